Context: an optimization exercise on an open-source flow, tuned for a short achievable clock period and few clock cycles. The choices shown serve that exercise and are no tape-out recipe. RTL that was checked went through simulation tests only; none was proved equivalent to the original. The runs stand in the order in which they began. Some may have run side by side, so a run need not build on the results above it, and the first need not be the original design. The series may have gaps, and a smaller design here may also do less where the tests do not look. No functional check of the RTL was part of run 5. Power is estimated from default activity; no workload was simulated.

==> design.v <==
`default_nettype none
package mips_pkg;
	typedef logic [31:0] word_t;
	typedef logic [4:0]  reg_addr_t;
	typedef logic [5:0]  opcode_t;
	typedef logic [5:0]  funct_t;
	typedef logic [4:0]  shamt_t;
	typedef enum logic [3:0] {
		ALU_ADD,
		ALU_SUB,
		ALU_AND,
		ALU_OR,
		ALU_XOR,
		ALU_SLT,
		ALU_SLTU,
		ALU_SLL,
		ALU_SRL,
		ALU_LUI
	} alu_op_t;
	typedef enum logic [2:0] {
		PC_SEQ,
		PC_BEQ,
		PC_BNE,
		PC_JUMP,
		PC_REG    
	} next_pc_t;
	typedef struct packed {
		alu_op_t  alu_op;
		next_pc_t next_pc;
		logic     reg_write;
		logic     reg_dst_rd;    
		logic     alu_src_imm;
		logic     mem_read;
		logic     mem_write;
		logic     mem_to_reg;
	} ctrl_t;
	localparam opcode_t OP_SPECIAL = 6'h00;
	localparam opcode_t OP_J       = 6'h02;
	localparam opcode_t OP_BEQ     = 6'h04;
	localparam opcode_t OP_BNE     = 6'h05;
	localparam opcode_t OP_ADDIU   = 6'h09;
	localparam opcode_t OP_SLTI    = 6'h0a;
	localparam opcode_t OP_ANDI    = 6'h0c;
	localparam opcode_t OP_ORI     = 6'h0d;
	localparam opcode_t OP_XORI    = 6'h0e;
	localparam opcode_t OP_LUI     = 6'h0f;
	localparam opcode_t OP_LW      = 6'h23;
	localparam opcode_t OP_SW      = 6'h2b;
	localparam funct_t FN_SLL  = 6'h00;
	localparam funct_t FN_SRL  = 6'h02;
	localparam funct_t FN_JR   = 6'h08;
	localparam funct_t FN_ADDU = 6'h21;
	localparam funct_t FN_SUBU = 6'h23;
	localparam funct_t FN_AND  = 6'h24;
	localparam funct_t FN_OR   = 6'h25;
	localparam funct_t FN_XOR  = 6'h26;
	localparam funct_t FN_SLT  = 6'h2a;
	localparam funct_t FN_SLTU = 6'h2b;
	localparam word_t HALT_ADDRESS = 32'h0000_0000;
endpackage
`default_nettype wire
`timescale 1ns/1ps
`default_nettype none
module mips_decoder (
	input  mips_pkg::word_t     instruction,
	output mips_pkg::ctrl_t     ctrl,
	output mips_pkg::reg_addr_t rs,
	output mips_pkg::reg_addr_t rt,
	output mips_pkg::reg_addr_t rd_dest,
	output mips_pkg::shamt_t    shamt,
	output mips_pkg::word_t     imm,
	output logic [25:0]         jump_index
);
	mips_pkg::opcode_t   opcode;
	mips_pkg::funct_t    funct;
	mips_pkg::reg_addr_t rd;
	logic                zero_ext;
	assign opcode     = instruction[31:26];
	assign rs         = instruction[25:21];
	assign rt         = instruction[20:16];
	assign rd         = instruction[15:11];
	assign shamt      = instruction[10:6];
	assign funct      = instruction[5:0];
	assign jump_index = instruction[25:0];
	assign imm     = zero_ext ? {16'h0000, instruction[15:0]}
	                          : {{16{instruction[15]}}, instruction[15:0]};
	assign rd_dest = ctrl.reg_dst_rd ? rd : rt;
	always_comb begin
		ctrl.alu_op      = mips_pkg::ALU_ADD;
		ctrl.next_pc     = mips_pkg::PC_SEQ;
		ctrl.reg_write   = 1'b0;    
		ctrl.reg_dst_rd  = 1'b0;
		ctrl.alu_src_imm = 1'b0;
		ctrl.mem_read    = 1'b0;
		ctrl.mem_write   = 1'b0;
		ctrl.mem_to_reg  = 1'b0;
		zero_ext         = 1'b0;
		case (opcode)
			mips_pkg::OP_SPECIAL: begin
				ctrl.reg_dst_rd = 1'b1;
				ctrl.reg_write  = 1'b1;
				case (funct)
					mips_pkg::FN_ADDU: ctrl.alu_op = mips_pkg::ALU_ADD;
					mips_pkg::FN_SUBU: ctrl.alu_op = mips_pkg::ALU_SUB;
					mips_pkg::FN_AND:  ctrl.alu_op = mips_pkg::ALU_AND;
					mips_pkg::FN_OR:   ctrl.alu_op = mips_pkg::ALU_OR;
					mips_pkg::FN_XOR:  ctrl.alu_op = mips_pkg::ALU_XOR;
					mips_pkg::FN_SLT:  ctrl.alu_op = mips_pkg::ALU_SLT;
					mips_pkg::FN_SLTU: ctrl.alu_op = mips_pkg::ALU_SLTU;
					mips_pkg::FN_SLL:  ctrl.alu_op = mips_pkg::ALU_SLL;
					mips_pkg::FN_SRL:  ctrl.alu_op = mips_pkg::ALU_SRL;
					mips_pkg::FN_JR: begin
						ctrl.reg_write = 1'b0;
						ctrl.next_pc   = mips_pkg::PC_REG;
					end
					default: ctrl.reg_write = 1'b0;
				endcase
			end
			mips_pkg::OP_ADDIU, mips_pkg::OP_SLTI, mips_pkg::OP_LUI,
			mips_pkg::OP_ANDI, mips_pkg::OP_ORI, mips_pkg::OP_XORI: begin
				ctrl.reg_write   = 1'b1;
				ctrl.alu_src_imm = 1'b1;
				case (opcode)
					mips_pkg::OP_SLTI: ctrl.alu_op = mips_pkg::ALU_SLT;
					mips_pkg::OP_LUI:  ctrl.alu_op = mips_pkg::ALU_LUI;
					mips_pkg::OP_ANDI: ctrl.alu_op = mips_pkg::ALU_AND;
					mips_pkg::OP_ORI:  ctrl.alu_op = mips_pkg::ALU_OR;
					mips_pkg::OP_XORI: ctrl.alu_op = mips_pkg::ALU_XOR;
					default:           ctrl.alu_op = mips_pkg::ALU_ADD;
				endcase
				zero_ext = (opcode == mips_pkg::OP_ANDI) || (opcode == mips_pkg::OP_ORI) ||
				           (opcode == mips_pkg::OP_XORI);
			end
			mips_pkg::OP_LW: begin
				ctrl.reg_write   = 1'b1;
				ctrl.alu_src_imm = 1'b1;
				ctrl.mem_read    = 1'b1;
				ctrl.mem_to_reg  = 1'b1;
			end
			mips_pkg::OP_SW: begin
				ctrl.alu_src_imm = 1'b1;
				ctrl.mem_write   = 1'b1;
			end
			mips_pkg::OP_BEQ: begin
				ctrl.alu_op  = mips_pkg::ALU_SUB;    
				ctrl.next_pc = mips_pkg::PC_BEQ;
			end
			mips_pkg::OP_BNE: begin
				ctrl.alu_op  = mips_pkg::ALU_SUB;
				ctrl.next_pc = mips_pkg::PC_BNE;
			end
			mips_pkg::OP_J: ctrl.next_pc = mips_pkg::PC_JUMP;
			default: ;
		endcase
	end
endmodule
`default_nettype wire
`timescale 1ns/1ps
`default_nettype none
module mips_alu (
	input  mips_pkg::word_t   a,
	input  mips_pkg::word_t   b,
	input  mips_pkg::shamt_t  shamt,
	input  mips_pkg::alu_op_t op,
	output mips_pkg::word_t   result,
	output logic              zero
);
	logic signed_lt;
	logic unsigned_lt;
	assign signed_lt   = $signed(a) < $signed(b);
	assign unsigned_lt = a < b;
	always_comb begin
		case (op)
			mips_pkg::ALU_ADD: begin
				result = a + b;    
			end
			mips_pkg::ALU_SUB: begin
				result = a - b;
			end
			mips_pkg::ALU_AND: begin
				result = a & b;
			end
			mips_pkg::ALU_OR: begin
				result = a | b;
			end
			mips_pkg::ALU_XOR: begin
				result = a ^ b;
			end
			mips_pkg::ALU_SLT: begin
				result = {31'd0, signed_lt};
			end
			mips_pkg::ALU_SLTU: begin
				result = {31'd0, unsigned_lt};
			end
			mips_pkg::ALU_SLL: begin
				result = b << shamt;    
			end
			mips_pkg::ALU_SRL: begin
				result = b >> shamt;
			end
			mips_pkg::ALU_LUI: begin
				result = {b[15:0], 16'h0000};
			end
			default: begin
				result = '0;
			end
		endcase
	end
	assign zero = (result == '0);
endmodule
`default_nettype wire
`timescale 1ns/1ps
`default_nettype none
module mips_register_file (
	input  logic                clk,
	input  logic                reset,
	input  logic                clk_enable,
	input  mips_pkg::reg_addr_t read_addr_a,
	input  mips_pkg::reg_addr_t read_addr_b,
	input  mips_pkg::reg_addr_t write_addr,
	input  mips_pkg::word_t     write_data,
	input  logic                write_enable,
	output mips_pkg::word_t     read_data_a,
	output mips_pkg::word_t     read_data_b,
	output mips_pkg::word_t     register_v0
);
	mips_pkg::word_t regs [32];
	always_ff @(posedge clk) begin
		if (!reset && clk_enable && write_enable && (write_addr != 5'd0)) begin
			regs[write_addr] <= write_data;
		end
	end
	assign read_data_a = (read_addr_a == 5'd0) ? '0 : regs[read_addr_a];
	assign read_data_b = (read_addr_b == 5'd0) ? '0 : regs[read_addr_b];
	assign register_v0 = regs[2];
endmodule
`default_nettype wire
`timescale 1ns/1ps
`default_nettype none
module mips_pc #(
	parameter mips_pkg::word_t RESET_VECTOR = 32'hBFC0_0000
) (
	input  logic               clk,
	input  logic               reset,
	input  logic               clk_enable,
	input  mips_pkg::next_pc_t next_pc,
	input  logic               zero,
	input  mips_pkg::word_t    imm,
	input  logic [25:0]        jump_index,
	input  mips_pkg::word_t    reg_target,
	output mips_pkg::word_t    pc,
	output logic               active
);
	mips_pkg::word_t pc_plus4;
	mips_pkg::word_t branch_target;
	mips_pkg::word_t jump_target;
	mips_pkg::word_t pc_next;
	assign pc_plus4      = pc + 32'd4;
	assign branch_target = pc_plus4 + {imm[29:0], 2'b00};
	assign jump_target   = {pc_plus4[31:28], jump_index, 2'b00};
	always_comb begin
		case (next_pc)
			mips_pkg::PC_BEQ:  pc_next = zero ? branch_target : pc_plus4;
			mips_pkg::PC_BNE:  pc_next = zero ? pc_plus4 : branch_target;
			mips_pkg::PC_JUMP: pc_next = jump_target;
			mips_pkg::PC_REG:  pc_next = reg_target;
			default:           pc_next = pc_plus4;
		endcase
	end
	always_ff @(posedge clk) begin
		if (reset) begin
			pc     <= RESET_VECTOR;
			active <= 1'b1;
		end else if (clk_enable && active) begin
			pc <= pc_next;
			if (pc_next == mips_pkg::HALT_ADDRESS) begin
				active <= 1'b0;    
			end
		end
	end
endmodule
`default_nettype wire
`timescale 1ns/1ps
`default_nettype none
module mips_cpu_harvard #(
	parameter mips_pkg::word_t RESET_VECTOR = 32'hBFC0_0000
) (
	input  logic        clk,
	input  logic        reset,
	output logic        active,
	output logic [31:0] register_v0,
	input  logic        clk_enable,
	output logic [31:0] instr_address,
	input  logic [31:0] instr_readdata,
	output logic [31:0] data_address,
	output logic        data_write,
	output logic        data_read,
	output logic [31:0] data_writedata,
	input  logic [31:0] data_readdata
);
	mips_pkg::ctrl_t     ctrl;
	mips_pkg::reg_addr_t rs;
	mips_pkg::reg_addr_t rt;
	mips_pkg::reg_addr_t rd_dest;
	mips_pkg::shamt_t    shamt;
	mips_pkg::word_t     imm;
	logic [25:0]         jump_index;
	mips_pkg::word_t reg_read_a;
	mips_pkg::word_t reg_read_b;
	mips_pkg::word_t alu_b;
	mips_pkg::word_t alu_result;
	mips_pkg::word_t writeback;
	logic            alu_zero;
	logic            running;
	logic            reg_write_en;
	assign running = active && !reset;
	assign alu_b     = ctrl.alu_src_imm ? imm : reg_read_b;
	assign writeback = ctrl.mem_to_reg ? data_readdata : alu_result;
	assign reg_write_en   = ctrl.reg_write && running;
	assign data_read      = ctrl.mem_read && running;
	assign data_write     = ctrl.mem_write && running;
	assign data_address   = alu_result;    
	assign data_writedata = reg_read_b;
	mips_decoder u_decoder (
		.instruction (instr_readdata),
		.ctrl        (ctrl),
		.rs          (rs),
		.rt          (rt),
		.rd_dest     (rd_dest),
		.shamt       (shamt),
		.imm         (imm),
		.jump_index  (jump_index)
	);
	mips_register_file u_register_file (
		.clk          (clk),
		.reset        (reset),
		.clk_enable   (clk_enable),
		.read_addr_a  (rs),
		.read_addr_b  (rt),
		.write_addr   (rd_dest),
		.write_data   (writeback),
		.write_enable (reg_write_en),
		.read_data_a  (reg_read_a),
		.read_data_b  (reg_read_b),
		.register_v0  (register_v0)
	);
	mips_alu u_alu (
		.a      (reg_read_a),
		.b      (alu_b),
		.shamt  (shamt),
		.op     (ctrl.alu_op),
		.result (alu_result),
		.zero   (alu_zero)
	);
	mips_pc #(
		.RESET_VECTOR (RESET_VECTOR)
	) u_pc (
		.clk        (clk),
		.reset      (reset),
		.clk_enable (clk_enable),
		.next_pc    (ctrl.next_pc),
		.zero       (alu_zero),
		.imm        (imm),
		.jump_index (jump_index),
		.reg_target (reg_read_a),    
		.pc         (instr_address),
		.active     (active)
	);
endmodule
`default_nettype wire
==> run.sh <==
#!/bin/bash
# synth_recipe.tcl (not shown) runs the flow's synth.tcl, then flattens the netlist and writes it again
# the make line also repeats each setting of config.mk as NAME=value (left out here)
make -C /OpenROAD-flow-scripts/flow DESIGN_CONFIG=/design/flow/config.mk WORK_HOME=/design/flow/orfs CLKGATE_MAP_FILE= SYNTH_SCRIPT=/design/flow/synth_recipe.tcl finish
==> config.mk <==
export PLATFORM = sky130hd
export DESIGN_NAME = mips_cpu_harvard
export DESIGN_NICKNAME = mips_cpu_harvard
export VERILOG_FILES = /design/flow/design.v
export SDC_FILE = /design/flow/constraint.sdc
export NUM_CORES = 4
export LEC_CHECK = 0
export CAP_MARGIN = 20
export CORE_MARGIN = 2
export CORE_UTILIZATION = 40
export PLACE_DENSITY = 0.6
export SETUP_SLACK_MARGIN = 0.3
export SLEW_MARGIN = 20
==> constraint.sdc <==
create_clock -name core_clock -period 11.0 [get_ports {clk}]
set_input_delay 2.2000 -clock core_clock [delete_from_list [all_inputs] [get_ports {clk}]]
set_output_delay 2.2000 -clock core_clock [all_outputs]
set_load 0.01 [all_outputs]
==> results.cfg, run 1 <==
[timing]
fin_worst_hold_slack_ns = 0.515
tightestPinTransition_ns = 1.26
timing_hold_violations_final = 0
fin_crit_sh = 0.960
max_clock_freq_mhz = 94.7
timing.final.setup_violations = 0
finalCriticalPeriod_ns = 10.55
relSlewSlack = 0.154
finClkSkew_ns = 0.0712
final_max_slew_viol_count = 0
rsz0062_at_grt = true

[layout]
ff_latch_area_sq_mm = 0.0314
layout-area-overhead-vs-synth_pct = 18.8
most_common_library_cell_in_the_layout_ignoring_fill_and_taps = sky130_fd_sc_hd__edfxtp_1
design_area_sq_mm = 0.0750
finish.net_count = 5507
mostFrequentLayoutCells = sky130_fd_sc_hd__edfxtp_1 (1,024), sky130_fd_sc_hd__buf_4 (507), sky130_fd_sc_hd__mux4_2 (448)
share_of_post_route_cells_with_drive_strength_above_1 = 0.259
final-instance-count-excl-fill = 7462
multi_input_combinational_cell_area_sq_mm = 0.0302
n_fill_cell = 13700

[synth]
ys_types = 115
synth_seq_cells = 1057
mapped_avg_cell_area_sq_um = 13.2
synth.cell_area_sq_mm = 0.0631
seq_area_frac_synth = 0.498
yosys.area.top_type = sky130_fd_sc_hd__edfxtp_1
ys_top_cells_by_area = sky130_fd_sc_hd__edfxtp_1 (49%), sky130_fd_sc_hd__mux4_2 (16%), sky130_fd_sc_hd__mux2i_1 (5.7%)
commonest_register_cell_after_synthesis = sky130_fd_sc_hd__edfxtp_1
synth_top_area_share = 0.487
ys_async_sr_fraction = 0
number_of_synthesized_flops_with_an_enable_pin = 1024
post_synth_inst_count = 4779
yosys_warning_total = 4

[setup_path]
critPathRequiredTime_ns = 8.80
cp_slowest_stage_delay_ns = 0.55
startpoint_type = input port
critical_path_arrival_ns = 8.35
crit_fanout = 10
path_cells = buf_2, nand2b_2, buf_4, a21oi_1, nor4_2, buf_4, a22o_1, inv_1, ha_1, nor2_1, o311a_1, o221a_2, a31oi_2, a31oi_1, buf_4, buf_4, a311o_1, a21oi_1, nor2_1, o31ai_1, xnor2_1, o211ai_1, buf_12, clkdlybuf4s50_1
start_to_end_type_of_the_worst_setup_path = input port to output port
cp_slowest_cell = sky130_fd_sc_hd__clkdlybuf4s50_1
crit_top_cell = sky130_fd_sc_hd__buf_4
critical_path.endpoint_type = output port

[die]
fp.dieW_um = 401
die_area_sq_mm = 0.161
design.core.area_sq_mm = 0.156
die-height_um = 401
start_util = 0.403
floorplan.rows = 145
pin_count = 198

[global_route]
pin_count_of_the_biggest_net_entering_global_routing = 82
top_usage_layer = met2
number_of_antenna_violations_at_the_first_check_in_global_routing = 19
grt_use_total = 0.347
wire_length_of_the_first_global_routing_pass_mm = 392
first_global_vias = 48200
globalRouteMet1Util = 0.459
gr-usage-met3 = 0.0721
global_route_congestion_overflow_total = 0
grt_util_met2 = 0.539

[drt]
firstDrtPassIters = 6
routed_wire_length_per_instance_um = 38.5
drt_drc_violations_left = 0
route.vias.total = 50600
drt-total-wl_mm = 287
route.antenna.remaining_nets = 0
route.detailed.vias_per_inst = 6.78
drt-initial-drc-count = 7170

[run]
maxCapViolCount = 0

[clocking]
clock_tree.root_cell = sky130_fd_sc_hd__clkbuf_16
cts.htree.levels = 3
clk_pin_slew_worst_paths_ns = 0.06
cts_inserted_buffers = 112
cts_hold_buffers = 0
insertion_delay_ns = 0.76
cts_tree = done
cts.path.max_buffers = 3
numClockSinks = 1057

[power]
cellLeakagePower_nw = 26.2
p_total_mw = 12.8
power.ir.vdd_worst_v = 0.000192
power-per-cell-area_mw_per_mm2 = 170

[run_status]
outcome = timing/DRC/antenna clean

[placed_design]
io_buffers = 197
detailed_place.area_sq_mm = 0.0710
detailed_place_hpwl_mm = 201
placedCellCount = 7243
place.gp.congestion = 1.05

[hold_path]
hp-class = flip-flop to flip-flop
-- repair_timing --
item	4_1_cts	5_1_grt
hold endpoints to repair	0	0
pin swaps	1	5
gates cloned	0	2
endpoints found under the setup margin	7	12
resized for setup	10	44
setup buffers	6	1
-- sequential cells by signal, indices dropped and copies added (netlist names) --
name	flops
u_register_file.regs	1024
u_pc.active	1
u_pc.pc	32
-- power breakdown --
part	switching [mW]	internal, mW	total, mW
Combinational	2.55	1.29	3.84
Clock	1.66	2.14	3.80
Sequential	0.0308	5.09	5.12
Total	4.24	8.52	12.8
-- synth_stat cells, types with 33 or more instances --
cell type,count
sky130_fd_sc_hd__nor3_1,81
sky130_fd_sc_hd__dfxtp_1,33
sky130_fd_sc_hd__buf_2,51
sky130_fd_sc_hd__o22ai_1,34
sky130_fd_sc_hd__a22oi_1,174
sky130_fd_sc_hd__a211oi_1,60
sky130_fd_sc_hd__nor2_1,313
sky130_fd_sc_hd__nor2b_1,37
sky130_fd_sc_hd__xnor2_1,61
sky130_fd_sc_hd__nand2_1,261
sky130_fd_sc_hd__nor4_1,45
sky130_fd_sc_hd__a21oi_1,247
sky130_fd_sc_hd__mux2_2,60
sky130_fd_sc_hd__clkbuf_1,212
sky130_fd_sc_hd__ha_1,129
sky130_fd_sc_hd__a21o_1,38
sky130_fd_sc_hd__inv_1,130
sky130_fd_sc_hd__mux2i_1,359
sky130_fd_sc_hd__mux4_2,448
sky130_fd_sc_hd__o211ai_1,37
sky130_fd_sc_hd__buf_1,58
sky130_fd_sc_hd__nand3_1,77
sky130_fd_sc_hd__a31oi_1,36
sky130_fd_sc_hd__edfxtp_1,1024
sky130_fd_sc_hd__o21ai_0,162
-- kinds of logic after synthesis --
kind of cell | synth area share
AOI/OAI and AO/OA | 0.122
muxes | 0.228
xor gates and xnor gates | 0.0111
buffers and inverters | 0.0350
and+or+nand+nor | 0.0793
other | 0.0000594
adders and majority gates | 0.0265
DFF | 0.498
-- cell type report --
type                    instances  area share
inverters                     137     0.00689
well taps                    2058      0.0343
diodes                          4    0.000134
repair buffers                745      0.0881
flip-flops and latches       1057       0.419
clock buffers                 133      0.0384
clock inverters                73      0.0102
multi-input cells            3255       0.403
-- critical path: cells and delay by family --
| kind | cells | cell delay [ns] |
|---|---|---|
| XOR/XNOR | 1 | 0.14 |
| adder cells (fa/ha/maj) | 1 | 0.33 |
| AND/OR/NAND/NOR | 4 | 0.97 |
| buffers and inverters | 8 | 2.13 |
| AO/OA/AOI/OAI | 10 | 2.54 |
-- through the flow --
stage	util	worst slack (ns)	setup TNS [ns]
after floorplan	-	0.329	0
after global placement	0.454	-0.0476	-0.0581
after detailed placement	0.454	-0.0679	-0.102
after CTS	0.478	0.303	0
after global routing	0.479	0.243	0
final	0.479	0.445	0
-- worst paths after layout --
path | start | to | slack, ns | cells past startpoint
worst max-delay path | instr_readdata[20] | data_address[27] | 0.45 | 24
worst min-delay path | u_pc.pc[22]$_SDFFE_PP1P_ | u_pc.pc[22]$_SDFFE_PP1P_ | 0.51 | 2
worst max register to register | u_register_file.regs[2][3]$_DFFE_PP_ | u_pc.active$_SDFFE_PP1P_ | 2.43 | 28
worst min register to register | u_pc.pc[22]$_SDFFE_PP1P_ | u_pc.pc[22]$_SDFFE_PP1P_ | 0.51 | 2
-- layer usage --
layer	wire length, um	part of all wire
met4	18700	0.065
met5	60	0.00021
met2	129000	0.45
met1	109000	0.38
met3	30700	0.11
Testbench counts, summed over its fixed seeds: cycles 35,804.
==> run 2, diff against run 1 <==
==> design.v (replaced) <==
`default_nettype none
package mips_pkg;
	typedef logic [31:0] word_t;
	typedef logic [4:0]  reg_addr_t;
	typedef logic [5:0]  opcode_t;
	typedef logic [5:0]  funct_t;
	typedef logic [4:0]  shamt_t;
	typedef enum logic [3:0] {
		ALU_ADD,
		ALU_SUB,
		ALU_AND,
		ALU_OR,
		ALU_XOR,
		ALU_SLT,
		ALU_SLTU,
		ALU_SLL,
		ALU_SRL,
		ALU_LUI
	} alu_op_t;
	typedef enum logic [2:0] {
		PC_SEQ,
		PC_BEQ,
		PC_BNE,
		PC_JUMP,
		PC_REG    
	} next_pc_t;
	typedef struct packed {
		alu_op_t  alu_op;
		next_pc_t next_pc;
		logic     reg_write;
		logic     reg_dst_rd;    
		logic     alu_src_imm;
		logic     mem_read;
		logic     mem_write;
		logic     mem_to_reg;
	} ctrl_t;
	localparam opcode_t OP_SPECIAL = 6'h00;
	localparam opcode_t OP_J       = 6'h02;
	localparam opcode_t OP_BEQ     = 6'h04;
	localparam opcode_t OP_BNE     = 6'h05;
	localparam opcode_t OP_ADDIU   = 6'h09;
	localparam opcode_t OP_SLTI    = 6'h0a;
	localparam opcode_t OP_ANDI    = 6'h0c;
	localparam opcode_t OP_ORI     = 6'h0d;
	localparam opcode_t OP_XORI    = 6'h0e;
	localparam opcode_t OP_LUI     = 6'h0f;
	localparam opcode_t OP_LW      = 6'h23;
	localparam opcode_t OP_SW      = 6'h2b;
	localparam funct_t FN_SLL  = 6'h00;
	localparam funct_t FN_SRL  = 6'h02;
	localparam funct_t FN_JR   = 6'h08;
	localparam funct_t FN_ADDU = 6'h21;
	localparam funct_t FN_SUBU = 6'h23;
	localparam funct_t FN_AND  = 6'h24;
	localparam funct_t FN_OR   = 6'h25;
	localparam funct_t FN_XOR  = 6'h26;
	localparam funct_t FN_SLT  = 6'h2a;
	localparam funct_t FN_SLTU = 6'h2b;
	localparam word_t HALT_ADDRESS = 32'h0000_0000;
endpackage
`default_nettype wire
`timescale 1ns/1ps
`default_nettype none
module mips_decoder (
	input  mips_pkg::word_t     instruction,
	output mips_pkg::alu_op_t   alu_op,
	output mips_pkg::reg_addr_t rs,
	output mips_pkg::reg_addr_t rt,
	output mips_pkg::reg_addr_t wa,          
	output logic                use_imm,     
	output mips_pkg::word_t     imm,         
	output logic                uses_rs,
	output logic                uses_rt,
	output logic                is_load,
	output logic                is_store,
	output logic                is_beq,
	output logic                is_bne,
	output logic                is_j,
	output logic                is_jr
);
	mips_pkg::opcode_t   opcode;
	mips_pkg::funct_t    funct;
	mips_pkg::reg_addr_t rd;
	logic                we;
	logic                dst_rd;
	logic                zext;
	logic                lui;
	assign opcode = instruction[31:26];
	assign rs     = instruction[25:21];
	assign rt     = instruction[20:16];
	assign rd     = instruction[15:11];
	assign funct  = instruction[5:0];
	assign imm = lui  ? {instruction[15:0], 16'h0000} :
	             zext ? {16'h0000, instruction[15:0]} :
	                    {{16{instruction[15]}}, instruction[15:0]};
	assign wa  = !we ? 5'd0 : dst_rd ? rd : rt;
	always_comb begin
		alu_op   = mips_pkg::ALU_ADD;
		we       = 1'b0;
		dst_rd   = 1'b0;
		use_imm  = 1'b0;
		zext     = 1'b0;
		lui      = 1'b0;
		uses_rs  = 1'b0;
		uses_rt  = 1'b0;
		is_load  = 1'b0;
		is_store = 1'b0;
		is_beq   = 1'b0;
		is_bne   = 1'b0;
		is_j     = 1'b0;
		is_jr    = 1'b0;
		case (opcode)
			mips_pkg::OP_SPECIAL: begin
				dst_rd  = 1'b1;
				we      = 1'b1;
				uses_rs = 1'b1;
				uses_rt = 1'b1;
				case (funct)
					mips_pkg::FN_ADDU: alu_op = mips_pkg::ALU_ADD;
					mips_pkg::FN_SUBU: alu_op = mips_pkg::ALU_SUB;
					mips_pkg::FN_AND:  alu_op = mips_pkg::ALU_AND;
					mips_pkg::FN_OR:   alu_op = mips_pkg::ALU_OR;
					mips_pkg::FN_XOR:  alu_op = mips_pkg::ALU_XOR;
					mips_pkg::FN_SLT:  alu_op = mips_pkg::ALU_SLT;
					mips_pkg::FN_SLTU: alu_op = mips_pkg::ALU_SLTU;
					mips_pkg::FN_SLL: begin
						alu_op  = mips_pkg::ALU_SLL;
						uses_rs = 1'b0;
					end
					mips_pkg::FN_SRL: begin
						alu_op  = mips_pkg::ALU_SRL;
						uses_rs = 1'b0;
					end
					mips_pkg::FN_JR: begin
						we      = 1'b0;
						uses_rt = 1'b0;
						is_jr   = 1'b1;
					end
					default: begin
						we      = 1'b0;
						uses_rs = 1'b0;
						uses_rt = 1'b0;
					end
				endcase
			end
			mips_pkg::OP_ADDIU, mips_pkg::OP_SLTI, mips_pkg::OP_LUI,
			mips_pkg::OP_ANDI, mips_pkg::OP_ORI, mips_pkg::OP_XORI: begin
				we      = 1'b1;
				use_imm = 1'b1;
				uses_rs = 1'b1;
				case (opcode)
					mips_pkg::OP_SLTI: alu_op = mips_pkg::ALU_SLT;
					mips_pkg::OP_LUI: begin
						alu_op  = mips_pkg::ALU_LUI;
						lui     = 1'b1;
						uses_rs = 1'b0;
					end
					mips_pkg::OP_ANDI: alu_op = mips_pkg::ALU_AND;
					mips_pkg::OP_ORI:  alu_op = mips_pkg::ALU_OR;
					mips_pkg::OP_XORI: alu_op = mips_pkg::ALU_XOR;
					default:           alu_op = mips_pkg::ALU_ADD;
				endcase
				zext = (opcode == mips_pkg::OP_ANDI) || (opcode == mips_pkg::OP_ORI) ||
				       (opcode == mips_pkg::OP_XORI);
			end
			mips_pkg::OP_LW: begin
				we      = 1'b1;
				use_imm = 1'b1;
				uses_rs = 1'b1;
				is_load = 1'b1;
			end
			mips_pkg::OP_SW: begin
				use_imm  = 1'b1;
				uses_rs  = 1'b1;
				uses_rt  = 1'b1;
				is_store = 1'b1;
			end
			mips_pkg::OP_BEQ: begin
				uses_rs = 1'b1;
				uses_rt = 1'b1;
				is_beq  = 1'b1;
			end
			mips_pkg::OP_BNE: begin
				uses_rs = 1'b1;
				uses_rt = 1'b1;
				is_bne  = 1'b1;
			end
			mips_pkg::OP_J: is_j = 1'b1;
			default: ;
		endcase
		if (!we || (dst_rd ? rd : rt) == 5'd0) begin
			we = 1'b0;
		end
	end
endmodule
`default_nettype wire
`timescale 1ns/1ps
`default_nettype none
module mips_alu (
	input  mips_pkg::word_t   a,
	input  mips_pkg::word_t   b,
	input  mips_pkg::shamt_t  shamt,
	input  mips_pkg::alu_op_t op,
	output mips_pkg::word_t   result
);
	logic signed_lt;
	logic unsigned_lt;
	assign signed_lt   = $signed(a) < $signed(b);
	assign unsigned_lt = a < b;
	always_comb begin
		case (op)
			mips_pkg::ALU_ADD:  result = a + b;    
			mips_pkg::ALU_SUB:  result = a - b;
			mips_pkg::ALU_AND:  result = a & b;
			mips_pkg::ALU_OR:   result = a | b;
			mips_pkg::ALU_XOR:  result = a ^ b;
			mips_pkg::ALU_SLT:  result = {31'd0, signed_lt};
			mips_pkg::ALU_SLTU: result = {31'd0, unsigned_lt};
			mips_pkg::ALU_SLL:  result = b << shamt;    
			mips_pkg::ALU_SRL:  result = b >> shamt;
			mips_pkg::ALU_LUI:  result = b;             
			default:            result = '0;
		endcase
	end
endmodule
`default_nettype wire
`timescale 1ns/1ps
`default_nettype none
module mips_register_file (
	input  logic                clk,
	input  logic                write_enable,    
	input  mips_pkg::reg_addr_t read_addr_a,
	input  mips_pkg::reg_addr_t read_addr_b,
	input  mips_pkg::reg_addr_t write_addr,      
	input  mips_pkg::word_t     write_data,
	output mips_pkg::word_t     read_data_a,
	output mips_pkg::word_t     read_data_b,
	output mips_pkg::word_t     register_v0
);
	mips_pkg::word_t regs [32];
	mips_pkg::word_t raw_a;
	mips_pkg::word_t raw_b;
	always_ff @(posedge clk) begin
		if (write_enable && (write_addr != 5'd0)) begin
			regs[write_addr] <= write_data;
		end
	end
	assign raw_a = (read_addr_a == 5'd0) ? '0 : regs[read_addr_a];
	assign raw_b = (read_addr_b == 5'd0) ? '0 : regs[read_addr_b];
	assign read_data_a = (write_addr != 5'd0 && write_addr == read_addr_a) ? write_data : raw_a;
	assign read_data_b = (write_addr != 5'd0 && write_addr == read_addr_b) ? write_data : raw_b;
	assign register_v0 = regs[2];
endmodule
`default_nettype wire
`timescale 1ns/1ps
`default_nettype none
module mips_pc #(
	parameter mips_pkg::word_t RESET_VECTOR = 32'hBFC0_0000
) (
	input  logic            clk,
	input  logic            reset,
	input  logic            advance,         
	input  logic            redirect,        
	input  mips_pkg::word_t redirect_pc,
	input  logic            hold,            
	input  logic            is_j,
	input  logic            predict_taken,
	input  logic [25:0]     jump_index,
	input  logic [15:0]     offset,
	output mips_pkg::word_t pc,
	output mips_pkg::word_t pc_plus4,
	output mips_pkg::word_t branch_target,
	output mips_pkg::word_t jump_target
);
	mips_pkg::word_t pc_next;
	assign pc_plus4      = pc + 32'd4;
	assign branch_target = pc_plus4 + {{14{offset[15]}}, offset, 2'b00};
	assign jump_target   = {pc_plus4[31:28], jump_index, 2'b00};
	always_comb begin
		if (redirect)           pc_next = redirect_pc;
		else if (hold)          pc_next = pc;
		else if (is_j)          pc_next = jump_target;
		else if (predict_taken) pc_next = branch_target;
		else                    pc_next = pc_plus4;
	end
	always_ff @(posedge clk) begin
		if (reset) begin
			pc <= RESET_VECTOR;
		end else if (advance) begin
			pc <= pc_next;
		end
	end
endmodule
`default_nettype wire
`timescale 1ns/1ps
`default_nettype none
module mips_cpu_harvard #(
	parameter mips_pkg::word_t RESET_VECTOR = 32'hBFC0_0000
) (
	input  logic        clk,
	input  logic        reset,
	output logic        active,
	output logic [31:0] register_v0,
	input  logic        clk_enable,
	output logic [31:0] instr_address,
	input  logic [31:0] instr_readdata,
	output logic [31:0] data_address,
	output logic        data_write,
	output logic        data_read,
	output logic [31:0] data_writedata,
	input  logic [31:0] data_readdata
);
	logic advance;
	mips_pkg::alu_op_t   f_alu_op;
	mips_pkg::reg_addr_t f_rs;
	mips_pkg::reg_addr_t f_rt;
	mips_pkg::reg_addr_t f_wa;
	logic                f_use_imm;
	mips_pkg::word_t     f_imm;
	logic                f_uses_rs;
	logic                f_uses_rt;
	logic                f_ld;
	logic                f_st;
	logic                f_beq;
	logic                f_bne;
	logic                f_j;
	logic                f_jr;
	logic                f_pred;
	logic                f_stall;
	logic                f_enter;
	mips_pkg::word_t     f_a;
	mips_pkg::word_t     f_b;
	mips_pkg::word_t     f_pc4;
	mips_pkg::word_t     f_btarget;
	mips_pkg::word_t     f_jtarget;
	mips_pkg::alu_op_t   e_alu_op;
	mips_pkg::word_t     e_a;
	mips_pkg::word_t     e_b;        
	mips_pkg::word_t     e_opb;      
	mips_pkg::shamt_t    e_shamt;
	mips_pkg::reg_addr_t e_wa;
	logic                e_fwd_a;
	logic                e_fwd_b;
	logic                e_fwd_opb;
	logic                e_ld;
	logic                e_st;
	logic                e_beq;
	logic                e_bne;
	logic                e_j;
	logic                e_jr;
	logic                e_pred;
	mips_pkg::word_t     e_target;
	mips_pkg::word_t     e_pc4;
	mips_pkg::word_t     x_a;
	mips_pkg::word_t     x_b;
	mips_pkg::word_t     x_opb;
	mips_pkg::word_t     x_result;
	logic                x_taken;
	logic                x_redirect;
	mips_pkg::word_t     x_redirect_pc;
	logic                x_halt;
	mips_pkg::word_t     m_result;
	mips_pkg::word_t     m_sd;
	mips_pkg::reg_addr_t m_wa;
	logic                m_rd;
	logic                m_wr;
	mips_pkg::word_t     m_wdata;
	assign advance = clk_enable && active;
	mips_decoder u_decoder (
		.instruction (instr_readdata),
		.alu_op      (f_alu_op),
		.rs          (f_rs),
		.rt          (f_rt),
		.wa          (f_wa),
		.use_imm     (f_use_imm),
		.imm         (f_imm),
		.uses_rs     (f_uses_rs),
		.uses_rt     (f_uses_rt),
		.is_load     (f_ld),
		.is_store    (f_st),
		.is_beq      (f_beq),
		.is_bne      (f_bne),
		.is_j        (f_j),
		.is_jr       (f_jr)
	);
	assign f_pred  = (f_beq || f_bne) && instr_readdata[15];
	assign f_stall = e_ld && (e_wa != 5'd0) &&
	                 ((f_uses_rs && e_wa == f_rs) || (f_uses_rt && e_wa == f_rt));
	assign f_enter = !x_redirect && !f_stall;
	assign m_wdata = m_rd ? data_readdata : m_result;
	mips_register_file u_register_file (
		.clk          (clk),
		.write_enable (advance && !reset),
		.read_addr_a  (f_rs),
		.read_addr_b  (f_rt),
		.write_addr   (m_wa),
		.write_data   (m_wdata),
		.read_data_a  (f_a),
		.read_data_b  (f_b),
		.register_v0  (register_v0)
	);
	mips_pc #(
		.RESET_VECTOR (RESET_VECTOR)
	) u_pc (
		.clk           (clk),
		.reset         (reset),
		.advance       (advance),
		.redirect      (x_redirect),
		.redirect_pc   (x_redirect_pc),
		.hold          (f_stall),
		.is_j          (f_j),
		.predict_taken (f_pred),
		.jump_index    (instr_readdata[25:0]),
		.offset        (instr_readdata[15:0]),
		.pc            (instr_address),
		.pc_plus4      (f_pc4),
		.branch_target (f_btarget),
		.jump_target   (f_jtarget)
	);
	always_ff @(posedge clk) begin
		if (reset) begin
			e_wa  <= 5'd0;
			e_ld  <= 1'b0;
			e_st  <= 1'b0;
			e_beq <= 1'b0;
			e_bne <= 1'b0;
			e_j   <= 1'b0;
			e_jr  <= 1'b0;
		end else if (advance) begin
			e_wa  <= f_enter ? f_wa  : 5'd0;
			e_ld  <= f_enter && f_ld;
			e_st  <= f_enter && f_st;
			e_beq <= f_enter && f_beq;
			e_bne <= f_enter && f_bne;
			e_j   <= f_enter && f_j;
			e_jr  <= f_enter && f_jr;
		end
	end
	always_ff @(posedge clk) begin
		if (advance) begin
			e_alu_op  <= f_alu_op;
			e_a       <= f_a;
			e_b       <= f_b;
			e_opb     <= f_use_imm ? f_imm : f_b;
			e_shamt   <= instr_readdata[10:6];
			e_fwd_a   <= !e_ld && e_wa != 5'd0 && e_wa == f_rs;
			e_fwd_b   <= !e_ld && e_wa != 5'd0 && e_wa == f_rt;
			e_fwd_opb <= !e_ld && e_wa != 5'd0 && e_wa == f_rt && !f_use_imm;
			e_pred    <= f_pred;
			e_target  <= f_j ? f_jtarget : f_btarget;
			e_pc4     <= f_pc4;
		end
	end
	assign x_a   = e_fwd_a   ? m_result : e_a;
	assign x_b   = e_fwd_b   ? m_result : e_b;
	assign x_opb = e_fwd_opb ? m_result : e_opb;
	mips_alu u_alu (
		.a      (x_a),
		.b      (x_opb),
		.shamt  (e_shamt),
		.op     (e_alu_op),
		.result (x_result)
	);
	assign x_taken = (e_beq && (x_a == x_b)) || (e_bne && (x_a != x_b));
	always_comb begin
		x_redirect    = 1'b0;
		x_redirect_pc = e_target;
		if (e_jr) begin
			x_redirect    = 1'b1;
			x_redirect_pc = x_a;
		end else if ((e_beq || e_bne) && (x_taken != e_pred)) begin
			x_redirect    = 1'b1;
			x_redirect_pc = x_taken ? e_target : e_pc4;
		end
	end
	assign x_halt = (e_jr && x_a == '0) || ((x_taken || e_j) && e_target == '0);
	always_ff @(posedge clk) begin
		if (reset) begin
			active <= 1'b1;
		end else if (advance && x_halt) begin
			active <= 1'b0;    
		end
	end
	always_ff @(posedge clk) begin
		if (reset) begin
			m_wa <= 5'd0;
			m_rd <= 1'b0;
			m_wr <= 1'b0;
		end else if (advance) begin
			m_wa <= e_wa;
			m_rd <= e_ld;
			m_wr <= e_st;
		end
	end
	always_ff @(posedge clk) begin
		if (advance) begin
			m_result <= x_result;
			m_sd     <= x_b;
		end
	end
	assign data_address   = m_result;    
	assign data_writedata = m_sd;
	assign data_read      = m_rd && !reset;
	assign data_write     = m_wr && !reset;
endmodule
`default_nettype wire
--- a/config.mk
+++ b/config.mk
@@ -5,9 +5,10 @@
 export SDC_FILE = /design/flow/constraint.sdc
 export NUM_CORES = 4
 export LEC_CHECK = 0
+export ABC_CLOCK_PERIOD_IN_PS = 4000
 export CAP_MARGIN = 20
 export CORE_MARGIN = 2
 export CORE_UTILIZATION = 40
 export PLACE_DENSITY = 0.6
-export SETUP_SLACK_MARGIN = 0.3
+export SETUP_SLACK_MARGIN = 5
 export SLEW_MARGIN = 20
==> run 2 against run 1 <==
Effect of this change:
- first-iteration DRC count is 2.8% lower
- via count about the same
- cell area increased by 9.5%
- critical endpoint is now data_write
- highest routed layer unchanged
==> results.cfg, run 2 <==
[run]
maxCapViolCount = 0

[layout]
layout-area-overhead-vs-synth_pct = 13.2
design_area_sq_mm = 0.0821
finish.net_count = 5464
largest_register_ffs = 1024
most_common_library_cell_in_the_layout_ignoring_fill_and_taps = sky130_fd_sc_hd__edfxtp_1
regMostFlops = u_register_file.regs
share_of_post_route_cells_with_drive_strength_above_1 = 0.193
mostFrequentLayoutCells = sky130_fd_sc_hd__edfxtp_1 (1,261), sky130_fd_sc_hd__mux4_2 (591), sky130_fd_sc_hd__nand2_1 (323)
final_util = 0.455

[timing]
max_clock_freq_mhz = 167
tightestPinTransition_ns = 1.13
timing_hold_violations_final = 0
worst_slack_ns = 5.03
final_max_slew_viol_count = 0
fin_crit_sh = 0.543
rsz0062_at_grt = true
relSlewSlack = 0.224
setup_total_negative_slack_ns = 0
timing.final.setup_violations = 0
finClkSkew_ns = 0.0485
finalCriticalPeriod_ns = 5.97

[synth]
ys_top_cells_by_count = sky130_fd_sc_hd__edfxtp_1 (1,261), sky130_fd_sc_hd__mux4_2 (591), sky130_fd_sc_hd__nand2_1 (326)
ys_top_cells_by_area = sky130_fd_sc_hd__edfxtp_1 (52%), sky130_fd_sc_hd__mux4_2 (18%), sky130_fd_sc_hd__mux2i_1 (4.0%)
synth_seq_cells = 1312
seq_area_frac_synth = 0.536
ys_types = 89
synth.cell_area_sq_mm = 0.0725
post_synth_inst_count = 5146
synth_top_area_share = 0.522
mapped_avg_cell_area_sq_um = 14.1
yosys_warning_total = 5
most_repeated_cell_in_the_gate_level_netlist_after_synthesis = sky130_fd_sc_hd__edfxtp_1
number_of_synthesized_flops_with_an_enable_pin = 1261
commonest_register_cell_after_synthesis = sky130_fd_sc_hd__edfxtp_1
yosys.area.top_type = sky130_fd_sc_hd__edfxtp_1
ys_async_sr_fraction = 0

[global_route]
number_of_antenna_violations_at_the_first_check_in_global_routing = 14
first_global_vias = 49000
pin_count_of_the_biggest_net_entering_global_routing = 97
wire_length_of_the_first_global_routing_pass_mm = 369
grt_use_total = 0.280
global_route_congestion_overflow_total = 0

[die]
pin_count = 198
die_area_sq_mm = 0.185
design.core.area_sq_mm = 0.180
fp.dieW_um = 430
floorplan.rows = 156
start_util = 0.402
die-height_um = 430

[clocking]
clock_tree.root_cell = sky130_fd_sc_hd__clkbuf_16
cts_tree = done
cts_setup_buffers = 0
cts_inserted_buffers = 148
insertion_delay_ns = 0.80
cts.path.max_buffers = 3
cts.htree.levels = 4
clk_pin_slew_worst_paths_ns = 0.06
numClockSinks = 1312

[drt]
drt-initial-drc-count = 6968
drt_drc_violations_left = 0
firstDrtPassIters = 7
route.vias.total = 50600
routed_wire_length_per_instance_um = 34.1
drt-total-wl_mm = 264
route.antenna.remaining_nets = 0
route.detailed.vias_per_inst = 6.52

[hold_path]
hp-start = e_st$_SDFFE_PP0P_
holdPathEnd = m_wr$_SDFFE_PP0P_
whs_path_depth = 1
hp-class = flip-flop to flip-flop

[setup_path]
rr_startpoint = e_fwd_a$_DFFE_PP_
critical_path.endpoint_type = output port
start_to_end_type_of_the_worst_setup_path = input port to output port
critical_path_arrival_ns = 3.77
reg2regPathDepth = 16
crit_fanout = 47
startpoint_type = input port
critPathRequiredTime_ns = 8.80
worst_r2r_endpoint = m_result[29]$_DFFE_PP_
reg2reg_setup_slack_ns = 5.34

[run_status]
outcome = timing/DRC/antenna clean

[placed_design]
place.gp.congestion = 0.956
detailedPlace.worstSlack_ns = 4.28
io_buffers = 197
detailed_place.area_sq_mm = 0.0774
detailed_place_hpwl_mm = 174

[power]
cellLeakagePower_nw = 27.8
power.ir.vdd_worst_v = 0.000153
power-per-cell-area_mw_per_mm2 = 163
-- run 2: changes by cell type in the layout (fill, tap and decap cells not counted), moves of 60 or more --
cell                       delta
sky130_fd_sc_hd__mux2i_1     -70
sky130_fd_sc_hd__edfxtp_1   +237
sky130_fd_sc_hd__nor2_1      -60
sky130_fd_sc_hd__o21ai_0    +124
sky130_fd_sc_hd__nand2_1     +65
sky130_fd_sc_hd__inv_1      +103
sky130_fd_sc_hd__mux4_2     +143
sky130_fd_sc_hd__buf_4      -391
sky130_fd_sc_hd__a22oi_1     -98
-- run 2: what timing repair did --
| action | in CTS | in global routing |
|---|---|---|
| setup endpoints to repair | 0 | 20 |
| hold buffers | 0 | 0 |
| resized for setup | 0 | 5 |
-- run 2: routing by layer --
layer	part of all wire	track usage	vias to the layer above
met5	0.00035	0	-
met4	0.061	0.149	14
met3	0.093	0.0513	566
met2	0.46	0.436	2934
met1	0.39	0.375	26200
li1	-	-	20900
-- run 2: power breakdown --
group | internal (mW) | switching, mW
sequential | 5.84 | 0.182
combinational | 0.865 | 1.64
clock | 2.71 | 2.14
-- run 2: cell type report --
| type | count | area, sq um |
|---|---|---|
| Multi-Input combinational cell | 3244 | 31700 |
| Inverter | 239 | 901 |
| Timing Repair Buffer | 317 | 2940 |
| Clock inverter | 87 | 783 |
| Fill cell | 16000 | 98300 |
| Antenna cell | 3 | 7.51 |
| Tap cell | 2370 | 2970 |
| Sequential cell | 1312 | 38900 |
| Clock buffer | 187 | 3910 |
-- run 2: worst max-delay path by stage --
stage	start	to	slack [ns]	cells after the start
after floorplan	clk_enable	u_pc.pc[18]$_SDFFE_PP0P_	4.49	5
after global placement	instr_readdata[0]	u_pc.pc[22]$_SDFFE_PP1P_	4.23	13
after detailed placement	instr_readdata[0]	u_pc.pc[22]$_SDFFE_PP1P_	4.28	13
after CTS	reset	data_read	5.02	4
after global routing	instr_readdata[0]	u_pc.pc[22]$_SDFFE_PP1P_	5.00	13
final	reset	data_write	5.03	4
-- run 2: metrics by stage --
step,hold slack [ns],std cells,total power [mW]
floorplan,0.445,5177,7.53
global placement,0.479,7482,8.54
detailed placement,0.486,7482,8.55
CTS,0.500,7756,13.4
global route,0.535,7757,13.8
finish,0.500,7759,13.4
-- run 2: critical path: stages --
cell and delay (ns):
sky130_fd_sc_hd__buf_2 0.09, sky130_fd_sc_hd__buf_4 0.28, sky130_fd_sc_hd__nor2b_1 0.49, sky130_fd_sc_hd__clkdlybuf4s50_1 0.64
-- run 2: cell families after synthesis --
group                      Yosys count  synth area share
DFF                               1312             0.536
AOI/OAI and AO/OA                 1106             0.102
and+or+nand+nor                    929            0.0600
muxes                              926             0.231
buffers and inverters              621            0.0333
adders and majority gates          135            0.0236
xor gates and xnor gates           116            0.0140
other                                1         0.0000517
Testbench counts for the RTL of run 2, summed over its fixed seeds: cycles 38,282.
==> run 3, diff against run 2 <==
--- a/design.v
+++ b/design.v
@@ -383,7 +383,8 @@
 		.is_j        (f_j),
 		.is_jr       (f_jr)
 	);
-	assign f_pred  = (f_beq || f_bne) && instr_readdata[15];
+	assign f_pred  = ((f_beq || f_bne) && instr_readdata[15]) ||
+	                 (f_beq && f_rs == f_rt) || (f_bne && f_rs != f_rt);
 	assign f_stall = e_ld && (e_wa != 5'd0) &&
 	                 ((f_uses_rs && e_wa == f_rs) || (f_uses_rt && e_wa == f_rt));
 	assign f_enter = !x_redirect && !f_stall;
==> run 3 against run 2 <==
Effect of this change:
- still clean on timing, DRC and antenna
- final cell count increased by 4.1%
- die area increased by 0.85%
- critical path depth unchanged
- critical endpoint unchanged
- largest cell class unchanged
- highest routed layer unchanged
==> results.cfg, run 3 <==
[run_status]
outcome = timing/DRC/antenna clean

[setup_path]
worst-path-buf-inv = 3
critical_path.endpoint_type = output port
reg2reg_setup_slack_ns = 5.13
start_to_end_type_of_the_worst_setup_path = input port to output port
critical_path_arrival_ns = 3.71
crit_fanout = 29
cp_slowest_cell = sky130_fd_sc_hd__clkdlybuf4s50_1
crit_top_cell = sky130_fd_sc_hd__clkdlybuf4s50_1
startpoint_type = input port
cpLargestDelayFamily = buffers and inverters
critPathRequiredTime_ns = 8.80
cp_slowest_stage_delay_ns = 0.58
path_cells = clkdlybuf4s50_1, buf_4, nor2b_2, clkdlybuf4s50_1

[power]
power.ir.vdd_worst_v = 0.000120
cellLeakagePower_nw = 28.2
power.share.sequential = 0.449
switching_power_summed_over_all_nets_mw = 3.96
cell_internal_pwr_mw = 9.51
clock_power_share = 0.362
switching_share = 0.294
share_comb_of_total_power = 0.190
power-per-cell-area_mw_per_mm2 = 163

[layout]
layout-area-overhead-vs-synth_pct = 13.1
most_common_library_cell_in_the_layout_ignoring_fill_and_taps = sky130_fd_sc_hd__edfxtp_1
antenna_cells = 0
n_fill_cell = 16100
largest_register_ffs = 1024
finish.net_count = 5794
mostFrequentLayoutCells = sky130_fd_sc_hd__edfxtp_1 (1,261), sky130_fd_sc_hd__nand2_1 (514), sky130_fd_sc_hd__mux4_2 (509)
design_area_sq_mm = 0.0827
final_util = 0.456
share_of_post_route_cells_with_drive_strength_above_1 = 0.179
regMostFlops = u_register_file.regs

[run]
maxCapViolCount = 0

[synth]
number_of_synthesized_flops_with_an_enable_pin = 1261
ys_async_sr_fraction = 0
combinational_family_with_the_most_area_after_synthesis = multiplexers
synth.cell_area_sq_mm = 0.0731
yosys.area.top_type = sky130_fd_sc_hd__edfxtp_1
post_synth_inst_count = 5486
ys_types = 93
synthAdderAreaFrac = 0.0234
ys_top_cells_by_area = sky130_fd_sc_hd__edfxtp_1 (52%), sky130_fd_sc_hd__mux4_2 (16%), sky130_fd_sc_hd__mux2i_1 (4.8%)
most_repeated_cell_in_the_gate_level_netlist_after_synthesis = sky130_fd_sc_hd__edfxtp_1
synth_seq_cells = 1312
synthesized_area_fraction_occupied_by_and_or_nand_nor_cells = 0.0712
yosys-mux-area-fraction = 0.214
commonest_register_cell_after_synthesis = sky130_fd_sc_hd__edfxtp_1
yosys_warning_total = 5
ys_top_cells_by_count = sky130_fd_sc_hd__edfxtp_1 (1,261), sky130_fd_sc_hd__nand2_1 (517), sky130_fd_sc_hd__mux4_2 (509)
seq_area_frac_synth = 0.532
mapped_avg_cell_area_sq_um = 13.3
synth-compound-area-share = 0.111
xor_and_xnor_fraction_of_the_mapped_netlist_area = 0.0140
synth_top_area_share = 0.518

[die]
design.core.area_sq_mm = 0.181
floorplan.rows = 156
start_util = 0.404
pin_count = 198
fp.dieW_um = 432
die_area_sq_mm = 0.186
die-height_um = 432

[timing]
finClkSkew_ns = 0.0440
timing_hold_violations_final = 0
fin_crit_sh = 0.538
tightestPinTransition_ns = 1.15
fin_worst_hold_slack_ns = 0.505
setup_total_negative_slack_ns = 0
rsz0062_at_grt = false
finalCriticalPeriod_ns = 5.91
final_max_slew_viol_count = 0
max_clock_freq_mhz = 169
timing.final.setup_violations = 0
relSlewSlack = 0.209

[placed_design]
detailed_place_hpwl_mm = 174
detailed_place.area_sq_mm = 0.0780
io_buffers = 197
place.gp.congestion = 0.959

[global_route]
global_route_congestion_overflow_total = 0
top_usage_layer = met2
number_of_antenna_violations_at_the_first_check_in_global_routing = 4
grt_use_total = 0.289
pin_count_of_the_biggest_net_entering_global_routing = 122
first_global_vias = 51400
wire_length_of_the_first_global_routing_pass_mm = 385
globalRouteMet1Util = 0.374
gr-usage-met3 = 0.0586
grt_util_met2 = 0.451

[clocking]
numClockSinks = 1312
cts_setup_buffers = 0
insertion_delay_ns = 0.81
cts.path.max_buffers = 3
clk_pin_slew_worst_paths_ns = 0.05
clock_tree.root_cell = sky130_fd_sc_hd__clkbuf_16
cts_inserted_buffers = 146
cts.htree.levels = 4
cts_tree = done

[drt]
route.detailed.vias_per_inst = 6.59
drt-total-wl_mm = 273
drt-initial-drc-count = 7116
routed_wire_length_per_instance_um = 33.8
firstDrtPassIters = 6
drt_drc_violations_left = 0
route.vias.total = 53300
route.antenna.remaining_nets = 0

[hold_path]
hp-class = flip-flop to flip-flop
[run 3: cell types whose count changed in the layout (fill, tap and decap cells not counted), sizes merged, moves of 29 or more]
cell   previous run  this run
nand2           326       517
mux4            591       509
mux2i           289       354
a21oi           204       256
o22ai            61       112
buf             130       162
o32ai             2        34
o21ai           285       255
inv             244       215
[run 3: routing by layer]
metal  wire [um]  vias up  share of wire
li1            -    22100              -
met1      103000    27300           0.38
met2      126000     3200           0.46
met3       25900      692          0.095
met4       18200        8          0.066
met5          52        -        0.00019
[run 3: worst paths after layout]
check | from | to | cells past startpoint
worst min-delay path | e_st$_SDFFE_PP0P_ | m_wr$_SDFFE_PP0P_ | 1
worst max-delay path | reset | data_write | 4
worst max register to register | e_fwd_a$_DFFE_PP_ | m_result[24]$_DFFE_PP_ | 14
worst min register to register | e_st$_SDFFE_PP0P_ | m_wr$_SDFFE_PP0P_ | 1
[run 3: power by group through the flow]
| stage | registers (mW) | clock network, mW | logic, mW |
|---|---|---|---|
| after global routing | 6.05 | 5.12 | 2.71 |
| final | 6.04 | 4.87 | 2.56 |
| after floorplan | 6.04 | 0 | 1.54 |
| after CTS | 6.04 | 4.92 | 2.50 |
| after detailed placement | 6.14 | 0 | 2.49 |
| after global placement | 6.13 | 0 | 2.49 |
[run 3: kinds of logic (layout without fill, tap and decap cells)]
family,after synthesis,count (layout)
buf+inv,635,826
simple gates,1157,1157
compound gates,1210,1210
other cells,1,32
xor+xnor,117,117
fa+ha+maj,135,135
flops,1312,1312
mux,919,919
[run 3: layout make-up]
cell class	count	area, sq um	area share
Clock buffer	181	3890	0.0470
Tap cell	2370	2970	0.0359
Clock inverter	83	778	0.00941
Sequential cell	1312	38900	0.470
Multi-Input combinational cell	3570	32200	0.389
Inverter	212	811	0.00981
Timing Repair Buffer	350	3160	0.0382
[run 3: timing repair]
item | CTS | global route
resized for setup | 1 | 2
endpoints found under the setup margin | 1 | 6
hold buffers | 0 | 0
[run 3: metrics by stage]
| stage | cells | total power [mW] | worst slack, ns |
|---|---|---|---|
| 5_1_grt | 8078 | 13.9 | 5.03 |
| 3_3_place_gp | 7813 | 8.62 | 4.77 |
| 4_1_cts | 8077 | 13.5 | 5.02 |
| 3_5_place_dp | 7813 | 8.63 | 4.77 |
| 6_report | 8078 | 13.5 | 5.09 |
| 2_1_floorplan | 5517 | 7.58 | 5.14 |
Testbench counts for the RTL of run 3, summed over its fixed seeds: cycles 37,017.
==> run 4, diff against run 3 <==
--- a/design.v
+++ b/design.v
@@ -17,6 +17,18 @@
 		ALU_SRL,
 		ALU_LUI
 	} alu_op_t;
+	typedef struct packed {
+		logic sub;     
+		logic sum;
+		logic and_;
+		logic or_;
+		logic xor_;
+		logic slt;
+		logic sltu;
+		logic sll;
+		logic srl;
+		logic pass;    
+	} alu_sel_t;
 	typedef enum logic [2:0] {
 		PC_SEQ,
 		PC_BEQ,
@@ -63,7 +75,7 @@
 `default_nettype none
 module mips_decoder (
 	input  mips_pkg::word_t     instruction,
-	output mips_pkg::alu_op_t   alu_op,
+	output mips_pkg::alu_sel_t  alu_sel,
 	output mips_pkg::reg_addr_t rs,
 	output mips_pkg::reg_addr_t rt,
 	output mips_pkg::reg_addr_t wa,          
@@ -81,6 +93,7 @@
 	mips_pkg::opcode_t   opcode;
 	mips_pkg::funct_t    funct;
 	mips_pkg::reg_addr_t rd;
+	mips_pkg::alu_op_t   alu_op;
 	logic                we;
 	logic                dst_rd;
 	logic                zext;
@@ -90,6 +103,17 @@
 	assign rt     = instruction[20:16];
 	assign rd     = instruction[15:11];
 	assign funct  = instruction[5:0];
+	assign alu_sel.sub  = alu_op == mips_pkg::ALU_SUB || alu_op == mips_pkg::ALU_SLT ||
+	                      alu_op == mips_pkg::ALU_SLTU;
+	assign alu_sel.sum  = alu_op == mips_pkg::ALU_ADD || alu_op == mips_pkg::ALU_SUB;
+	assign alu_sel.and_ = alu_op == mips_pkg::ALU_AND;
+	assign alu_sel.or_  = alu_op == mips_pkg::ALU_OR;
+	assign alu_sel.xor_ = alu_op == mips_pkg::ALU_XOR;
+	assign alu_sel.slt  = alu_op == mips_pkg::ALU_SLT;
+	assign alu_sel.sltu = alu_op == mips_pkg::ALU_SLTU;
+	assign alu_sel.sll  = alu_op == mips_pkg::ALU_SLL;
+	assign alu_sel.srl  = alu_op == mips_pkg::ALU_SRL;
+	assign alu_sel.pass = alu_op == mips_pkg::ALU_LUI;
 	assign imm = lui  ? {instruction[15:0], 16'h0000} :
 	             zext ? {16'h0000, instruction[15:0]} :
 	                    {{16{instruction[15]}}, instruction[15:0]};
@@ -200,28 +224,45 @@
 	input  mips_pkg::word_t   a,
 	input  mips_pkg::word_t   b,
 	input  mips_pkg::shamt_t  shamt,
-	input  mips_pkg::alu_op_t op,
+	input  mips_pkg::alu_sel_t sel,
 	output mips_pkg::word_t   result
 );
-	logic signed_lt;
-	logic unsigned_lt;
-	assign signed_lt   = $signed(a) < $signed(b);
-	assign unsigned_lt = a < b;
-	always_comb begin
-		case (op)
-			mips_pkg::ALU_ADD:  result = a + b;    
-			mips_pkg::ALU_SUB:  result = a - b;
-			mips_pkg::ALU_AND:  result = a & b;
-			mips_pkg::ALU_OR:   result = a | b;
-			mips_pkg::ALU_XOR:  result = a ^ b;
-			mips_pkg::ALU_SLT:  result = {31'd0, signed_lt};
-			mips_pkg::ALU_SLTU: result = {31'd0, unsigned_lt};
-			mips_pkg::ALU_SLL:  result = b << shamt;    
-			mips_pkg::ALU_SRL:  result = b >> shamt;
-			mips_pkg::ALU_LUI:  result = b;             
-			default:            result = '0;
-		endcase
+	mips_pkg::word_t bb;
+	mips_pkg::word_t g [6];
+	mips_pkg::word_t p [6];
+	mips_pkg::word_t carry;
+	mips_pkg::word_t sum;
+	logic            cout;
+	logic            signed_lt;
+	logic            unsigned_lt;
+	assign bb = sel.sub ? ~b : b;
+	assign p[0] = a ^ bb;
+	assign g[0] = {(a[31:1] & bb[31:1]), (a[0] & bb[0]) | (p[0][0] & sel.sub)};
+	for (genvar l = 1; l < 6; l++) begin : g_level
+		localparam int D = 1 << (l - 1);
+		for (genvar i = 0; i < 32; i++) begin : g_bit
+			if (i >= D) begin : g_merge
+				assign g[l][i] = g[l-1][i] | (p[l-1][i] & g[l-1][i-D]);
+				assign p[l][i] = p[l-1][i] & p[l-1][i-D];
+			end else begin : g_pass
+				assign g[l][i] = g[l-1][i];
+				assign p[l][i] = p[l-1][i];
+			end
+		end
 	end
+	assign carry = {g[5][30:0], sel.sub};
+	assign sum   = p[0] ^ carry;
+	assign cout  = g[5][31];
+	assign signed_lt   = (a[31] ^ b[31]) ? a[31] : sum[31];
+	assign unsigned_lt = !cout;
+	assign result = ({32{sel.sum}}  & sum) |
+	                ({32{sel.and_}} & (a & b)) |
+	                ({32{sel.or_}}  & (a | b)) |
+	                ({32{sel.xor_}} & (a ^ b)) |
+	                ({32{sel.sll}}  & (b << shamt)) |
+	                ({32{sel.srl}}  & (b >> shamt)) |
+	                ({32{sel.pass}} & b) |
+	                {31'd0, (sel.slt & signed_lt) | (sel.sltu & unsigned_lt)};
 endmodule
 `default_nettype wire
 `timescale 1ns/1ps
@@ -260,11 +301,11 @@
 	input  logic            clk,
 	input  logic            reset,
 	input  logic            advance,         
-	input  logic            redirect,        
-	input  mips_pkg::word_t redirect_pc,
 	input  logic            hold,            
+	input  logic            is_jr,
+	input  mips_pkg::word_t jr_target,
 	input  logic            is_j,
-	input  logic            predict_taken,
+	input  logic            branch_taken,
 	input  logic [25:0]     jump_index,
 	input  logic [15:0]     offset,
 	output mips_pkg::word_t pc,
@@ -277,10 +318,10 @@
 	assign branch_target = pc_plus4 + {{14{offset[15]}}, offset, 2'b00};
 	assign jump_target   = {pc_plus4[31:28], jump_index, 2'b00};
 	always_comb begin
-		if (redirect)           pc_next = redirect_pc;
-		else if (hold)          pc_next = pc;
+		if (hold)               pc_next = pc;
+		else if (is_jr)         pc_next = jr_target;
 		else if (is_j)          pc_next = jump_target;
-		else if (predict_taken) pc_next = branch_target;
+		else if (branch_taken)  pc_next = branch_target;
 		else                    pc_next = pc_plus4;
 	end
 	always_ff @(posedge clk) begin
@@ -311,7 +352,7 @@
 	input  logic [31:0] data_readdata
 );
 	logic advance;
-	mips_pkg::alu_op_t   f_alu_op;
+	mips_pkg::alu_sel_t  f_alu_sel;
 	mips_pkg::reg_addr_t f_rs;
 	mips_pkg::reg_addr_t f_rt;
 	mips_pkg::reg_addr_t f_wa;
@@ -333,31 +374,25 @@
 	mips_pkg::word_t     f_pc4;
 	mips_pkg::word_t     f_btarget;
 	mips_pkg::word_t     f_jtarget;
-	mips_pkg::alu_op_t   e_alu_op;
+	logic                f_fwd_a;
+	logic                f_fwd_b;
+	mips_pkg::word_t     f_a_fwd;
+	mips_pkg::word_t     f_b_fwd;
+	mips_pkg::alu_sel_t  e_alu_sel;
 	mips_pkg::word_t     e_a;
 	mips_pkg::word_t     e_b;        
 	mips_pkg::word_t     e_opb;      
 	mips_pkg::shamt_t    e_shamt;
 	mips_pkg::reg_addr_t e_wa;
-	logic                e_fwd_a;
-	logic                e_fwd_b;
-	logic                e_fwd_opb;
 	logic                e_ld;
 	logic                e_st;
 	logic                e_beq;
 	logic                e_bne;
 	logic                e_j;
 	logic                e_jr;
-	logic                e_pred;
+	logic                e_taken;
 	mips_pkg::word_t     e_target;
-	mips_pkg::word_t     e_pc4;
-	mips_pkg::word_t     x_a;
-	mips_pkg::word_t     x_b;
-	mips_pkg::word_t     x_opb;
 	mips_pkg::word_t     x_result;
-	logic                x_taken;
-	logic                x_redirect;
-	mips_pkg::word_t     x_redirect_pc;
 	logic                x_halt;
 	mips_pkg::word_t     m_result;
 	mips_pkg::word_t     m_sd;
@@ -368,7 +403,7 @@
 	assign advance = clk_enable && active;
 	mips_decoder u_decoder (
 		.instruction (instr_readdata),
-		.alu_op      (f_alu_op),
+		.alu_sel     (f_alu_sel),
 		.rs          (f_rs),
 		.rt          (f_rt),
 		.wa          (f_wa),
@@ -383,12 +418,15 @@
 		.is_j        (f_j),
 		.is_jr       (f_jr)
 	);
-	assign f_pred  = ((f_beq || f_bne) && instr_readdata[15]) ||
-	                 (f_beq && f_rs == f_rt) || (f_bne && f_rs != f_rt);
+	assign f_pred  = (f_beq || f_bne) && (f_beq == (f_a_fwd == f_b_fwd));
 	assign f_stall = e_ld && (e_wa != 5'd0) &&
 	                 ((f_uses_rs && e_wa == f_rs) || (f_uses_rt && e_wa == f_rt));
-	assign f_enter = !x_redirect && !f_stall;
+	assign f_enter = !f_stall;
 	assign m_wdata = m_rd ? data_readdata : m_result;
+	assign f_fwd_a = !e_ld && e_wa != 5'd0 && e_wa == f_rs;
+	assign f_fwd_b = !e_ld && e_wa != 5'd0 && e_wa == f_rt;
+	assign f_a_fwd = f_fwd_a ? x_result : f_a;
+	assign f_b_fwd = f_fwd_b ? x_result : f_b;
 	mips_register_file u_register_file (
 		.clk          (clk),
 		.write_enable (advance && !reset),
@@ -406,11 +444,11 @@
 		.clk           (clk),
 		.reset         (reset),
 		.advance       (advance),
-		.redirect      (x_redirect),
-		.redirect_pc   (x_redirect_pc),
 		.hold          (f_stall),
+		.is_jr         (f_jr),
+		.jr_target     (f_a_fwd),
 		.is_j          (f_j),
-		.predict_taken (f_pred),
+		.branch_taken  (f_pred),
 		.jump_index    (instr_readdata[25:0]),
 		.offset        (instr_readdata[15:0]),
 		.pc            (instr_address),
@@ -439,42 +477,23 @@
 	end
 	always_ff @(posedge clk) begin
 		if (advance) begin
-			e_alu_op  <= f_alu_op;
-			e_a       <= f_a;
-			e_b       <= f_b;
-			e_opb     <= f_use_imm ? f_imm : f_b;
+			e_alu_sel <= f_alu_sel;
+			e_a       <= f_a_fwd;
+			e_b       <= f_b_fwd;
+			e_opb     <= f_use_imm ? f_imm : f_b_fwd;
 			e_shamt   <= instr_readdata[10:6];
-			e_fwd_a   <= !e_ld && e_wa != 5'd0 && e_wa == f_rs;
-			e_fwd_b   <= !e_ld && e_wa != 5'd0 && e_wa == f_rt;
-			e_fwd_opb <= !e_ld && e_wa != 5'd0 && e_wa == f_rt && !f_use_imm;
-			e_pred    <= f_pred;
+			e_taken   <= f_pred;
 			e_target  <= f_j ? f_jtarget : f_btarget;
-			e_pc4     <= f_pc4;
 		end
 	end
-	assign x_a   = e_fwd_a   ? m_result : e_a;
-	assign x_b   = e_fwd_b   ? m_result : e_b;
-	assign x_opb = e_fwd_opb ? m_result : e_opb;
 	mips_alu u_alu (
-		.a      (x_a),
-		.b      (x_opb),
+		.a      (e_a),
+		.b      (e_opb),
 		.shamt  (e_shamt),
-		.op     (e_alu_op),
+		.sel    (e_alu_sel),
 		.result (x_result)
 	);
-	assign x_taken = (e_beq && (x_a == x_b)) || (e_bne && (x_a != x_b));
-	always_comb begin
-		x_redirect    = 1'b0;
-		x_redirect_pc = e_target;
-		if (e_jr) begin
-			x_redirect    = 1'b1;
-			x_redirect_pc = x_a;
-		end else if ((e_beq || e_bne) && (x_taken != e_pred)) begin
-			x_redirect    = 1'b1;
-			x_redirect_pc = x_taken ? e_target : e_pc4;
-		end
-	end
-	assign x_halt = (e_jr && x_a == '0) || ((x_taken || e_j) && e_target == '0);
+	assign x_halt = (e_jr && e_a == '0) || ((e_taken || e_j) && e_target == '0);
 	always_ff @(posedge clk) begin
 		if (reset) begin
 			active <= 1'b1;
@@ -496,7 +515,7 @@
 	always_ff @(posedge clk) begin
 		if (advance) begin
 			m_result <= x_result;
-			m_sd     <= x_b;
+			m_sd     <= e_b;
 		end
 	end
 	assign data_address   = m_result;    
==> flow/run.sh (new file) <==
#!/bin/bash
set -uo pipefail
bash standard.sh SETUP_SLACK_MARGIN=6.3 finish > standard.log 2>&1
==> standard.sh (new file) <==
#!/bin/bash
# synth_recipe.tcl (not shown) runs the flow's synth.tcl, then flattens the netlist and writes it again
# the make line also repeats each setting of config.mk as NAME=value (left out here)
make -C /OpenROAD-flow-scripts/flow DESIGN_CONFIG=/design/flow/config.mk WORK_HOME=/design/flow/orfs CLKGATE_MAP_FILE= SYNTH_SCRIPT=/design/flow/synth_recipe.tcl "${@:-finish}"
removed: run.sh
==> run 4 against run 3 <==
Effect of this change:
- clock-buffer cell count up 4
- sequential share of layout area is 2.7 points lower
- worst setup slack better by 0.082 ns
- clock power is 7.0% lower
- fmax up 1.4%
- hold slack lost 0.090 ns
- area after synthesis is 2.4% lower
- wire length grew 14%
- via count rose by 2.9%
- register-to-register slack improved by 0.12 ns
- critical path depth up 11
- critical path type is now input port to flip-flop
==> results.cfg, run 4 <==
[power]
power.ir.vdd_worst_v = 0.000148
p_total_mw = 13.0
cellLeakagePower_nw = 29.6
power-per-cell-area_mw_per_mm2 = 152

[synth]
synthAdderAreaFrac = 0.0239
combinational_family_with_the_most_area_after_synthesis = multiplexers
synth_top_area_share = 0.519
synth-compound-area-share = 0.102
yosys.area.top_type = sky130_fd_sc_hd__edfxtp_1
xor_and_xnor_fraction_of_the_mapped_netlist_area = 0.0189
ys_types = 110
ys_async_sr_fraction = 0
synth.cell_area_sq_mm = 0.0713
synthesized_area_fraction_occupied_by_and_or_nand_nor_cells = 0.0713
ys_top_cells_by_area = sky130_fd_sc_hd__edfxtp_1 (52%), sky130_fd_sc_hd__mux4_2 (16%), sky130_fd_sc_hd__mux2i_1 (5.0%)
yosys-mux-area-fraction = 0.217
number_of_synthesized_flops_with_an_enable_pin = 1232
yosys_warning_total = 7
mapped_avg_cell_area_sq_um = 13.8
synth_seq_cells = 1281
post_synth_inst_count = 5175
most_repeated_cell_in_the_gate_level_netlist_after_synthesis = sky130_fd_sc_hd__edfxtp_1
ys_top_cells_by_count = sky130_fd_sc_hd__edfxtp_1 (1,232), sky130_fd_sc_hd__mux4_2 (501), sky130_fd_sc_hd__nand2_1 (386)
commonest_register_cell_after_synthesis = sky130_fd_sc_hd__edfxtp_1
seq_area_frac_synth = 0.532

[layout]
regMostFlops = u_register_file.regs
mostFrequentLayoutCells = sky130_fd_sc_hd__edfxtp_1 (1,232), sky130_fd_sc_hd__mux4_2 (501), sky130_fd_sc_hd__nand2_1 (379)
finish.net_count = 5742
most_common_library_cell_in_the_layout_ignoring_fill_and_taps = sky130_fd_sc_hd__edfxtp_1
share_of_post_route_cells_with_drive_strength_above_1 = 0.262
final-instance-count-excl-fill = 8015
largest_register_ffs = 1024
n_fill_cell = 15200
ff_latch_area_sq_mm = 0.0380
layout-area-overhead-vs-synth_pct = 20.2
multi_input_combinational_cell_area_sq_mm = 0.0329

[clocking]
cts.path.max_buffers = 3
clk_pin_slew_worst_paths_ns = 0.06
insertion_delay_ns = 0.84
numClockSinks = 1281
cts_inserted_buffers = 142
cts_tree = done
clock_tree.root_cell = sky130_fd_sc_hd__clkbuf_16
cts.htree.levels = 4

[die]
die_area_sq_mm = 0.182
pin_count = 198
floorplan.rows = 155
start_util = 0.401
die-height_um = 426
fp.dieW_um = 426
design.core.area_sq_mm = 0.178

[drt]
drt_drc_violations_left = 0
routed_wire_length_per_instance_um = 39.0
route.antenna.remaining_nets = 0
route.detailed.vias_per_inst = 6.84
firstDrtPassIters = 6
route.vias.total = 54800
drt-initial-drc-count = 8519
drt-total-wl_mm = 313

[timing]
setup_total_negative_slack_ns = 0
fin_worst_hold_slack_ns = 0.415
final_max_slew_viol_count = 0
tightestPinTransition_ns = 1.13
timing.final.setup_violations = 0
fin_crit_sh = 0.530
finalCriticalPeriod_ns = 5.83
finClkSkew_ns = 0.0574
rsz0062_at_grt = true
relSlewSlack = 0.225
max_clock_freq_mhz = 171
timing_hold_violations_final = 0

[setup_path]
start_to_end_type_of_the_worst_setup_path = input port to flip-flop
critical_path_arrival_ns = 6.57
crit_fanout = 7
cpLargestDelayFamily = simple AND/OR/NAND/NOR gates
rr_startpoint = e_alu_sel[9]$_DFFE_PP_
critical_path.endpoint_type = flip-flop
path_cells = bufbuf_16, buf_4, mux4_2, mux2i_1, o22ai_1, nor4_2, o22ai_2, xor2_1, nor4_2, and4b_2, nand3_4, and2_4, buf_12, mux2_4, a41oi_2
cp.depth = 15
startpoint_type = input port
reg2reg_setup_slack_ns = 5.25
reg2regPathDepth = 19
cp_slowest_cell = sky130_fd_sc_hd__nor4_2
cp_slowest_stage_delay_ns = 0.55
critical_path.startpoint = instr_readdata[21]
worst-path-buf-inv = 3
critPathRequiredTime_ns = 11.74
crit_top_cell = sky130_fd_sc_hd__nor4_2

[placed_design]
place.gp.congestion = 0.981
detailed_place_hpwl_mm = 197
placedCellCount = 7525
io_buffers = 197

[run]
maxCapViolCount = 0

[hold_path]
whs_path_depth = 0
hp-start = e_b[23]$_DFFE_PP_
hp-class = flip-flop to flip-flop

[run_status]
outcome = timing/DRC/antenna clean

[global_route]
first_global_vias = 51800
pin_count_of_the_biggest_net_entering_global_routing = 109
number_of_antenna_violations_at_the_first_check_in_global_routing = 20
wire_length_of_the_first_global_routing_pass_mm = 421
global_route_congestion_overflow_total = 0
grt_use_total = 0.335
-- run 4: cell types whose count changed after synthesis, moves of 49 or more --
cell                       change
sky130_fd_sc_hd__o21ai_0      -64
sky130_fd_sc_hd__nand2_1     -131
sky130_fd_sc_hd__clkbuf_1    -100
sky130_fd_sc_hd__a22oi_1      +49
sky130_fd_sc_hd__inv_1        -67
sky130_fd_sc_hd__xor2_1       +49
-- run 4: worst register-to-register path, cell delays in order (launching register included) --
cell,delay [ns]
sky130_fd_sc_hd__edfxtp_1,0.36
sky130_fd_sc_hd__buf_8,0.31
sky130_fd_sc_hd__mux2i_1,0.27
sky130_fd_sc_hd__fa_1,0.49
sky130_fd_sc_hd__nand3b_1,0.29
sky130_fd_sc_hd__a211oi_2,0.49
sky130_fd_sc_hd__nor4b_4,0.15
sky130_fd_sc_hd__o21a_1,0.31
sky130_fd_sc_hd__and2_1,0.23
sky130_fd_sc_hd__o311a_1,0.51
sky130_fd_sc_hd__a2bb2oi_2,0.39
sky130_fd_sc_hd__xor2_1,0.12
sky130_fd_sc_hd__nor3_1,0.21
sky130_fd_sc_hd__nand4_1,0.16
sky130_fd_sc_hd__nand4b_1,0.24
sky130_fd_sc_hd__buf_6,0.17
sky130_fd_sc_hd__o21ai_4,0.14
sky130_fd_sc_hd__and2_4,0.26
sky130_fd_sc_hd__mux2_4,0.31
sky130_fd_sc_hd__a32o_1,0.24
-- run 4: logic make-up (layout without fill, tap and decap cells) --
kind of cell	after synthesis	after routing
flops	1281	1281
simple gates	1101	1104
compound gates	1056	1056
mux	910	910
buf+inv	537	978
xor+xnor	154	154
fa+ha+maj	135	135
other cells	1	42
-- run 4: per-layer routing --
layer	global-route usage	part of all wire	wire, um
met1	0.411	0.34	108000
met2	0.509	0.44	139000
met3	0.0957	0.12	38600
met4	0.234	0.088	27500
met5	0.00212	0.00029	92
-- run 4: layout make-up --
class                      instances  area share
antenna                           10    0.000292
clock buffer                     185      0.0448
clock inverter                    69     0.00525
inverter                         145     0.00690
multi-input combinational       3391       0.384
sequential                      1281       0.443
tap                             2355      0.0344
timing repair buffer             574      0.0811
timing repair inverter             5    0.000336
-- run 4: power by group --
part	total (mW)	internal [mW]	switching, mW
logic	2.72	0.975	1.75
clock network	4.53	2.49	2.04
registers	5.75	5.63	0.126
total	13.0	9.09	3.91
-- run 4: final timing paths --
path / endpoint
setup / recovery: u_pc.pc[10]$_SDFFE_PP0P_
hold / removal: m_sd[23]$_DFFE_PP_
setup reg to reg: u_pc.pc[30]$_SDFFE_PP0P_
hold reg to reg: m_sd[23]$_DFFE_PP_
-- run 4: what timing repair did --
| item | CTS | global route |
|---|---|---|
| setup buffers | 126 | 44 |
| pin swaps | 78 | 54 |
| cloned | 43 | 13 |
| resized for setup | 453 | 108 |
| hold buffers | 0 | 0 |
| setup endpoints to repair | 922 | 114 |
-- run 4: through the flow --
stage	setup WS [ns]	util	area (sq um)
finish	5.17	0.482	85800
global route	5.19	0.482	85700
CTS	5.37	0.476	84700
detailed placement	2.48	0.429	76400
global placement	2.31	0.429	76300
floorplan	4.28	-	72100
Testbench counts for the RTL of run 4, summed over its fixed seeds: cycles 36,006.
==> run 5, diff against run 4 <==
--- a/design.v
+++ b/design.v
@@ -301,11 +301,13 @@
 	input  logic            clk,
 	input  logic            reset,
 	input  logic            advance,         
+	input  logic            redirect,        
+	input  mips_pkg::word_t redirect_pc,
 	input  logic            hold,            
 	input  logic            is_jr,
 	input  mips_pkg::word_t jr_target,
 	input  logic            is_j,
-	input  logic            branch_taken,
+	input  logic            predict_taken,
 	input  logic [25:0]     jump_index,
 	input  logic [15:0]     offset,
 	output mips_pkg::word_t pc,
@@ -318,10 +320,11 @@
 	assign branch_target = pc_plus4 + {{14{offset[15]}}, offset, 2'b00};
 	assign jump_target   = {pc_plus4[31:28], jump_index, 2'b00};
 	always_comb begin
-		if (hold)               pc_next = pc;
+		if (redirect)           pc_next = redirect_pc;
+		else if (hold)          pc_next = pc;
 		else if (is_jr)         pc_next = jr_target;
 		else if (is_j)          pc_next = jump_target;
-		else if (branch_taken)  pc_next = branch_target;
+		else if (predict_taken) pc_next = branch_target;
 		else                    pc_next = pc_plus4;
 	end
 	always_ff @(posedge clk) begin
@@ -367,6 +370,8 @@
 	logic                f_j;
 	logic                f_jr;
 	logic                f_pred;
+	logic                f_indep;
+	logic                f_static;
 	logic                f_stall;
 	logic                f_enter;
 	mips_pkg::word_t     f_a;
@@ -390,9 +395,13 @@
 	logic                e_bne;
 	logic                e_j;
 	logic                e_jr;
-	logic                e_taken;
+	logic                e_pred;
 	mips_pkg::word_t     e_target;
+	mips_pkg::word_t     e_pc4;
 	mips_pkg::word_t     x_result;
+	logic                x_taken;
+	logic                x_redirect;
+	mips_pkg::word_t     x_redirect_pc;
 	logic                x_halt;
 	mips_pkg::word_t     m_result;
 	mips_pkg::word_t     m_sd;
@@ -418,10 +427,12 @@
 		.is_j        (f_j),
 		.is_jr       (f_jr)
 	);
-	assign f_pred  = (f_beq || f_bne) && (f_beq == (f_a_fwd == f_b_fwd));
+	assign f_indep  = !f_fwd_a && !f_fwd_b;
+	assign f_static = instr_readdata[15] || (f_beq && f_rs == f_rt) || (f_bne && f_rs != f_rt);
+	assign f_pred   = (f_beq || f_bne) && (f_indep ? (f_beq == (f_a == f_b)) : f_static);
 	assign f_stall = e_ld && (e_wa != 5'd0) &&
 	                 ((f_uses_rs && e_wa == f_rs) || (f_uses_rt && e_wa == f_rt));
-	assign f_enter = !f_stall;
+	assign f_enter = !x_redirect && !f_stall;
 	assign m_wdata = m_rd ? data_readdata : m_result;
 	assign f_fwd_a = !e_ld && e_wa != 5'd0 && e_wa == f_rs;
 	assign f_fwd_b = !e_ld && e_wa != 5'd0 && e_wa == f_rt;
@@ -444,11 +455,13 @@
 		.clk           (clk),
 		.reset         (reset),
 		.advance       (advance),
+		.redirect      (x_redirect),
+		.redirect_pc   (x_redirect_pc),
 		.hold          (f_stall),
 		.is_jr         (f_jr),
 		.jr_target     (f_a_fwd),
 		.is_j          (f_j),
-		.branch_taken  (f_pred),
+		.predict_taken (f_pred),
 		.jump_index    (instr_readdata[25:0]),
 		.offset        (instr_readdata[15:0]),
 		.pc            (instr_address),
@@ -482,8 +495,9 @@
 			e_b       <= f_b_fwd;
 			e_opb     <= f_use_imm ? f_imm : f_b_fwd;
 			e_shamt   <= instr_readdata[10:6];
-			e_taken   <= f_pred;
+			e_pred    <= f_pred;
 			e_target  <= f_j ? f_jtarget : f_btarget;
+			e_pc4     <= f_pc4;
 		end
 	end
 	mips_alu u_alu (
@@ -493,7 +507,16 @@
 		.sel    (e_alu_sel),
 		.result (x_result)
 	);
-	assign x_halt = (e_jr && e_a == '0) || ((e_taken || e_j) && e_target == '0);
+	assign x_taken = (e_beq && (e_a == e_b)) || (e_bne && (e_a != e_b));
+	always_comb begin
+		x_redirect    = 1'b0;
+		x_redirect_pc = e_target;
+		if ((e_beq || e_bne) && (x_taken != e_pred)) begin
+			x_redirect    = 1'b1;
+			x_redirect_pc = x_taken ? e_target : e_pc4;
+		end
+	end
+	assign x_halt = (e_jr && e_a == '0) || ((x_taken || e_j) && e_target == '0);
 	always_ff @(posedge clk) begin
 		if (reset) begin
 			active <= 1'b1;
==> run 5 against run 4 <==
Effect of this change:
- cell area decreased by 0.32%
- via count down 5.9%
- fmax up 1.3%
- synthesized cell count fell by 4.7%
==> results.cfg, run 5 <==
[timing]
final_max_slew_viol_count = 0
fin_crit_sh = 0.523
rsz0062_at_grt = true
tightestPinTransition_ns = 1.35
max_clock_freq_mhz = 174
setup_total_negative_slack_ns = 0
timing.final.setup_violations = 0
finalCriticalPeriod_ns = 5.76
relSlewSlack = 0.0953
timing_hold_violations_final = 0
finClkSkew_ns = 0.0563

[synth]
ys_top_cells_by_count = sky130_fd_sc_hd__edfxtp_1 (1,264), sky130_fd_sc_hd__mux4_2 (461), sky130_fd_sc_hd__mux2i_1 (421)
synth_seq_cells = 1315
synth_top_area_share = 0.535
post_synth_inst_count = 4934
seq_area_frac_synth = 0.550
ys_top_cells_by_area = sky130_fd_sc_hd__edfxtp_1 (54%), sky130_fd_sc_hd__mux4_2 (15%), sky130_fd_sc_hd__mux2i_1 (5.9%)
synth.cell_area_sq_mm = 0.0709
ys_types = 93
mapped_avg_cell_area_sq_um = 14.4
yosys_warning_total = 7
number_of_synthesized_flops_with_an_enable_pin = 1264
most_repeated_cell_in_the_gate_level_netlist_after_synthesis = sky130_fd_sc_hd__edfxtp_1
commonest_register_cell_after_synthesis = sky130_fd_sc_hd__edfxtp_1
ys_async_sr_fraction = 0
yosys.area.top_type = sky130_fd_sc_hd__edfxtp_1

[global_route]
global_route_congestion_overflow_total = 0
number_of_antenna_violations_at_the_first_check_in_global_routing = 12
grt_use_total = 0.306
wire_length_of_the_first_global_routing_pass_mm = 389
pin_count_of_the_biggest_net_entering_global_routing = 184
first_global_vias = 49000

[hold_path]
holdPathEnd = m_sd[30]$_DFFE_PP_
hp-class = flip-flop to flip-flop
hp-start = e_b[30]$_DFFE_PP_
whs_path_depth = 0

[setup_path]
critPathRequiredTime_ns = 11.69
worst_r2r_endpoint = u_pc.pc[12]$_SDFFE_PP0P_
critical_path.startpoint = instr_readdata[21]
critical_path_arrival_ns = 6.44
start_to_end_type_of_the_worst_setup_path = input port to flip-flop
startpoint_type = input port
reg2reg_setup_slack_ns = 5.87
rr_startpoint = e_a[5]$_DFFE_PP_
reg2regPathDepth = 15
critical_path.endpoint_type = flip-flop
crit_fanout = 7

[die]
start_util = 0.403
die_area_sq_mm = 0.181
pin_count = 198
fp.dieW_um = 425
floorplan.rows = 154
die-height_um = 425
design.core.area_sq_mm = 0.176

[layout]
mostFrequentLayoutCells = sky130_fd_sc_hd__edfxtp_1 (1,264), sky130_fd_sc_hd__mux4_2 (461), sky130_fd_sc_hd__mux2i_1 (398)
multi_input_combinational_cell_area_sq_mm = 0.0320
layout-area-overhead-vs-synth_pct = 20.6
largest_register_ffs = 1024
ff_latch_area_sq_mm = 0.0390
n_fill_cell = 15100
most_common_library_cell_in_the_layout_ignoring_fill_and_taps = sky130_fd_sc_hd__edfxtp_1
final_util = 0.485
regMostFlops = u_register_file.regs
finish.net_count = 5519
share_of_post_route_cells_with_drive_strength_above_1 = 0.255

[clocking]
cts_tree = done
clk_pin_slew_worst_paths_ns = 0.06
numClockSinks = 1315
cts.htree.levels = 4
insertion_delay_ns = 0.82
cts_inserted_buffers = 146
clock_tree.root_cell = sky130_fd_sc_hd__clkbuf_16
cts.path.max_buffers = 3

[power]
power-per-cell-area_mw_per_mm2 = 153
power.ir.vdd_worst_v = 0.000164
cellLeakagePower_nw = 29.9

[drt]
route.detailed.vias_per_inst = 6.64
route.vias.total = 51600
routed_wire_length_per_instance_um = 36.6
drt-total-wl_mm = 285
firstDrtPassIters = 8
drt_drc_violations_left = 0
route.antenna.remaining_nets = 0
drt-initial-drc-count = 7868

[placed_design]
place.gp.congestion = 0.981
detailed_place_hpwl_mm = 177
io_buffers = 197

[run_status]
outcome = timing/DRC/antenna clean

[run]
maxCapViolCount = 0
[run 5: cell count changes in the layout (fill, tap and decap cells not counted), sizes merged, moves of 23 or more]
| cell | change |
|---|---|
| mux4 | -40 |
| a32oi | +25 |
| a31oi | -23 |
| a22o | +29 |
| o22a | +25 |
| a2111o | +27 |
| nor3b | +35 |
| o22ai | -23 |
| edfxtp | +32 |
| nand3 | -47 |
| nand2 | -112 |
| a21oi | -57 |
| mux2i | +65 |
| nor2 | -57 |
[run 5: layer usage]
layer	share of wire	wire length, um	vias up	track usage
met3	0.11	31200	788	0.0697
met1	0.37	105000	26500	0.399
li1	-	-	20700	-
met5	0.00030	85	-	0
met2	0.45	129000	3613	0.472
met4	0.068	19500	12	0.177
[run 5: critical path: stages]
cell	delay [ns]
sky130_fd_sc_hd__buf_16	0.15
sky130_fd_sc_hd__buf_16	0.18
sky130_fd_sc_hd__clkbuf_16	0.19
sky130_fd_sc_hd__buf_4	0.12
sky130_fd_sc_hd__mux4_2	0.49
sky130_fd_sc_hd__a22o_1	0.24
sky130_fd_sc_hd__a2111o_1	0.40
sky130_fd_sc_hd__a32oi_4	0.30
sky130_fd_sc_hd__xnor2_1	0.21
sky130_fd_sc_hd__nand4_1	0.22
sky130_fd_sc_hd__nor4_4	0.26
sky130_fd_sc_hd__buf_4	0.18
sky130_fd_sc_hd__a21oi_4	0.06
sky130_fd_sc_hd__and4bb_4	0.48
sky130_fd_sc_hd__buf_12	0.17
sky130_fd_sc_hd__mux2_2	0.33
sky130_fd_sc_hd__o221ai_2	0.13
sky130_fd_sc_hd__nand2_1	0.07
[run 5: worst max-delay path by stage]
| stage | to | cells past startpoint | slack [ns] |
|---|---|---|---|
| after floorplan | u_pc.pc[14]$_SDFFE_PP0P_ | 15 | 5.52 |
| after global placement | u_pc.pc[24]$_SDFFE_PP1P_ | 16 | 2.62 |
| after detailed placement | u_pc.pc[24]$_SDFFE_PP1P_ | 16 | 2.47 |
| after CTS | u_pc.pc[23]$_SDFFE_PP1P_ | 19 | 5.35 |
| after global routing | u_pc.pc[19]$_SDFFE_PP0P_ | 16 | 5.23 |
| final | u_pc.pc[14]$_SDFFE_PP0P_ | 18 | 5.24 |
[run 5: final cells by class]
class,count,area share
flip-flops and latches,1315,0.456
multi-input cells,3162,0.374
repair buffers,563,0.0768
clock buffers,186,0.0455
well taps,2340,0.0342
clock inverters,74,0.00767
inverters,129,0.00585
diodes,6,0.000176
[run 5: through the flow]
step	hold WS [ns]	total power [mW]	std cells	setup WS, ns	instance area, sq um
after floorplan	0.432	7.16	4965	5.52	71700
after global placement	0.445	8.05	7281	2.62	76100
after detailed placement	0.448	8.06	7281	2.47	76100
after CTS	0.471	13.0	7706	5.35	84300
after global routing	0.488	13.4	7771	5.23	85500
final	0.473	13.1	7775	5.24	85500
[run 5: cells by family after synthesis]
family                   Yosys count  synth area share
AO/OA/AOI/OAI                    959            0.0954
XOR/XNOR                         185            0.0229
adder cells (fa/ha/maj)          135            0.0240
buffers and inverters            495            0.0310
flip-flops                      1315             0.550
multiplexers                     951             0.217
other                              1         0.0000529
AND/OR/NAND/NOR                  893            0.0603
[run 5: repair_timing]
| item | in CTS | in global routing |
|---|---|---|
| endpoints found under the setup margin | 332 | 238 |
| cloned | 43 | 8 |
| hold buffers | 0 | 0 |
| pin swaps | 88 | 75 |
| setup buffers | 122 | 55 |
| gates resized for setup | 323 | 114 |
[run 5: report_power, final]
group,leakage (nW),total [mW],switching [mW],internal (mW)
logic,15.9,2.40,1.50,0.894
registers,11.9,5.91,0.147,5.76
clock network,2.20,4.75,2.11,2.64
==> run 6, diff against run 5 <==
--- a/design.v
+++ b/design.v
@@ -278,18 +278,19 @@
 	output mips_pkg::word_t     read_data_b,
 	output mips_pkg::word_t     register_v0
 );
-	mips_pkg::word_t regs [32];
-	mips_pkg::word_t raw_a;
-	mips_pkg::word_t raw_b;
+	mips_pkg::word_t regs [1:31];
+	mips_pkg::word_t view [32];
 	always_ff @(posedge clk) begin
 		if (write_enable && (write_addr != 5'd0)) begin
 			regs[write_addr] <= write_data;
 		end
 	end
-	assign raw_a = (read_addr_a == 5'd0) ? '0 : regs[read_addr_a];
-	assign raw_b = (read_addr_b == 5'd0) ? '0 : regs[read_addr_b];
-	assign read_data_a = (write_addr != 5'd0 && write_addr == read_addr_a) ? write_data : raw_a;
-	assign read_data_b = (write_addr != 5'd0 && write_addr == read_addr_b) ? write_data : raw_b;
+	assign view[0] = '0;
+	for (genvar i = 1; i < 32; i++) begin : g_view
+		assign view[i] = regs[i];
+	end
+	assign read_data_a = view[read_addr_a];
+	assign read_data_b = view[read_addr_b];
 	assign register_v0 = regs[2];
 endmodule
 `default_nettype wire
@@ -301,13 +302,11 @@
 	input  logic            clk,
 	input  logic            reset,
 	input  logic            advance,         
-	input  logic            redirect,        
-	input  mips_pkg::word_t redirect_pc,
 	input  logic            hold,            
 	input  logic            is_jr,
 	input  mips_pkg::word_t jr_target,
 	input  logic            is_j,
-	input  logic            predict_taken,
+	input  logic            branch_taken,
 	input  logic [25:0]     jump_index,
 	input  logic [15:0]     offset,
 	output mips_pkg::word_t pc,
@@ -315,23 +314,28 @@
 	output mips_pkg::word_t branch_target,
 	output mips_pkg::word_t jump_target
 );
-	mips_pkg::word_t pc_next;
+	mips_pkg::word_t pc_other;     
+	mips_pkg::word_t pc_branch;    
+	logic            take_branch;
+	assign pc = take_branch ? pc_branch : pc_other;
 	assign pc_plus4      = pc + 32'd4;
 	assign branch_target = pc_plus4 + {{14{offset[15]}}, offset, 2'b00};
 	assign jump_target   = {pc_plus4[31:28], jump_index, 2'b00};
-	always_comb begin
-		if (redirect)           pc_next = redirect_pc;
-		else if (hold)          pc_next = pc;
-		else if (is_jr)         pc_next = jr_target;
-		else if (is_j)          pc_next = jump_target;
-		else if (predict_taken) pc_next = branch_target;
-		else                    pc_next = pc_plus4;
-	end
 	always_ff @(posedge clk) begin
 		if (reset) begin
-			pc <= RESET_VECTOR;
+			pc_other    <= RESET_VECTOR;
+			take_branch <= 1'b0;
 		end else if (advance) begin
-			pc <= pc_next;
+			if (hold)       pc_other <= pc;
+			else if (is_jr) pc_other <= jr_target;
+			else if (is_j)  pc_other <= jump_target;
+			else            pc_other <= pc_plus4;
+			take_branch <= branch_taken && !hold;
+		end
+	end
+	always_ff @(posedge clk) begin
+		if (advance) begin
+			pc_branch <= branch_target;
 		end
 	end
 endmodule
@@ -370,8 +374,6 @@
 	logic                f_j;
 	logic                f_jr;
 	logic                f_pred;
-	logic                f_indep;
-	logic                f_static;
 	logic                f_stall;
 	logic                f_enter;
 	mips_pkg::word_t     f_a;
@@ -381,6 +383,8 @@
 	mips_pkg::word_t     f_jtarget;
 	logic                f_fwd_a;
 	logic                f_fwd_b;
+	logic                f_byp_a;
+	logic                f_byp_b;
 	mips_pkg::word_t     f_a_fwd;
 	mips_pkg::word_t     f_b_fwd;
 	mips_pkg::alu_sel_t  e_alu_sel;
@@ -395,13 +399,9 @@
 	logic                e_bne;
 	logic                e_j;
 	logic                e_jr;
-	logic                e_pred;
+	logic                e_taken;
 	mips_pkg::word_t     e_target;
-	mips_pkg::word_t     e_pc4;
 	mips_pkg::word_t     x_result;
-	logic                x_taken;
-	logic                x_redirect;
-	mips_pkg::word_t     x_redirect_pc;
 	logic                x_halt;
 	mips_pkg::word_t     m_result;
 	mips_pkg::word_t     m_sd;
@@ -427,17 +427,21 @@
 		.is_j        (f_j),
 		.is_jr       (f_jr)
 	);
-	assign f_indep  = !f_fwd_a && !f_fwd_b;
-	assign f_static = instr_readdata[15] || (f_beq && f_rs == f_rt) || (f_bne && f_rs != f_rt);
-	assign f_pred   = (f_beq || f_bne) && (f_indep ? (f_beq == (f_a == f_b)) : f_static);
+	assign f_pred  = (f_beq || f_bne) && (f_beq == (f_a_fwd == f_b_fwd));
 	assign f_stall = e_ld && (e_wa != 5'd0) &&
 	                 ((f_uses_rs && e_wa == f_rs) || (f_uses_rt && e_wa == f_rt));
-	assign f_enter = !x_redirect && !f_stall;
+	assign f_enter = !f_stall;
 	assign m_wdata = m_rd ? data_readdata : m_result;
 	assign f_fwd_a = !e_ld && e_wa != 5'd0 && e_wa == f_rs;
 	assign f_fwd_b = !e_ld && e_wa != 5'd0 && e_wa == f_rt;
-	assign f_a_fwd = f_fwd_a ? x_result : f_a;
-	assign f_b_fwd = f_fwd_b ? x_result : f_b;
+	assign f_byp_a = m_wa != 5'd0 && m_wa == f_rs;
+	assign f_byp_b = m_wa != 5'd0 && m_wa == f_rt;
+	assign f_a_fwd = ({32{f_fwd_a}} & x_result) |
+	                 ({32{!f_fwd_a && f_byp_a}} & m_wdata) |
+	                 ({32{!f_fwd_a && !f_byp_a}} & f_a);
+	assign f_b_fwd = ({32{f_fwd_b}} & x_result) |
+	                 ({32{!f_fwd_b && f_byp_b}} & m_wdata) |
+	                 ({32{!f_fwd_b && !f_byp_b}} & f_b);
 	mips_register_file u_register_file (
 		.clk          (clk),
 		.write_enable (advance && !reset),
@@ -455,13 +459,11 @@
 		.clk           (clk),
 		.reset         (reset),
 		.advance       (advance),
-		.redirect      (x_redirect),
-		.redirect_pc   (x_redirect_pc),
 		.hold          (f_stall),
 		.is_jr         (f_jr),
 		.jr_target     (f_a_fwd),
 		.is_j          (f_j),
-		.predict_taken (f_pred),
+		.branch_taken  (f_pred),
 		.jump_index    (instr_readdata[25:0]),
 		.offset        (instr_readdata[15:0]),
 		.pc            (instr_address),
@@ -495,9 +497,8 @@
 			e_b       <= f_b_fwd;
 			e_opb     <= f_use_imm ? f_imm : f_b_fwd;
 			e_shamt   <= instr_readdata[10:6];
-			e_pred    <= f_pred;
+			e_taken   <= f_pred;
 			e_target  <= f_j ? f_jtarget : f_btarget;
-			e_pc4     <= f_pc4;
 		end
 	end
 	mips_alu u_alu (
@@ -507,16 +508,7 @@
 		.sel    (e_alu_sel),
 		.result (x_result)
 	);
-	assign x_taken = (e_beq && (e_a == e_b)) || (e_bne && (e_a != e_b));
-	always_comb begin
-		x_redirect    = 1'b0;
-		x_redirect_pc = e_target;
-		if ((e_beq || e_bne) && (x_taken != e_pred)) begin
-			x_redirect    = 1'b1;
-			x_redirect_pc = x_taken ? e_target : e_pc4;
-		end
-	end
-	assign x_halt = (e_jr && e_a == '0) || ((x_taken || e_j) && e_target == '0);
+	assign x_halt = (e_jr && e_a == '0) || ((e_taken || e_j) && e_target == '0);
 	always_ff @(posedge clk) begin
 		if (reset) begin
 			active <= 1'b1;
==> run 6 against run 5 <==
Effect of this change:
- sequential power down 2%
- synthesized cell count up 16%
- register-to-register slack worse by 0.63 ns
- final cell count up 9.4%
- still clean on timing, DRC and antenna
- flip-flop and latch count down 33
- largest power group unchanged
- non-clock buffer count up 165
- cell area down 3.2%
==> results.cfg, run 6 <==
[clocking]
cts_inserted_buffers = 141
cts_hold_buffers = 0
cts.htree.levels = 4
numClockSinks = 1282
clk_pin_slew_worst_paths_ns = 0.06
clock_tree.root_cell = sky130_fd_sc_hd__clkbuf_16
cts.path.max_buffers = 3
insertion_delay_ns = 0.85
cts_tree = done

[synth]
most_repeated_cell_in_the_gate_level_netlist_after_synthesis = sky130_fd_sc_hd__edfxtp_1
ys_top_cells_by_area = sky130_fd_sc_hd__edfxtp_1 (55%), sky130_fd_sc_hd__a22oi_1 (7.6%), sky130_fd_sc_hd__nand2_1 (2.7%)
synth-compound-area-share = 0.182
commonest_register_cell_after_synthesis = sky130_fd_sc_hd__edfxtp_1
synth_top_area_share = 0.554
synth.cell_area_sq_mm = 0.0668
seq_area_frac_synth = 0.569
ys_top_cells_by_count = sky130_fd_sc_hd__edfxtp_1 (1,232), sky130_fd_sc_hd__a22oi_1 (675), sky130_fd_sc_hd__nand2_1 (488)
synthesized_area_fraction_occupied_by_and_or_nand_nor_cells = 0.123
mapped_avg_cell_area_sq_um = 11.6
ys_types = 84
combinational_family_with_the_most_area_after_synthesis = compound AO/OA/AOI/OAI gates
synth_seq_cells = 1282
yosys.area.top_type = sky130_fd_sc_hd__edfxtp_1
xor_and_xnor_fraction_of_the_mapped_netlist_area = 0.0198
synthAdderAreaFrac = 0.0255
number_of_synthesized_flops_with_an_enable_pin = 1232
post_synth_inst_count = 5733
ys_async_sr_fraction = 0
yosys-mux-area-fraction = 0.0439
yosys_warning_total = 8

[placed_design]
io_buffers = 197
placedCellCount = 7884
detailedPlace.worstSlack_ns = 2.48
place.gp.congestion = 1.03
detailed_place_hpwl_mm = 236

[global_route]
global_route_congestion_overflow_total = 0
wire_length_of_the_first_global_routing_pass_mm = 505
number_of_antenna_violations_at_the_first_check_in_global_routing = 31
pin_count_of_the_biggest_net_entering_global_routing = 95
first_global_vias = 58200
grt_use_total = 0.438

[hold_path]
hp-start = e_b[8]$_DFFE_PP_
hp-class = flip-flop to flip-flop
holdPathEnd = m_sd[8]$_DFFE_PP_
whs_path_depth = 0

[setup_path]
critical_path_arrival_ns = 6.54
rr_startpoint = e_shamt[2]$_DFFE_PP_
startpoint_type = input port
cp_slowest_stage_delay_ns = 0.51
start_to_end_type_of_the_worst_setup_path = input port to flip-flop
worst-path-buf-inv = 4
reg2reg_setup_slack_ns = 5.24
cpLargestDelayFamily = simple AND/OR/NAND/NOR gates
crit_fanout = 20
critical_path.endpoint_type = flip-flop
path_cells = buf_16, buf_4, or2_4, buf_4, nor2_4, buf_4, a22oi_1, nand4_1, or3_1, o31ai_4, a22o_4, xor2_2, a2111oi_4, nand4b_1, nor4_4, nand4_1, nor4_2, xnor2_1, nor2_1
critPathRequiredTime_ns = 11.57
crit_top_cell = sky130_fd_sc_hd__buf_4
reg2regPathDepth = 17
worst_r2r_endpoint = e_taken$_DFFE_PP_
cp_slowest_cell = sky130_fd_sc_hd__buf_4

[drt]
routed_wire_length_per_instance_um = 45.5
drt_drc_violations_left = 0
route.antenna.remaining_nets = 0
drt-total-wl_mm = 387
firstDrtPassIters = 10
route.detailed.vias_per_inst = 7.42
route.vias.total = 63100
drt-initial-drc-count = 12900

[timing]
setup_total_negative_slack_ns = 0
finClkSkew_ns = 0.0672
tightestPinTransition_ns = 1.23
fin_crit_sh = 0.543
final_max_slew_viol_count = 0
relSlewSlack = 0.175
timing.final.setup_violations = 0
worst_slack_ns = 5.03
timing_hold_violations_final = 0
finalCriticalPeriod_ns = 5.97
rsz0062_at_grt = true
max_clock_freq_mhz = 167

[die]
die_area_sq_mm = 0.170
start_util = 0.404
design.core.area_sq_mm = 0.165
floorplan.rows = 149
fp.dieW_um = 413
die-height_um = 413
pin_count = 198

[power]
cellLeakagePower_nw = 29.3
power-per-cell-area_mw_per_mm2 = 161
power.ir.vdd_worst_v = 0.000196
p_total_mw = 13.3

[layout]
n_fill_cell = 14500
finish.net_count = 6376
regMostFlops = u_register_file.regs
mostFrequentLayoutCells = sky130_fd_sc_hd__edfxtp_1 (1,232), sky130_fd_sc_hd__a22oi_1 (660), sky130_fd_sc_hd__nand2_1 (483)
final_util = 0.500
share_of_post_route_cells_with_drive_strength_above_1 = 0.202
multi_input_combinational_cell_area_sq_mm = 0.0289
ff_latch_area_sq_mm = 0.0380
largest_register_ffs = 992
most_common_library_cell_in_the_layout_ignoring_fill_and_taps = sky130_fd_sc_hd__edfxtp_1
layout-area-overhead-vs-synth_pct = 23.9
final-instance-count-excl-fill = 8504

[run]
maxCapViolCount = 0

[run_status]
outcome = timing/DRC/antenna clean
## run 6: cell types whose count changed after synthesis, sizes merged, moves of 45 or more
cell,previous run,this run
and3,20,159
nor3,43,105
mux2i,421,122
nor2,246,333
clkbuf,206,315
a2111oi,2,47
a22oi,88,675
nand4,62,134
mux4,461,38
nand3,56,188
nand2,274,488
## run 6: worst max path at each step
stage | to | cells past startpoint | start | slack, ns
global route | e_taken$_DFFE_PP_ | 20 | instr_readdata[19] | 5.06
CTS | e_taken$_DFFE_PP_ | 19 | instr_readdata[20] | 5.16
floorplan | u_register_file.regs[13][0]$_DFFE_PP_ | 5 | clk_enable | 5.36
detailed placement | e_taken$_DFFE_PP_ | 17 | instr_readdata[22] | 2.48
finish | e_taken$_DFFE_PP_ | 19 | instr_readdata[17] | 5.03
global placement | e_taken$_DFFE_PP_ | 17 | instr_readdata[22] | 2.50
## run 6: metrics by stage
step,hold WS [ns],area [sq um]
floorplan,0.400,67500
global placement,0.404,72200
detailed placement,0.405,72300
CTS,0.421,81000
global route,0.426,82700
finish,0.420,82700
## run 6: layout make-up
type	instances	share of cell area
Antenna cell	23	0.000696
Timing Repair Buffer	728	0.0940
Multi-Input combinational cell	3857	0.349
Clock inverter	99	0.0126
Sequential cell	1282	0.459
Timing Repair inverter	1	0.0000605
Inverter	163	0.00758
Tap cell	2189	0.0331
Clock buffer	162	0.0437
## run 6: layer usage
layer	share of wire	track usage	up-vias	routed length, um
met5	0.0013	0.0138	-	500
met4	0.10	0.333	28	39500
met3	0.15	0.177	2106	58600
li1	-	-	23600	-
met1	0.33	0.520	30800	129000
met2	0.41	0.630	6530	159000
## run 6: logic make-up after synthesis
| group | Yosys count |
|---|---|
| adders and majority gates | 135 |
| muxes | 235 |
| DFF | 1282 |
| AOI/OAI and AO/OA | 1657 |
| xor gates and xnor gates | 151 |
| and+or+nand+nor | 1673 |
| buffers and inverters | 600 |
## run 6: what timing repair did
action | 4_1_cts | 5_1_grt
resized for setup | 434 | 140
gates cloned | 25 | 11
endpoints found under the setup margin | 252 | 149
setup buffers | 210 | 88
pin swaps | 93 | 63
## run 6: worst reg2reg max path, cell delays in order, from the launching register on
cell and delay [ns]:
sky130_fd_sc_hd__edfxtp_1 0.33, sky130_fd_sc_hd__buf_4 0.41, sky130_fd_sc_hd__buf_6 0.56, sky130_fd_sc_hd__mux2_2 0.50
sky130_fd_sc_hd__o22ai_1 0.25, sky130_fd_sc_hd__a211oi_1 0.09, sky130_fd_sc_hd__a221oi_1 0.51, sky130_fd_sc_hd__o221ai_1 0.44
sky130_fd_sc_hd__a222oi_1 0.52, sky130_fd_sc_hd__o211ai_1 0.15, sky130_fd_sc_hd__o21a_1 0.18, sky130_fd_sc_hd__a2111oi_4 0.34
sky130_fd_sc_hd__nand4b_1 0.31, sky130_fd_sc_hd__nor4_4 0.30, sky130_fd_sc_hd__nand4_1 0.17, sky130_fd_sc_hd__nor4_2 0.18
sky130_fd_sc_hd__xnor2_1 0.19, sky130_fd_sc_hd__nor2_1 0.09
## run 6: report_power, final
part / internal, mW / switching [mW]
clock: 2.71 / 2.17
combinational: 0.853 / 1.76
sequential: 5.68 / 0.141
total: 9.24 / 4.06
Testbench counts for the RTL of run 6, summed over its fixed seeds: cycles 36,006.
==> run 7, diff against run 6 <==
--- a/design.v
+++ b/design.v
@@ -302,40 +302,45 @@
 	input  logic            clk,
 	input  logic            reset,
 	input  logic            advance,         
+	input  logic            redirect,        
+	input  mips_pkg::word_t redirect_pc,
 	input  logic            hold,            
-	input  logic            is_jr,
-	input  mips_pkg::word_t jr_target,
 	input  logic            is_j,
-	input  logic            branch_taken,
+	input  logic            predict_taken,
 	input  logic [25:0]     jump_index,
 	input  logic [15:0]     offset,
 	output mips_pkg::word_t pc,
 	output mips_pkg::word_t pc_plus4,
-	output mips_pkg::word_t branch_target,
-	output mips_pkg::word_t jump_target
+	output mips_pkg::word_t branch_target
 );
-	mips_pkg::word_t pc_other;     
-	mips_pkg::word_t pc_branch;    
+	mips_pkg::word_t pc_seq;         
+	mips_pkg::word_t pc_branch;      
+	mips_pkg::word_t pc_redirect;    
 	logic            take_branch;
-	assign pc = take_branch ? pc_branch : pc_other;
+	logic            take_redirect;
+	mips_pkg::word_t jump_target;
+	assign pc = take_redirect ? pc_redirect :
+	            take_branch   ? pc_branch   : pc_seq;
 	assign pc_plus4      = pc + 32'd4;
 	assign branch_target = pc_plus4 + {{14{offset[15]}}, offset, 2'b00};
 	assign jump_target   = {pc_plus4[31:28], jump_index, 2'b00};
 	always_ff @(posedge clk) begin
 		if (reset) begin
-			pc_other    <= RESET_VECTOR;
-			take_branch <= 1'b0;
+			pc_seq        <= RESET_VECTOR;
+			take_branch   <= 1'b0;
+			take_redirect <= 1'b0;
 		end else if (advance) begin
-			if (hold)       pc_other <= pc;
-			else if (is_jr) pc_other <= jr_target;
-			else if (is_j)  pc_other <= jump_target;
-			else            pc_other <= pc_plus4;
-			take_branch <= branch_taken && !hold;
+			if (hold)      pc_seq <= pc;
+			else if (is_j) pc_seq <= jump_target;
+			else           pc_seq <= pc_plus4;
+			take_branch   <= predict_taken && !hold;
+			take_redirect <= redirect;
 		end
 	end
 	always_ff @(posedge clk) begin
 		if (advance) begin
-			pc_branch <= branch_target;
+			pc_branch   <= branch_target;
+			pc_redirect <= redirect_pc;
 		end
 	end
 endmodule
@@ -359,50 +364,58 @@
 	input  logic [31:0] data_readdata
 );
 	logic advance;
-	mips_pkg::alu_sel_t  f_alu_sel;
-	mips_pkg::reg_addr_t f_rs;
-	mips_pkg::reg_addr_t f_rt;
-	mips_pkg::reg_addr_t f_wa;
-	logic                f_use_imm;
-	mips_pkg::word_t     f_imm;
-	logic                f_uses_rs;
-	logic                f_uses_rt;
-	logic                f_ld;
-	logic                f_st;
+	mips_pkg::opcode_t   f_op;
 	logic                f_beq;
 	logic                f_bne;
 	logic                f_j;
-	logic                f_jr;
 	logic                f_pred;
-	logic                f_stall;
-	logic                f_enter;
-	mips_pkg::word_t     f_a;
-	mips_pkg::word_t     f_b;
 	mips_pkg::word_t     f_pc4;
 	mips_pkg::word_t     f_btarget;
-	mips_pkg::word_t     f_jtarget;
-	logic                f_fwd_a;
-	logic                f_fwd_b;
-	logic                f_byp_a;
-	logic                f_byp_b;
-	mips_pkg::word_t     f_a_fwd;
-	mips_pkg::word_t     f_b_fwd;
+	logic                d_valid;
+	mips_pkg::word_t     d_ir;
+	mips_pkg::word_t     d_pc4;
+	mips_pkg::word_t     d_btarget;
+	logic                d_pred;
+	mips_pkg::alu_sel_t  d_alu_sel;
+	mips_pkg::reg_addr_t d_rs;
+	mips_pkg::reg_addr_t d_rt;
+	mips_pkg::reg_addr_t d_wa;
+	logic                d_use_imm;
+	mips_pkg::word_t     d_imm;
+	logic                d_uses_rs;
+	logic                d_uses_rt;
+	logic                d_ld;
+	logic                d_st;
+	logic                d_beq;
+	logic                d_bne;
+	logic                d_j;
+	logic                d_jr;
+	mips_pkg::word_t     d_jtarget;
+	mips_pkg::word_t     d_ra;
+	mips_pkg::word_t     d_rb;
+	logic                d_fwd_a;
+	logic                d_fwd_b;
+	logic                d_byp_a;
+	logic                d_byp_b;
+	mips_pkg::word_t     d_a;
+	mips_pkg::word_t     d_b;
+	logic                d_stall;
+	logic                d_enter;
+	logic                d_eq;
+	logic                d_taken;
+	logic                d_redirect;
+	mips_pkg::word_t     d_redirect_pc;
+	logic                d_halt;
 	mips_pkg::alu_sel_t  e_alu_sel;
 	mips_pkg::word_t     e_a;
 	mips_pkg::word_t     e_b;        
 	mips_pkg::word_t     e_opb;      
 	mips_pkg::shamt_t    e_shamt;
-	mips_pkg::reg_addr_t e_wa;
+	mips_pkg::reg_addr_t e_wa;       
 	logic                e_ld;
 	logic                e_st;
-	logic                e_beq;
-	logic                e_bne;
-	logic                e_j;
-	logic                e_jr;
-	logic                e_taken;
-	mips_pkg::word_t     e_target;
+	logic                e_halt;
 	mips_pkg::word_t     x_result;
-	logic                x_halt;
 	mips_pkg::word_t     m_result;
 	mips_pkg::word_t     m_sd;
 	mips_pkg::reg_addr_t m_wa;
@@ -410,95 +423,114 @@
 	logic                m_wr;
 	mips_pkg::word_t     m_wdata;
 	assign advance = clk_enable && active;
-	mips_decoder u_decoder (
-		.instruction (instr_readdata),
-		.alu_sel     (f_alu_sel),
-		.rs          (f_rs),
-		.rt          (f_rt),
-		.wa          (f_wa),
-		.use_imm     (f_use_imm),
-		.imm         (f_imm),
-		.uses_rs     (f_uses_rs),
-		.uses_rt     (f_uses_rt),
-		.is_load     (f_ld),
-		.is_store    (f_st),
-		.is_beq      (f_beq),
-		.is_bne      (f_bne),
-		.is_j        (f_j),
-		.is_jr       (f_jr)
-	);
-	assign f_pred  = (f_beq || f_bne) && (f_beq == (f_a_fwd == f_b_fwd));
-	assign f_stall = e_ld && (e_wa != 5'd0) &&
-	                 ((f_uses_rs && e_wa == f_rs) || (f_uses_rt && e_wa == f_rt));
-	assign f_enter = !f_stall;
-	assign m_wdata = m_rd ? data_readdata : m_result;
-	assign f_fwd_a = !e_ld && e_wa != 5'd0 && e_wa == f_rs;
-	assign f_fwd_b = !e_ld && e_wa != 5'd0 && e_wa == f_rt;
-	assign f_byp_a = m_wa != 5'd0 && m_wa == f_rs;
-	assign f_byp_b = m_wa != 5'd0 && m_wa == f_rt;
-	assign f_a_fwd = ({32{f_fwd_a}} & x_result) |
-	                 ({32{!f_fwd_a && f_byp_a}} & m_wdata) |
-	                 ({32{!f_fwd_a && !f_byp_a}} & f_a);
-	assign f_b_fwd = ({32{f_fwd_b}} & x_result) |
-	                 ({32{!f_fwd_b && f_byp_b}} & m_wdata) |
-	                 ({32{!f_fwd_b && !f_byp_b}} & f_b);
-	mips_register_file u_register_file (
-		.clk          (clk),
-		.write_enable (advance && !reset),
-		.read_addr_a  (f_rs),
-		.read_addr_b  (f_rt),
-		.write_addr   (m_wa),
-		.write_data   (m_wdata),
-		.read_data_a  (f_a),
-		.read_data_b  (f_b),
-		.register_v0  (register_v0)
-	);
+	assign f_op   = instr_readdata[31:26];
+	assign f_beq  = f_op == mips_pkg::OP_BEQ;
+	assign f_bne  = f_op == mips_pkg::OP_BNE;
+	assign f_j    = f_op == mips_pkg::OP_J;
+	assign f_pred = ((f_beq || f_bne) && instr_readdata[15]) ||
+	                (f_beq && instr_readdata[25:21] == instr_readdata[20:16]) ||
+	                (f_bne && instr_readdata[25:21] != instr_readdata[20:16]);
 	mips_pc #(
 		.RESET_VECTOR (RESET_VECTOR)
 	) u_pc (
 		.clk           (clk),
 		.reset         (reset),
 		.advance       (advance),
-		.hold          (f_stall),
-		.is_jr         (f_jr),
-		.jr_target     (f_a_fwd),
+		.redirect      (d_redirect),
+		.redirect_pc   (d_redirect_pc),
+		.hold          (d_stall),
 		.is_j          (f_j),
-		.branch_taken  (f_pred),
+		.predict_taken (f_pred),
 		.jump_index    (instr_readdata[25:0]),
 		.offset        (instr_readdata[15:0]),
 		.pc            (instr_address),
 		.pc_plus4      (f_pc4),
-		.branch_target (f_btarget),
-		.jump_target   (f_jtarget)
+		.branch_target (f_btarget)
+	);
+	always_ff @(posedge clk) begin
+		if (reset) begin
+			d_valid <= 1'b0;
+		end else if (advance && !d_stall) begin
+			d_valid <= !d_redirect;
+		end
+	end
+	always_ff @(posedge clk) begin
+		if (advance && !d_stall) begin
+			d_ir      <= instr_readdata;
+			d_pc4     <= f_pc4;
+			d_btarget <= f_btarget;
+			d_pred    <= f_pred;
+		end
+	end
+	mips_decoder u_decoder (
+		.instruction (d_ir),
+		.alu_sel     (d_alu_sel),
+		.rs          (d_rs),
+		.rt          (d_rt),
+		.wa          (d_wa),
+		.use_imm     (d_use_imm),
+		.imm         (d_imm),
+		.uses_rs     (d_uses_rs),
+		.uses_rt     (d_uses_rt),
+		.is_load     (d_ld),
+		.is_store    (d_st),
+		.is_beq      (d_beq),
+		.is_bne      (d_bne),
+		.is_j        (d_j),
+		.is_jr       (d_jr)
+	);
+	assign m_wdata = m_rd ? data_readdata : m_result;
+	mips_register_file u_register_file (
+		.clk          (clk),
+		.write_enable (advance && !reset),
+		.read_addr_a  (d_rs),
+		.read_addr_b  (d_rt),
+		.write_addr   (m_wa),
+		.write_data   (m_wdata),
+		.read_data_a  (d_ra),
+		.read_data_b  (d_rb),
+		.register_v0  (register_v0)
 	);
+	assign d_fwd_a = !e_ld && e_wa != 5'd0 && e_wa == d_rs;
+	assign d_fwd_b = !e_ld && e_wa != 5'd0 && e_wa == d_rt;
+	assign d_byp_a = m_wa != 5'd0 && m_wa == d_rs;
+	assign d_byp_b = m_wa != 5'd0 && m_wa == d_rt;
+	assign d_a = ({32{d_fwd_a}} & x_result) |
+	             ({32{!d_fwd_a && d_byp_a}} & m_wdata) |
+	             ({32{!d_fwd_a && !d_byp_a}} & d_ra);
+	assign d_b = ({32{d_fwd_b}} & x_result) |
+	             ({32{!d_fwd_b && d_byp_b}} & m_wdata) |
+	             ({32{!d_fwd_b && !d_byp_b}} & d_rb);
+	assign d_stall = d_valid && e_ld && e_wa != 5'd0 &&
+	                 ((d_uses_rs && e_wa == d_rs) || (d_uses_rt && e_wa == d_rt));
+	assign d_enter = d_valid && !d_stall;
+	assign d_eq      = d_a == d_b;
+	assign d_taken   = (d_beq && d_eq) || (d_bne && !d_eq);
+	assign d_jtarget = {d_pc4[31:28], d_ir[25:0], 2'b00};
+	assign d_redirect    = d_enter && (d_jr || ((d_beq || d_bne) && d_taken != d_pred));
+	assign d_redirect_pc = d_jr ? d_a : d_taken ? d_btarget : d_pc4;
+	assign d_halt = (d_jr && d_a == '0) || (d_taken && d_btarget == '0) ||
+	                (d_j && d_jtarget == '0);
 	always_ff @(posedge clk) begin
 		if (reset) begin
-			e_wa  <= 5'd0;
-			e_ld  <= 1'b0;
-			e_st  <= 1'b0;
-			e_beq <= 1'b0;
-			e_bne <= 1'b0;
-			e_j   <= 1'b0;
-			e_jr  <= 1'b0;
+			e_wa   <= 5'd0;
+			e_ld   <= 1'b0;
+			e_st   <= 1'b0;
+			e_halt <= 1'b0;
 		end else if (advance) begin
-			e_wa  <= f_enter ? f_wa  : 5'd0;
-			e_ld  <= f_enter && f_ld;
-			e_st  <= f_enter && f_st;
-			e_beq <= f_enter && f_beq;
-			e_bne <= f_enter && f_bne;
-			e_j   <= f_enter && f_j;
-			e_jr  <= f_enter && f_jr;
+			e_wa   <= d_enter ? d_wa : 5'd0;
+			e_ld   <= d_enter && d_ld;
+			e_st   <= d_enter && d_st;
+			e_halt <= d_enter && d_halt;
 		end
 	end
 	always_ff @(posedge clk) begin
 		if (advance) begin
-			e_alu_sel <= f_alu_sel;
-			e_a       <= f_a_fwd;
-			e_b       <= f_b_fwd;
-			e_opb     <= f_use_imm ? f_imm : f_b_fwd;
-			e_shamt   <= instr_readdata[10:6];
-			e_taken   <= f_pred;
-			e_target  <= f_j ? f_jtarget : f_btarget;
+			e_alu_sel <= d_alu_sel;
+			e_a       <= d_a;
+			e_b       <= d_b;
+			e_opb     <= d_use_imm ? d_imm : d_b;
+			e_shamt   <= d_ir[10:6];
 		end
 	end
 	mips_alu u_alu (
@@ -508,11 +540,10 @@
 		.sel    (e_alu_sel),
 		.result (x_result)
 	);
-	assign x_halt = (e_jr && e_a == '0) || ((e_taken || e_j) && e_target == '0);
 	always_ff @(posedge clk) begin
 		if (reset) begin
 			active <= 1'b1;
-		end else if (advance && x_halt) begin
+		end else if (advance && e_halt) begin
 			active <= 1'b0;    
 		end
 	end
==> run 7 against run 6 <==
Effect of this change:
- still clean on timing, DRC and antenna
- sequential share of layout area up 1.3 points
- sequential power up 7.2%
- clock power up 11%
- via count up 2.7%
- critical path type is now flip-flop to flip-flop
- highest routed layer unchanged
==> results.cfg, run 7 <==
[timing]
timing_hold_violations_final = 0
setup_total_negative_slack_ns = 0
max_clock_freq_mhz = 174
final_max_slew_viol_count = 0
worst_slack_ns = 5.25
rsz0062_at_grt = true
timing.final.setup_violations = 0
tightestPinTransition_ns = 1.24
finalCriticalPeriod_ns = 5.75
relSlewSlack = 0.165
fin_crit_sh = 0.522
finClkSkew_ns = 0.0815

[layout]
largest_register_ffs = 992
n_fill_cell = 15200
share_of_post_route_cells_with_drive_strength_above_1 = 0.200
ff_latch_area_sq_mm = 0.0408
final-instance-count-excl-fill = 8812
finish.net_count = 6533
layout-area-overhead-vs-synth_pct = 22.7
design_area_sq_mm = 0.0864
regMostFlops = u_register_file.regs
mostFrequentLayoutCells = sky130_fd_sc_hd__edfxtp_1 (1,326), sky130_fd_sc_hd__a22oi_1 (679), sky130_fd_sc_hd__buf_4 (402)
multi_input_combinational_cell_area_sq_mm = 0.0299
most_common_library_cell_in_the_layout_ignoring_fill_and_taps = sky130_fd_sc_hd__edfxtp_1

[drt]
drt_drc_violations_left = 0
drt-initial-drc-count = 14300
route.vias.total = 64800
routed_wire_length_per_instance_um = 41.8
route.antenna.remaining_nets = 0
firstDrtPassIters = 14
route.detailed.vias_per_inst = 7.35
drt-total-wl_mm = 368

[setup_path]
crit_fanout = 23
critical_path.endpoint_type = flip-flop
critPathRequiredTime_ns = 11.53
crit_top_cell = sky130_fd_sc_hd__buf_12
cp_slowest_stage_delay_ns = 0.91
path_cells = buf_12, or3b_4, nor2_4, buf_6, a22oi_1, nand2_1, nor3_1, a21oi_1, a21oi_1, o22ai_1, o2111ai_2, nor3_4, buf_12, mux2i_4, buf_12, buf_12, mux2i_1, a21oi_1
startpoint_type = flip-flop
reg2reg_setup_slack_ns = 5.25
cp_slowest_cell = sky130_fd_sc_hd__a21oi_1
critical_path_arrival_ns = 6.28
start_to_end_type_of_the_worst_setup_path = flip-flop to flip-flop

[placed_design]
detailed_place.area_sq_mm = 0.0761
detailed_place_hpwl_mm = 213
place.gp.congestion = 1.04
detailedPlace.worstSlack_ns = 3.35
io_buffers = 197
placedCellCount = 8206

[global_route]
pin_count_of_the_biggest_net_entering_global_routing = 138
number_of_antenna_violations_at_the_first_check_in_global_routing = 24
wire_length_of_the_first_global_routing_pass_mm = 490
first_global_vias = 60200
grt_use_total = 0.392
global_route_congestion_overflow_total = 0

[synth]
commonest_register_cell_after_synthesis = sky130_fd_sc_hd__edfxtp_1
ys_types = 97
most_repeated_cell_in_the_gate_level_netlist_after_synthesis = sky130_fd_sc_hd__edfxtp_1
number_of_synthesized_flops_with_an_enable_pin = 1326
ys_async_sr_fraction = 0
synth.cell_area_sq_mm = 0.0705
seq_area_frac_synth = 0.580
mapped_avg_cell_area_sq_um = 11.9
post_synth_inst_count = 5907
synth_top_area_share = 0.565
yosys.area.top_type = sky130_fd_sc_hd__edfxtp_1
ys_top_cells_by_area = sky130_fd_sc_hd__edfxtp_1 (57%), sky130_fd_sc_hd__a22oi_1 (7.3%), sky130_fd_sc_hd__mux4_2 (2.4%)
ys_top_cells_by_count = sky130_fd_sc_hd__edfxtp_1 (1,326), sky130_fd_sc_hd__a22oi_1 (681), sky130_fd_sc_hd__nand2_1 (396)
synth_seq_cells = 1377
yosys_warning_total = 8

[clocking]
clock_tree.root_cell = sky130_fd_sc_hd__clkbuf_16
cts.htree.levels = 4
numClockSinks = 1377
insertion_delay_ns = 0.86
cts_hold_buffers = 0
cts.path.max_buffers = 3
cts_inserted_buffers = 152
cts_tree = done
clk_pin_slew_worst_paths_ns = 0.07

[power]
power-per-cell-area_mw_per_mm2 = 166
power.ir.vdd_worst_v = 0.000133
cellLeakagePower_nw = 30.3

[die]
design.core.area_sq_mm = 0.176
die-height_um = 424
pin_count = 198
die_area_sq_mm = 0.180
start_util = 0.401
floorplan.rows = 154
fp.dieW_um = 424

[run]
maxCapViolCount = 0

[run_status]
outcome = timing/DRC/antenna clean

[hold_path]
hp-class = flip-flop to flip-flop
==> run 7: cell count changes after synthesis, sizes merged, moves of 17 or more <==
cell / before / now
nand2: 488 / 396
nor3: 105 / 81
a2111oi: 47 / 80
nor2: 333 / 382
a21o: 44 / 27
mux2: 75 / 44
mux4: 38 / 74
and3: 159 / 248
a22o: 81 / 53
a211oi: 56 / 32
a221oi: 91 / 60
a21oi: 202 / 253
edfxtp: 1232 / 1326
nand3: 188 / 272
==> run 7: power breakdown <==
part / total [mW] / internal (mW) / switching (mW)
sequential: 6.24 / 6.09 / 0.144
combinational: 2.65 / 0.870 / 1.78
clock: 5.44 / 3.09 / 2.35
==> run 7: final timing paths <==
kind | to | depth (start not counted) | from
worst max-delay path | u_pc.pc_redirect[2]$_DFFE_PP_ | 18 | d_ir[23]$_DFFE_PP_
worst max register to register | u_pc.pc_redirect[2]$_DFFE_PP_ | 18 | d_ir[23]$_DFFE_PP_
worst min-delay path | m_sd[5]$_DFFE_PP_ | 0 | e_b[5]$_DFFE_PP_
worst min register to register | m_sd[5]$_DFFE_PP_ | 0 | e_b[5]$_DFFE_PP_
==> run 7: layout make-up <==
type | instances | area share
Sequential cell | 1377 | 0.473
Multi-Input combinational cell | 3941 | 0.346
Timing Repair Buffer | 706 | 0.0795
Clock buffer | 180 | 0.0458
Tap cell | 2340 | 0.0339
Clock inverter | 98 | 0.0148
Inverter | 152 | 0.00701
Antenna cell | 17 | 0.000492
Timing Repair inverter | 1 | 0.0000579
==> run 7: worst max-delay path, delay by kind of cell (launching register included) <==
kind                   cells  cell delay, ns
AO/OA/AOI/OAI              6            1.87
AND/OR/NAND/NOR            5            1.42
buffers and inverters      5            1.17
multiplexers               2            0.49
flip-flops                 1            0.42
==> run 7: repair_timing <==
item	in CTS	in global routing
setup buffers	219	73
gates resized for setup	396	157
pin swaps	91	71
setup endpoints to repair	170	243
cloned	12	6
==> run 7: logic make-up after synthesis <==
| group | Yosys count | synth area share |
|---|---|---|
| mux | 234 | 0.0472 |
| fa+ha+maj | 135 | 0.0242 |
| simple gates | 1770 | 0.126 |
| flops | 1377 | 0.580 |
| buf+inv | 591 | 0.0345 |
| xor+xnor | 152 | 0.0191 |
| compound gates | 1648 | 0.169 |
==> run 7: through the flow <==
stage	total power [mW]	hold WS, ns	util
after floorplan	7.48	0.400	-
after detailed placement	8.52	0.405	0.433
final	14.3	0.394	0.492
after CTS	14.1	0.387	0.484
after global placement	8.51	0.402	0.433
after global routing	14.6	0.399	0.492
==> run 7: per-layer routing <==
layer	part of all wire	wire [um]	up-vias	track usage
met1	0.33	120000	31300	0.461
met2	0.41	150000	6940	0.558
met4	0.10	38200	22	0.305
met3	0.16	59800	2162	0.172
li1	-	-	24400	-
met5	0.0015	546	-	0.00215
Testbench counts for the RTL of run 7, summed over its fixed seeds: cycles 37,145.
==> run 8, diff against run 7 <==
--- a/design.v
+++ b/design.v
@@ -482,7 +482,7 @@
 	assign m_wdata = m_rd ? data_readdata : m_result;
 	mips_register_file u_register_file (
 		.clk          (clk),
-		.write_enable (advance && !reset),
+		.write_enable (advance),    
 		.read_addr_a  (d_rs),
 		.read_addr_b  (d_rt),
 		.write_addr   (m_wa),
@@ -508,7 +508,7 @@
 	assign d_taken   = (d_beq && d_eq) || (d_bne && !d_eq);
 	assign d_jtarget = {d_pc4[31:28], d_ir[25:0], 2'b00};
 	assign d_redirect    = d_enter && (d_jr || ((d_beq || d_bne) && d_taken != d_pred));
-	assign d_redirect_pc = d_jr ? d_a : d_taken ? d_btarget : d_pc4;
+	assign d_redirect_pc = d_jr ? d_a : d_pred ? d_pc4 : d_btarget;
 	assign d_halt = (d_jr && d_a == '0) || (d_taken && d_btarget == '0) ||
 	                (d_j && d_jtarget == '0);
 	always_ff @(posedge clk) begin
==> run 8 against run 7 <==
Effect of this change:
- critical path type unchanged
- flip-flop and latch count unchanged
- first-iteration DRC count decreased by 1.4%
- clock-buffer cell count increased by 17
- hold slack got worse by 0.0041 ns
- still clean on timing, DRC and antenna
- die area increased by 1.2%
- wire length increased by 3.5%
==> results.cfg, run 8 <==
[setup_path]
start_to_end_type_of_the_worst_setup_path = flip-flop to flip-flop
crit_fanout = 20
cp.depth = 21
crit_top_cell = sky130_fd_sc_hd__buf_4
reg2reg_setup_slack_ns = 5.33
critPathRequiredTime_ns = 11.73
path_cells = buf_4, buf_12, nand3b_1, buf_4, nor2_4, buf_4, a22oi_1, nand3_1, nor4_4, o221ai_1, xnor2_1, o31ai_1, or4_1, nor4_2, nand4_1, nor4_4, buf_4, and3_1, o21ai_1, a21bo_2, and2_1
worst-path-buf-inv = 5
cpLargestDelayFamily = simple AND/OR/NAND/NOR gates
cp_slowest_cell = sky130_fd_sc_hd__buf_4
cp_slowest_stage_delay_ns = 0.70
reg2regPathDepth = 21
rr_startpoint = d_ir[18]$_DFFE_PP_
worst_r2r_endpoint = d_valid$_SDFFE_PP0P_
cp-endpoint = d_valid$_SDFFE_PP0P_
critical_path.startpoint = d_ir[18]$_DFFE_PP_
startpoint_type = flip-flop
critical_path_arrival_ns = 6.40
critical_path.endpoint_type = flip-flop

[timing]
tightestPinTransition_ns = 1.25
finalCriticalPeriod_ns = 5.67
rsz0062_at_grt = true
max_clock_freq_mhz = 176
final_max_slew_viol_count = 0
timing.final.setup_violations = 0
timing_hold_violations_final = 0
finClkSkew_ns = 0.0700
relSlewSlack = 0.161
setup_total_negative_slack_ns = 0
fin_worst_hold_slack_ns = 0.390
fin_crit_sh = 0.515

[power]
power-per-cell-area_mw_per_mm2 = 164
cellLeakagePower_nw = 30.0
power.ir.vdd_worst_v = 0.000160

[placed_design]
io_buffers = 197
detailed_place_hpwl_mm = 227
place.gp.congestion = 0.996

[drt]
route.vias.total = 65600
route.detailed.vias_per_inst = 7.39
dr_wl_met3_mm = 59.7
drt-initial-drc-count = 14100
met1Wirelength_mm = 127
route.met2.wl_mm = 157
topRoutingLayerUsed = met5
routed_wire_length_per_instance_um = 42.9
route.antenna.remaining_nets = 0
drt-total-wl_mm = 381
drt_drc_violations_left = 0
firstDrtPassIters = 9

[synth]
commonest_register_cell_after_synthesis = sky130_fd_sc_hd__edfxtp_1
synth.cell_area_sq_mm = 0.0713
post_synth_inst_count = 6069
yosys.area.top_type = sky130_fd_sc_hd__edfxtp_1
synthAdderAreaFrac = 0.0239
number_of_synthesized_flops_with_an_enable_pin = 1326
yosys-mux-area-fraction = 0.0468
synth_seq_cells = 1377
yosys_warning_total = 8
ys_async_sr_fraction = 0
xor_and_xnor_fraction_of_the_mapped_netlist_area = 0.0178
ys_types = 108
most_repeated_cell_in_the_gate_level_netlist_after_synthesis = sky130_fd_sc_hd__edfxtp_1
synthesized_area_fraction_occupied_by_and_or_nand_nor_cells = 0.145
ys_top_cells_by_area = sky130_fd_sc_hd__edfxtp_1 (56%), sky130_fd_sc_hd__a22oi_1 (6.5%), sky130_fd_sc_hd__nand3_1 (2.5%)
synth_top_area_share = 0.558
mapped_avg_cell_area_sq_um = 11.7
combinational_family_with_the_most_area_after_synthesis = compound AO/OA/AOI/OAI gates
seq_area_frac_synth = 0.573
ys_top_cells_by_count = sky130_fd_sc_hd__edfxtp_1 (1,326), sky130_fd_sc_hd__a22oi_1 (614), sky130_fd_sc_hd__nand2_1 (396)
synth-compound-area-share = 0.159

[global_route]
grt_use_total = 0.406
number_of_antenna_violations_at_the_first_check_in_global_routing = 42
pin_count_of_the_biggest_net_entering_global_routing = 90
wire_length_of_the_first_global_routing_pass_mm = 507
global_route_congestion_overflow_total = 0
first_global_vias = 60100

[clocking]
numClockSinks = 1377
clock_tree.root_cell = sky130_fd_sc_hd__clkbuf_16
insertion_delay_ns = 0.85
clk_pin_slew_worst_paths_ns = 0.06
cts.path.max_buffers = 3
cts.htree.levels = 4
cts_hold_buffers = 0
cts_inserted_buffers = 152
cts_tree = done

[die]
die-height_um = 426
fp.dieW_um = 426
floorplan.rows = 154
design.core.area_sq_mm = 0.177
pin_count = 198
die_area_sq_mm = 0.182
start_util = 0.404

[layout]
layout-area-overhead-vs-synth_pct = 20.2
finish.net_count = 6595
share_of_post_route_cells_with_drive_strength_above_1 = 0.178
regMostFlops = u_register_file.regs
largest_register_ffs = 992
most_common_library_cell_in_the_layout_ignoring_fill_and_taps = sky130_fd_sc_hd__edfxtp_1
mostFrequentLayoutCells = sky130_fd_sc_hd__edfxtp_1 (1,326), sky130_fd_sc_hd__a22oi_1 (611), sky130_fd_sc_hd__nand2_1 (390)

[hold_path]
hp-start = e_b[16]$_DFFE_PP_
hp-class = flip-flop to flip-flop

[run]
maxCapViolCount = 0

[run_status]
outcome = timing/DRC/antenna clean
run 8: metal layers:
metal,global-route usage,vias to the layer above
li1,-,24800
met2,0.577,6701
met3,0.171,2046
met5,0.00688,-
met1,0.487,32000
met4,0.307,36
run 8: cell families (layout without fill, tap and decap cells):
family | count (synthesis) | count (layout)
other | 0 | 23
adders and majority gates | 135 | 135
AOI/OAI and AO/OA | 1535 | 1535
xor gates and xnor gates | 145 | 145
buffers and inverters | 615 | 1051
and+or+nand+nor | 1998 | 1999
muxes | 264 | 266
DFF | 1377 | 1377
run 8: worst register-to-register path: cells and delay by family, from the launching register on:
kind            cells  cell delay (ns)
compound gates      5             1.03
xor+xnor            1             0.19
buf+inv             5             1.39
flops               1             0.38
simple gates       10             2.54
run 8: worst min-delay path by stage:
stage / to / slack [ns] / cells after the start
after floorplan: m_sd[0]$_DFFE_PP_ / 0.40 / 0
after global routing: m_sd[8]$_DFFE_PP_ / 0.41 / 0
final: m_sd[16]$_DFFE_PP_ / 0.39 / 0
after CTS: m_sd[8]$_DFFE_PP_ / 0.39 / 0
after global placement: m_sd[8]$_DFFE_PP_ / 0.40 / 0
after detailed placement: m_sd[8]$_DFFE_PP_ / 0.40 / 0
run 8: what timing repair did:
action,CTS,global route
setup buffers,151,52
pin swaps,86,60
cloned,14,2
setup endpoints to repair,536,182
gates resized for setup,360,126
run 8: area by class of cell:
type	instances	area (sq um)
Antenna cell	23	57.6
Clock buffer	197	4060
Clock inverter	72	811
Fill cell	15600	91000
Inverter	150	588
Multi-Input combinational cell	4080	30400
Sequential cell	1377	40800
Tap cell	2340	2930
Timing Repair Buffer	629	6020
Timing Repair inverter	3	15.0
run 8: power breakdown:
group / internal (mW) / switching [mW] / leakage [nW]
Clock: 2.84 / 2.30 / 2.34
Sequential: 6.08 / 0.171 / 12.5
Combinational: 0.874 / 1.77 / 15.1
Total: 9.80 / 4.24 / 30.0
run 8: stage by stage:
stage	worst slack, ns	total power, mW	cells	util	instance area (sq um)
floorplan	5.12	7.50	6069	-	71500
global placement	3.77	8.52	8358	0.434	76800
detailed placement	3.87	8.54	8360	0.435	76800
CTS	5.50	13.8	8794	0.479	84600
global route	5.33	14.3	8848	0.485	85700
finish	5.33	14.0	8871	0.485	85700
Testbench counts for the RTL of run 8, summed over its fixed seeds: cycles 37,145.
==> run 9, diff against run 8 <==
--- a/design.v
+++ b/design.v
@@ -220,24 +220,17 @@
 `default_nettype wire
 `timescale 1ns/1ps
 `default_nettype none
-module mips_alu (
-	input  mips_pkg::word_t   a,
-	input  mips_pkg::word_t   b,
-	input  mips_pkg::shamt_t  shamt,
-	input  mips_pkg::alu_sel_t sel,
-	output mips_pkg::word_t   result
+module mips_adder (
+	input  mips_pkg::word_t a,
+	input  mips_pkg::word_t b,
+	input  logic            cin,
+	output mips_pkg::word_t sum,
+	output logic            cout
 );
-	mips_pkg::word_t bb;
 	mips_pkg::word_t g [6];
 	mips_pkg::word_t p [6];
-	mips_pkg::word_t carry;
-	mips_pkg::word_t sum;
-	logic            cout;
-	logic            signed_lt;
-	logic            unsigned_lt;
-	assign bb = sel.sub ? ~b : b;
-	assign p[0] = a ^ bb;
-	assign g[0] = {(a[31:1] & bb[31:1]), (a[0] & bb[0]) | (p[0][0] & sel.sub)};
+	assign p[0] = a ^ b;
+	assign g[0] = {(a[31:1] & b[31:1]), (a[0] & b[0]) | (p[0][0] & cin)};
 	for (genvar l = 1; l < 6; l++) begin : g_level
 		localparam int D = 1 << (l - 1);
 		for (genvar i = 0; i < 32; i++) begin : g_bit
@@ -250,9 +243,29 @@
 			end
 		end
 	end
-	assign carry = {g[5][30:0], sel.sub};
-	assign sum   = p[0] ^ carry;
-	assign cout  = g[5][31];
+	assign sum  = p[0] ^ {g[5][30:0], cin};
+	assign cout = g[5][31];
+endmodule
+module mips_alu (
+	input  mips_pkg::word_t   a,
+	input  mips_pkg::word_t   b,
+	input  mips_pkg::shamt_t  shamt,
+	input  mips_pkg::alu_sel_t sel,
+	output mips_pkg::word_t   result
+);
+	mips_pkg::word_t bb;
+	mips_pkg::word_t sum;
+	logic            cout;
+	logic            signed_lt;
+	logic            unsigned_lt;
+	assign bb = sel.sub ? ~b : b;
+	mips_adder u_adder (
+		.a    (a),
+		.b    (bb),
+		.cin  (sel.sub),
+		.sum  (sum),
+		.cout (cout)
+	);
 	assign signed_lt   = (a[31] ^ b[31]) ? a[31] : sum[31];
 	assign unsigned_lt = !cout;
 	assign result = ({32{sel.sum}}  & sum) |
@@ -270,8 +283,8 @@
 module mips_register_file (
 	input  logic                clk,
 	input  logic                write_enable,    
-	input  mips_pkg::reg_addr_t read_addr_a,
-	input  mips_pkg::reg_addr_t read_addr_b,
+	input  logic [31:1]         read_sel_a,
+	input  logic [31:1]         read_sel_b,
 	input  mips_pkg::reg_addr_t write_addr,      
 	input  mips_pkg::word_t     write_data,
 	output mips_pkg::word_t     read_data_a,
@@ -279,18 +292,19 @@
 	output mips_pkg::word_t     register_v0
 );
 	mips_pkg::word_t regs [1:31];
-	mips_pkg::word_t view [32];
 	always_ff @(posedge clk) begin
 		if (write_enable && (write_addr != 5'd0)) begin
 			regs[write_addr] <= write_data;
 		end
 	end
-	assign view[0] = '0;
-	for (genvar i = 1; i < 32; i++) begin : g_view
-		assign view[i] = regs[i];
+	always_comb begin
+		read_data_a = '0;
+		read_data_b = '0;
+		for (int i = 1; i < 32; i++) begin
+			read_data_a = read_data_a | ({32{read_sel_a[i]}} & regs[i]);
+			read_data_b = read_data_b | ({32{read_sel_b[i]}} & regs[i]);
+		end
 	end
-	assign read_data_a = view[read_addr_a];
-	assign read_data_b = view[read_addr_b];
 	assign register_v0 = regs[2];
 endmodule
 `default_nettype wire
@@ -321,8 +335,15 @@
 	mips_pkg::word_t jump_target;
 	assign pc = take_redirect ? pc_redirect :
 	            take_branch   ? pc_branch   : pc_seq;
-	assign pc_plus4      = pc + 32'd4;
-	assign branch_target = pc_plus4 + {{14{offset[15]}}, offset, 2'b00};
+	assign pc_plus4 = take_redirect ? pc_redirect + 32'd4 :
+	                  take_branch   ? pc_branch + 32'd4   : pc_seq + 32'd4;
+	mips_adder u_branch_adder (
+		.a    (pc_plus4),
+		.b    ({{14{offset[15]}}, offset, 2'b00}),
+		.cin  (1'b0),
+		.sum  (branch_target),
+		.cout ()
+	);
 	assign jump_target   = {pc_plus4[31:28], jump_index, 2'b00};
 	always_ff @(posedge clk) begin
 		if (reset) begin
@@ -376,6 +397,8 @@
 	mips_pkg::word_t     d_pc4;
 	mips_pkg::word_t     d_btarget;
 	logic                d_pred;
+	logic [31:1]         d_rs_sel;    
+	logic [31:1]         d_rt_sel;
 	mips_pkg::alu_sel_t  d_alu_sel;
 	mips_pkg::reg_addr_t d_rs;
 	mips_pkg::reg_addr_t d_rt;
@@ -460,6 +483,10 @@
 			d_pc4     <= f_pc4;
 			d_btarget <= f_btarget;
 			d_pred    <= f_pred;
+			for (int i = 1; i < 32; i++) begin
+				d_rs_sel[i] <= instr_readdata[25:21] == 5'(i);
+				d_rt_sel[i] <= instr_readdata[20:16] == 5'(i);
+			end
 		end
 	end
 	mips_decoder u_decoder (
@@ -483,8 +510,8 @@
 	mips_register_file u_register_file (
 		.clk          (clk),
 		.write_enable (advance),    
-		.read_addr_a  (d_rs),
-		.read_addr_b  (d_rt),
+		.read_sel_a   (d_rs_sel),
+		.read_sel_b   (d_rt_sel),
 		.write_addr   (m_wa),
 		.write_data   (m_wdata),
 		.read_data_a  (d_ra),
==> run 9 against run 8 <==
Effect of this change:
- still clean
- final cell count down 6.6%
- non-clock buffer count is 88 lower
- via count decreased by 7.2%
- critical endpoint is now d_btarget[30]$_DFFE_PP_
- largest cell class unchanged
- highest routed layer unchanged
==> results.cfg, run 9 <==
[layout]
multi_input_combinational_cell_area_sq_mm = 0.0275
ff_latch_area_sq_mm = 0.0427
regMostFlops = u_register_file.regs
finish.net_count = 6012
design_area_sq_mm = 0.0839
largest_register_ffs = 992
most_common_library_cell_in_the_layout_ignoring_fill_and_taps = sky130_fd_sc_hd__edfxtp_1
layout-area-overhead-vs-synth_pct = 18.9
share_of_post_route_cells_with_drive_strength_above_1 = 0.171
mostFrequentLayoutCells = sky130_fd_sc_hd__edfxtp_1 (1,388), sky130_fd_sc_hd__a22oi_1 (464), sky130_fd_sc_hd__nand2_1 (333)
n_fill_cell = 15400

[setup_path]
reg2regPathDepth = 25
rr_startpoint = u_pc.take_branch$_SDFFE_PP0P_
crit_fanout = 3
reg2reg_setup_slack_ns = 5.72
critical_path_arrival_ns = 6.03
critical_path.endpoint_type = flip-flop
startpoint_type = input port
critPathRequiredTime_ns = 11.68
start_to_end_type_of_the_worst_setup_path = input port to flip-flop
worst_r2r_endpoint = d_btarget[30]$_DFFE_PP_

[die]
fp.dieW_um = 424
die_area_sq_mm = 0.180
floorplan.rows = 154
start_util = 0.402
die-height_um = 424
pin_count = 198
design.core.area_sq_mm = 0.176

[timing]
worst_slack_ns = 5.65
setup_total_negative_slack_ns = 0
max_clock_freq_mhz = 187
rsz0062_at_grt = true
timing.final.setup_violations = 0
fin_crit_sh = 0.487
timing_hold_violations_final = 0
finClkSkew_ns = 0.0429
relSlewSlack = 0.226
final_max_slew_viol_count = 0
finalCriticalPeriod_ns = 5.35
tightestPinTransition_ns = 1.15

[hold_path]
hp-start = e_b[31]$_DFFE_PP_
whs_path_depth = 0
holdPathEnd = m_sd[31]$_DFFE_PP_
hp-class = flip-flop to flip-flop

[clocking]
clk_pin_slew_worst_paths_ns = 0.07
cts_tree = done
numClockSinks = 1439
insertion_delay_ns = 0.84
cts_inserted_buffers = 154
cts.htree.levels = 4
clock_tree.root_cell = sky130_fd_sc_hd__clkbuf_16
cts.path.max_buffers = 3

[synth]
seq_area_frac_synth = 0.605
number_of_synthesized_flops_with_an_enable_pin = 1388
yosys.area.top_type = sky130_fd_sc_hd__edfxtp_1
most_repeated_cell_in_the_gate_level_netlist_after_synthesis = sky130_fd_sc_hd__edfxtp_1
ys_top_cells_by_area = sky130_fd_sc_hd__edfxtp_1 (59%), sky130_fd_sc_hd__a22oi_1 (4.9%), sky130_fd_sc_hd__a221oi_1 (3.1%)
yosys_warning_total = 7
ys_async_sr_fraction = 0
mapped_avg_cell_area_sq_um = 12.7
synth_seq_cells = 1439
ys_types = 112
synth.cell_area_sq_mm = 0.0706
ys_top_cells_by_count = sky130_fd_sc_hd__edfxtp_1 (1,388), sky130_fd_sc_hd__a22oi_1 (465), sky130_fd_sc_hd__nor2_1 (344)
post_synth_inst_count = 5538
commonest_register_cell_after_synthesis = sky130_fd_sc_hd__edfxtp_1
synth_top_area_share = 0.590

[drt]
route.detailed.vias_per_inst = 7.34
route.vias.total = 60800
firstDrtPassIters = 11
routed_wire_length_per_instance_um = 40.9
route.antenna.remaining_nets = 0
drt_drc_violations_left = 0
drt-total-wl_mm = 339
drt-initial-drc-count = 13400

[placed_design]
detailedPlace.worstSlack_ns = 4.18
io_buffers = 197
detailed_place.area_sq_mm = 0.0755
detailed_place_hpwl_mm = 195
place.gp.congestion = 1.04

[global_route]
wire_length_of_the_first_global_routing_pass_mm = 457
global_route_congestion_overflow_total = 0
number_of_antenna_violations_at_the_first_check_in_global_routing = 12
pin_count_of_the_biggest_net_entering_global_routing = 159
grt_use_total = 0.363
first_global_vias = 56800

[run_status]
outcome = timing/DRC/antenna clean

[power]
cellLeakagePower_nw = 27.7
power.share.sequential = 0.479
share_comb_of_total_power = 0.105
power-per-cell-area_mw_per_mm2 = 154
clock_power_share = 0.416
switching_power_summed_over_all_nets_mw = 3.28
cell_internal_pwr_mw = 9.64
switching_share = 0.254
power.ir.vdd_worst_v = 0.000137

[run]
maxCapViolCount = 0
run 9: changes by cell type in the layout (fill, tap and decap cells not counted), moves of 31 or more:
cell	previous run	this run
sky130_fd_sc_hd__buf_4	345	296
sky130_fd_sc_hd__a2111oi_0	50	1
sky130_fd_sc_hd__a221oi_1	38	245
sky130_fd_sc_hd__nand3_1	353	88
sky130_fd_sc_hd__nor2_4	92	35
sky130_fd_sc_hd__a22o_1	36	237
sky130_fd_sc_hd__a222oi_1	27	64
sky130_fd_sc_hd__edfxtp_1	1326	1388
sky130_fd_sc_hd__o211ai_1	25	68
sky130_fd_sc_hd__a21oi_1	184	141
sky130_fd_sc_hd__a22oi_1	611	464
sky130_fd_sc_hd__and3_1	284	23
sky130_fd_sc_hd__mux2i_1	141	110
sky130_fd_sc_hd__nand2_1	390	333
run 9: worst max-delay path by stage:
stage,start,to,cells after the start
after floorplan,instr_readdata[0],d_btarget[30]$_DFFE_PP_,18
after global routing,instr_readdata[0],u_pc.pc_branch[30]$_DFFE_PP_,19
after CTS,instr_readdata[0],d_btarget[30]$_DFFE_PP_,19
after detailed placement,instr_readdata[0],u_pc.pc_branch[30]$_DFFE_PP_,19
final,instr_readdata[0],d_btarget[30]$_DFFE_PP_,19
after global placement,instr_readdata[0],d_btarget[30]$_DFFE_PP_,19
run 9: through the flow:
stage	std cells	util	hold WS, ns	power, mW
floorplan	5538	-	0.400	6.93
CTS	8239	0.471	0.420	12.8
finish	8288	0.478	0.420	12.9
detailed placement	7849	0.430	0.405	7.44
global placement	7848	0.430	0.402	7.43
global route	8280	0.477	0.427	13.2
run 9: cell families (layout without fill, tap and decap cells):
group | count (synthesis) | after routing | share of synthesized area
buffers and inverters | 559 | 960 | 0.0346
adder cells (fa/ha/maj) | 127 | 127 | 0.0227
multiplexers | 225 | 225 | 0.0435
XOR/XNOR | 164 | 164 | 0.0203
AND/OR/NAND/NOR | 1275 | 1275 | 0.0875
AO/OA/AOI/OAI | 1749 | 1749 | 0.187
other | 0 | 9 | 0
flip-flops | 1439 | 1439 | 0.605
run 9: layer usage:
layer  share of wire  track usage  up-vias
met1            0.35        0.477    29800
met5         0.00030      0.00238        -
met4           0.079        0.223       11
li1                -            -    23000
met3            0.18        0.148     1519
met2            0.40        0.496     6485
run 9: layout make-up:
class                      count  share of cell area
sequential                  1439               0.509
multi-input combinational   3540               0.327
timing repair buffer         541              0.0610
clock buffer                 190              0.0485
tap                         2340              0.0349
clock inverter                87              0.0125
inverter                     142             0.00666
antenna                        9            0.000268
run 9: what timing repair did:
action                                  in CTS  in global routing
gates cloned                                 8                  2
pin swaps                                   78                 76
hold buffers                                 0                  0
resized for setup                          292                156
endpoints found under the setup margin     674                287
setup buffers                              105                 36
run 9: worst max-delay path, stage by stage:
cell and delay [ns]:
sky130_fd_sc_hd__buf_8 0.10, sky130_fd_sc_hd__ha_4 0.16, sky130_fd_sc_hd__fa_2 0.37, sky130_fd_sc_hd__a21o_1 0.18, sky130_fd_sc_hd__a21oi_2 0.14, sky130_fd_sc_hd__o21bai_1 0.09, sky130_fd_sc_hd__a21oi_2 0.19, sky130_fd_sc_hd__o21bai_1 0.10
sky130_fd_sc_hd__a21oi_2 0.16, sky130_fd_sc_hd__nor2_1 0.05, sky130_fd_sc_hd__o21a_1 0.20, sky130_fd_sc_hd__o41ai_4 0.39, sky130_fd_sc_hd__o21ai_2 0.11, sky130_fd_sc_hd__or4_4 0.44, sky130_fd_sc_hd__a31oi_4 0.24, sky130_fd_sc_hd__o21bai_4 0.09
sky130_fd_sc_hd__a2111o_1 0.41, sky130_fd_sc_hd__a211o_1 0.32, sky130_fd_sc_hd__nand3_2 0.08
run 9: power by group through the flow:
stage,sequential [mW],clock (mW),combinational (mW)
floorplan,6.27,0,0.663
global placement,6.32,0,1.11
detailed placement,6.32,0,1.12
CTS,6.19,5.38,1.22
global route,6.19,5.60,1.36
finish,6.19,5.38,1.35
Testbench counts for the RTL of run 9, summed over its fixed seeds: cycles 37,145.
==> run 10, diff against run 9 <==
--- a/design.v
+++ b/design.v
@@ -220,20 +220,23 @@
 `default_nettype wire
 `timescale 1ns/1ps
 `default_nettype none
-module mips_adder (
-	input  mips_pkg::word_t a,
-	input  mips_pkg::word_t b,
-	input  logic            cin,
-	output mips_pkg::word_t sum,
-	output logic            cout
+module mips_adder #(
+	parameter int W = 32
+) (
+	input  logic [W-1:0] a,
+	input  logic [W-1:0] b,
+	input  logic         cin,
+	output logic [W-1:0] sum,
+	output logic         cout
 );
-	mips_pkg::word_t g [6];
-	mips_pkg::word_t p [6];
+	localparam int L = (W > 16) ? 5 : (W > 8) ? 4 : (W > 4) ? 3 : 2;    
+	logic [W-1:0] g [L+1];
+	logic [W-1:0] p [L+1];
 	assign p[0] = a ^ b;
-	assign g[0] = {(a[31:1] & b[31:1]), (a[0] & b[0]) | (p[0][0] & cin)};
-	for (genvar l = 1; l < 6; l++) begin : g_level
+	assign g[0] = {(a[W-1:1] & b[W-1:1]), (a[0] & b[0]) | (p[0][0] & cin)};
+	for (genvar l = 1; l <= L; l++) begin : g_level
 		localparam int D = 1 << (l - 1);
-		for (genvar i = 0; i < 32; i++) begin : g_bit
+		for (genvar i = 0; i < W; i++) begin : g_bit
 			if (i >= D) begin : g_merge
 				assign g[l][i] = g[l-1][i] | (p[l-1][i] & g[l-1][i-D]);
 				assign p[l][i] = p[l-1][i] & p[l-1][i-D];
@@ -243,25 +246,24 @@
 			end
 		end
 	end
-	assign sum  = p[0] ^ {g[5][30:0], cin};
-	assign cout = g[5][31];
+	assign sum  = p[0] ^ {g[L][W-2:0], cin};
+	assign cout = g[L][W-1];
 endmodule
 module mips_alu (
 	input  mips_pkg::word_t   a,
 	input  mips_pkg::word_t   b,
+	input  mips_pkg::word_t   b_add,    
 	input  mips_pkg::shamt_t  shamt,
 	input  mips_pkg::alu_sel_t sel,
 	output mips_pkg::word_t   result
 );
-	mips_pkg::word_t bb;
 	mips_pkg::word_t sum;
 	logic            cout;
 	logic            signed_lt;
 	logic            unsigned_lt;
-	assign bb = sel.sub ? ~b : b;
 	mips_adder u_adder (
 		.a    (a),
-		.b    (bb),
+		.b    (b_add),
 		.cin  (sel.sub),
 		.sum  (sum),
 		.cout (cout)
@@ -392,6 +394,8 @@
 	logic                f_pred;
 	mips_pkg::word_t     f_pc4;
 	mips_pkg::word_t     f_btarget;
+	logic                d_loaded;
+	logic                d_kill;
 	logic                d_valid;
 	mips_pkg::word_t     d_ir;
 	mips_pkg::word_t     d_pc4;
@@ -428,16 +432,21 @@
 	logic                d_taken;
 	logic                d_redirect;
 	mips_pkg::word_t     d_redirect_pc;
-	logic                d_halt;
 	mips_pkg::alu_sel_t  e_alu_sel;
 	mips_pkg::word_t     e_a;
 	mips_pkg::word_t     e_b;        
 	mips_pkg::word_t     e_opb;      
+	mips_pkg::word_t     e_opb_add;  
+	mips_pkg::word_t     d_opb;
 	mips_pkg::shamt_t    e_shamt;
 	mips_pkg::reg_addr_t e_wa;       
 	logic                e_ld;
 	logic                e_st;
-	logic                e_halt;
+	logic                e_br0;      
+	logic                e_taken;
+	logic                e_j0;       
+	logic                e_jr;
+	logic                x_halt;
 	mips_pkg::word_t     x_result;
 	mips_pkg::word_t     m_result;
 	mips_pkg::word_t     m_sd;
@@ -472,11 +481,17 @@
 	);
 	always_ff @(posedge clk) begin
 		if (reset) begin
-			d_valid <= 1'b0;
+			d_loaded <= 1'b0;
 		end else if (advance && !d_stall) begin
-			d_valid <= !d_redirect;
+			d_loaded <= 1'b1;
+		end
+	end
+	always_ff @(posedge clk) begin
+		if (advance) begin
+			d_kill <= d_redirect;
 		end
 	end
+	assign d_valid = d_loaded && !d_kill;
 	always_ff @(posedge clk) begin
 		if (advance && !d_stall) begin
 			d_ir      <= instr_readdata;
@@ -528,6 +543,7 @@
 	assign d_b = ({32{d_fwd_b}} & x_result) |
 	             ({32{!d_fwd_b && d_byp_b}} & m_wdata) |
 	             ({32{!d_fwd_b && !d_byp_b}} & d_rb);
+	assign d_opb = d_use_imm ? d_imm : d_b;
 	assign d_stall = d_valid && e_ld && e_wa != 5'd0 &&
 	                 ((d_uses_rs && e_wa == d_rs) || (d_uses_rt && e_wa == d_rt));
 	assign d_enter = d_valid && !d_stall;
@@ -536,19 +552,21 @@
 	assign d_jtarget = {d_pc4[31:28], d_ir[25:0], 2'b00};
 	assign d_redirect    = d_enter && (d_jr || ((d_beq || d_bne) && d_taken != d_pred));
 	assign d_redirect_pc = d_jr ? d_a : d_pred ? d_pc4 : d_btarget;
-	assign d_halt = (d_jr && d_a == '0) || (d_taken && d_btarget == '0) ||
-	                (d_j && d_jtarget == '0);
 	always_ff @(posedge clk) begin
 		if (reset) begin
 			e_wa   <= 5'd0;
 			e_ld   <= 1'b0;
 			e_st   <= 1'b0;
-			e_halt <= 1'b0;
+			e_br0  <= 1'b0;
+			e_j0   <= 1'b0;
+			e_jr   <= 1'b0;
 		end else if (advance) begin
 			e_wa   <= d_enter ? d_wa : 5'd0;
 			e_ld   <= d_enter && d_ld;
 			e_st   <= d_enter && d_st;
-			e_halt <= d_enter && d_halt;
+			e_br0  <= d_enter && (d_beq || d_bne) && d_btarget == '0;
+			e_j0   <= d_enter && d_j && d_jtarget == '0;
+			e_jr   <= d_enter && d_jr;
 		end
 	end
 	always_ff @(posedge clk) begin
@@ -556,21 +574,25 @@
 			e_alu_sel <= d_alu_sel;
 			e_a       <= d_a;
 			e_b       <= d_b;
-			e_opb     <= d_use_imm ? d_imm : d_b;
+			e_opb     <= d_opb;
+			e_opb_add <= d_alu_sel.sub ? ~d_opb : d_opb;
 			e_shamt   <= d_ir[10:6];
+			e_taken   <= d_taken;
 		end
 	end
 	mips_alu u_alu (
 		.a      (e_a),
 		.b      (e_opb),
+		.b_add  (e_opb_add),
 		.shamt  (e_shamt),
 		.sel    (e_alu_sel),
 		.result (x_result)
 	);
+	assign x_halt = (e_br0 && e_taken) || e_j0 || (e_jr && e_a == '0);
 	always_ff @(posedge clk) begin
 		if (reset) begin
 			active <= 1'b1;
-		end else if (advance && e_halt) begin
+		end else if (advance && x_halt) begin
 			active <= 1'b0;    
 		end
 	end
==> run 10 against run 9 <==
Effect of this change:
- first-iteration DRC count grew 7.0%
- utilization grew 0.97 points
- sequential power grew 2%
- critical endpoint unchanged
==> results.cfg, run 10 <==
[clocking]
clk_pin_slew_worst_paths_ns = 0.06
cts_tree = done
cts.htree.levels = 4
insertion_delay_ns = 0.85
clock_tree.root_cell = sky130_fd_sc_hd__clkbuf_16
numClockSinks = 1475
cts_hold_buffers = 0
cts_inserted_buffers = 156
cts.path.max_buffers = 3

[timing]
relSlewSlack = 0.205
max_clock_freq_mhz = 184
timing.final.setup_violations = 0
fin_crit_sh = 0.493
final_max_slew_viol_count = 0
finalCriticalPeriod_ns = 5.42
rsz0062_at_grt = true
tightestPinTransition_ns = 1.19
timing_hold_violations_final = 0
finClkSkew_ns = 0.0518
setup_total_negative_slack_ns = 0

[setup_path]
startpoint_type = input port
reg2regPathDepth = 20
reg2reg_setup_slack_ns = 5.62
cp-endpoint = d_btarget[30]$_DFFE_PP_
critical_path_arrival_ns = 6.06
start_to_end_type_of_the_worst_setup_path = input port to flip-flop
rr_startpoint = u_pc.take_redirect$_SDFFE_PP0P_
crit_fanout = 3
critical_path.endpoint_type = flip-flop
critical_path.startpoint = instr_readdata[0]
critPathRequiredTime_ns = 11.64
worst_r2r_endpoint = d_btarget[30]$_DFFE_PP_
crit_top_cell = sky130_fd_sc_hd__a21oi_2
cp_slowest_stage_delay_ns = 0.47
path_cells = buf_8, ha_4, fa_2, a21o_1, a21oi_2, o21bai_1, a21oi_2, nor2b_1, o21a_1, o31a_1, o41a_1, a31oi_4, a21oi_4, a41o_1, o41ai_4, or4b_1, o211ai_1
cp_slowest_cell = sky130_fd_sc_hd__or4b_1

[die]
fp.dieW_um = 429
start_util = 0.404
pin_count = 198
design.core.area_sq_mm = 0.179
floorplan.rows = 155
die-height_um = 429
die_area_sq_mm = 0.184

[global_route]
global_route_congestion_overflow_total = 0
number_of_antenna_violations_at_the_first_check_in_global_routing = 18
first_global_vias = 58200
pin_count_of_the_biggest_net_entering_global_routing = 86
grt_use_total = 0.381
wire_length_of_the_first_global_routing_pass_mm = 486

[drt]
firstDrtPassIters = 9
drt-total-wl_mm = 369
route.vias.total = 63400
route.antenna.remaining_nets = 0
drt_drc_violations_left = 0
drt-initial-drc-count = 14400
routed_wire_length_per_instance_um = 43.3
route.detailed.vias_per_inst = 7.43

[layout]
n_fill_cell = 15800
most_common_library_cell_in_the_layout_ignoring_fill_and_taps = sky130_fd_sc_hd__edfxtp_1
layout-area-overhead-vs-synth_pct = 20.8
largest_register_ffs = 992
design_area_sq_mm = 0.0871
finish.net_count = 6225
regMostFlops = u_register_file.regs
final_util = 0.487
mostFrequentLayoutCells = sky130_fd_sc_hd__edfxtp_1 (1,422), sky130_fd_sc_hd__a22oi_1 (499), sky130_fd_sc_hd__buf_4 (335)
share_of_post_route_cells_with_drive_strength_above_1 = 0.190

[synth]
seq_area_frac_synth = 0.607
yosys.area.top_type = sky130_fd_sc_hd__edfxtp_1
synth.cell_area_sq_mm = 0.0722
most_repeated_cell_in_the_gate_level_netlist_after_synthesis = sky130_fd_sc_hd__edfxtp_1
post_synth_inst_count = 5655
yosys_warning_total = 7
synth_seq_cells = 1475
commonest_register_cell_after_synthesis = sky130_fd_sc_hd__edfxtp_1
ys_types = 104
ys_async_sr_fraction = 0
mapped_avg_cell_area_sq_um = 12.8
ys_top_cells_by_count = sky130_fd_sc_hd__edfxtp_1 (1,422), sky130_fd_sc_hd__a22oi_1 (500), sky130_fd_sc_hd__nor2_1 (356)
synth_top_area_share = 0.592
ys_top_cells_by_area = sky130_fd_sc_hd__edfxtp_1 (59%), sky130_fd_sc_hd__a22oi_1 (5.2%), sky130_fd_sc_hd__a221oi_1 (2.8%)
number_of_synthesized_flops_with_an_enable_pin = 1422

[run_status]
outcome = timing/DRC/antenna clean

[placed_design]
detailed_place.area_sq_mm = 0.0772
place.gp.congestion = 1.01
detailed_place_hpwl_mm = 209
io_buffers = 197

[run]
maxCapViolCount = 0

[power]
power-per-cell-area_mw_per_mm2 = 151
power.ir.vdd_worst_v = 0.000180
cellLeakagePower_nw = 28.7

[hold_path]
hp-class = flip-flop to flip-flop
-- run 10: cell types whose count changed in the layout (fill, tap and decap cells not counted), moves of 20 or more --
cell | before | now
sky130_fd_sc_hd__nand2_1 | 333 | 292
sky130_fd_sc_hd__a22oi_1 | 464 | 499
sky130_fd_sc_hd__o21ai_0 | 139 | 90
sky130_fd_sc_hd__a21oi_1 | 141 | 182
sky130_fd_sc_hd__nand4_1 | 172 | 196
sky130_fd_sc_hd__mux2i_1 | 110 | 138
sky130_fd_sc_hd__mux2_4 | 9 | 30
sky130_fd_sc_hd__a221oi_1 | 245 | 225
sky130_fd_sc_hd__edfxtp_1 | 1388 | 1422
sky130_fd_sc_hd__buf_4 | 296 | 335
-- run 10: how the worst min path moves through the flow --
stage                     slack (ns)               from            endpoint  cells after the start
after floorplan                 0.40   e_b[0]$_DFFE_PP_   m_sd[0]$_DFFE_PP_                      0
after global placement          0.40   e_b[8]$_DFFE_PP_   m_sd[8]$_DFFE_PP_                      0
after detailed placement        0.41  e_b[13]$_DFFE_PP_  m_sd[13]$_DFFE_PP_                      0
after CTS                       0.42  e_b[13]$_DFFE_PP_  m_sd[13]$_DFFE_PP_                      0
after global routing            0.43  e_b[25]$_DFFE_PP_  m_sd[25]$_DFFE_PP_                      0
final                           0.42  e_b[18]$_DFFE_PP_  m_sd[18]$_DFFE_PP_                      0
-- run 10: per-stage QoR --
| stage | total power, mW | hold slack, ns | setup WS, ns | instances |
|---|---|---|---|---|
| floorplan | 7.05 | 0.400 | 5.22 | 5655 |
| global placement | 7.56 | 0.403 | 3.90 | 7985 |
| detailed placement | 7.56 | 0.407 | 4.07 | 7985 |
| CTS | 12.9 | 0.421 | 5.78 | 8374 |
| global route | 13.3 | 0.427 | 5.47 | 8511 |
| finish | 13.1 | 0.420 | 5.58 | 8530 |
-- run 10: cell families after synthesis --
family                   count (synthesis)  share of synthesized area
XOR/XNOR                               179                     0.0217
adder cells (fa/ha/maj)                128                     0.0225
multiplexers                           278                     0.0479
flip-flops                            1475                      0.607
AO/OA/AOI/OAI                         1742                      0.182
AND/OR/NAND/NOR                       1284                     0.0870
buffers and inverters                  569                     0.0325
-- run 10: report_power, final --
part | switching (mW) | internal, mW
logic | 0.925 | 0.436
registers | 0.0828 | 6.25
clock network | 2.39 | 3.04
-- run 10: cell type report --
type	count	area (sq um)	share of cell area
Sequential cell	1475	43800	0.502
Multi-Input combinational cell	3627	28600	0.328
Timing Repair Buffer	617	5980	0.0686
Clock buffer	187	4100	0.0471
Tap cell	2355	2950	0.0338
Clock inverter	94	1070	0.0123
Inverter	152	601	0.00689
Antenna cell	22	55.1	0.000632
Timing Repair inverter	1	5.00	0.0000574
-- run 10: per-layer routing --
layer | global-route usage | part of all wire | vias up
met5 | 0.000260 | 0.00080 | -
met4 | 0.270 | 0.099 | 16
met3 | 0.149 | 0.16 | 1876
met2 | 0.527 | 0.39 | 6708
met1 | 0.487 | 0.34 | 31000
li1 | - | - | 23700
-- run 10: repair_timing --
item,CTS,global route
setup buffers,93,120
resized for setup,347,239
pin swaps,51,87
gates cloned,15,14
setup endpoints to repair,601,212
-- run 10: critical path: cells and delay by family --
kind | cells | cell delay (ns)
buffers and inverters | 1 | 0.10
AND/OR/NAND/NOR | 2 | 0.55
AO/OA/AOI/OAI | 12 | 2.66
adder cells (fa/ha/maj) | 2 | 0.55
Testbench counts for the RTL of run 10, summed over its fixed seeds: cycles 37,145.
==> run 11, diff against run 10 <==
--- a/design.v
+++ b/design.v
@@ -249,48 +249,15 @@
 	assign sum  = p[0] ^ {g[L][W-2:0], cin};
 	assign cout = g[L][W-1];
 endmodule
-module mips_alu (
-	input  mips_pkg::word_t   a,
-	input  mips_pkg::word_t   b,
-	input  mips_pkg::word_t   b_add,    
-	input  mips_pkg::shamt_t  shamt,
-	input  mips_pkg::alu_sel_t sel,
-	output mips_pkg::word_t   result
-);
-	mips_pkg::word_t sum;
-	logic            cout;
-	logic            signed_lt;
-	logic            unsigned_lt;
-	mips_adder u_adder (
-		.a    (a),
-		.b    (b_add),
-		.cin  (sel.sub),
-		.sum  (sum),
-		.cout (cout)
-	);
-	assign signed_lt   = (a[31] ^ b[31]) ? a[31] : sum[31];
-	assign unsigned_lt = !cout;
-	assign result = ({32{sel.sum}}  & sum) |
-	                ({32{sel.and_}} & (a & b)) |
-	                ({32{sel.or_}}  & (a | b)) |
-	                ({32{sel.xor_}} & (a ^ b)) |
-	                ({32{sel.sll}}  & (b << shamt)) |
-	                ({32{sel.srl}}  & (b >> shamt)) |
-	                ({32{sel.pass}} & b) |
-	                {31'd0, (sel.slt & signed_lt) | (sel.sltu & unsigned_lt)};
-endmodule
 `default_nettype wire
 `timescale 1ns/1ps
 `default_nettype none
 module mips_register_file (
 	input  logic                clk,
 	input  logic                write_enable,    
-	input  logic [31:1]         read_sel_a,
-	input  logic [31:1]         read_sel_b,
 	input  mips_pkg::reg_addr_t write_addr,      
 	input  mips_pkg::word_t     write_data,
-	output mips_pkg::word_t     read_data_a,
-	output mips_pkg::word_t     read_data_b,
+	output logic [31:1][31:0]   registers,
 	output mips_pkg::word_t     register_v0
 );
 	mips_pkg::word_t regs [1:31];
@@ -299,13 +266,8 @@
 			regs[write_addr] <= write_data;
 		end
 	end
-	always_comb begin
-		read_data_a = '0;
-		read_data_b = '0;
-		for (int i = 1; i < 32; i++) begin
-			read_data_a = read_data_a | ({32{read_sel_a[i]}} & regs[i]);
-			read_data_b = read_data_b | ({32{read_sel_b[i]}} & regs[i]);
-		end
+	for (genvar i = 1; i < 32; i++) begin : g_out
+		assign registers[i] = regs[i];
 	end
 	assign register_v0 = regs[2];
 endmodule
@@ -418,6 +380,7 @@
 	logic                d_j;
 	logic                d_jr;
 	mips_pkg::word_t     d_jtarget;
+	logic [31:1][31:0]   d_regs;
 	mips_pkg::word_t     d_ra;
 	mips_pkg::word_t     d_rb;
 	logic                d_fwd_a;
@@ -448,6 +411,11 @@
 	logic                e_jr;
 	logic                x_halt;
 	mips_pkg::word_t     x_result;
+	mips_pkg::word_t     x_g [6];
+	mips_pkg::word_t     x_p [6];
+	mips_pkg::word_t     x_sum;
+	logic                x_signed_lt;
+	logic                x_unsigned_lt;
 	mips_pkg::word_t     m_result;
 	mips_pkg::word_t     m_sd;
 	mips_pkg::reg_addr_t m_wa;
@@ -525,14 +493,19 @@
 	mips_register_file u_register_file (
 		.clk          (clk),
 		.write_enable (advance),    
-		.read_sel_a   (d_rs_sel),
-		.read_sel_b   (d_rt_sel),
 		.write_addr   (m_wa),
 		.write_data   (m_wdata),
-		.read_data_a  (d_ra),
-		.read_data_b  (d_rb),
+		.registers    (d_regs),
 		.register_v0  (register_v0)
 	);
+	always_comb begin
+		d_ra = '0;
+		d_rb = '0;
+		for (int i = 1; i < 32; i++) begin
+			d_ra = d_ra | ({32{d_rs_sel[i]}} & d_regs[i]);
+			d_rb = d_rb | ({32{d_rt_sel[i]}} & d_regs[i]);
+		end
+	end
 	assign d_fwd_a = !e_ld && e_wa != 5'd0 && e_wa == d_rs;
 	assign d_fwd_b = !e_ld && e_wa != 5'd0 && e_wa == d_rt;
 	assign d_byp_a = m_wa != 5'd0 && m_wa == d_rs;
@@ -580,14 +553,31 @@
 			e_taken   <= d_taken;
 		end
 	end
-	mips_alu u_alu (
-		.a      (e_a),
-		.b      (e_opb),
-		.b_add  (e_opb_add),
-		.shamt  (e_shamt),
-		.sel    (e_alu_sel),
-		.result (x_result)
-	);
+	assign x_p[0] = e_a ^ e_opb_add;
+	assign x_g[0] = {(e_a[31:1] & e_opb_add[31:1]), (e_a[0] & e_opb_add[0]) | (x_p[0][0] & e_alu_sel.sub)};
+	for (genvar l = 1; l < 6; l++) begin : g_level
+		localparam int D = 1 << (l - 1);
+		for (genvar i = 0; i < 32; i++) begin : g_bit
+			if (i >= D) begin : g_merge
+				assign x_g[l][i] = x_g[l-1][i] | (x_p[l-1][i] & x_g[l-1][i-D]);
+				assign x_p[l][i] = x_p[l-1][i] & x_p[l-1][i-D];
+			end else begin : g_pass
+				assign x_g[l][i] = x_g[l-1][i];
+				assign x_p[l][i] = x_p[l-1][i];
+			end
+		end
+	end
+	assign x_sum = x_p[0] ^ {x_g[5][30:0], e_alu_sel.sub};
+	assign x_signed_lt   = (e_a[31] ^ e_opb[31]) ? e_a[31] : x_sum[31];
+	assign x_unsigned_lt = !x_g[5][31];
+	assign x_result = ({32{e_alu_sel.sum}}  & x_sum) |
+	                  ({32{e_alu_sel.and_}} & (e_a & e_opb)) |
+	                  ({32{e_alu_sel.or_}}  & (e_a | e_opb)) |
+	                  ({32{e_alu_sel.xor_}} & (e_a ^ e_opb)) |
+	                  ({32{e_alu_sel.sll}}  & (e_opb << e_shamt)) |
+	                  ({32{e_alu_sel.srl}}  & (e_opb >> e_shamt)) |
+	                  ({32{e_alu_sel.pass}} & e_opb) |
+	                  {31'd0, (e_alu_sel.slt & x_signed_lt) | (e_alu_sel.sltu & x_unsigned_lt)};
 	assign x_halt = (e_br0 && e_taken) || e_j0 || (e_jr && e_a == '0);
 	always_ff @(posedge clk) begin
 		if (reset) begin
--- a/config.mk
+++ b/config.mk
@@ -5,10 +5,10 @@
 export SDC_FILE = /design/flow/constraint.sdc
 export NUM_CORES = 4
 export LEC_CHECK = 0
-export ABC_CLOCK_PERIOD_IN_PS = 4000
 export CAP_MARGIN = 20
 export CORE_MARGIN = 2
 export CORE_UTILIZATION = 40
 export PLACE_DENSITY = 0.6
 export SETUP_SLACK_MARGIN = 5
 export SLEW_MARGIN = 20
+export SYNTH_HIERARCHICAL = 1
==> run 11 against run 10 <==
Effect of this change:
- final cell count up 1.1%
- synthesized cell count up 2.5%
- die area up 2.2%
- cell area down 0.46%
- critical path depth down 1
- fmax up 7.3%
- clock-buffer cell count up 8
- worst setup slack better by 0.37 ns
- register-to-register slack better by 0.33 ns
- first-iteration DRC count down 8.0%
==> results.cfg, run 11 <==
[clocking]
cts.path.max_buffers = 3
clk_pin_slew_worst_paths_ns = 0.06
cts_inserted_buffers = 156
insertion_delay_ns = 0.88
cts_tree = done
cts_hold_buffers = 0
numClockSinks = 1477
cts.htree.levels = 4
clock_tree.root_cell = sky130_fd_sc_hd__clkbuf_16

[timing]
tightestPinTransition_ns = 1.24
fin_crit_sh = 0.459
setup_total_negative_slack_ns = 0
final_max_slew_viol_count = 0
finClkSkew_ns = 0.0534
max_clock_freq_mhz = 198
rsz0062_at_grt = true
finalCriticalPeriod_ns = 5.05
timing_hold_violations_final = 0
relSlewSlack = 0.165
timing.final.setup_violations = 0

[global_route]
pin_count_of_the_biggest_net_entering_global_routing = 128
globalRouteMet1Util = 0.499
gr-usage-met3 = 0.143
number_of_antenna_violations_at_the_first_check_in_global_routing = 22
wire_length_of_the_first_global_routing_pass_mm = 499
grt_use_total = 0.387
global_route_congestion_overflow_total = 0
top_usage_layer = met2
first_global_vias = 59500
grt_util_met2 = 0.540

[drt]
routed_wire_length_per_instance_um = 43.2
drt_drc_violations_left = 0
drt-initial-drc-count = 13200
firstDrtPassIters = 12
route.detailed.vias_per_inst = 7.39
drt-total-wl_mm = 373
route.antenna.remaining_nets = 0
route.vias.total = 63800

[power]
power.ir.vdd_worst_v = 0.000119
p_total_mw = 13.1
cellLeakagePower_nw = 28.5
power.share.sequential = 0.485
cell_internal_pwr_mw = 9.71
switching_share = 0.257
switching_power_summed_over_all_nets_mw = 3.37
power-per-cell-area_mw_per_mm2 = 151
share_comb_of_total_power = 0.101
clock_power_share = 0.414

[layout]
largest_register_ffs = 992
finish.net_count = 6220
regMostFlops = u_register_file.regs
most_common_library_cell_in_the_layout_ignoring_fill_and_taps = sky130_fd_sc_hd__edfxtp_1
mostFrequentLayoutCells = sky130_fd_sc_hd__edfxtp_1 (1,424), sky130_fd_sc_hd__a22oi_1 (367), sky130_fd_sc_hd__nand2_1 (348)
share_of_post_route_cells_with_drive_strength_above_1 = 0.159
layout-area-overhead-vs-synth_pct = 17.6

[die]
design.core.area_sq_mm = 0.183
floorplan.rows = 157
die_area_sq_mm = 0.188
pin_count = 198
die-height_um = 433
start_util = 0.403
fp.dieW_um = 433

[placed_design]
detailed_place_hpwl_mm = 219
place.gp.congestion = 1.01
io_buffers = 197

[setup_path]
critical_path.endpoint_type = flip-flop
worst_r2r_endpoint = u_pc.take_redirect$_SDFFE_PP0P_
reg2reg_setup_slack_ns = 5.95
startpoint_type = flip-flop
reg2regPathDepth = 16
critical_path.startpoint = d_rs_sel[6]$_DFFE_PP_
critPathRequiredTime_ns = 11.74
start_to_end_type_of_the_worst_setup_path = flip-flop to flip-flop
rr_startpoint = d_rs_sel[6]$_DFFE_PP_
crit_fanout = 25
critical_path_arrival_ns = 5.79

[hold_path]
holdPathEnd = m_sd[21]$_DFFE_PP_
hp-start = e_b[21]$_DFFE_PP_
whs_path_depth = 0
hp-class = flip-flop to flip-flop

[run_status]
outcome = timing/DRC/antenna clean

[synth]
post_synth_inst_count = 5797
synth.cell_area_sq_mm = 0.0737
mapped_avg_cell_area_sq_um = 12.7
yosys_warning_total = 15

[run]
maxCapViolCount = 0
## run 11: changes by cell type in the layout (fill, tap and decap cells not counted), sizes merged, moves of 18 or more
cell / previous run / this run
mux2: 89 / 113
a21oi: 220 / 161
a22oi: 500 / 369
nor2b: 21 / 42
a22o: 223 / 292
clkdlybuf4s50: 151 / 169
nand2: 296 / 354
buf: 418 / 316
nand4: 201 / 176
o21ai: 153 / 216
a221oi: 235 / 305
nor2: 357 / 249
## run 11: how the worst max path moves through the flow
| stage | to | slack, ns | cells after the start |
|---|---|---|---|
| after floorplan | d_btarget[0]$_DFFE_PP_ | 5.69 | 4 |
| after global placement | u_pc.take_redirect$_SDFFE_PP0P_ | 4.48 | 18 |
| after detailed placement | u_pc.take_redirect$_SDFFE_PP0P_ | 4.53 | 13 |
| after CTS | data_write | 6.14 | 4 |
| after global routing | u_pc.take_redirect$_SDFFE_PP0P_ | 5.93 | 18 |
| final | u_pc.take_redirect$_SDFFE_PP0P_ | 5.95 | 16 |
## run 11: repair_timing
action | CTS | global route
endpoints found under the hold margin | 0 | 0
gates resized for setup | 319 | 55
pin swaps | 55 | 18
setup endpoints to repair | 171 | 193
gates cloned | 19 | 1
setup buffers | 110 | 10
## run 11: per-stage QoR
stage,cell area [sq um],setup WS [ns],hold slack (ns),cells,utilization
finish,86700,5.95,0.400,8626,0.474
global route,86700,5.93,0.405,8616,0.474
CTS,86400,6.14,0.401,8604,0.472
detailed placement,78500,4.53,0.408,8188,0.429
global placement,78500,4.48,0.406,8188,0.429
floorplan,74000,5.69,0.400,5800,-
## run 11: metal layers
metal | part of all wire | up-vias
li1 | - | 24000
met4 | 0.087 | 22
met2 | 0.40 | 6534
met3 | 0.16 | 1684
met5 | 0.00086 | -
met1 | 0.35 | 31500
## run 11: worst max-delay path, stage by stage (launching register included)
cell	delay, ns
sky130_fd_sc_hd__edfxtp_1	0.80
sky130_fd_sc_hd__buf_4	0.55
sky130_fd_sc_hd__a221oi_1	0.41
sky130_fd_sc_hd__nand3_1	0.15
sky130_fd_sc_hd__nor3_1	0.32
sky130_fd_sc_hd__nand2_1	0.31
sky130_fd_sc_hd__o211ai_1	0.27
sky130_fd_sc_hd__o221ai_2	0.26
sky130_fd_sc_hd__xor2_1	0.20
sky130_fd_sc_hd__a221oi_1	0.29
sky130_fd_sc_hd__nand4_1	0.21
sky130_fd_sc_hd__nor4_4	0.28
sky130_fd_sc_hd__buf_4	0.19
sky130_fd_sc_hd__nor3_2	0.05
sky130_fd_sc_hd__o41a_1	0.40
sky130_fd_sc_hd__mux2i_1	0.14
sky130_fd_sc_hd__nor2_1	0.06
## run 11: final cells by class
cell class              instances  area (sq um)
repair buffers                519          5100
well taps                    2464          3080
clock buffers                 195          4120
diodes                         11          27.5
inverters                     142           554
multi-input cells            3726         29000
clock inverters                92          1030
fillers                     16300         96400
flip-flops and latches       1477         43800
## run 11: power by group through the flow
stage          sequential (mW)  combinational, mW  clock, mW
5_1_grt                   6.34               1.33       5.62
3_5_place_dp              6.46               1.13          0
2_1_floorplan             6.41              0.653          0
4_1_cts                   6.34               1.23       5.41
3_3_place_gp              6.46               1.13          0
6_report                  6.34               1.33       5.41
Testbench counts for the RTL of run 11, summed over its fixed seeds: cycles 37,145.
==> run 12, diff against run 11 <==
--- a/design.v
+++ b/design.v
@@ -255,21 +255,19 @@
 module mips_register_file (
 	input  logic                clk,
 	input  logic                write_enable,    
-	input  mips_pkg::reg_addr_t write_addr,      
+	input  logic [31:1]         write_sel,       
 	input  mips_pkg::word_t     write_data,
 	output logic [31:1][31:0]   registers,
 	output mips_pkg::word_t     register_v0
 );
-	mips_pkg::word_t regs [1:31];
-	always_ff @(posedge clk) begin
-		if (write_enable && (write_addr != 5'd0)) begin
-			regs[write_addr] <= write_data;
+	for (genvar i = 1; i < 32; i++) begin : g_reg
+		always_ff @(posedge clk) begin
+			if (write_enable && write_sel[i]) begin
+				registers[i] <= write_data;
+			end
 		end
 	end
-	for (genvar i = 1; i < 32; i++) begin : g_out
-		assign registers[i] = regs[i];
-	end
-	assign register_v0 = regs[2];
+	assign register_v0 = registers[2];
 endmodule
 `default_nettype wire
 `timescale 1ns/1ps
@@ -392,6 +390,13 @@
 	logic                d_stall;
 	logic                d_enter;
 	logic                d_eq;
+	mips_pkg::word_t     d_a_old;
+	mips_pkg::word_t     d_b_old;
+	mips_pkg::word_t     d_cmp_other;
+	mips_pkg::word_t     d_cmp_carry;
+	logic                d_eq_sum;
+	logic                d_eq_lt;
+	logic                d_eq_e;
 	logic                d_taken;
 	logic                d_redirect;
 	mips_pkg::word_t     d_redirect_pc;
@@ -419,6 +424,7 @@
 	mips_pkg::word_t     m_result;
 	mips_pkg::word_t     m_sd;
 	mips_pkg::reg_addr_t m_wa;
+	logic [31:1]         m_wsel;     
 	logic                m_rd;
 	logic                m_wr;
 	mips_pkg::word_t     m_wdata;
@@ -493,7 +499,7 @@
 	mips_register_file u_register_file (
 		.clk          (clk),
 		.write_enable (advance),    
-		.write_addr   (m_wa),
+		.write_sel    (m_wsel),
 		.write_data   (m_wdata),
 		.registers    (d_regs),
 		.register_v0  (register_v0)
@@ -510,17 +516,25 @@
 	assign d_fwd_b = !e_ld && e_wa != 5'd0 && e_wa == d_rt;
 	assign d_byp_a = m_wa != 5'd0 && m_wa == d_rs;
 	assign d_byp_b = m_wa != 5'd0 && m_wa == d_rt;
-	assign d_a = ({32{d_fwd_a}} & x_result) |
-	             ({32{!d_fwd_a && d_byp_a}} & m_wdata) |
-	             ({32{!d_fwd_a && !d_byp_a}} & d_ra);
-	assign d_b = ({32{d_fwd_b}} & x_result) |
-	             ({32{!d_fwd_b && d_byp_b}} & m_wdata) |
-	             ({32{!d_fwd_b && !d_byp_b}} & d_rb);
+	assign d_a_old = d_byp_a ? m_wdata : d_ra;
+	assign d_b_old = d_byp_b ? m_wdata : d_rb;
+	assign d_a     = d_fwd_a ? x_result : d_a_old;
+	assign d_b     = d_fwd_b ? x_result : d_b_old;
+	assign d_cmp_other = d_fwd_a ? d_b_old : d_a_old;
+	assign d_cmp_carry = (e_a & e_opb_add) | ((e_a | e_opb_add) & ~d_cmp_other);
+	assign d_eq_sum    = (e_a ^ e_opb_add ^ d_cmp_other) == {d_cmp_carry[30:0], e_alu_sel.sub};
+	assign d_eq_lt     = d_cmp_other[31:1] == 31'd0 &&
+	                     d_cmp_other[0] == ((e_alu_sel.slt && x_signed_lt) ||
+	                                        (e_alu_sel.sltu && x_unsigned_lt));
+	assign d_eq_e      = e_alu_sel.sum ? d_eq_sum :
+	                     (e_alu_sel.slt || e_alu_sel.sltu) ? d_eq_lt :
+	                     x_result == d_cmp_other;
+	assign d_eq        = (d_fwd_a && d_fwd_b) ? 1'b1 :
+	                     (d_fwd_a || d_fwd_b) ? d_eq_e : d_a_old == d_b_old;
 	assign d_opb = d_use_imm ? d_imm : d_b;
 	assign d_stall = d_valid && e_ld && e_wa != 5'd0 &&
 	                 ((d_uses_rs && e_wa == d_rs) || (d_uses_rt && e_wa == d_rt));
 	assign d_enter = d_valid && !d_stall;
-	assign d_eq      = d_a == d_b;
 	assign d_taken   = (d_beq && d_eq) || (d_bne && !d_eq);
 	assign d_jtarget = {d_pc4[31:28], d_ir[25:0], 2'b00};
 	assign d_redirect    = d_enter && (d_jr || ((d_beq || d_bne) && d_taken != d_pred));
@@ -588,11 +602,15 @@
 	end
 	always_ff @(posedge clk) begin
 		if (reset) begin
-			m_wa <= 5'd0;
-			m_rd <= 1'b0;
-			m_wr <= 1'b0;
+			m_wa   <= 5'd0;
+			m_wsel <= '0;
+			m_rd   <= 1'b0;
+			m_wr   <= 1'b0;
 		end else if (advance) begin
 			m_wa <= e_wa;
+			for (int i = 1; i < 32; i++) begin
+				m_wsel[i] <= e_wa == 5'(i);
+			end
 			m_rd <= e_ld;
 			m_wr <= e_st;
 		end
==> run 12 against run 11 <==
Effect of this change:
- synthesized cell count increased by 4.3%
- flip-flop and latch count grew 31
- highest routed layer unchanged
- sequential power up 2%
- utilization grew 1.6 points
- first-iteration DRC count increased by 15%
- final cell count is 6.4% higher
- die area up 3.4%
- non-clock buffer count is 223 higher
==> results.cfg, run 12 <==
[clocking]
cts_tree = done
cts.htree.levels = 4
insertion_delay_ns = 0.88
cts_inserted_buffers = 163
cts.path.max_buffers = 3
cts_hold_buffers = 0
clock_tree.root_cell = sky130_fd_sc_hd__clkbuf_16
numClockSinks = 1508
clk_pin_slew_worst_paths_ns = 0.06

[synth]
synth.cell_area_sq_mm = 0.0763
yosys_warning_total = 15
post_synth_inst_count = 6044
mapped_avg_cell_area_sq_um = 12.6

[layout]
finish.net_count = 6768
share_of_post_route_cells_with_drive_strength_above_1 = 0.209
final-instance-count-excl-fill = 9177
layout-area-overhead-vs-synth_pct = 21.9
most_common_library_cell_in_the_layout_ignoring_fill_and_taps = sky130_fd_sc_hd__edfxtp_1
final_util = 0.490
mostFrequentLayoutCells = sky130_fd_sc_hd__edfxtp_1 (1,424), sky130_fd_sc_hd__buf_4 (416), sky130_fd_sc_hd__a22oi_1 (394)
largest_register_ffs = 992
regMostFlops = u_register_file.registers

[global_route]
first_global_vias = 62900
global_route_congestion_overflow_total = 0
pin_count_of_the_biggest_net_entering_global_routing = 156
wire_length_of_the_first_global_routing_pass_mm = 550
number_of_antenna_violations_at_the_first_check_in_global_routing = 26
grt_use_total = 0.418

[drt]
drt_drc_violations_left = 0
route.vias.total = 68400
firstDrtPassIters = 17
routed_wire_length_per_instance_um = 45.7
drt-total-wl_mm = 419
route.detailed.vias_per_inst = 7.45
route.antenna.remaining_nets = 0
drt-initial-drc-count = 15200

[die]
design.core.area_sq_mm = 0.190
pin_count = 198
floorplan.rows = 160
die_area_sq_mm = 0.194
die-height_um = 441
start_util = 0.402
fp.dieW_um = 441

[setup_path]
cp_slowest_cell = sky130_fd_sc_hd__fa_1
critical_path_arrival_ns = 6.07
crit_fanout = 23
path_cells = buf_4, a22o_1, a221oi_1, nand4_1, o22ai_4, mux2i_4, fa_1, xor2_2, nand4_1, nor4_4, nand3_2, nand2_1, o21ai_1, nand2_1, o21ai_4, and3b_1, o41a_1, mux2i_1, nor2_1
critical_path.endpoint_type = flip-flop
critPathRequiredTime_ns = 11.71
reg2regPathDepth = 19
cp_slowest_stage_delay_ns = 0.58
start_to_end_type_of_the_worst_setup_path = flip-flop to flip-flop
startpoint_type = flip-flop

[run_status]
outcome = timing/DRC/antenna clean

[timing]
setup_total_negative_slack_ns = 0
timing_hold_violations_final = 0
timing.final.setup_violations = 0
rsz0062_at_grt = true
fin_crit_sh = 0.487
tightestPinTransition_ns = 1.28
worst_slack_ns = 5.64
finClkSkew_ns = 0.0591
finalCriticalPeriod_ns = 5.36
relSlewSlack = 0.147
max_clock_freq_mhz = 186
final_max_slew_viol_count = 0

[power]
cellLeakagePower_nw = 31.1
power-per-cell-area_mw_per_mm2 = 146
switching_power_summed_over_all_nets_mw = 3.61
p_total_mw = 13.6
power.ir.vdd_worst_v = 0.000168
cell_internal_pwr_mw = 9.98
switching_share = 0.265
power.share.sequential = 0.475
clock_power_share = 0.416
share_comb_of_total_power = 0.109

[placed_design]
placedCellCount = 8507
detailedPlace.worstSlack_ns = 3.83
place.gp.congestion = 1.03
detailed_place_hpwl_mm = 249
io_buffers = 197

[hold_path]
hp-class = flip-flop to flip-flop
whs_path_depth = 0

[run]
maxCapViolCount = 0
[run 12: cell types whose count changed in the layout (fill, tap and decap cells not counted), sizes merged, moves of 25 or more]
cell	change
nand2	-32
nor2	+43
ha	+30
a22oi	+27
and2	+47
fa	+31
dfxtp	+31
mux2i	+27
a21oi	+25
buf	+236
clkdlybuf4s50	-28
xor2	+27
nand4	+38
[run 12: worst paths after layout]
| check | endpoint | from | slack (ns) |
|---|---|---|---|
| max | u_pc.take_redirect$_SDFFE_PP0P_ | d_rt_sel[16]$_DFFE_PP_ | 5.64 |
| min | m_sd[20]$_DFFE_PP_ | e_b[20]$_DFFE_PP_ | 0.42 |
| max reg2reg | u_pc.take_redirect$_SDFFE_PP0P_ | d_rt_sel[16]$_DFFE_PP_ | 5.64 |
| min reg2reg | m_sd[20]$_DFFE_PP_ | e_b[20]$_DFFE_PP_ | 0.42 |
[run 12: metal layers]
metal | global-route usage | wire length [um] | vias up
met3 | 0.177 | 68600 | 2087
met1 | 0.521 | 142000 | 33500
met5 | 0.00571 | 347 | -
li1 | - | - | 25300
met2 | 0.565 | 164000 | 7421
met4 | 0.327 | 43600 | 20
[run 12: stage by stage]
step / area, sq um / hold WS (ns)
floorplan: 76600 / 0.400
global placement: 81400 / 0.402
detailed placement: 81400 / 0.405
CTS: 90800 / 0.417
global route: 92900 / 0.426
finish: 93000 / 0.417
[run 12: critical path: cells and delay by family, from the launching register on]
family	cells	cell delay, ns
compound gates	6	1.53
xor+xnor	1	0.27
fa+ha+maj	1	0.58
buf+inv	1	0.39
flops	1	0.50
mux	2	0.29
simple gates	8	1.62
[run 12: final cells by class]
cell class,instances,area (sq um)
sequential,1508,44500
tap,2511,3140
fill,16500,96800
clock inverter,97,1150
inverter,164,646
multi-input combinational,3930,32000
timing repair buffer,742,7250
antenna,30,75.1
clock buffer,195,4230
[run 12: repair_timing]
item,in CTS,in global routing
setup buffers,173,117
pin swaps,85,98
setup endpoints to repair,413,301
cloned,52,6
resized for setup,535,236
[run 12: power by group through the flow]
| stage | Sequential, mW | Clock (mW) | Combinational, mW |
|---|---|---|---|
| 2_1_floorplan | 6.53 | 0 | 0.669 |
| 3_3_place_gp | 6.58 | 0 | 1.19 |
| 3_5_place_dp | 6.58 | 0 | 1.18 |
| 4_1_cts | 6.46 | 5.63 | 1.31 |
| 5_1_grt | 6.46 | 5.85 | 1.47 |
| 6_report | 6.46 | 5.65 | 1.48 |
Testbench counts for the RTL of run 12, summed over its fixed seeds: cycles 37,145.
==> run 13, diff against run 12 <==
--- a/design.v
+++ b/design.v
@@ -255,19 +255,21 @@
 module mips_register_file (
 	input  logic                clk,
 	input  logic                write_enable,    
-	input  logic [31:1]         write_sel,       
+	input  mips_pkg::reg_addr_t write_addr,      
 	input  mips_pkg::word_t     write_data,
 	output logic [31:1][31:0]   registers,
 	output mips_pkg::word_t     register_v0
 );
-	for (genvar i = 1; i < 32; i++) begin : g_reg
-		always_ff @(posedge clk) begin
-			if (write_enable && write_sel[i]) begin
-				registers[i] <= write_data;
-			end
+	mips_pkg::word_t regs [1:31];
+	always_ff @(posedge clk) begin
+		if (write_enable && (write_addr != 5'd0)) begin
+			regs[write_addr] <= write_data;
 		end
 	end
-	assign register_v0 = registers[2];
+	for (genvar i = 1; i < 32; i++) begin : g_out
+		assign registers[i] = regs[i];
+	end
+	assign register_v0 = regs[2];
 endmodule
 `default_nettype wire
 `timescale 1ns/1ps
@@ -287,7 +289,8 @@
 	input  logic [15:0]     offset,
 	output mips_pkg::word_t pc,
 	output mips_pkg::word_t pc_plus4,
-	output mips_pkg::word_t branch_target
+	output mips_pkg::word_t branch_target,
+	output logic            redirected       
 );
 	mips_pkg::word_t pc_seq;         
 	mips_pkg::word_t pc_branch;      
@@ -295,6 +298,7 @@
 	logic            take_branch;
 	logic            take_redirect;
 	mips_pkg::word_t jump_target;
+	assign redirected = take_redirect;
 	assign pc = take_redirect ? pc_redirect :
 	            take_branch   ? pc_branch   : pc_seq;
 	assign pc_plus4 = take_redirect ? pc_redirect + 32'd4 :
@@ -354,8 +358,8 @@
 	logic                f_pred;
 	mips_pkg::word_t     f_pc4;
 	mips_pkg::word_t     f_btarget;
+	logic                f_redirected;    
 	logic                d_loaded;
-	logic                d_kill;
 	logic                d_valid;
 	mips_pkg::word_t     d_ir;
 	mips_pkg::word_t     d_pc4;
@@ -377,7 +381,6 @@
 	logic                d_bne;
 	logic                d_j;
 	logic                d_jr;
-	mips_pkg::word_t     d_jtarget;
 	logic [31:1][31:0]   d_regs;
 	mips_pkg::word_t     d_ra;
 	mips_pkg::word_t     d_rb;
@@ -390,13 +393,6 @@
 	logic                d_stall;
 	logic                d_enter;
 	logic                d_eq;
-	mips_pkg::word_t     d_a_old;
-	mips_pkg::word_t     d_b_old;
-	mips_pkg::word_t     d_cmp_other;
-	mips_pkg::word_t     d_cmp_carry;
-	logic                d_eq_sum;
-	logic                d_eq_lt;
-	logic                d_eq_e;
 	logic                d_taken;
 	logic                d_redirect;
 	mips_pkg::word_t     d_redirect_pc;
@@ -410,9 +406,6 @@
 	mips_pkg::reg_addr_t e_wa;       
 	logic                e_ld;
 	logic                e_st;
-	logic                e_br0;      
-	logic                e_taken;
-	logic                e_j0;       
 	logic                e_jr;
 	logic                x_halt;
 	mips_pkg::word_t     x_result;
@@ -424,7 +417,6 @@
 	mips_pkg::word_t     m_result;
 	mips_pkg::word_t     m_sd;
 	mips_pkg::reg_addr_t m_wa;
-	logic [31:1]         m_wsel;     
 	logic                m_rd;
 	logic                m_wr;
 	mips_pkg::word_t     m_wdata;
@@ -451,7 +443,8 @@
 		.offset        (instr_readdata[15:0]),
 		.pc            (instr_address),
 		.pc_plus4      (f_pc4),
-		.branch_target (f_btarget)
+		.branch_target (f_btarget),
+		.redirected    (f_redirected)
 	);
 	always_ff @(posedge clk) begin
 		if (reset) begin
@@ -460,12 +453,7 @@
 			d_loaded <= 1'b1;
 		end
 	end
-	always_ff @(posedge clk) begin
-		if (advance) begin
-			d_kill <= d_redirect;
-		end
-	end
-	assign d_valid = d_loaded && !d_kill;
+	assign d_valid = d_loaded && !f_redirected;
 	always_ff @(posedge clk) begin
 		if (advance && !d_stall) begin
 			d_ir      <= instr_readdata;
@@ -499,7 +487,7 @@
 	mips_register_file u_register_file (
 		.clk          (clk),
 		.write_enable (advance),    
-		.write_sel    (m_wsel),
+		.write_addr   (m_wa),
 		.write_data   (m_wdata),
 		.registers    (d_regs),
 		.register_v0  (register_v0)
@@ -516,27 +504,18 @@
 	assign d_fwd_b = !e_ld && e_wa != 5'd0 && e_wa == d_rt;
 	assign d_byp_a = m_wa != 5'd0 && m_wa == d_rs;
 	assign d_byp_b = m_wa != 5'd0 && m_wa == d_rt;
-	assign d_a_old = d_byp_a ? m_wdata : d_ra;
-	assign d_b_old = d_byp_b ? m_wdata : d_rb;
-	assign d_a     = d_fwd_a ? x_result : d_a_old;
-	assign d_b     = d_fwd_b ? x_result : d_b_old;
-	assign d_cmp_other = d_fwd_a ? d_b_old : d_a_old;
-	assign d_cmp_carry = (e_a & e_opb_add) | ((e_a | e_opb_add) & ~d_cmp_other);
-	assign d_eq_sum    = (e_a ^ e_opb_add ^ d_cmp_other) == {d_cmp_carry[30:0], e_alu_sel.sub};
-	assign d_eq_lt     = d_cmp_other[31:1] == 31'd0 &&
-	                     d_cmp_other[0] == ((e_alu_sel.slt && x_signed_lt) ||
-	                                        (e_alu_sel.sltu && x_unsigned_lt));
-	assign d_eq_e      = e_alu_sel.sum ? d_eq_sum :
-	                     (e_alu_sel.slt || e_alu_sel.sltu) ? d_eq_lt :
-	                     x_result == d_cmp_other;
-	assign d_eq        = (d_fwd_a && d_fwd_b) ? 1'b1 :
-	                     (d_fwd_a || d_fwd_b) ? d_eq_e : d_a_old == d_b_old;
+	assign d_a = ({32{d_fwd_a}} & x_result) |
+	             ({32{!d_fwd_a && d_byp_a}} & m_wdata) |
+	             ({32{!d_fwd_a && !d_byp_a}} & d_ra);
+	assign d_b = ({32{d_fwd_b}} & x_result) |
+	             ({32{!d_fwd_b && d_byp_b}} & m_wdata) |
+	             ({32{!d_fwd_b && !d_byp_b}} & d_rb);
 	assign d_opb = d_use_imm ? d_imm : d_b;
 	assign d_stall = d_valid && e_ld && e_wa != 5'd0 &&
 	                 ((d_uses_rs && e_wa == d_rs) || (d_uses_rt && e_wa == d_rt));
 	assign d_enter = d_valid && !d_stall;
+	assign d_eq      = d_a == d_b;
 	assign d_taken   = (d_beq && d_eq) || (d_bne && !d_eq);
-	assign d_jtarget = {d_pc4[31:28], d_ir[25:0], 2'b00};
 	assign d_redirect    = d_enter && (d_jr || ((d_beq || d_bne) && d_taken != d_pred));
 	assign d_redirect_pc = d_jr ? d_a : d_pred ? d_pc4 : d_btarget;
 	always_ff @(posedge clk) begin
@@ -544,15 +523,11 @@
 			e_wa   <= 5'd0;
 			e_ld   <= 1'b0;
 			e_st   <= 1'b0;
-			e_br0  <= 1'b0;
-			e_j0   <= 1'b0;
 			e_jr   <= 1'b0;
 		end else if (advance) begin
 			e_wa   <= d_enter ? d_wa : 5'd0;
 			e_ld   <= d_enter && d_ld;
 			e_st   <= d_enter && d_st;
-			e_br0  <= d_enter && (d_beq || d_bne) && d_btarget == '0;
-			e_j0   <= d_enter && d_j && d_jtarget == '0;
 			e_jr   <= d_enter && d_jr;
 		end
 	end
@@ -564,7 +539,6 @@
 			e_opb     <= d_opb;
 			e_opb_add <= d_alu_sel.sub ? ~d_opb : d_opb;
 			e_shamt   <= d_ir[10:6];
-			e_taken   <= d_taken;
 		end
 	end
 	assign x_p[0] = e_a ^ e_opb_add;
@@ -592,7 +566,7 @@
 	                  ({32{e_alu_sel.srl}}  & (e_opb >> e_shamt)) |
 	                  ({32{e_alu_sel.pass}} & e_opb) |
 	                  {31'd0, (e_alu_sel.slt & x_signed_lt) | (e_alu_sel.sltu & x_unsigned_lt)};
-	assign x_halt = (e_br0 && e_taken) || e_j0 || (e_jr && e_a == '0);
+	assign x_halt = (d_valid && d_pc4 == 32'd4) || (e_jr && e_a == '0);
 	always_ff @(posedge clk) begin
 		if (reset) begin
 			active <= 1'b1;
@@ -602,15 +576,11 @@
 	end
 	always_ff @(posedge clk) begin
 		if (reset) begin
-			m_wa   <= 5'd0;
-			m_wsel <= '0;
-			m_rd   <= 1'b0;
-			m_wr   <= 1'b0;
+			m_wa <= 5'd0;
+			m_rd <= 1'b0;
+			m_wr <= 1'b0;
 		end else if (advance) begin
 			m_wa <= e_wa;
-			for (int i = 1; i < 32; i++) begin
-				m_wsel[i] <= e_wa == 5'(i);
-			end
 			m_rd <= e_ld;
 			m_wr <= e_st;
 		end
==> run 13 against run 12 <==
Effect of this change:
- still clean on timing, DRC and antenna
- first-iteration DRC count down 13%
- area after synthesis down 3.9%
- combinational power down 13%
- worst setup slack better by 0.46 ns
- flip-flop and latch count down 35
- sequential power down 2%
- utilization down 1.8 points
- clock skew up 0.013 ns
- cell area down 7.4%
==> results.cfg, run 13 <==
[run_status]
outcome = timing/DRC/antenna clean

[timing]
finalCriticalPeriod_ns = 4.90
setup_total_negative_slack_ns = 0
tightestPinTransition_ns = 1.21
finClkSkew_ns = 0.0722
timing_hold_violations_final = 0
final_max_slew_viol_count = 0
timing.final.setup_violations = 0
max_clock_freq_mhz = 204
rsz0062_at_grt = true
relSlewSlack = 0.191
fin_crit_sh = 0.445

[setup_path]
critical_path_arrival_ns = 2.70
reg2reg_setup_slack_ns = 6.13
critical_path.endpoint_type = output port
start_to_end_type_of_the_worst_setup_path = input port to output port
critical_path.startpoint = reset
startpoint_type = input port
critPathRequiredTime_ns = 8.80
reg2regPathDepth = 19
crit_fanout = 4
worst_r2r_endpoint = u_pc.take_redirect$_SDFFE_PP0P_
rr_startpoint = d_rt_sel[23]$_DFFE_PP_

[power]
power.ir.vdd_worst_v = 0.000175
share_comb_of_total_power = 0.099
switching_power_summed_over_all_nets_mw = 3.37
clock_power_share = 0.418
p_total_mw = 13.1
cell_internal_pwr_mw = 9.71
power.share.sequential = 0.483
switching_share = 0.258
power-per-cell-area_mw_per_mm2 = 152
cellLeakagePower_nw = 28.3

[drt]
drt_drc_violations_left = 0
route.detailed.vias_per_inst = 7.39
drt-total-wl_mm = 356
routed_wire_length_per_instance_um = 42.1
firstDrtPassIters = 9
drt-initial-drc-count = 13200
route.antenna.remaining_nets = 0
route.vias.total = 62500

[clocking]
cts.htree.levels = 4
cts.path.max_buffers = 3
numClockSinks = 1473
insertion_delay_ns = 0.86
cts_tree = done
clock_tree.root_cell = sky130_fd_sc_hd__clkbuf_16
cts_inserted_buffers = 161
clk_pin_slew_worst_paths_ns = 0.06

[global_route]
grt_use_total = 0.366
wire_length_of_the_first_global_routing_pass_mm = 474
first_global_vias = 57800
number_of_antenna_violations_at_the_first_check_in_global_routing = 16
global_route_congestion_overflow_total = 0
pin_count_of_the_biggest_net_entering_global_routing = 82

[die]
floorplan.rows = 157
pin_count = 198
die_area_sq_mm = 0.187
design.core.area_sq_mm = 0.182
die-height_um = 432
start_util = 0.402
fp.dieW_um = 432

[synth]
post_synth_inst_count = 5710
synth.cell_area_sq_mm = 0.0733
mapped_avg_cell_area_sq_um = 12.8
yosys_warning_total = 15

[layout]
final-instance-count-excl-fill = 8463
most_common_library_cell_in_the_layout_ignoring_fill_and_taps = sky130_fd_sc_hd__edfxtp_1
layout-area-overhead-vs-synth_pct = 17.5
share_of_post_route_cells_with_drive_strength_above_1 = 0.166
regMostFlops = u_register_file.regs
mostFrequentLayoutCells = sky130_fd_sc_hd__edfxtp_1 (1,422), sky130_fd_sc_hd__a22oi_1 (413), sky130_fd_sc_hd__nand2_1 (332)
largest_register_ffs = 992
finish.net_count = 6148
n_fill_cell = 15900

[hold_path]
whs_path_depth = 0
hp-class = flip-flop to flip-flop
hp-start = e_b[30]$_DFFE_PP_
holdPathEnd = m_sd[30]$_DFFE_PP_

[placed_design]
place.gp.congestion = 1.00
io_buffers = 197
placedCellCount = 8028
detailed_place_hpwl_mm = 205

[run]
maxCapViolCount = 0
==> run 13: critical path: stages <==
cell and delay, ns:
sky130_fd_sc_hd__buf_12 0.10, sky130_fd_sc_hd__buf_12 0.13, sky130_fd_sc_hd__nor2b_1 0.11, sky130_fd_sc_hd__buf_2 0.14
==> run 13: power by group through the flow <==
| stage | Combinational [mW] | Sequential (mW) | Clock (mW) |
|---|---|---|---|
| floorplan | 0.647 | 6.40 | 0 |
| global placement | 1.10 | 6.44 | 0 |
| detailed placement | 1.10 | 6.44 | 0 |
| CTS | 1.14 | 6.33 | 5.46 |
| global route | 1.30 | 6.32 | 5.68 |
| finish | 1.29 | 6.32 | 5.47 |
==> run 13: repair_timing <==
action	CTS	global route
setup buffers	46	82
endpoints found under the setup margin	382	291
hold buffers	0	0
gates resized for setup	137	254
cloned	9	7
pin swaps	23	65
==> run 13: cell type report <==
cell class,count,area (sq um),area share
sequential,1473,43700,0.508
multi-input combinational,3642,28600,0.332
timing repair buffer,523,4920,0.0571
clock buffer,193,4210,0.0489
tap,2385,2980,0.0347
clock inverter,93,1030,0.0119
inverter,149,579,0.00673
antenna,5,12.5,0.000145
==> run 13: stage by stage <==
step	setup WS [ns]	util	hold slack (ns)	cell area, sq um
after CTS	5.93	0.461	0.380	84200
final	6.10	0.472	0.372	86100
after global routing	6.00	0.472	0.397	86100
after detailed placement	4.47	0.427	0.405	78000
after floorplan	5.82	-	0.400	73600
after global placement	4.57	0.427	0.401	78000
==> run 13: routing by layer <==
layer  GRT usage  part of all wire
met2       0.512              0.40
met5           0           0.00041
met4       0.210             0.083
met1       0.477              0.34
met3       0.149              0.17
==> run 13: how the worst max path moves through the flow <==
stage,endpoint,slack [ns],cells after the start
CTS,u_pc.take_redirect$_SDFFE_PP0P_,5.93,18
global route,u_pc.take_redirect$_SDFFE_PP0P_,6.00,19
detailed placement,u_pc.take_redirect$_SDFFE_PP0P_,4.47,15
global placement,u_pc.take_redirect$_SDFFE_PP0P_,4.57,15
floorplan,d_btarget[0]$_DFFE_PP_,5.82,3
finish,data_read,6.10,4
Testbench counts for the RTL of run 13, summed over its fixed seeds: cycles 37,145.
==> run 14, diff against run 13 <==
--- a/design.v
+++ b/design.v
@@ -313,21 +313,25 @@
 	assign jump_target   = {pc_plus4[31:28], jump_index, 2'b00};
 	always_ff @(posedge clk) begin
 		if (reset) begin
-			pc_seq        <= RESET_VECTOR;
-			take_branch   <= 1'b0;
-			take_redirect <= 1'b0;
+			pc_seq      <= RESET_VECTOR;
+			pc_redirect <= RESET_VECTOR;
+			take_branch <= 1'b0;
 		end else if (advance) begin
 			if (hold)      pc_seq <= pc;
 			else if (is_j) pc_seq <= jump_target;
 			else           pc_seq <= pc_plus4;
-			take_branch   <= predict_taken && !hold;
+			pc_redirect <= redirect_pc;
+			take_branch <= predict_taken && !hold;
+		end
+	end
+	always_ff @(posedge clk) begin
+		if (advance) begin
 			take_redirect <= redirect;
 		end
 	end
 	always_ff @(posedge clk) begin
 		if (advance) begin
-			pc_branch   <= branch_target;
-			pc_redirect <= redirect_pc;
+			pc_branch <= branch_target;
 		end
 	end
 endmodule
==> run 14 against run 13 <==
Effect of this change:
- still clean on timing, DRC and antenna
- first-iteration DRC count is 5.4% higher
- sequential share of layout area shrank 0.92 points
- sequential power about the same
- global-route usage is 0.78 points higher
- cell area grew 1.1%
- clock-buffer cell count unchanged
- combinational power increased by 6%
- die area is 0.41% higher
- critical path type is now flip-flop to flip-flop
- largest cell class unchanged
- highest routed layer unchanged
==> results.cfg, run 14 <==
[run_status]
outcome = timing/DRC/antenna clean

[die]
floorplan.rows = 157
die-height_um = 433
die_area_sq_mm = 0.187
design.core.area_sq_mm = 0.183
pin_count = 198
start_util = 0.402
fp.dieW_um = 433

[drt]
route.detailed.vias_per_inst = 7.32
routed_wire_length_per_instance_um = 41.9
drt-total-wl_mm = 362
firstDrtPassIters = 10
drt_drc_violations_left = 0
drt-initial-drc-count = 13900
route.antenna.remaining_nets = 0
route.vias.total = 63300

[hold_path]
whs_path_depth = 0
hp-class = flip-flop to flip-flop
hp-start = e_b[2]$_DFFE_PP_
holdPathEnd = m_sd[2]$_DFFE_PP_

[setup_path]
reg2reg_setup_slack_ns = 6.00
startpoint_type = flip-flop
crit_top_cell = sky130_fd_sc_hd__nand4_1
worst_r2r_endpoint = u_pc.take_redirect$_DFFE_PP_
path_cells = buf_6, a22oi_1, nand4_1, nor3_1, nand3_1, a211oi_1, nor4b_4, nand4_1, a2111oi_4, nand4_1, nor4_2, nand4_1, nor4_4, buf_4, a21oi_1, nand3b_1
start_to_end_type_of_the_worst_setup_path = flip-flop to flip-flop
rr_startpoint = d_rs_sel[10]$_DFFE_PP_
critical_path_arrival_ns = 5.55
cp_slowest_stage_delay_ns = 0.74
critPathRequiredTime_ns = 11.55
reg2regPathDepth = 16
cpLargestDelayFamily = simple AND/OR/NAND/NOR gates
critical_path.endpoint_type = flip-flop
worst-path-buf-inv = 2
crit_fanout = 29
cp_slowest_cell = sky130_fd_sc_hd__edfxtp_1

[clocking]
insertion_delay_ns = 0.84
cts.htree.levels = 4
clk_pin_slew_worst_paths_ns = 0.06
cts_tree = done
cts_hold_buffers = 0
cts.path.max_buffers = 3
clock_tree.root_cell = sky130_fd_sc_hd__clkbuf_16
cts_inserted_buffers = 162
numClockSinks = 1473

[timing]
timing_hold_violations_final = 0
finalCriticalPeriod_ns = 5.00
final_max_slew_viol_count = 0
setup_total_negative_slack_ns = 0
fin_crit_sh = 0.454
tightestPinTransition_ns = 1.24
timing.final.setup_violations = 0
max_clock_freq_mhz = 200
finClkSkew_ns = 0.0580
rsz0062_at_grt = true
relSlewSlack = 0.150

[placed_design]
detailed_place.area_sq_mm = 0.0784
io_buffers = 197
place.gp.congestion = 0.989
detailed_place_hpwl_mm = 207
placedCellCount = 8183

[power]
power.share.sequential = 0.476
switching_share = 0.260
share_comb_of_total_power = 0.104
cell_internal_pwr_mw = 9.82
power.ir.vdd_worst_v = 0.000130
clock_power_share = 0.420
cellLeakagePower_nw = 28.9
power-per-cell-area_mw_per_mm2 = 152
switching_power_summed_over_all_nets_mw = 3.45

[global_route]
number_of_antenna_violations_at_the_first_check_in_global_routing = 21
pin_count_of_the_biggest_net_entering_global_routing = 152
first_global_vias = 58600
global_route_congestion_overflow_total = 0
grt_use_total = 0.374
wire_length_of_the_first_global_routing_pass_mm = 484

[synth]
post_synth_inst_count = 5787
mapped_avg_cell_area_sq_um = 12.7
yosys_warning_total = 15
synth.cell_area_sq_mm = 0.0736

[layout]
mostFrequentLayoutCells = sky130_fd_sc_hd__edfxtp_1 (1,391), sky130_fd_sc_hd__a22oi_1 (414), sky130_fd_sc_hd__nand2_1 (325)
n_fill_cell = 16000
final-instance-count-excl-fill = 8645
regMostFlops = u_register_file.regs
largest_register_ffs = 992
final_util = 0.476
design_area_sq_mm = 0.0870
finish.net_count = 6237
share_of_post_route_cells_with_drive_strength_above_1 = 0.171
layout-area-overhead-vs-synth_pct = 18.3
most_common_library_cell_in_the_layout_ignoring_fill_and_taps = sky130_fd_sc_hd__edfxtp_1

[run]
maxCapViolCount = 0
run 14: worst reg2reg max path: stages (launching register included):
cell                        delay, ns
sky130_fd_sc_hd__edfxtp_1        0.74
sky130_fd_sc_hd__buf_6           0.63
sky130_fd_sc_hd__a22oi_1         0.20
sky130_fd_sc_hd__nand4_1         0.20
sky130_fd_sc_hd__nor3_1          0.08
sky130_fd_sc_hd__nand3_1         0.51
sky130_fd_sc_hd__a211oi_1        0.26
sky130_fd_sc_hd__nor4b_4         0.29
sky130_fd_sc_hd__nand4_1         0.18
sky130_fd_sc_hd__a2111oi_4       0.36
sky130_fd_sc_hd__nand4_1         0.17
sky130_fd_sc_hd__nor4_2          0.30
sky130_fd_sc_hd__nand4_1         0.18
sky130_fd_sc_hd__nor4_4          0.17
sky130_fd_sc_hd__buf_4           0.19
sky130_fd_sc_hd__a21oi_1         0.05
sky130_fd_sc_hd__nand3b_1        0.23
run 14: cell type report:
cell class / instances / area (sq um) / share of cell area
Antenna cell: 14 / 35.0 / 0.000402
Clock buffer: 193 / 4210 / 0.0484
Clock inverter: 99 / 1150 / 0.0133
Inverter: 152 / 593 / 0.00681
Multi-Input combinational cell: 3711 / 29500 / 0.339
Sequential cell: 1473 / 43400 / 0.499
Tap cell: 2464 / 3080 / 0.0354
Timing Repair Buffer: 539 / 5050 / 0.0581
run 14: how the worst max path moves through the flow:
| stage | startpoint | endpoint | depth (start not counted) |
|---|---|---|---|
| 4_1_cts | u_pc.take_branch$_SDFFE_PP0P_ | instr_address[30] | 6 |
| 3_3_place_gp | data_readdata[25] | u_pc.take_redirect$_DFFE_PP_ | 13 |
| 6_report | d_rs_sel[10]$_DFFE_PP_ | u_pc.take_redirect$_DFFE_PP_ | 16 |
| 2_1_floorplan | clk_enable | d_btarget[0]$_DFFE_PP_ | 3 |
| 3_5_place_dp | data_readdata[25] | u_pc.take_redirect$_DFFE_PP_ | 13 |
| 5_1_grt | m_wa[3]$_SDFFE_PP0P_ | u_pc.take_redirect$_DFFE_PP_ | 17 |
run 14: repair_timing:
action | CTS | global route
pin swaps | 33 | 40
cloned | 18 | 4
setup endpoints to repair | 207 | 196
hold endpoints to repair | 0 | 0
gates resized for setup | 305 | 151
setup buffers | 78 | 56
run 14: per-stage QoR:
step | worst slack, ns | hold WS [ns] | total power [mW]
floorplan | 5.82 | 0.400 | 7.08
global placement | 4.61 | 0.403 | 7.60
finish | 6.00 | 0.417 | 13.3
detailed placement | 4.59 | 0.405 | 7.61
CTS | 6.18 | 0.418 | 13.1
global route | 6.09 | 0.419 | 13.5
run 14: power groups by stage:
stage	Combinational (mW)	Clock, mW	Sequential (mW)
detailed placement	1.17	0	6.44
CTS	1.25	5.57	6.32
finish	1.37	5.57	6.32
global placement	1.17	0	6.44
global route	1.38	5.77	6.32
floorplan	0.697	0	6.39
run 14: layer usage:
layer | track usage | vias to the layer above | part of all wire | wire length [um]
met2 | 0.514 | 6677 | 0.40 | 143000
li1 | - | 24000 | - | -
met5 | 0.000260 | - | 0.00041 | 148
met3 | 0.152 | 1727 | 0.17 | 62400
met4 | 0.245 | 16 | 0.090 | 32700
met1 | 0.482 | 30900 | 0.34 | 123000
Testbench counts for the RTL of run 14, summed over its fixed seeds: cycles 37,145.
==> run 15, diff against run 14 <==
--- a/config.mk
+++ b/config.mk
@@ -12,3 +12,4 @@
 export SETUP_SLACK_MARGIN = 5
 export SLEW_MARGIN = 20
 export SYNTH_HIERARCHICAL = 1
+export TNS_END_PERCENT = 20
==> run 15 against run 14 <==
Effect of this change:
- still clean
- die area unchanged
- clock power increased by 0.9%
- via count decreased by 0.32%
- final cell count decreased by 0.42%
- wire length about the same
- clock skew increased by 0.045 ns
- register-to-register slack got worse by 0.13 ns
- synthesized cell count unchanged
- sequential share of layout area increased by 0.13 points
- power increased by 0.35%
- critical endpoint unchanged
- largest power group unchanged
==> results.cfg, run 15 <==
[power]
power.ir.vdd_worst_v = 0.000189
cellLeakagePower_nw = 28.8
power-per-cell-area_mw_per_mm2 = 153

[placed_design]
io_buffers = 197
detailed_place_hpwl_mm = 205
place.gp.congestion = 1.01
detailed_place.area_sq_mm = 0.0782
placedCellCount = 8163

[hold_path]
hp-class = flip-flop to flip-flop

[global_route]
wire_length_of_the_first_global_routing_pass_mm = 480
number_of_antenna_violations_at_the_first_check_in_global_routing = 29
first_global_vias = 58200
global_route_congestion_overflow_total = 0
pin_count_of_the_biggest_net_entering_global_routing = 157
grt_use_total = 0.371

[drt]
route.vias.total = 63100
route.detailed.vias_per_inst = 7.33
route.antenna.remaining_nets = 0
firstDrtPassIters = 10
drt_drc_violations_left = 0
drt-initial-drc-count = 13700
routed_wire_length_per_instance_um = 42.0
drt-total-wl_mm = 362

[setup_path]
worst-path-buf-inv = 2
critPathRequiredTime_ns = 11.60
crit_top_cell = sky130_fd_sc_hd__nand4_1
critical_path_arrival_ns = 5.73
start_to_end_type_of_the_worst_setup_path = flip-flop to flip-flop
cp_slowest_stage_delay_ns = 0.81
startpoint_type = flip-flop
path_cells = buf_6, a22oi_1, nand4_1, nor2_1, nand3_1, a211oi_1, nor4b_2, nand4_1, a2111oi_4, nand4_1, nor4_4, nand4_1, nor4_4, buf_4, a21oi_1, nand3b_1
crit_fanout = 28
cpLargestDelayFamily = simple AND/OR/NAND/NOR gates
critical_path.endpoint_type = flip-flop
cp_slowest_cell = sky130_fd_sc_hd__edfxtp_1

[die]
pin_count = 198
start_util = 0.402
fp.dieW_um = 433
die_area_sq_mm = 0.187
die-height_um = 433
design.core.area_sq_mm = 0.183
floorplan.rows = 157

[timing]
timing.final.setup_violations = 0
setup_total_negative_slack_ns = 0
tightestPinTransition_ns = 1.20
final_max_slew_viol_count = 0
fin_worst_hold_slack_ns = 0.418
finalCriticalPeriod_ns = 5.13
timing_hold_violations_final = 0
relSlewSlack = 0.200
fin_crit_sh = 0.467
rsz0062_at_grt = true
finClkSkew_ns = 0.103
max_clock_freq_mhz = 195

[clocking]
cts_inserted_buffers = 159
clock_tree.root_cell = sky130_fd_sc_hd__clkbuf_16
cts.path.max_buffers = 3
cts_tree = done
cts_hold_buffers = 0
insertion_delay_ns = 0.87
clk_pin_slew_worst_paths_ns = 0.06
cts.htree.levels = 4
numClockSinks = 1473

[layout]
design_area_sq_mm = 0.0868
layout-area-overhead-vs-synth_pct = 18.0
largest_register_ffs = 992
final-instance-count-excl-fill = 8609
n_fill_cell = 16100
mostFrequentLayoutCells = sky130_fd_sc_hd__edfxtp_1 (1,391), sky130_fd_sc_hd__a22oi_1 (413), sky130_fd_sc_hd__nand2_1 (328)
final_util = 0.475
regMostFlops = u_register_file.regs
share_of_post_route_cells_with_drive_strength_above_1 = 0.160
finish.net_count = 6203
most_common_library_cell_in_the_layout_ignoring_fill_and_taps = sky130_fd_sc_hd__edfxtp_1

[run_status]
outcome = timing/DRC/antenna clean

[synth]
post_synth_inst_count = 5787
mapped_avg_cell_area_sq_um = 12.7
yosys_warning_total = 15
synth.cell_area_sq_mm = 0.0736

[run]
maxCapViolCount = 0
==> run 15: cell count changes in the layout (fill, tap and decap cells not counted), sizes merged, moves of 3 or more <==
cell	before	now
buf	337	303
clkdlybuf4s15	3	0
clkbuf	196	206
bufinv	16	21
dlygate4sd2	22	5
clkdlybuf4s50	154	174
inv	156	151
clkinvlp	12	6
==> run 15: per-stage QoR <==
| step | worst slack (ns) | power [mW] |
|---|---|---|
| 3_5_place_dp | 4.30 | 7.60 |
| 5_1_grt | 5.85 | 13.5 |
| 3_3_place_gp | 4.32 | 7.60 |
| 2_1_floorplan | 5.82 | 7.08 |
| 4_1_cts | 5.97 | 13.2 |
| 6_report | 5.87 | 13.3 |
==> run 15: final timing paths <==
kind                                        startpoint                      endpoint  slack (ns)  cells past startpoint
worst min register to register       e_b[23]$_DFFE_PP_            m_sd[23]$_DFFE_PP_        0.42                      0
worst max-delay path            d_rs_sel[22]$_DFFE_PP_  u_pc.take_redirect$_DFFE_PP_        5.87                     16
worst min-delay path                 e_b[23]$_DFFE_PP_            m_sd[23]$_DFFE_PP_        0.42                      0
worst max register to register  d_rs_sel[22]$_DFFE_PP_  u_pc.take_redirect$_DFFE_PP_        5.87                     16
==> run 15: per-layer routing <==
| layer | track usage | up-vias | share of wire |
|---|---|---|---|
| li1 | - | 23900 | - |
| met1 | 0.484 | 30800 | 0.34 |
| met2 | 0.513 | 6622 | 0.39 |
| met3 | 0.150 | 1737 | 0.17 |
| met4 | 0.225 | 22 | 0.090 |
| met5 | 0.00156 | - | 0.00046 |
==> run 15: cell type report <==
type | count | area [sq um] | area share
clock buffer | 198 | 4200 | 0.0484
tap | 2464 | 3080 | 0.0355
clock inverter | 91 | 1220 | 0.0140
multi-input combinational | 3709 | 29200 | 0.336
antenna | 12 | 30.0 | 0.000346
inverter | 152 | 594 | 0.00685
sequential | 1473 | 43400 | 0.500
timing repair buffer | 510 | 5090 | 0.0587
==> run 15: where the power goes <==
group          internal [mW]  switching [mW]  leakage, nW
registers               6.23          0.0861         12.9
clock network           3.23            2.39         2.62
logic                  0.447           0.927         13.3
total                   9.91            3.40         28.8
==> run 15: timing repair <==
action                     CTS  global route
setup buffers               29            90
cloned                      13            13
resized for setup          197           185
pin swaps                   18            35
setup endpoints to repair  139           194
==> run 16, diff against run 15 <==
--- a/design.v
+++ b/design.v
@@ -411,6 +411,8 @@
 	logic                e_ld;
 	logic                e_st;
 	logic                e_jr;
+	logic                e_valid;
+	mips_pkg::word_t     e_pc4;
 	logic                x_halt;
 	mips_pkg::word_t     x_result;
 	mips_pkg::word_t     x_g [6];
@@ -527,17 +529,20 @@
 			e_wa   <= 5'd0;
 			e_ld   <= 1'b0;
 			e_st   <= 1'b0;
-			e_jr   <= 1'b0;
+			e_jr    <= 1'b0;
+			e_valid <= 1'b0;
 		end else if (advance) begin
 			e_wa   <= d_enter ? d_wa : 5'd0;
 			e_ld   <= d_enter && d_ld;
 			e_st   <= d_enter && d_st;
-			e_jr   <= d_enter && d_jr;
+			e_jr    <= d_enter && d_jr;
+			e_valid <= d_enter;
 		end
 	end
 	always_ff @(posedge clk) begin
 		if (advance) begin
 			e_alu_sel <= d_alu_sel;
+			e_pc4     <= d_pc4;
 			e_a       <= d_a;
 			e_b       <= d_b;
 			e_opb     <= d_opb;
@@ -570,7 +575,8 @@
 	                  ({32{e_alu_sel.srl}}  & (e_opb >> e_shamt)) |
 	                  ({32{e_alu_sel.pass}} & e_opb) |
 	                  {31'd0, (e_alu_sel.slt & x_signed_lt) | (e_alu_sel.sltu & x_unsigned_lt)};
-	assign x_halt = (d_valid && d_pc4 == 32'd4) || (e_jr && e_a == '0);
+	assign x_halt = (d_valid && d_pc4 == 32'd4 && e_wa == 5'd0 && !e_ld && !e_st) ||
+	                (e_valid && e_pc4 == 32'd4) || (e_jr && e_a == '0);
 	always_ff @(posedge clk) begin
 		if (reset) begin
 			active <= 1'b1;
@@ -584,9 +590,9 @@
 			m_rd <= 1'b0;
 			m_wr <= 1'b0;
 		end else if (advance) begin
-			m_wa <= e_wa;
-			m_rd <= e_ld;
-			m_wr <= e_st;
+			m_wa <= x_halt ? 5'd0 : e_wa;
+			m_rd <= e_ld && !x_halt;
+			m_wr <= e_st && !x_halt;
 		end
 	end
 	always_ff @(posedge clk) begin
--- a/config.mk
+++ b/config.mk
@@ -12,4 +12,3 @@
 export SETUP_SLACK_MARGIN = 5
 export SLEW_MARGIN = 20
 export SYNTH_HIERARCHICAL = 1
-export TNS_END_PERCENT = 20
==> run 16 against run 15 <==
Effect of this change:
- clock power shrank 5.9%
- largest cell class unchanged
- first-iteration DRC count fell by 1.3%
- hold slack got worse by 0.015 ns
- clock-buffer cell count increased by 6
- die area grew 0.90%
- final cell count up 1.2%
==> results.cfg, run 16 <==
[run_status]
outcome = timing/DRC/antenna clean

[placed_design]
detailed_place_hpwl_mm = 207
place.gp.congestion = 1.02
placedCellCount = 8232
detailed_place.area_sq_mm = 0.0791
detailedPlace.worstSlack_ns = 4.23
io_buffers = 197

[layout]
mostFrequentLayoutCells = sky130_fd_sc_hd__edfxtp_1 (1,423), sky130_fd_sc_hd__a22oi_1 (417), sky130_fd_sc_hd__nand2_1 (327)
largest_register_ffs = 992
share_of_post_route_cells_with_drive_strength_above_1 = 0.168
finish.net_count = 6286
regMostFlops = u_register_file.regs
final_util = 0.474
most_common_library_cell_in_the_layout_ignoring_fill_and_taps = sky130_fd_sc_hd__edfxtp_1
final-instance-count-excl-fill = 8709
layout-area-overhead-vs-synth_pct = 18.1
design_area_sq_mm = 0.0877

[global_route]
wire_length_of_the_first_global_routing_pass_mm = 488
global_route_congestion_overflow_total = 0
grt_use_total = 0.370
globalRouteMet1Util = 0.467
grt_util_met2 = 0.510
pin_count_of_the_biggest_net_entering_global_routing = 172
gr-usage-met3 = 0.156
first_global_vias = 59600
number_of_antenna_violations_at_the_first_check_in_global_routing = 24
top_usage_layer = met2

[drt]
route.vias.total = 63400
drt_drc_violations_left = 0
routed_wire_length_per_instance_um = 41.8
firstDrtPassIters = 14
drt-initial-drc-count = 13500
drt-total-wl_mm = 364
route.antenna.remaining_nets = 0
route.detailed.vias_per_inst = 7.28

[synth]
mapped_avg_cell_area_sq_um = 12.8
synth.cell_area_sq_mm = 0.0743
yosys_warning_total = 15
post_synth_inst_count = 5819

[clocking]
cts.path.max_buffers = 3
cts_hold_buffers = 0
cts.htree.levels = 4
numClockSinks = 1506
clock_tree.root_cell = sky130_fd_sc_hd__clkbuf_16
insertion_delay_ns = 0.85
cts_tree = done
cts_inserted_buffers = 162
clk_pin_slew_worst_paths_ns = 0.06

[setup_path]
start_to_end_type_of_the_worst_setup_path = flip-flop to flip-flop
path_cells = buf_4, a22o_1, a221oi_1, nand4_1, o22ai_1, mux2i_1, xor2_1, a31oi_1, a211oi_2, nand3_1, or4_4, nor4_4, buf_4, a21oi_1, nand3b_1
startpoint_type = flip-flop
crit_fanout = 26
critPathRequiredTime_ns = 11.57
reg2regPathDepth = 15
cp_slowest_stage_delay_ns = 0.84
reg2reg_setup_slack_ns = 6.07
worst_r2r_endpoint = u_pc.take_redirect$_DFFE_PP_
critical_path.endpoint_type = flip-flop
critical_path_arrival_ns = 5.50
crit_top_cell = sky130_fd_sc_hd__buf_4
cp_slowest_cell = sky130_fd_sc_hd__edfxtp_1
rr_startpoint = d_rt_sel[16]$_DFFE_PP_

[power]
power-per-cell-area_mw_per_mm2 = 150
power.ir.vdd_worst_v = 0.000163
cellLeakagePower_nw = 28.9

[die]
fp.dieW_um = 435
design.core.area_sq_mm = 0.185
start_util = 0.401
die_area_sq_mm = 0.189
floorplan.rows = 158
die-height_um = 435
pin_count = 198

[hold_path]
hp-class = flip-flop to flip-flop
hp-start = e_b[24]$_DFFE_PP_
holdPathEnd = m_sd[24]$_DFFE_PP_
whs_path_depth = 0

[timing]
rsz0062_at_grt = true
finClkSkew_ns = 0.0652
tightestPinTransition_ns = 1.22
finalCriticalPeriod_ns = 4.93
fin_crit_sh = 0.448
final_max_slew_viol_count = 0
setup_total_negative_slack_ns = 0
worst_slack_ns = 6.07
timing.final.setup_violations = 0
relSlewSlack = 0.162
max_clock_freq_mhz = 203
timing_hold_violations_final = 0

[run]
maxCapViolCount = 0
[run 16: stage by stage]
| stage | power [mW] | hold WS [ns] |
|---|---|---|
| 2_1_floorplan | 7.24 | 0.400 |
| 3_3_place_gp | 7.76 | 0.405 |
| 3_5_place_dp | 7.77 | 0.406 |
| 4_1_cts | 13.0 | 0.406 |
| 5_1_grt | 13.4 | 0.428 |
| 6_report | 13.2 | 0.403 |
[run 16: worst max-delay path by stage]
stage                                 start                           end  slack [ns]
6_report             d_rt_sel[16]$_DFFE_PP_  u_pc.take_redirect$_DFFE_PP_        6.07
5_1_grt                    e_a[0]$_DFFE_PP_  u_pc.take_redirect$_DFFE_PP_        6.14
4_1_cts        u_pc.take_redirect$_DFFE_PP_             instr_address[30]        6.13
3_5_place_dp               data_readdata[4]  u_pc.take_redirect$_DFFE_PP_        4.23
3_3_place_gp               data_readdata[4]  u_pc.take_redirect$_DFFE_PP_        4.34
2_1_floorplan                    clk_enable        d_btarget[0]$_DFFE_PP_        5.81
[run 16: where the power goes]
| group | internal, mW | switching, mW |
|---|---|---|
| logic | 0.453 | 0.956 |
| clock network | 2.91 | 2.38 |
| registers | 6.38 | 0.0869 |
[run 16: layout make-up]
type	count	area, sq um
flip-flops and latches	1506	44400
clock buffers	204	4300
repair buffers	549	5210
multi-input cells	3726	29400
well taps	2480	3100
clock inverters	82	708
inverters	143	559
diodes	19	47.5
fillers	16400	97300
[run 16: critical path, delay by kind of cell (launching register included)]
kind | cells | cell delay (ns)
AOI/OAI and AO/OA | 6 | 0.95
xor gates and xnor gates | 1 | 0.18
buffers and inverters | 2 | 0.99
DFF | 1 | 0.84
muxes | 1 | 0.34
and+or+nand+nor | 5 | 1.31
[run 16: metal layers]
metal	vias up	wire length, um
met5	-	316
met4	28	33400
met3	1697	60800
met2	6471	144000
met1	31100	125000
li1	24100	-
[run 16: timing repair]
action	CTS	global route
setup endpoints to repair	406	129
cloned	20	4
pin swaps	46	49
setup buffers	113	34
gates resized for setup	333	119
Testbench counts for the RTL of run 16, summed over its fixed seeds: cycles 37,145.
==> run 17, diff against run 16 <==
==> flow/run.sh (replaced) <==
#!/bin/bash
set -uo pipefail
bash standard.sh SETUP_SLACK_MARGIN=6.6 finish > standard.log 2>&1
==> run 17 against run 16 <==
Effect of this change:
- first-iteration DRC count is 2.1% higher
- clock-buffer cell count is 3 lower
- critical path depth is 2 lower
- via count is 2.0% higher
- worst setup slack better by 0.049 ns
- wire length is 1.9% higher
- register-to-register slack better by 0.06 ns
- cell area is 3.4% higher
- utilization is 1.6 points higher
- still clean
==> results.cfg, run 17 <==
[setup_path]
reg2reg_setup_slack_ns = 6.13
worst_r2r_endpoint = u_pc.take_redirect$_DFFE_PP_
critPathRequiredTime_ns = 11.59
critical_path.endpoint_type = flip-flop
reg2regPathDepth = 14
cp_slowest_stage_delay_ns = 0.48
cp_slowest_cell = sky130_fd_sc_hd__dlygate4sd2_1
start_to_end_type_of_the_worst_setup_path = input port to flip-flop
cpLargestDelayFamily = simple AND/OR/NAND/NOR gates
crit_fanout = 2
path_cells = dlygate4sd2_1, mux2_4, o22ai_2, xnor2_1, a31oi_1, a2111oi_2, buf_2, o2111a_1, nand3_2, or4_4, nor4_4, a21oi_1, nand3b_1
rr_startpoint = d_rs_sel[22]$_DFFE_PP_
critical_path_arrival_ns = 5.47
startpoint_type = input port
worst-path-buf-inv = 2

[timing]
finalCriticalPeriod_ns = 4.88
max_clock_freq_mhz = 205
tightestPinTransition_ns = 1.27
rsz0062_at_grt = true
finClkSkew_ns = 0.0727
relSlewSlack = 0.149
timing_hold_violations_final = 0
fin_crit_sh = 0.444
worst_slack_ns = 6.12
final_max_slew_viol_count = 0
timing.final.setup_violations = 0
setup_total_negative_slack_ns = 0

[layout]
most_common_library_cell_in_the_layout_ignoring_fill_and_taps = sky130_fd_sc_hd__edfxtp_1
mostFrequentLayoutCells = sky130_fd_sc_hd__edfxtp_1 (1,423), sky130_fd_sc_hd__a22oi_1 (416), sky130_fd_sc_hd__buf_4 (345)
ff_latch_area_sq_mm = 0.0444
final_util = 0.490
multi_input_combinational_cell_area_sq_mm = 0.0302
layout-area-overhead-vs-synth_pct = 22.1
share_of_post_route_cells_with_drive_strength_above_1 = 0.209
regMostFlops = u_register_file.regs
n_fill_cell = 16100
finish.net_count = 6427
largest_register_ffs = 992

[power]
power-per-cell-area_mw_per_mm2 = 149
p_total_mw = 13.5
switching_power_summed_over_all_nets_mw = 3.54
switching_share = 0.262
cellLeakagePower_nw = 30.1
share_comb_of_total_power = 0.113
clock_power_share = 0.407
cell_internal_pwr_mw = 9.95
power.share.sequential = 0.480
power.ir.vdd_worst_v = 0.000196

[clocking]
cts_hold_buffers = 0
cts_inserted_buffers = 161
insertion_delay_ns = 0.86
cts.path.max_buffers = 3
clock_tree.root_cell = sky130_fd_sc_hd__clkbuf_16
cts_tree = done
cts.htree.levels = 4
clk_pin_slew_worst_paths_ns = 0.06
numClockSinks = 1506

[global_route]
grt_util_met2 = 0.518
globalRouteMet1Util = 0.477
gr-usage-met3 = 0.141
pin_count_of_the_biggest_net_entering_global_routing = 117
grt_use_total = 0.370
global_route_congestion_overflow_total = 0
number_of_antenna_violations_at_the_first_check_in_global_routing = 24
wire_length_of_the_first_global_routing_pass_mm = 489
first_global_vias = 59500
top_usage_layer = met2

[hold_path]
holdPathEnd = m_sd[27]$_DFFE_PP_
hp-start = e_b[27]$_DFFE_PP_
hp-class = flip-flop to flip-flop
whs_path_depth = 0

[synth]
synth.cell_area_sq_mm = 0.0743
mapped_avg_cell_area_sq_um = 12.8
yosys_warning_total = 15
post_synth_inst_count = 5819

[die]
floorplan.rows = 158
die_area_sq_mm = 0.189
start_util = 0.401
pin_count = 198
die-height_um = 435
design.core.area_sq_mm = 0.185
fp.dieW_um = 435

[drt]
route.vias.total = 64600
route.antenna.remaining_nets = 0
drt-initial-drc-count = 13800
drt_drc_violations_left = 0
route.detailed.vias_per_inst = 7.30
firstDrtPassIters = 13
routed_wire_length_per_instance_um = 41.9
drt-total-wl_mm = 371

[run_status]
outcome = timing/DRC/antenna clean

[placed_design]
place.gp.congestion = 1.03
io_buffers = 197
detailedPlace.worstSlack_ns = 4.60
detailed_place_hpwl_mm = 211

[run]
maxCapViolCount = 0
## run 17: worst register-to-register path: cells and delay by family (launching register included)
family | cells | cell delay (ns)
AO/OA/AOI/OAI | 6 | 1.26
XOR/XNOR | 1 | 0.25
buffers and inverters | 1 | 0.48
flip-flops | 1 | 0.55
AND/OR/NAND/NOR | 6 | 2.09
## run 17: layer usage
metal  wire length, um  share of wire  vias to the layer above
met5               159        0.00043                        -
met4             33200          0.090                       22
met3             63400           0.17                     1732
met2            149000           0.40                     6759
met1            125000           0.34                    31700
li1                  -              -                    24400
## run 17: per-stage QoR
| step | hold slack (ns) | instance area, sq um | std cells |
|---|---|---|---|
| 2_1_floorplan | 0.400 | 74500 | 5822 |
| 3_3_place_gp | 0.401 | 79100 | 8232 |
| 3_5_place_dp | 0.405 | 79100 | 8235 |
| 4_1_cts | 0.391 | 87600 | 8695 |
| 5_1_grt | 0.413 | 90700 | 8839 |
| 6_report | 0.382 | 90700 | 8850 |
## run 17: final cells by class
cell class,count,area share
flip-flops and latches,1506,0.490
multi-input cells,3726,0.333
repair buffers,691,0.0789
clock buffers,201,0.0465
well taps,2480,0.0342
clock inverters,91,0.0111
inverters,143,0.00654
diodes,12,0.000331
## run 17: what timing repair did
item | in CTS | in global routing
pin swaps | 52 | 126
endpoints found under the hold margin | 0 | 0
setup buffers | 152 | 125
setup endpoints to repair | 940 | 489
cloned | 16 | 17
gates resized for setup | 486 | 409
## run 17: worst max path at each step
stage | from | endpoint | slack [ns] | cells after the start
after detailed placement | data_readdata[2] | u_pc.take_redirect$_DFFE_PP_ | 4.60 | 14
after global routing | d_rt_sel[20]$_DFFE_PP_ | u_pc.take_redirect$_DFFE_PP_ | 6.04 | 15
after CTS | reset | data_read | 6.23 | 3
after global placement | data_readdata[2] | u_pc.take_redirect$_DFFE_PP_ | 4.09 | 13
after floorplan | clk_enable | d_btarget[0]$_DFFE_PP_ | 5.81 | 3
final | data_readdata[4] | u_pc.take_redirect$_DFFE_PP_ | 6.12 | 13
## run 17: power by group through the flow
stage / registers (mW) / logic (mW) / clock network [mW]
CTS: 6.46 / 1.31 / 5.48
global route: 6.47 / 1.54 / 5.71
detailed placement: 6.59 / 1.18 / 0
global placement: 6.58 / 1.18 / 0
floorplan: 6.54 / 0.696 / 0
finish: 6.47 / 1.53 / 5.49
==> run 18, diff against run 17 <==
==> flow/run.sh (replaced) <==
#!/bin/bash
set -uo pipefail
bash standard.sh SETUP_SLACK_MARGIN=6.9 finish > standard.log 2>&1
==> run 18 against run 17 <==
Effect of this change:
- now fails the layout checks on max-capacitance violations, max-slew violations
- area after synthesis did not move
- sequential power is essentially flat
- highest routed layer unchanged
- combinational power rose by 3%
==> results.cfg, run 18 <==
[run_status]
outcome = failed layout checks
failed_checks = max-capacitance violations, max-slew violations

[global_route]
number_of_antenna_violations_at_the_first_check_in_global_routing = 26
first_global_vias = 60400
grt_use_total = 0.377
pin_count_of_the_biggest_net_entering_global_routing = 139
wire_length_of_the_first_global_routing_pass_mm = 499
global_route_congestion_overflow_total = 0

[power]
p_total_mw = 13.8
power-per-cell-area_mw_per_mm2 = 151
cellLeakagePower_nw = 30.7
switching_power_summed_over_all_nets_mw = 3.58
power.share.sequential = 0.468
cell_internal_pwr_mw = 10.3
switching_share = 0.259
clock_power_share = 0.419
share_comb_of_total_power = 0.113
power.ir.vdd_worst_v = 0.000173

[die]
die-height_um = 435
start_util = 0.401
floorplan.rows = 158
fp.dieW_um = 435
design.core.area_sq_mm = 0.185
die_area_sq_mm = 0.189
pin_count = 198

[layout]
largest_register_ffs = 992
mostFrequentLayoutCells = sky130_fd_sc_hd__edfxtp_1 (1,423), sky130_fd_sc_hd__a22oi_1 (418), sky130_fd_sc_hd__buf_4 (411)
ff_latch_area_sq_mm = 0.0444
share_of_post_route_cells_with_drive_strength_above_1 = 0.221
multi_input_combinational_cell_area_sq_mm = 0.0303
most_common_library_cell_in_the_layout_ignoring_fill_and_taps = sky130_fd_sc_hd__edfxtp_1
layout-area-overhead-vs-synth_pct = 23.4
design_area_sq_mm = 0.0917
n_fill_cell = 15900
regMostFlops = u_register_file.regs
finish.net_count = 6494

[setup_path]
startpoint_type = flip-flop
critical_path_arrival_ns = 5.58
worst_r2r_endpoint = u_pc.take_redirect$_DFFE_PP_
critPathRequiredTime_ns = 11.58
start_to_end_type_of_the_worst_setup_path = flip-flop to flip-flop
crit_top_cell = sky130_fd_sc_hd__a21oi_1
rr_startpoint = e_opb[4]$_DFFE_PP_
crit_fanout = 9
cp_slowest_cell = sky130_fd_sc_hd__mux4_2
cp_slowest_stage_delay_ns = 0.67
critical_path.endpoint_type = flip-flop
path_cells = mux4_2, nand2_1, o2111ai_2, nor4b_4, o211ai_1, xor2_1, a21oi_1, nor3_1, o2111a_1, nand3_2, or4_4, nor4_4, buf_4, a21oi_1, nand3b_1
reg2regPathDepth = 15
reg2reg_setup_slack_ns = 6.00

[clocking]
cts_inserted_buffers = 162
clk_pin_slew_worst_paths_ns = 0.06
clock_tree.root_cell = sky130_fd_sc_hd__clkbuf_16
numClockSinks = 1506
cts_tree = done
cts.path.max_buffers = 3
cts.htree.levels = 4
insertion_delay_ns = 0.85

[timing]
finalCriticalPeriod_ns = 5.00
finClkSkew_ns = 0.0735
rsz0062_at_grt = true
fin_worst_hold_slack_ns = 0.418
fin_crit_sh = 0.454
final_max_slew_viol_count = 19
tightestPinTransition_ns = 1.51
setup_total_negative_slack_ns = 0
timing_hold_violations_final = 0
timing.final.setup_violations = 0
relSlewSlack = -0.0103
max_clock_freq_mhz = 200

[drt]
drt-initial-drc-count = 13600
route.antenna.remaining_nets = 0
routed_wire_length_per_instance_um = 42.0
firstDrtPassIters = 13
route.detailed.vias_per_inst = 7.34
drt_drc_violations_left = 0
drt-total-wl_mm = 375
route.vias.total = 65500

[placed_design]
place.gp.congestion = 1.02
io_buffers = 197
detailed_place_hpwl_mm = 214
detailed_place.area_sq_mm = 0.0791

[synth]
mapped_avg_cell_area_sq_um = 12.8
post_synth_inst_count = 5819
synth.cell_area_sq_mm = 0.0743
yosys_warning_total = 15

[run]
maxCapViolCount = 1

[hold_path]
hp-start = e_b[15]$_DFFE_PP_
whs_path_depth = 0
holdPathEnd = m_sd[15]$_DFFE_PP_
hp-class = flip-flop to flip-flop
[run 18: changes by cell type in the layout (fill, tap and decap cells not counted), moves of 8 or more]
| cell | before | now |
|---|---|---|
| sky130_fd_sc_hd__clkinv_2 | 25 | 16 |
| sky130_fd_sc_hd__dlygate4sd2_1 | 2 | 31 |
| sky130_fd_sc_hd__buf_6 | 86 | 97 |
| sky130_fd_sc_hd__bufinv_16 | 12 | 23 |
| sky130_fd_sc_hd__clkdlybuf4s50_1 | 152 | 122 |
| sky130_fd_sc_hd__buf_4 | 345 | 411 |
| sky130_fd_sc_hd__buf_16 | 22 | 14 |
[run 18: through the flow]
step                cells  utilization  setup WS [ns]
floorplan            5822            -           5.81
global placement     8237        0.428           4.09
detailed placement   8237        0.428           4.01
CTS                  8749        0.478           6.16
global route         8912        0.495           6.14
finish               8923        0.495           6.00
[run 18: metal layers]
layer	global-route usage	wire (um)
met1	0.488	129000
met2	0.526	151000
met3	0.144	62400
met4	0.243	33100
met5	0	229
[run 18: critical path, delay by kind of cell (launching register included)]
kind / cells / cell delay [ns]
compound gates: 5 / 1.06
xor+xnor: 1 / 0.34
buf+inv: 1 / 0.19
flops: 1 / 0.60
mux: 1 / 0.67
simple gates: 7 / 1.86
[run 18: how the worst max path moves through the flow]
stage	startpoint	endpoint	cells past startpoint	slack (ns)
floorplan	clk_enable	d_btarget[0]$_DFFE_PP_	3	5.81
global placement	data_readdata[2]	u_pc.take_redirect$_DFFE_PP_	13	4.09
detailed placement	data_readdata[2]	u_pc.take_redirect$_DFFE_PP_	13	4.01
CTS	reset	data_read	3	6.16
global route	data_readdata[5]	u_pc.take_redirect$_DFFE_PP_	13	6.14
finish	e_opb[4]$_DFFE_PP_	u_pc.take_redirect$_DFFE_PP_	15	6.00
[run 18: what timing repair did]
action	CTS	global route
hold buffers	0	0
setup buffers	194	153
cloned	19	7
endpoints found under the setup margin	1486	1005
gates resized for setup	567	409
pin swaps	48	134
[run 18: layout make-up]
| cell class | count | share of cell area |
|---|---|---|
| Sequential cell | 1506 | 0.484 |
| Multi-Input combinational cell | 3721 | 0.331 |
| Timing Repair Buffer | 761 | 0.0831 |
| Clock buffer | 211 | 0.0468 |
| Tap cell | 2480 | 0.0339 |
| Clock inverter | 88 | 0.0138 |
| Inverter | 143 | 0.00670 |
| Antenna cell | 12 | 0.000328 |
| Timing Repair inverter | 1 | 0.0000956 |
[run 18: power groups by stage]
stage | clock (mW) | sequential, mW | combinational (mW)
floorplan | 0 | 6.54 | 0.697
global placement | 0 | 6.58 | 1.19
detailed placement | 0 | 6.59 | 1.19
CTS | 5.79 | 6.46 | 1.34
global route | 6.01 | 6.47 | 1.57
finish | 5.80 | 6.47 | 1.57

==> separate check: timing with driven ports <==
How much do the figures lean on ideal ports? The routed layouts below were timed once more, with nothing changed but the port constraints.
Step 1: set_driving_cell puts a clkbuf_16 on clk and a buf_2 on each other input, an assumption about the parent block.
Step 2 adds t to the input delays and takes it off the output delays; t is the mean of the earliest and latest rising clock arrival at the registers after step 1. Input paths then give back, and output paths get back, about the clock's delay inside the block.
Three values: ideal ports, drivers, drivers and shift; two values: the first two.
run | shift t [ns] | setup WS [ns] | worst data-port slew with drivers (ns) | cell pins on the clock port's net
run 1 | 0.805 | 0.445 / 0.207 / 0.067 | 0.41 | 1
run 2 | 0.867 | 5.027 / 4.996 / 4.391 | 0.14 | 1
run 3 | 0.882 | 5.086 / 5.060 / 4.651 | 0.07 | 1
run 4 | 0.901 | 5.168 / 4.878 / 3.977 | 0.43 | 1
run 5 | 0.873 | 5.243 / 5.055 / 4.182 | 0.33 | 1
run 6 | 0.910 | 5.028 / 5.004 / 4.094 | 0.25 | 1
run 7 | 0.922 | 5.253 / 5.253 / 4.530 | 0.06 | 1
run 8 | 0.904 | 5.333 / 5.333 / 4.611 | 0.06 | 1
run 9 | 0.887 | 5.648 / 5.668 / 4.781 | 0.08 | 1
run 10 | 0.901 | 5.579 / 5.614 / 4.714 | 0.12 | 1
run 11 | 0.926 | 5.950 / 5.950 / 5.239 | 0.06 | 1
run 12 | 0.937 | 5.638 / 5.638 / 4.859 | 0.18 | 1
run 13 | 0.916 | 6.101 / 6.053 / 5.362 | 0.07 | 1
run 14 | 0.919 | 6.002 / 6.002 / 5.289 | 0.17 | 1
run 15 | 0.914 | 5.867 / 5.867 / 5.042 | 0.07 | 1
run 16 | 0.917 | 6.068 / 6.068 / 5.384 | 0.13 | 1
run 17 | 0.917 | 6.117 / 6.098 / 5.272 | 0.19 | 1
run 18 | 0.905 | 6.003 / 6.003 / 5.191 | 0.16 | 1
The setup slack of run 4, which loses most, moves by -0.290 ns with the drivers and by -1.191 ns with both steps.
